Source: an optimization exercise on an open RTL-to-GDS flow (aim: small area, a short achievable clock period and few clock cycles per item). Production flows keep margins and buffers that such runs may drop. The RTL was checked by simulation tests, not by an equivalence proof against the original design. Order is by start time. A run may have started before the one above it ended, and the first run may already hold edits. Not every run is shown, and edits may drop behaviour that the tests do not exercise. Power is estimated from default activity; no workload was simulated. The clock port is modelled as an ideal driver; clocking choices that lean on that would not hold on a real chip.

`design/flow/config.mk`:
```
export PLATFORM = sky130hd
export DESIGN_NAME = map_update_ctrl
export DESIGN_NICKNAME = map_update_ctrl
export VERILOG_FILES = /design/flow/design.v
export SDC_FILE = /design/flow/constraint.sdc
export NUM_CORES = 4
export LEC_CHECK = 0
export CAP_MARGIN = 20
export CORE_MARGIN = 2
export CORE_UTILIZATION = 40
export SLEW_MARGIN = 20
```
`design/flow/design.v`:
```
package map_ctrl_pkg;
    localparam int unsigned SLOTS    = 144;
    localparam int unsigned CARD_W   = 6;
    localparam int unsigned VB_START = 480;
    localparam logic [1:0] OP_WRITE     = 2'b00;
    localparam logic [1:0] OP_CLEAR     = 2'b01;
    localparam logic [1:0] OP_TOGGLE    = 2'b10;
    localparam logic [1:0] OP_DESEL_ALL = 2'b11;
    localparam logic [CARD_W-1:0] CARD_EMPTY = '0;
    localparam logic GNT_LOC = 1'b0;
    localparam logic GNT_REM = 1'b1;
    typedef enum logic [1:0] {
        StIdle,
        StExec,
        StAck,
        StCommit
    } state_e;
endpackage
module rr_arbiter2 (
    input  logic [1:0] req,
    input  logic       last_grant,
    output logic [1:0] grant
);
    always_comb begin
        grant = req;
        if (req == 2'b11) begin
            grant = last_grant ? 2'b01 : 2'b10;
        end
    end
endmodule
module map_update_ctrl
(
    input  logic                    clk,
    input  logic                    rst,
    input  logic [9:0]              v_cnt,
    input  logic                    loc_req,
    input  logic [1:0]              loc_op,
    input  logic [7:0]              loc_pos,
    input  logic [map_ctrl_pkg::CARD_W-1:0]       loc_card,
    output logic                    loc_ack,
    input  logic                    rem_req,
    input  logic [1:0]              rem_op,
    input  logic [7:0]              rem_pos,
    input  logic [map_ctrl_pkg::CARD_W-1:0]       rem_card,
    output logic                    rem_ack,
    output logic                    err,
    output logic                    busy,
    output logic [map_ctrl_pkg::SLOTS*map_ctrl_pkg::CARD_W-1:0] map,
    output logic [map_ctrl_pkg::SLOTS-1:0] sel_card
);
    localparam int unsigned SLOTS  = map_ctrl_pkg::SLOTS;
    localparam int unsigned CARD_W = map_ctrl_pkg::CARD_W;
    localparam int unsigned VB_START = map_ctrl_pkg::VB_START;
    localparam logic [1:0] OP_WRITE     = map_ctrl_pkg::OP_WRITE;
    localparam logic [1:0] OP_CLEAR     = map_ctrl_pkg::OP_CLEAR;
    localparam logic [1:0] OP_TOGGLE    = map_ctrl_pkg::OP_TOGGLE;
    localparam logic [1:0] OP_DESEL_ALL = map_ctrl_pkg::OP_DESEL_ALL;
    localparam logic [CARD_W-1:0] CARD_EMPTY = map_ctrl_pkg::CARD_EMPTY;
    localparam logic GNT_LOC = map_ctrl_pkg::GNT_LOC;
    localparam logic GNT_REM = map_ctrl_pkg::GNT_REM;
    typedef map_ctrl_pkg::state_e state_e;
    state_e                    state;
    logic [SLOTS*CARD_W-1:0]   shadow_map;
    logic [SLOTS-1:0]          shadow_sel;
    logic [1:0]                op_q;
    logic [7:0]                pos_q;
    logic [CARD_W-1:0]         card_q;
    logic                      gnt_rem_q;
    logic                      last_grant;
    logic                      dirty;
    logic                      commit_pend;
    logic                      vb_q;
    logic                      vb;
    logic                      vb_rise;
    logic                      accept;
    logic [1:0]                grant;
    assign vb      = (v_cnt >= 10'(VB_START));
    assign vb_rise = vb & ~vb_q;
    assign accept  = (pos_q < 8'(SLOTS)) || (op_q == OP_DESEL_ALL);
    rr_arbiter2 u_arb (
        .req        ({rem_req, loc_req}),
        .last_grant (last_grant),
        .grant      (grant)
    );
    always_ff @(posedge clk or posedge rst) begin
        if (rst) begin
            state       <= map_ctrl_pkg::StIdle;
            shadow_map  <= '0;
            shadow_sel  <= '0;
            map         <= '0;
            sel_card    <= '0;
            op_q        <= OP_WRITE;
            pos_q       <= '0;
            card_q      <= CARD_EMPTY;
            gnt_rem_q   <= GNT_LOC;
            last_grant  <= GNT_REM;
            dirty       <= 1'b0;
            commit_pend <= 1'b0;
            vb_q        <= 1'b0;
            loc_ack     <= 1'b0;
            rem_ack     <= 1'b0;
            err         <= 1'b0;
            busy        <= 1'b0;
        end else begin
            vb_q <= vb;
            if (vb_rise && (dirty || (state == map_ctrl_pkg::StExec && accept))) begin
                commit_pend <= 1'b1;
            end
            case (state)
                map_ctrl_pkg::StIdle: begin
                    if (commit_pend || (vb_rise && dirty)) begin
                        state <= map_ctrl_pkg::StCommit;
                        busy  <= 1'b1;
                    end else if (|grant) begin
                        state      <= map_ctrl_pkg::StExec;
                        busy       <= 1'b1;
                        gnt_rem_q  <= grant[1];
                        last_grant <= grant[1];
                        op_q       <= grant[1] ? rem_op   : loc_op;
                        pos_q      <= grant[1] ? rem_pos  : loc_pos;
                        card_q     <= grant[1] ? rem_card : loc_card;
                    end
                end
                map_ctrl_pkg::StExec: begin
                    state   <= map_ctrl_pkg::StAck;
                    err     <= ~accept;
                    loc_ack <= ~gnt_rem_q;
                    rem_ack <= gnt_rem_q;
                    if (accept) begin
                        dirty <= 1'b1;
                        unique case (op_q)
                            OP_WRITE: shadow_map[int'(pos_q)*CARD_W +: CARD_W] <= card_q;
                            OP_CLEAR: begin
                                shadow_map[int'(pos_q)*CARD_W +: CARD_W] <= CARD_EMPTY;
                                shadow_sel[pos_q] <= 1'b0;
                            end
                            OP_TOGGLE:    shadow_sel[pos_q] <= ~shadow_sel[pos_q];
                            OP_DESEL_ALL: shadow_sel <= '0;
                        endcase
                    end
                end
                map_ctrl_pkg::StAck: begin
                    state   <= map_ctrl_pkg::StIdle;
                    busy    <= 1'b0;
                    loc_ack <= 1'b0;
                    rem_ack <= 1'b0;
                    err     <= 1'b0;
                end
                map_ctrl_pkg::StCommit: begin
                    state       <= map_ctrl_pkg::StIdle;
                    busy        <= 1'b0;
                    map         <= shadow_map;
                    sel_card    <= shadow_sel;
                    dirty       <= 1'b0;
                    commit_pend <= 1'b0;
                end
                default: state <= map_ctrl_pkg::StIdle;
            endcase
        end
    end
endmodule
```
`design/flow/constraint.sdc`:
```
create_clock -name core_clock -period 5.5 [get_ports {clk}]
set_input_delay 1.1000 -clock core_clock [delete_from_list [all_inputs] [get_ports {clk}]]
set_output_delay 1.1000 -clock core_clock [all_outputs]
set_load 0.01 [all_outputs]
```
`design/flow/run.sh`:
```
#!/bin/bash
# synth_recipe.tcl (not shown) runs the flow's synth.tcl, then flattens the netlist and writes it again
# the make line also repeats each setting of config.mk as NAME=value (left out here)
make -C /OpenROAD-flow-scripts/flow DESIGN_CONFIG=/design/flow/config.mk WORK_HOME=/design/flow/orfs CLKGATE_MAP_FILE= SYNTH_SCRIPT=/design/flow/synth_recipe.tcl finish
```
==> run_results.csv, run 1 <==
group,metric,value,unit
logic_synthesis,yosysMostFrequentCell,"dfrtp_1",
sta,max_freq,192,MHz
worst_setup_path,r2r_cells,12,
logic_synthesis,yosysTopAreaCellShare,0.634,
worst_setup_path,crit_family,"simple AND/OR/NAND/NOR gates",
power,switching_share,0.421,
place,hpwl,197,mm
floorplanning,ios,1058,
final_layout,syn_to_final_growth,27.2,%
logic_synthesis,synth_edf_count,0,
clock_tree,cts_tree,"built",
worst_setup_path,crit_top_cell,"nand3_1",
global_route,grt-ovfl-total,0,
sta,skew,0.0707,ns
floorplanning,start_util,0.403,
sta,fin_tns_setup,0,ns
logic_synthesis,synthSimpleGateAreaFrac,0.0313,
min_path,worstHoldEndpoint,"map[823]",
route,first_pass_iters,8,
min_path,min-delay-start,"shadow_map[823]",
logic_synthesis,synthArstFlopShare,1.00,
global_route,antenna_found_initial,16,
logic_synthesis,synth_area,80600,um^2
global_route,grt_pass1_wl,413,mm
sta,fin_crit_sh,0.949,
worst_setup_path,r2r-start,"pos_q[2]",
worst_setup_path,required,6.16,ns
route,routed_wl,289,mm
power,power_density,510,nW/um^2
logic_synthesis,synth-xor-area-share,0.00258,
sta,worst_pin_slew,1.31,ns
worst_setup_path,cp_num_buf_inv,3,
worst_setup_path,critical_path_class,"flop to flop",
power,ir_worst_vdd,0.000805,V
logic_synthesis,synth_ff_type,"dfrtp_1",
worst_setup_path,regToRegSetupSlack,0.28,ns
clock_tree,ctsHoldBuffers,0,
worst_setup_path,slowest_delay,0.77,ns
sta,finalHoldViolCount,0,
worst_setup_path,cp.arrival,5.88,ns
global_route,grt_max_degree,175,
floorplanning,chipWidth,453,um
route,wl_per_cell,28.1,um
sta,drv_slew,0,
logic_synthesis,ys_seq_area_frac,0.634,
place,routabilityCongestion,0.923,
clock_tree,clk_path_buf_depth,3,
logic_synthesis,synthTopCellsByCount,"dfrtp_1 (2042), o21ai_0 (1623), mux2_2 (1011), clkbuf_1 (468), nand2_1 (229)",
sta,maxSlewHeadroom,0.117,
route,drtIter0Drc,5255,
route,avgViaCountPerCell,5.65,
power,leakage,46.5,nW
sta,timing.hold.ws,0.481,ns
logic_synthesis,synthAdderAreaFrac,0.00397,
worst_setup_path,cp_slowest_cell,"nor2_1",
worst_setup_path,crit_chain,"clkinv_1 > fa_1 > xor2_1 > buf_4 > nand3_1 > o31ai_1 > nand3_1 > nor2_1 > buf_4 > nand3_1 > o21ai_0 > o21ai_0",
clock_tree,cts_buffers,210,
min_path,hold_depth,1,
logic_synthesis,synth-compound-area-share,0.145,
floorplanning,die_y,453,um
logic_synthesis,synth_fp_nets,6513,
logic_synthesis,synth-seq-cells,2043,
sta,period_minus_slack,5.22,ns
route,dr_total_vias,58031,
worst_setup_path,crit_fanout,20,
power,netSwitchingPower,0.0220,W
floorplanning,dieArea,205000,um^2
clock_tree,cts_root_buffer,"clkbuf_16",
clock_tree,clock-sinks,2043,
floorplanning,core_area,200000,um^2
final_layout,final_net_count,7489,
power,pwr-share-comb,0.385,
logic_synthesis,synthesis.instances,6442,
logic_synthesis,synthMuxAreaShare,0.157,
min_path,hp-class,"flop to flop",
place,portBuffers,1052,
power,seqPwrFrac,0.326,
outcome,status,"complete, no violations",
logic_synthesis,synth.distinct_cells,83,
sta,setup_viol,0,
worst_setup_path,worstSetupStartpointType,"flop",
route,route.detailed.drc,0,
final_layout,drive_above_1_share,0.228,
sta,rsz0062_at_grt,"yes",
clock_tree,cts.clk_slew.worst_paths,0.06,ns
global_route,track_usage,0.276,
clock_tree,insertion_delay,0.88,ns
logic_synthesis,synth_top_cell_by_area,"dfrtp_1",
floorplanning,num_rows,164,
logic_synthesis,syn_area_per_cell,12.5,um^2
logic_synthesis,synth_comb_area_leader,"multiplexers",
run,drv_cap,0,
worst_setup_path,r2r-end,"shadow_map[849]",
clock_tree,cts_max_level,4,
logic_synthesis,synthTopCellsByArea,"dfrtp_1 (63%), mux2_2 (14%), o21ai_0 (10%)",
logic_synthesis,yosysWarnings,2,
power,p_int,0.0303,W
route,antenna_left,0,
final_layout,final_util,0.513,
power,p_clk_frac,0.289,
global_route,grt_pass1_vias,57145,
worst_setup_path,endpoint_kind,"flop",
cell type report:
type,instances,area (um^2)
Sequential cell,2043,51100
Multi-Input combinational cell,3868,27800
Fill cell,17356,97500
Timing Repair Buffer,1274,12700
Inverter,21,82.6
Clock buffer,311,6200
Antenna cell,8,20.0
Clock inverter,83,1230
Tap cell,2656,3320
routing by layer:
| layer | track usage | wire length [um] |
|---|---|---|
| met1 | 0.358 | 117000 |
| met5 | 0 | 20 |
| met4 | 0.155 | 18300 |
| met2 | 0.430 | 133000 |
| met3 | 0.0606 | 20500 |
worst register-to-register path: stages (launching register included):
cell and delay, ns:
dfrtp_1 0.61, clkinv_1 0.28, fa_1 0.50, xor2_1 0.20
buf_4 0.22, nand3_1 0.27, o31ai_1 0.51, nand3_1 0.34
nor2_1 0.77, buf_4 0.28, nand3_1 0.50, o21ai_0 0.40
o21ai_0 0.13
per-stage QoR:
step	instances	power [W]	worst slack, ns	area, um^2
final	10264	0.0523	0.281	103000
after detailed placement	9852	0.0371	-0.0891	94900
after global placement	9850	0.0369	0.0644	94800
after CTS	10246	0.0523	-0.0231	102000
after floorplan	6442	0.0266	-23.97	80600
after global routing	10257	0.0541	-0.00182	103000
power groups by stage:
stage,registers (W),logic (W),clock network [W]
floorplan,0.0173,0.00929,0
global placement,0.0173,0.0196,0
detailed placement,0.0173,0.0198,0
CTS,0.0171,0.0198,0.0154
global route,0.0172,0.0209,0.0160
finish,0.0171,0.0201,0.0151
how the worst max path moves through the flow:
| stage | from | end | slack, ns | cells past startpoint |
|---|---|---|---|---|
| 6_report | pos_q[2] | shadow_map[849] | 0.28 | 12 |
| 5_1_grt | pos_q[2] | shadow_map[849] | -0.002 | 12 |
| 4_1_cts | pos_q[2] | shadow_map[206] | -0.02 | 14 |
| 3_5_place_dp | pos_q[2] | shadow_map[144] | -0.09 | 14 |
| 3_3_place_gp | pos_q[2] | shadow_map[134] | 0.06 | 14 |
| 2_1_floorplan | rst | busy | -23.97 | 1 |
logic make-up (layout without fill, tap and decap cells):
| kind of cell | count (synthesis) | in the layout |
|---|---|---|
| other | 0 | 8 |
| AND/OR/NAND/NOR | 564 | 564 |
| multiplexers | 1077 | 1077 |
| XOR/XNOR | 22 | 22 |
| adder cells (fa/ha/maj) | 25 | 25 |
| buffers and inverters | 532 | 1689 |
| flip-flops | 2043 | 2043 |
| AO/OA/AOI/OAI | 2179 | 2180 |
state kept, by name, summed over array words and instances, names as in the netlist:
| signal | count |
|---|---|
| shadow_sel | 144 |
| shadow_map | 864 |
| sel_card | 144 |
| state | 2 |
| dirty | 1 |
| commit_pend | 1 |
| err | 1 |
| busy | 1 |
| op_q | 2 |
| map | 864 |
| card_q | 6 |
| last_grant | 1 |
| gnt_rem_q | 1 |
| rem_ack | 1 |
| vb_q | 1 |
| pos_q | 8 |
| loc_ack | 1 |
cell usage in the layout (no fill, tap or decap), types with 22 or more instances in the layout:
cell and n:
clkbuf_16 210, nor2_1 146, clkbuf_1 44, nand2_1 200, nand2_2 27, mux4_2 47, bufinv_16 22, a22o_1 66
a21oi_1 160, buf_12 43, clkinv_2 41, clkdlybuf4s50_1 1052, clkbuf_8 57, o21ai_1 166, mux2_2 1011, dfrtp_1 2041
o2bb2ai_1 31, nand3_1 68, a32o_1 27, buf_4 178, o21ai_0 1623
repair_timing:
action / 4_1_cts / 5_1_grt
endpoints found under the setup margin: 14 / 317
gates cloned: 0 / 1
hold endpoints to repair: 0 / 0
resized for setup: 2 / 16
setup buffers: 0 / 8
pin swaps: 0 / 1
Testbench counts, summed over its fixed seeds: cycles 14,456, edits 4,800.
==> run 2: changes to the inputs <==
==> design/flow/design.v (replaced) <==
package map_ctrl_pkg;
    localparam int unsigned SLOTS    = 144;
    localparam int unsigned CARD_W   = 6;
    localparam int unsigned VB_START = 480;
    localparam logic [1:0] OP_WRITE     = 2'b00;
    localparam logic [1:0] OP_CLEAR     = 2'b01;
    localparam logic [1:0] OP_TOGGLE    = 2'b10;
    localparam logic [1:0] OP_DESEL_ALL = 2'b11;
    localparam logic [CARD_W-1:0] CARD_EMPTY = '0;
    localparam logic GNT_LOC = 1'b0;
    localparam logic GNT_REM = 1'b1;
    typedef enum logic [1:0] {
        StIdle,
        StExec,
        StAck,
        StCommit
    } state_e;
endpackage
module rr_arbiter2 (
    input  logic [1:0] req,
    input  logic       last_grant,
    output logic [1:0] grant
);
    always_comb begin
        grant = req;
        if (req == 2'b11) begin
            grant = last_grant ? 2'b01 : 2'b10;
        end
    end
endmodule
module map_update_ctrl
(
    input  logic                    clk,
    input  logic                    rst,
    input  logic [9:0]              v_cnt,
    input  logic                    loc_req,
    input  logic [1:0]              loc_op,
    input  logic [7:0]              loc_pos,
    input  logic [map_ctrl_pkg::CARD_W-1:0]       loc_card,
    output logic                    loc_ack,
    input  logic                    rem_req,
    input  logic [1:0]              rem_op,
    input  logic [7:0]              rem_pos,
    input  logic [map_ctrl_pkg::CARD_W-1:0]       rem_card,
    output logic                    rem_ack,
    output logic                    err,
    output logic                    busy,
    output logic [map_ctrl_pkg::SLOTS*map_ctrl_pkg::CARD_W-1:0] map,
    output logic [map_ctrl_pkg::SLOTS-1:0] sel_card
);
    localparam int unsigned SLOTS  = map_ctrl_pkg::SLOTS;
    localparam int unsigned CARD_W = map_ctrl_pkg::CARD_W;
    localparam int unsigned VB_START = map_ctrl_pkg::VB_START;
    localparam logic [1:0] OP_WRITE     = map_ctrl_pkg::OP_WRITE;
    localparam logic [1:0] OP_CLEAR     = map_ctrl_pkg::OP_CLEAR;
    localparam logic [1:0] OP_TOGGLE    = map_ctrl_pkg::OP_TOGGLE;
    localparam logic [1:0] OP_DESEL_ALL = map_ctrl_pkg::OP_DESEL_ALL;
    localparam logic GNT_LOC = map_ctrl_pkg::GNT_LOC;
    localparam logic GNT_REM = map_ctrl_pkg::GNT_REM;
    localparam int unsigned ROWS = (SLOTS + 15) / 16;    
    logic            last_grant;    
    logic            vb_q;
    logic            pub_q;         
    logic            rst_q;         
    logic [ROWS-1:0] row_card_q;    
    logic [ROWS-1:0] row_sel_q;     
    logic [15:0]     col_q;         
    logic [CARD_W-1:0] card_q;      
    logic            tog_q;         
    logic            desel_q;       
    logic [SLOTS*CARD_W-1:0] shadow_map;
    logic [SLOTS-1:0]        shadow_sel;
    logic [1:0] elig, grant;
    logic       g_rem, g_any;
    logic [1:0] op_s;
    logic [7:0] pos_s;
    logic [CARD_W-1:0] card_s;
    logic       in_range, vb, vb_rise;
    assign elig = {rem_req & ~rem_ack, loc_req & ~loc_ack};
    rr_arbiter2 u_arb (
        .req        (elig),
        .last_grant (last_grant),
        .grant      (grant)
    );
    assign g_rem   = grant[1];
    assign g_any   = |grant;
    assign op_s    = g_rem ? rem_op   : loc_op;
    assign pos_s   = g_rem ? rem_pos  : loc_pos;
    assign card_s  = g_rem ? rem_card : loc_card;
    assign in_range = (pos_s < 8'(SLOTS));
    assign vb      = (v_cnt >= 10'(VB_START));
    assign vb_rise = vb & ~vb_q;
    always_ff @(posedge clk or posedge rst) begin
        if (rst) begin
            loc_ack    <= 1'b0;
            rem_ack    <= 1'b0;
            busy       <= 1'b0;
            last_grant <= GNT_REM;
            vb_q       <= 1'b0;
            pub_q      <= 1'b1;
            rst_q      <= 1'b1;
        end else begin
            loc_ack <= grant[0];
            rem_ack <= grant[1];
            busy    <= loc_req | rem_req | vb_rise;
            if (g_any) last_grant <= g_rem;
            vb_q    <= vb;
            pub_q   <= vb_rise;
            rst_q   <= 1'b0;
        end
    end
    always_ff @(posedge clk) begin
        err     <= ~in_range & (op_s != OP_DESEL_ALL);
        for (int r = 0; r < int'(ROWS); r++) begin
            row_card_q[r] <= g_any & in_range & (pos_s[7:4] == 4'(r)) &
                             ((op_s == OP_WRITE) | (op_s == OP_CLEAR));
            row_sel_q[r]  <= g_any & in_range & (pos_s[7:4] == 4'(r)) &
                             ((op_s == OP_TOGGLE) | (op_s == OP_CLEAR));
        end
        for (int c = 0; c < 16; c++) col_q[c] <= (pos_s[3:0] == 4'(c));
        card_q  <= (op_s == OP_WRITE) ? card_s : '0;
        tog_q   <= (op_s == OP_TOGGLE);
        desel_q <= g_any & (op_s == OP_DESEL_ALL);
    end
    logic [ROWS-1:0]   row_card_w;
    logic [15:0]       col_w;
    logic [CARD_W-1:0] card_w;
    logic              sel_clr_all;
    assign row_card_w  = row_card_q | {ROWS{rst_q}};
    assign col_w       = col_q | {16{rst_q}};
    assign card_w      = card_q & {CARD_W{~rst_q}};
    assign sel_clr_all = rst_q | desel_q;
    for (genvar s = 0; s < int'(SLOTS); s++) begin : g_slot
        logic wr_card, hit_sel;
        assign wr_card = row_card_w[s / 16] & col_w[s % 16];
        assign hit_sel = row_sel_q[s / 16] & col_q[s % 16];
        always_ff @(posedge clk) begin
            if (wr_card) shadow_map[s*CARD_W +: CARD_W] <= card_w;
            if (sel_clr_all)  shadow_sel[s] <= 1'b0;
            else if (hit_sel) shadow_sel[s] <= tog_q & ~shadow_sel[s];
            if (pub_q) begin
                map[s*CARD_W +: CARD_W] <= shadow_map[s*CARD_W +: CARD_W];
                sel_card[s]             <= shadow_sel[s];
            end
        end
    end
endmodule
==> run_results.csv, run 2 <==
group,metric,value,unit
outcome,status,"complete, no violations",
sta,max_freq,324,MHz
power,ir_worst_vdd,0.000303,V
power,power_density,392,nW/um^2
logic_synthesis,synthArstFlopShare,0.00339,
route,avgViaCountPerCell,5.00,
power,switching_share,0.213,
clock_tree,ctsHoldBuffers,0,
route,route.detailed.drc,0,
logic_synthesis,yosysWarnings,2,
floorplanning,ios,1058,
final_layout,layout_common_cells,"edfxtp_1 (1872), clkdlybuf4s50_1 (1052), clkbuf_16 (200), dfxtp_1 (170), a21oi_1 (167)",
logic_synthesis,synth_top_cell_by_area,"edfxtp_1",
place,hpwl,118,mm
route,wl_per_cell,28.7,um
min_path,worstHoldEndpoint,"map[248]",
sta,finalHoldViolCount,0,
sta,timing.hold.ws,0.398,ns
clock_tree,postCtsSetupBuffers,0,
place,place_area,78800,um^2
clock_tree,cts.clk_slew.worst_paths,0.06,ns
route,drtIter0Drc,3308,
floorplanning,num_rows,148,
clock_tree,cts_resized,0,
min_path,hp-class,"flop to flop",
logic_synthesis,synth_ff_type,"edfxtp_1",
final_layout,biggestRegsByFlops,"map: 864 flops, shadow_map: 864 flops",
place,routabilityCongestion,0.827,
worst_setup_path,crit_fanout,1,
place,portBuffers,1052,
clock_tree,cts_root_buffer,"clkbuf_16",
logic_synthesis,syn_area_per_cell,23.0,um^2
sta,period_minus_slack,3.09,ns
route,first_pass_iters,7,
worst_setup_path,crit_family,"buffers and inverters",
power,seqPwrFrac,0.549,
global_route,grt_pass1_vias,30822,
logic_synthesis,synthTopCellsByCount,"edfxtp_1 (1872), dfxtp_1 (187), a21oi_1 (167), a21o_1 (145), clkbuf_1 (93)",
worst_setup_path,cp.arrival,1.99,ns
floorplanning,chipWidth,409,um
sta,maxSlewHeadroom,0.221,
worst_setup_path,endpoint_kind,"primary output",
logic_synthesis,yosysTopAreaCellShare,0.859,
logic_synthesis,synth-seq-cells,2066,
clock_tree,insertion_delay,0.84,ns
worst_setup_path,crit_chain,"clkdlybuf4s50_1",
final_layout,syn_to_final_growth,30.2,%
min_path,min-delay-start,"shadow_map[248]",
sta,fin_crit_sh,0.562,
logic_synthesis,synthTopCellsByArea,"edfxtp_1 (86%), dfxtp_1 (5.7%), a21o_1 (1.7%)",
clock_tree,cts_max_level,4,
worst_setup_path,required,4.40,ns
global_route,grt_max_degree,145,
sta,rsz0062_at_grt,"no",
sta,drv_slew,0,
power,pwr-share-comb,0.055,
route,routed_wl,182,mm
clock_tree,clock-sinks,2066,
worst_setup_path,cp_slowest_cell,"clkdlybuf4s50_1",
logic_synthesis,synth_edf_count,1872,
final_layout,final_common_cell,"edfxtp_1",
logic_synthesis,yosysMostFrequentCell,"edfxtp_1",
power,p_clk_frac,0.396,
power,p_int,0.0263,W
worst_setup_path,r2r-start,"rst_q",
worst_setup_path,regToRegSetupSlack,2.59,ns
floorplanning,die_y,409,um
worst_setup_path,r2r-end,"shadow_map[491]",
worst_setup_path,r2r_cells,3,
floorplanning,dieArea,167000,um^2
floorplanning,start_util,0.403,
min_path,hold_depth,0,
logic_synthesis,synth_fp_nets,2891,
route,antenna_left,0,
final_layout,final_util,0.524,
clock_tree,cts_tree,"built",
global_route,grt_pass1_wl,247,mm
logic_synthesis,ys_seq_area_frac,0.918,
power,netSwitchingPower,0.00713,W
worst_setup_path,slowest_delay,0.62,ns
sta,setup_viol,0,
clock_tree,cts_buffers,197,
floorplanning,core_area,163000,um^2
power,leakage,29.4,nW
worst_setup_path,critical_path_class,"flop to primary output",
run,drv_cap,0,
global_route,track_usage,0.213,
clock_tree,clk_path_buf_depth,3,
logic_synthesis,synth_area,65500,um^2
sta,worst_pin_slew,1.17,ns
global_route,grt-ovfl-total,0,
worst_setup_path,cp_num_buf_inv,1,
logic_synthesis,synthesis.instances,2842,
worst_setup_path,crit_cells,1,
sta,skew,0.0384,ns
final_layout,final_net_count,4055,
global_route,antenna_found_initial,14,
final_layout,drive_above_1_share,0.105,
route,dr_total_vias,31764,
logic_synthesis,synth.distinct_cells,48,
worst_setup_path,worstSetupStartpointType,"flop",
final_layout,final_area,85200,um^2
final_layout,n_fill_cell,12677,
==> run 2: cell types whose count changed after synthesis, sizes merged, moves of 144 or more <==
cell and delta:
dfrtp -2038, edfxtp +1872, nor2 -146, o21ai -1786, dfxtp +187, mux2 -1010
nand2 -222, a311oi +144, clkbuf -375
==> run 2: layout make-up <==
type                            instances  area (um^2)  share of cell area
Sequential cell                      2066        60200               0.706
Timing Repair Buffer                 1120        11200               0.132
Clock buffer                          246         5220              0.0612
Multi-Input combinational cell        612         4680              0.0549
Tap cell                             2175         2720              0.0319
Clock inverter                        116         1150              0.0135
Inverter                                9         33.8            0.000396
Antenna cell                            5         12.5            0.000147
==> run 2: worst max path at each step <==
| stage | from | end | slack, ns |
|---|---|---|---|
| detailed placement | rem_req | row_sel_q[7] | 1.88 |
| CTS | map[474] | map[474] | 2.34 |
| finish | busy | busy | 2.41 |
| global route | map[468] | map[468] | 2.35 |
| floorplan | pub_q | map[0] | -1.46 |
| global placement | rem_req | row_sel_q[2] | 1.89 |
==> run 2: kinds of logic (layout without fill, tap and decap cells) <==
kind of cell	after synthesis	count (layout)	synth area share
simple gates	101	101	0.00948
compound gates	504	504	0.0601
other cells	1	6	0.0000573
buf+inv	164	1491	0.0109
flops	2066	2066	0.918
fa+ha+maj	3	3	0.000573
mux	3	3	0.000478
==> run 2: power groups by stage <==
| stage | registers [W] | logic, W | clock network (W) |
|---|---|---|---|
| 6_report | 0.0184 | 0.00185 | 0.0132 |
| 2_1_floorplan | 0.0190 | 0.000361 | 0 |
| 5_1_grt | 0.0184 | 0.00194 | 0.0141 |
| 4_1_cts | 0.0184 | 0.00189 | 0.0135 |
| 3_3_place_gp | 0.0187 | 0.00187 | 0 |
| 3_5_place_dp | 0.0187 | 0.00188 | 0 |
==> run 2: stage by stage <==
step,setup WS (ns),TNS [ns],power (W),instances
after floorplan,-1.46,-1471.67,0.0193,2842
after global placement,1.89,0,0.0205,5980
after detailed placement,1.88,0,0.0206,5980
after CTS,2.34,0,0.0337,6342
after global routing,2.35,0,0.0344,6348
final,2.41,0,0.0334,6349
==> run 2: per-layer routing <==
metal / track usage / up-vias / routed length, um
li1: - / 13801 / -
met1: 0.257 / 16369 / 70100
met2: 0.357 / 1340 / 90500
met3: 0.0727 / 244 / 16000
met4: 0.0720 / 10 / 5840
met5: 0 / - / 61
Testbench counts for the RTL of run 2, summed over its fixed seeds: cycles 4,808, edits 4,800.
==> run 3: changes to the inputs <==
--- a/design/flow/config.mk
+++ b/design/flow/config.mk
@@ -10,2 +10,3 @@
 export CORE_UTILIZATION = 40
+export SETUP_SLACK_MARGIN = 3.1
 export SLEW_MARGIN = 20
==> run_results.csv, run 3 <==
group,metric,value,unit
worst_setup_path,worstSetupStartpointType,"flop",
final_layout,final_area,82200,um^2
place,portBuffers,1052,
clock_tree,cts_root_buffer,"clkbuf_16",
logic_synthesis,yosysWarnings,2,
clock_tree,clk_path_buf_depth,3,
worst_setup_path,required,4.40,ns
min_path,hp-class,"flop to flop",
power,pwr-share-comb,0.051,
logic_synthesis,synthArstFlopShare,0.00339,
final_layout,n_fill_cell,13223,
global_route,grt-ovfl-total,0,
worst_setup_path,crit_chain,"buf_2",
worst_setup_path,endpoint_kind,"primary output",
place,routabilityCongestion,0.818,
sta,setup_viol,0,
worst_setup_path,crit_fanout,1,
logic_synthesis,synth-seq-cells,2066,
global_route,grt_pass1_wl,250,mm
sta,finalHoldViolCount,0,
route,first_pass_iters,5,
clock_tree,cts.clk_slew.worst_paths,0.06,ns
power,switching_share,0.219,
route,avgViaCountPerCell,5.02,
route,routed_wl,184,mm
worst_setup_path,slowest_delay,0.50,ns
global_route,grt.busiest_layer,"met2",
final_layout,final_util,0.506,
sta,fin_crit_sh,0.478,
floorplanning,start_util,0.403,
worst_setup_path,cp_num_buf_inv,1,
power,p_clk_frac,0.392,
power,total_power,0.0330,W
floorplanning,dieArea,167000,um^2
worst_setup_path,crit_family,"flip-flops",
global_route,grt_max_degree,135,
clock_tree,cts_tree,"built",
run,drv_cap,0,
logic_synthesis,synth_top_cell_by_area,"edfxtp_1",
logic_synthesis,yosysMostFrequentCell,"edfxtp_1",
worst_setup_path,cp.arrival,1.53,ns
logic_synthesis,synth.distinct_cells,48,
sta,max_freq,380,MHz
worst_setup_path,critical_path_class,"flop to primary output",
route,route.detailed.drc,0,
route,dr_total_vias,31958,
sta,fin_tns_setup,0,ns
sta,drv_slew,0,
sta,timing.hold.ws,0.348,ns
logic_synthesis,syn_area_per_cell,23.0,um^2
final_layout,layout_common_cells,"edfxtp_1 (1872), buf_2 (710), buf_6 (304), clkbuf_16 (199), dfxtp_1 (170)",
logic_synthesis,synth_area,65500,um^2
final_layout,final_common_cell,"edfxtp_1",
clock_tree,cts_max_level,4,
clock_tree,insertion_delay,0.84,ns
logic_synthesis,synth_edf_count,1872,
place,place_area,78800,um^2
sta,period_minus_slack,2.63,ns
route,antenna_left,0,
final_layout,syn_to_final_growth,25.5,%
floorplanning,ios,1058,
global_route,track_usage,0.215,
clock_tree,clock-sinks,2066,
logic_synthesis,synth_fp_nets,2891,
power,leakage,30.3,nW
final_layout,seq_area,60200,um^2
power,seqPwrFrac,0.556,
place,hpwl,117,mm
logic_synthesis,ys_seq_area_frac,0.918,
final_layout,final_net_count,4074,
clock_tree,cts_buffers,197,
final_layout,multiInputGateArea,4720,um^2
power,p_int,0.0258,W
sta,skew,0.0702,ns
logic_synthesis,yosysTopAreaCellShare,0.859,
power,power_density,401,nW/um^2
worst_setup_path,cp_slowest_cell,"edfxtp_1",
logic_synthesis,synthTopCellsByArea,"edfxtp_1 (86%), dfxtp_1 (5.7%), a21o_1 (1.7%)",
sta,worst_pin_slew,1.06,ns
floorplanning,core_area,163000,um^2
logic_synthesis,synthTopCellsByCount,"edfxtp_1 (1872), dfxtp_1 (187), a21oi_1 (167), a21o_1 (145), clkbuf_1 (93)",
final_layout,drive_above_1_share,0.349,
global_route,grt_util_met3,0.0724,
floorplanning,chipWidth,409,um
global_route,met1_usage,0.263,
sta,maxSlewHeadroom,0.294,
floorplanning,num_rows,148,
sta,rsz0062_at_grt,"yes",
floorplanning,die_y,409,um
outcome,status,"complete, no violations",
global_route,antenna_found_initial,25,
power,netSwitchingPower,0.00723,W
logic_synthesis,synthesis.instances,2842,
route,wl_per_cell,28.8,um
final_layout,biggestRegsByFlops,"map: 864 flops, shadow_map: 864 flops",
global_route,met2_usage,0.359,
route,drtIter0Drc,3007,
logic_synthesis,synth_ff_type,"edfxtp_1",
power,ir_worst_vdd,0.000347,V
global_route,grt_pass1_vias,30934,
[run 3: cell counts after synthesis]
Identical to the previous run, type by type.
[run 3: cells by family after synthesis]
family / after synthesis / synth area share
DFF: 2066 / 0.918
AOI/OAI and AO/OA: 504 / 0.0601
buffers and inverters: 164 / 0.0109
and+or+nand+nor: 101 / 0.00948
muxes: 3 / 0.000478
adders and majority gates: 3 / 0.000573
other: 1 / 0.0000573
[run 3: path summary, 6_finish.rpt]
kind | slack (ns) | from | cells after the start | endpoint
setup / recovery | 2.87 | map[525] | 1 | map[525]
hold / removal | 0.35 | shadow_map[799] | 0 | map[799]
setup reg to reg | 3.18 | pub_q | 2 | map[127]
hold reg to reg | 0.35 | shadow_map[799] | 0 | map[799]
max in group asynchronous | 4.61 | rst | 2 | last_grant
min in group asynchronous | 0.55 | rst | 2 | vb_q
[run 3: cell type report]
cell class,count,area share
Multi-Input combinational cell,613,0.0574
Clock buffer,261,0.0648
Clock inverter,102,0.0116
Timing Repair Buffer,1138,0.101
Sequential cell,2066,0.732
Tap cell,2175,0.0331
Inverter,9,0.000502
Antenna cell,4,0.000122
[run 3: stage by stage]
step	setup slack, ns	instances
floorplan	-1.46	2842
global placement	1.80	5988
detailed placement	1.79	5988
CTS	2.78	6362
global route	2.81	6367
finish	2.87	6368
[run 3: timing repair]
| item | CTS | global route |
|---|---|---|
| cloned | 3 | 0 |
| setup endpoints to repair | 1945 | 1021 |
| pin swaps | 0 | 2 |
| hold buffers | 0 | 0 |
| setup buffers | 8 | 2 |
| gates resized for setup | 4496 | 203 |
[run 3: power by group through the flow]
stage          Sequential, W  Clock [W]  Combinational [W]
2_1_floorplan         0.0190          0           0.000366
3_3_place_gp          0.0187          0            0.00186
3_5_place_dp          0.0187          0            0.00187
4_1_cts               0.0183     0.0132            0.00168
5_1_grt               0.0184     0.0138            0.00178
6_report              0.0184     0.0130            0.00169
[run 3: layer usage]
metal / routed length [um] / up-vias
met5: 137 / -
met4: 5740 / 22
met3: 16700 / 277
met2: 91400 / 1509
met1: 69700 / 16329
li1: - / 13821
==> run 4: changes to the inputs <==
==> design/flow/flow/run.sh (new file) <==
#!/bin/bash
# Standard layout with: buf_1 port buffers, no CTS dummy loads, and stronger timing-driven
# net weights in global placement.
export BUFFER_PORTS_ARGS="-buffer_cell sky130_fd_sc_hd__buf_1"
export CTS_ARGS="-sink_clustering_enable -repair_clock_nets -dont_use_dummy_load"
export GLOBAL_PLACEMENT_ARGS="-timing_driven_net_weight_max 8 -timing_driven_nets_percentage 35"
bash standard.sh > standard.log 2>&1
==> design/flow/standard.sh (new file) <==
#!/bin/bash
# synth_recipe.tcl (not shown) runs the flow's synth.tcl, then flattens the netlist and writes it again
# the make line also repeats each setting of config.mk as NAME=value (left out here)
make -C /OpenROAD-flow-scripts/flow DESIGN_CONFIG=/design/flow/config.mk WORK_HOME=/design/flow/orfs CLKGATE_MAP_FILE= SYNTH_SCRIPT=/design/flow/synth_recipe.tcl "${@:-finish}"
--- a/design/flow/config.mk
+++ b/design/flow/config.mk
@@ -9,3 +9,4 @@
 export CORE_MARGIN = 2
-export CORE_UTILIZATION = 40
+export CORE_UTILIZATION = 65
+export PLACE_DENSITY_LB_ADDON = 0.15
 export SETUP_SLACK_MARGIN = 3.1
removed: design/flow/run.sh
==> run_results.csv, run 4 <==
group,metric,value,unit
final_layout,layout_common_cells,"edfxtp_1 (1872), buf_6 (332), clkbuf_2 (326), buf_2 (286), clkbuf_16 (185)",
global_route,track_usage,0.336,
worst_setup_path,slowest_delay,0.49,ns
final_layout,final_util,0.790,
clock_tree,cts_root_buffer,"clkbuf_16",
sta,finalHoldViolCount,0,
power,power_density,392,nW/um^2
sta,worst_pin_slew,1.11,ns
logic_synthesis,synthTopCellsByArea,"edfxtp_1 (86%), dfxtp_1 (5.7%), a21o_1 (1.7%)",
route,routed_wl,179,mm
logic_synthesis,synth-seq-cells,2066,
worst_setup_path,crit_fanout,1,
power,ir_worst_vdd,0.000397,V
worst_setup_path,cp.arrival,1.44,ns
final_layout,final_common_cell,"edfxtp_1",
logic_synthesis,ys_seq_area_frac,0.918,
route,antenna_left,0,
logic_synthesis,yosysMostFrequentCell,"edfxtp_1",
route,route.detailed.drc,0,
logic_synthesis,synthArstFlopShare,0.00339,
route,wl_per_cell,33.8,um
worst_setup_path,cp_slowest_cell,"edfxtp_1",
logic_synthesis,synth_ff_type,"edfxtp_1",
clock_tree,cts_tree,"built",
sta,maxSlewHeadroom,0.261,
sta,drv_slew,0,
final_layout,biggestRegsByFlops,"map: 864 flops, shadow_map: 864 flops",
sta,max_freq,394,MHz
floorplanning,core_area,100000,um^2
global_route,grt_pass1_wl,238,mm
place,dp_worst_setup_slack,2.28,ns
sta,setup_ws,2.96,ns
min_path,hp-class,"input pin to async pin",
logic_synthesis,yosysWarnings,2,
clock_tree,cts_buffers,185,
route,dr_total_vias,33005,
sta,period_minus_slack,2.54,ns
power,p_int,0.0244,W
clock_tree,cts.clk_slew.worst_paths,0.06,ns
worst_setup_path,worstSetupStartpointType,"flop",
worst_setup_path,crit_family,"flip-flops",
worst_setup_path,cp_num_buf_inv,1,
place,portBuffers,1052,
route,avgViaCountPerCell,6.24,
sta,skew,0.0628,ns
worst_setup_path,r2r-start,"rst_q",
place,hpwl,108,mm
clock_tree,clk_path_buf_depth,3,
worst_setup_path,r2r_cells,3,
worst_setup_path,endpoint_kind,"primary output",
floorplanning,start_util,0.655,
floorplanning,die_y,321,um
power,p_clk_frac,0.352,
power,leakage,29.0,nW
clock_tree,cts_max_level,4,
power,netSwitchingPower,0.00651,W
global_route,grt-ovfl-total,0,
worst_setup_path,regToRegSetupSlack,3.19,ns
worst_setup_path,required,4.40,ns
logic_synthesis,synthTopCellsByCount,"edfxtp_1 (1872), dfxtp_1 (187), a21oi_1 (167), a21o_1 (145), clkbuf_1 (93)",
global_route,antenna_found_initial,18,
worst_setup_path,critical_path_class,"flop to primary output",
place,place_area,70900,um^2
run,drv_cap,0,
sta,timing.hold.ws,0.256,ns
logic_synthesis,synth_edf_count,1872,
global_route,grt_max_degree,175,
logic_synthesis,synth_fp_nets,2891,
final_layout,drive_above_1_share,0.320,
power,seqPwrFrac,0.596,
floorplanning,ios,1058,
logic_synthesis,synth.distinct_cells,48,
global_route,grt_pass1_vias,30832,
final_layout,syn_to_final_growth,20.6,%
outcome,status,"complete, no violations",
logic_synthesis,synth_top_cell_by_area,"edfxtp_1",
logic_synthesis,synthesis.instances,2842,
clock_tree,clock-sinks,2066,
route,first_pass_iters,5,
sta,fin_crit_sh,0.462,
logic_synthesis,yosysTopAreaCellShare,0.859,
power,total_power,0.0309,W
worst_setup_path,r2r-end,"shadow_map[558]",
final_layout,final_area,79000,um^2
floorplanning,num_rows,116,
worst_setup_path,crit_chain,"buf_6",
clock_tree,insertion_delay,0.78,ns
floorplanning,chipWidth,321,um
power,switching_share,0.210,
final_layout,n_fill_cell,4778,
route,drtIter0Drc,4017,
sta,rsz0062_at_grt,"yes",
sta,setup_viol,0,
floorplanning,dieArea,103000,um^2
power,pwr-share-comb,0.052,
place,routabilityCongestion,0.877,
logic_synthesis,synth_area,65500,um^2
final_layout,final_net_count,4031,
logic_synthesis,syn_area_per_cell,23.0,um^2
==> run 4: worst max-delay path by stage <==
stage	end	start	cells past startpoint	slack [ns]
finish	map[248]	map[248]	1	2.96
global route	map[248]	map[248]	1	2.91
CTS	map[661]	map[661]	1	2.95
detailed placement	row_sel_q[7]	rem_req	9	2.28
global placement	row_sel_q[1]	rem_req	9	2.29
floorplan	map[0]	pub_q	0	-1.46
==> run 4: kinds of logic after synthesis <==
group           Yosys count  share of synthesized area
simple gates            101                    0.00948
fa+ha+maj                 3                   0.000573
compound gates          504                     0.0601
mux                       3                   0.000478
buf+inv                 164                     0.0109
other cells               1                  0.0000573
flops                  2066                      0.918
==> run 4: stage by stage <==
stage / setup TNS [ns] / std cells
6_report: 0 / 5286
5_1_grt: 0 / 5285
4_1_cts: 0 / 5277
3_5_place_dp: 0 / 5086
3_3_place_gp: 0 / 5086
2_1_floorplan: -1471.67 / 2842
==> run 4: cell type report <==
cell class | instances | area (um^2) | share of cell area
Inverter | 9 | 38.8 | 0.000491
Sequential cell | 2066 | 60200 | 0.762
Tap cell | 1298 | 1620 | 0.0206
Multi-Input combinational cell | 615 | 4700 | 0.0596
Clock buffer | 185 | 4630 | 0.0586
Timing Repair Buffer | 1105 | 7770 | 0.0984
Antenna cell | 8 | 20.0 | 0.000254
==> run 4: power groups by stage <==
stage          sequential [W]  combinational, W  clock [W]
6_report               0.0185           0.00160     0.0109
5_1_grt                0.0185           0.00166     0.0115
4_1_cts                0.0184           0.00153     0.0109
3_5_place_dp           0.0187           0.00134          0
3_3_place_gp           0.0187           0.00133          0
2_1_floorplan          0.0190          0.000366          0
==> run 4: metal layers <==
layer | track usage | share of wire | wire [um]
met1 | 0.414 | 0.33 | 59600
met2 | 0.548 | 0.50 | 89200
met3 | 0.0981 | 0.11 | 19700
met4 | 0.173 | 0.058 | 10400
met5 | 0 | 0.00055 | 99
==> run 4: what timing repair did <==
item,CTS,global route
cloned,3,0
setup buffers,3,1
pin swaps,1,0
hold buffers,0,0
setup endpoints to repair,2537,995
gates resized for setup,1095,506
==> run 5: changes to the inputs <==
==> design/flow/flow/run.sh (replaced) <==
#!/bin/bash
# Standard layout with: buf_1 port buffers, no CTS dummy loads, larger sink clusters.
export BUFFER_PORTS_ARGS="-buffer_cell sky130_fd_sc_hd__buf_1"
export CTS_ARGS="-sink_clustering_enable -repair_clock_nets -dont_use_dummy_load -sink_clustering_size 24 -sink_clustering_max_diameter 60"
bash standard.sh > standard.log 2>&1
==> run_results.csv, run 5 <==
group,metric,value,unit
outcome,status,"complete, no violations",
final_layout,syn_to_final_growth,15.5,%
worst_setup_path,cp_num_buf_inv,1,
clock_tree,cts_max_level,3,
clock_tree,cts.clk_slew.worst_paths,0.08,ns
worst_setup_path,slowest_delay,0.48,ns
logic_synthesis,yosysTopAreaCellShare,0.859,
floorplanning,num_rows,116,
place,dp_worst_setup_slack,2.26,ns
clock_tree,cts_buffers,116,
sta,maxSlewHeadroom,0.195,
power,ir_worst_vdd,0.000625,V
worst_setup_path,r2r_cells,3,
power,pwr-share-comb,0.053,
run,drv_cap,0,
worst_setup_path,crit_chain,"buf_6",
sta,timing.hold.ws,0.338,ns
floorplanning,start_util,0.655,
sta,worst_pin_slew,1.21,ns
worst_setup_path,worstSetupStartpointType,"flop",
logic_synthesis,syn_area_per_cell,23.0,um^2
logic_synthesis,synthTopCellsByArea,"edfxtp_1 (86%), dfxtp_1 (5.7%), a21o_1 (1.7%)",
clock_tree,insertion_delay,0.73,ns
logic_synthesis,synth.distinct_cells,48,
route,routed_wl,170,mm
floorplanning,die_y,321,um
sta,max_freq,405,MHz
worst_setup_path,crit_family,"flip-flops",
power,netSwitchingPower,0.00589,W
logic_synthesis,synth_edf_count,1872,
place,place_area,70900,um^2
floorplanning,ios,1058,
worst_setup_path,required,4.40,ns
worst_setup_path,r2r-start,"rst_q",
worst_setup_path,critical_path_class,"flop to primary output",
sta,finalHoldViolCount,0,
floorplanning,core_area,100000,um^2
sta,rsz0062_at_grt,"yes",
logic_synthesis,synth_ff_type,"edfxtp_1",
sta,fin_tns_setup,0,ns
global_route,grt-ovfl-total,0,
route,drtIter0Drc,4127,
place,portBuffers,1052,
floorplanning,dieArea,103000,um^2
logic_synthesis,synth_fp_nets,2891,
logic_synthesis,synthArstFlopShare,0.00339,
route,route.detailed.drc,0,
sta,drv_slew,0,
worst_setup_path,endpoint_kind,"primary output",
min_path,hp-class,"input pin to async pin",
final_layout,biggestRegsByFlops,"map: 864 flops, shadow_map: 864 flops",
clock_tree,ctsHoldBuffers,0,
logic_synthesis,synth_area,65500,um^2
clock_tree,clk_path_buf_depth,3,
final_layout,drive_above_1_share,0.200,
logic_synthesis,ys_seq_area_frac,0.918,
power,p_clk_frac,0.291,
place,hpwl,109,mm
final_layout,final_common_cell,"edfxtp_1",
worst_setup_path,r2r-end,"shadow_map[452]",
worst_setup_path,cp.arrival,1.37,ns
global_route,track_usage,0.324,
final_layout,layout_common_cells,"edfxtp_1 (1872), buf_1 (530), buf_2 (254), dfxtp_1 (171), a21oi_1 (167)",
route,avgViaCountPerCell,6.10,
power,seqPwrFrac,0.656,
final_layout,final_util,0.756,
global_route,grt_max_degree,182,
global_route,antenna_found_initial,17,
route,dr_total_vias,31785,
worst_setup_path,cp_slowest_cell,"edfxtp_1",
route,first_pass_iters,6,
worst_setup_path,regToRegSetupSlack,3.07,ns
final_layout,final_area,75600,um^2
sta,skew,0.0649,ns
logic_synthesis,synthesis.instances,2842,
logic_synthesis,yosysMostFrequentCell,"edfxtp_1",
worst_setup_path,crit_fanout,1,
power,power_density,370,nW/um^2
sta,fin_crit_sh,0.449,
sta,setup_ws,3.03,ns
power,leakage,26.6,nW
global_route,grt_pass1_vias,29509,
route,antenna_left,0,
logic_synthesis,synthTopCellsByCount,"edfxtp_1 (1872), dfxtp_1 (187), a21oi_1 (167), a21o_1 (145), clkbuf_1 (93)",
sta,period_minus_slack,2.47,ns
final_layout,final_net_count,3962,
logic_synthesis,synth-seq-cells,2066,
route,wl_per_cell,32.7,um
sta,setup_viol,0,
logic_synthesis,yosysWarnings,2,
power,p_int,0.0221,W
clock_tree,cts_tree,"built",
place,routabilityCongestion,0.886,
final_layout,n_fill_cell,5311,
clock_tree,clock-sinks,2066,
power,switching_share,0.210,
floorplanning,chipWidth,321,um
clock_tree,cts_root_buffer,"clkbuf_16",
global_route,grt_pass1_wl,229,mm
logic_synthesis,synth_top_cell_by_area,"edfxtp_1",
## run 5: worst max path at each step
stage | startpoint | to | slack [ns] | cells past startpoint
finish | map[650] | map[650] | 3.03 | 1
global route | map[435] | map[435] | 3.01 | 1
CTS | map[650] | map[650] | 3.00 | 1
detailed placement | rem_req | row_sel_q[8] | 2.26 | 9
global placement | rem_req | row_sel_q[2] | 2.33 | 9
floorplan | pub_q | map[0] | -1.46 | 0
## run 5: per-layer routing
layer  track usage  up-vias  routed length (um)
li1              -    13404                   -
met5             0        -                 103
met2         0.541     2069               85600
met3        0.0883      334               18100
met1         0.404    15964               58600
met4         0.135       14                8030
## run 5: cells by family after synthesis
| kind of cell | synth area share |
|---|---|
| other | 0.0000573 |
| DFF | 0.918 |
| muxes | 0.000478 |
| adders and majority gates | 0.000573 |
| AOI/OAI and AO/OA | 0.0601 |
| buffers and inverters | 0.0109 |
| and+or+nand+nor | 0.00948 |
## run 5: power groups by stage
stage / clock, W / sequential [W] / combinational (W)
final: 0.00816 / 0.0184 / 0.00148
after global placement: 0 / 0.0187 / 0.00134
after global routing: 0.00874 / 0.0184 / 0.00155
after detailed placement: 0 / 0.0187 / 0.00135
after floorplan: 0 / 0.0190 / 0.000366
after CTS: 0.00822 / 0.0184 / 0.00145
## run 5: repair_timing
| item | CTS | global route |
|---|---|---|
| pin swaps | 1 | 1 |
| setup buffers | 0 | 3 |
| gates cloned | 2 | 1 |
| setup endpoints to repair | 1390 | 730 |
| resized for setup | 685 | 169 |
## run 5: layout make-up
class                   count  area (um^2)  area share
flip-flops and latches   2066        60200       0.795
repair buffers           1105         6190      0.0818
multi-input cells         615         4700      0.0622
clock buffers             116         2900      0.0384
well taps                1298         1620      0.0215
inverters                   9         38.8    0.000513
diodes                      5         12.5    0.000165
## run 5: stage by stage
step / cells / total power [W]
2_1_floorplan: 2842 / 0.0193
5_1_grt: 5210 / 0.0287
3_5_place_dp: 5087 / 0.0201
4_1_cts: 5205 / 0.0280
3_3_place_gp: 5087 / 0.0200
6_report: 5214 / 0.0280
==> run 6: changes to the inputs <==
==> design/flow/flow/run.sh (replaced) <==
#!/bin/bash
# Standard layout with: buf_1 port buffers, no CTS dummy loads, larger CTS sink clusters,
# and stronger timing-driven net weights in global placement.
export BUFFER_PORTS_ARGS="-buffer_cell sky130_fd_sc_hd__buf_1"
export CTS_ARGS="-sink_clustering_enable -repair_clock_nets -dont_use_dummy_load -sink_clustering_size 32 -sink_clustering_max_diameter 70"
export GLOBAL_PLACEMENT_ARGS="-timing_driven_net_weight_max 8 -timing_driven_nets_percentage 35"
bash standard.sh > standard.log 2>&1
==> run_results.csv, run 6 <==
group,metric,value,unit
outcome,status,"complete, no violations",
route,routed_wl,168,mm
logic_synthesis,yosysTopAreaCellShare,0.859,
global_route,track_usage,0.318,
power,leakage,25.7,nW
worst_setup_path,cp_slowest_cell,"edfxtp_1",
worst_setup_path,regToRegSetupSlack,3.16,ns
run,drv_cap,0,
clock_tree,clock-sinks,2066,
final_layout,biggestRegsByFlops,"map: 864 flops, shadow_map: 864 flops",
worst_setup_path,cp_num_buf_inv,1,
floorplanning,die_y,321,um
logic_synthesis,synth_edf_count,1872,
worst_setup_path,crit_family,"flip-flops",
floorplanning,num_rows,116,
worst_setup_path,r2r_cells,3,
place,hpwl,108,mm
worst_setup_path,crit_fanout,1,
logic_synthesis,ys_seq_area_frac,0.918,
logic_synthesis,synth_ff_type,"edfxtp_1",
worst_setup_path,worstSetupStartpointType,"flop",
sta,maxSlewHeadroom,0.217,
route,avgViaCountPerCell,6.12,
global_route,grt_pass1_wl,225,mm
logic_synthesis,synth.distinct_cells,48,
logic_synthesis,synth-seq-cells,2066,
logic_synthesis,synth_fp_nets,2891,
floorplanning,dieArea,103000,um^2
global_route,antenna_found_initial,15,
logic_synthesis,synthesis.instances,2842,
worst_setup_path,slowest_delay,0.53,ns
floorplanning,chipWidth,321,um
sta,drv_slew,0,
worst_setup_path,cp.arrival,1.42,ns
place,placed_cells,5086,
logic_synthesis,synth_top_cell_by_area,"edfxtp_1",
sta,max_freq,396,MHz
worst_setup_path,endpoint_kind,"primary output",
floorplanning,core_area,100000,um^2
clock_tree,insertion_delay,0.71,ns
floorplanning,ios,1058,
sta,setup_viol,0,
worst_setup_path,crit_end,"map[636]",
route,first_pass_iters,5,
final_layout,layout_common_cells,"edfxtp_1 (1872), buf_1 (647), buf_2 (238), dfxtp_1 (171), a21oi_1 (167)",
route,route.detailed.drc,0,
worst_setup_path,startpoint,"map[636]",
clock_tree,cts_buffers,82,
final_layout,syn_to_final_growth,13.5,%
logic_synthesis,yosysMostFrequentCell,"edfxtp_1",
sta,fin_tns_setup,0,ns
final_layout,final_net_count,3926,
clock_tree,cts.clk_slew.worst_paths,0.11,ns
clock_tree,clk_path_buf_depth,3,
place,portBuffers,1052,
logic_synthesis,syn_area_per_cell,23.0,um^2
place,dp_worst_setup_slack,2.28,ns
worst_setup_path,r2r-end,"shadow_map[72]",
route,dr_total_vias,31698,
route,wl_per_cell,32.4,um
worst_setup_path,required,4.40,ns
final_layout,final_common_cell,"edfxtp_1",
sta,period_minus_slack,2.52,ns
global_route,grt_pass1_vias,28790,
global_route,grt_max_degree,175,
global_route,grt-ovfl-total,0,
logic_synthesis,synthTopCellsByArea,"edfxtp_1 (86%), dfxtp_1 (5.7%), a21o_1 (1.7%)",
route,antenna_left,0,
worst_setup_path,crit_chain,"buf_6",
final_layout,drive_above_1_share,0.163,
min_path,hp-class,"input pin to async pin",
logic_synthesis,synthTopCellsByCount,"edfxtp_1 (1872), dfxtp_1 (187), a21oi_1 (167), a21o_1 (145), clkbuf_1 (93)",
power,ir_worst_vdd,0.000303,V
final_layout,instances_no_fill,5176,
place,routabilityCongestion,0.877,
sta,worst_pin_slew,1.17,ns
clock_tree,cts_tree,"built",
clock_tree,ctsHoldBuffers,0,
floorplanning,start_util,0.655,
sta,skew,0.0827,ns
power,total_power,0.0267,W
logic_synthesis,synthArstFlopShare,0.00339,
clock_tree,cts_max_level,3,
worst_setup_path,r2r-start,"rst_q",
sta,rsz0062_at_grt,"yes",
power,power_density,359,nW/um^2
logic_synthesis,yosysWarnings,2,
sta,fin_crit_sh,0.459,
clock_tree,cts_root_buffer,"clkbuf_16",
worst_setup_path,critical_path_class,"flop to primary output",
sta,setup_ws,2.98,ns
sta,finalHoldViolCount,0,
worst_setup_path,crit_cells,1,
logic_synthesis,synth_area,65500,um^2
route,drtIter0Drc,3875,
-- run 6: how the worst min path moves through the flow --
stage,to,start,slack [ns],cells after the start
6_report,busy,rst,0.33,2
5_1_grt,busy,rst,0.32,2
4_1_cts,busy,rst,0.29,2
3_5_place_dp,pub_q,vb_q,0.37,1
3_3_place_gp,pub_q,vb_q,0.36,1
2_1_floorplan,pub_q,vb_q,0.35,1
-- run 6: what timing repair did --
item	4_1_cts	5_1_grt
pin swaps	1	0
resized for setup	534	97
cloned	2	0
setup buffers	2	1
endpoints found under the setup margin	1742	265
-- run 6: through the flow --
| stage | util | cell area, um^2 | hold WS (ns) |
|---|---|---|---|
| after detailed placement | 0.709 | 70900 | 0.371 |
| after global routing | 0.743 | 74300 | 0.318 |
| after CTS | 0.741 | 74100 | 0.291 |
| after global placement | 0.709 | 70900 | 0.360 |
| final | 0.743 | 74300 | 0.328 |
| after floorplan | - | 65500 | 0.351 |
-- run 6: cell families (layout without fill, tap and decap cells) --
family / count (synthesis) / count (layout) / share of synthesized area
simple gates: 101 / 103 / 0.00948
compound gates: 504 / 504 / 0.0601
other cells: 1 / 4 / 0.0000573
mux: 3 / 3 / 0.000478
buf+inv: 164 / 1195 / 0.0109
flops: 2066 / 2066 / 0.918
fa+ha+maj: 3 / 3 / 0.000573
-- run 6: cell type report --
type                    count  area, um^2
diodes                      3        7.51
clock buffers              82        2050
fillers                  5515       25700
inverters                   9        38.8
multi-input cells         614        4710
flip-flops and latches   2066       60200
well taps                1298        1620
repair buffers           1104        5710
-- run 6: power breakdown --
group / internal [W] / switching [W]
logic: 0.000332 / 0.00111
clock network: 0.00269 / 0.00417
registers: 0.0180 / 0.000328
total: 0.0211 / 0.00561
-- run 6: layer usage --
| layer | vias up | routed length (um) | GRT usage |
|---|---|---|---|
| met1 | 16109 | 58600 | 0.407 |
| li1 | 13342 | - | - |
| met4 | 10 | 7430 | 0.131 |
| met5 | - | 72 | 0 |
| met3 | 302 | 16800 | 0.0784 |
| met2 | 1935 | 84700 | 0.529 |
==> run 7: changes to the inputs <==
==> design/flow/flow/run.sh (replaced) <==
#!/bin/bash
# Standard layout with: buf_1 port buffers, no CTS dummy loads, larger CTS sink clusters,
# and stronger timing-driven net weights in global placement.
export BUFFER_PORTS_ARGS="-buffer_cell sky130_fd_sc_hd__buf_1"
export CTS_ARGS="-sink_clustering_enable -repair_clock_nets -dont_use_dummy_load -sink_clustering_size 24 -sink_clustering_max_diameter 60"
export GLOBAL_PLACEMENT_ARGS="-timing_driven_net_weight_max 8 -timing_driven_nets_percentage 35"
bash standard.sh > standard.log 2>&1
==> run_results.csv, run 7 <==
group,metric,value,unit
outcome,status,"complete, no violations",
floorplanning,core_area,100000,um^2
global_route,grt_pass1_vias,29241,
logic_synthesis,synth_fp_nets,2891,
floorplanning,dieArea,103000,um^2
clock_tree,clk_path_buf_depth,3,
final_layout,final_common_cell,"edfxtp_1",
final_layout,syn_to_final_growth,15.2,%
sta,rsz0062_at_grt,"yes",
floorplanning,die_y,321,um
logic_synthesis,synthTopCellsByCount,"edfxtp_1 (1872), dfxtp_1 (187), a21oi_1 (167), a21o_1 (145), clkbuf_1 (93)",
sta,setup_viol,0,
floorplanning,start_util,0.655,
clock_tree,cts_buffers,113,
sta,finalHoldViolCount,0,
floorplanning,num_rows,116,
worst_setup_path,r2r_cells,3,
worst_setup_path,crit_cells,1,
global_route,grt_pass1_wl,228,mm
worst_setup_path,crit_family,"flip-flops",
floorplanning,ios,1058,
sta,fin_crit_sh,0.449,
logic_synthesis,synth_area,65500,um^2
logic_synthesis,synth_edf_count,1872,
logic_synthesis,synth-seq-cells,2066,
logic_synthesis,yosysMostFrequentCell,"edfxtp_1",
min_path,hp-class,"input pin to async pin",
worst_setup_path,slowest_delay,0.49,ns
clock_tree,cts_max_level,3,
route,route.detailed.drc,0,
clock_tree,cts.clk_slew.worst_paths,0.09,ns
worst_setup_path,cp_num_buf_inv,1,
worst_setup_path,critical_path_class,"flop to primary output",
power,netSwitchingPower,0.00581,W
route,first_pass_iters,6,
final_layout,n_fill_cell,5390,
logic_synthesis,syn_area_per_cell,23.0,um^2
route,wl_per_cell,32.5,um
worst_setup_path,crit_chain,"buf_6",
final_layout,final_area,75400,um^2
final_layout,instances_no_fill,5209,
power,leakage,26.5,nW
logic_synthesis,synthTopCellsByArea,"edfxtp_1 (86%), dfxtp_1 (5.7%), a21o_1 (1.7%)",
clock_tree,cts_root_buffer,"clkbuf_16",
worst_setup_path,cp.arrival,1.37,ns
place,place_area,70900,um^2
power,seqPwrFrac,0.660,
global_route,antenna_found_initial,13,
global_route,grt-ovfl-total,0,
route,dr_total_vias,31921,
logic_synthesis,yosysTopAreaCellShare,0.859,
logic_synthesis,synth_top_cell_by_area,"edfxtp_1",
power,switching_share,0.209,
place,hpwl,108,mm
place,portBuffers,1052,
power,ir_worst_vdd,0.000406,V
floorplanning,chipWidth,321,um
logic_synthesis,ys_seq_area_frac,0.918,
sta,maxSlewHeadroom,0.237,
global_route,grt_max_degree,175,
logic_synthesis,yosysWarnings,2,
power,p_int,0.0220,W
clock_tree,cts_tree,"built",
sta,skew,0.0676,ns
power,power_density,369,nW/um^2
power,pwr-share-comb,0.053,
place,routabilityCongestion,0.877,
sta,worst_pin_slew,1.14,ns
logic_synthesis,synthArstFlopShare,0.00339,
logic_synthesis,synthesis.instances,2842,
final_layout,drive_above_1_share,0.194,
worst_setup_path,crit_fanout,1,
logic_synthesis,synth_ff_type,"edfxtp_1",
sta,period_minus_slack,2.47,ns
clock_tree,clock-sinks,2066,
route,routed_wl,169,mm
clock_tree,ctsHoldBuffers,0,
worst_setup_path,worstSetupStartpointType,"flop",
final_layout,final_net_count,3958,
clock_tree,insertion_delay,0.72,ns
route,avgViaCountPerCell,6.13,
worst_setup_path,required,4.40,ns
route,antenna_left,0,
logic_synthesis,synth.distinct_cells,48,
worst_setup_path,endpoint_kind,"primary output",
final_layout,layout_common_cells,"edfxtp_1 (1872), buf_1 (551), buf_2 (255), dfxtp_1 (171), a21oi_1 (167)",
global_route,track_usage,0.321,
route,drtIter0Drc,3836,
run,drv_cap,0,
sta,drv_slew,0,
worst_setup_path,cp_slowest_cell,"edfxtp_1",
sta,max_freq,405,MHz
final_layout,biggestRegsByFlops,"map: 864 flops, shadow_map: 864 flops",
power,p_clk_frac,0.287,
place,placed_cells,5086,
[run 7: cell counts after synthesis]
Identical to the previous run, type by type.
[run 7: timing repair]
item | 4_1_cts | 5_1_grt
cloned | 2 | 1
endpoints found under the setup margin | 1957 | 473
pin swaps | 1 | 1
resized for setup | 631 | 173
setup buffers | 2 | 1
[run 7: path summary, 6_finish.rpt]
kind	start	to	slack (ns)
worst max-delay path	map[437]	map[437]	3.03
worst max register to register	rst_q	shadow_map[276]	3.17
worst min-delay path	rst	vb_q	0.32
min in group core_clock	shadow_map[194]	map[194]	0.37
worst min register to register	shadow_map[194]	map[194]	0.37
max in group asynchronous	rst	rst_q	4.88
[run 7: metal layers]
metal / part of all wire / up-vias / routed length (um) / GRT usage
li1: - / 13401 / - / -
met5: 0.00033 / - / 55 / 0
met2: 0.50 / 2001 / 85400 / 0.531
met3: 0.096 / 303 / 16200 / 0.0754
met4: 0.045 / 8 / 7660 / 0.134
met1: 0.35 / 16208 / 59900 / 0.414
[run 7: area by class of cell]
type	instances	area, um^2	share of cell area
Sequential cell	2066	60200	0.798
Tap cell	1298	1620	0.0215
Timing Repair Buffer	1104	6050	0.0802
Inverter	9	38.8	0.000514
Antenna cell	4	10.0	0.000133
Multi-Input combinational cell	615	4700	0.0624
Clock buffer	113	2830	0.0375
[run 7: power groups by stage]
stage | registers [W] | clock network (W) | logic, W
floorplan | 0.0190 | 0 | 0.000366
global placement | 0.0187 | 0 | 0.00133
detailed placement | 0.0187 | 0 | 0.00134
CTS | 0.0184 | 0.00806 | 0.00145
global route | 0.0184 | 0.00859 | 0.00154
finish | 0.0184 | 0.00799 | 0.00147
[run 7: stage by stage]
step / utilization / hold WS, ns / worst slack [ns] / power, W / TNS, ns
floorplan: - / 0.351 / -1.46 / 0.0193 / -1471.67
global placement: 0.709 / 0.360 / 2.29 / 0.0200 / 0
detailed placement: 0.709 / 0.371 / 2.28 / 0.0201 / 0
CTS: 0.751 / 0.284 / 3.01 / 0.0279 / 0
global route: 0.754 / 0.315 / 3.02 / 0.0286 / 0
finish: 0.754 / 0.317 / 3.03 / 0.0278 / 0
[run 7: logic make-up (layout without fill, tap and decap cells)]
| group | count (synthesis) | in the layout | synth area share |
|---|---|---|---|
| AOI/OAI and AO/OA | 504 | 504 | 0.0601 |
| adders and majority gates | 3 | 3 | 0.000573 |
| buffers and inverters | 164 | 1226 | 0.0109 |
| DFF | 2066 | 2066 | 0.918 |
| muxes | 3 | 3 | 0.000478 |
| other | 1 | 5 | 0.0000573 |
| and+or+nand+nor | 101 | 104 | 0.00948 |
==> run 8: changes to the inputs <==
--- a/design/flow/config.mk
+++ b/design/flow/config.mk
@@ -11,3 +11,3 @@
 export PLACE_DENSITY_LB_ADDON = 0.15
-export SETUP_SLACK_MARGIN = 3.1
+export SETUP_SLACK_MARGIN = 3.0
 export SLEW_MARGIN = 20
==> run_results.csv, run 8 <==
group,metric,value,unit
outcome,status,"complete, no violations",
worst_setup_path,slowest_delay,0.52,ns
min_path,hp-class,"input pin to async pin",
global_route,grt_pass1_wl,234,mm
power,power_density,377,nW/um^2
floorplanning,die_y,321,um
route,route.detailed.drc,0,
power,ir_worst_vdd,0.000413,V
clock_tree,clock-sinks,2066,
global_route,grt_pass1_vias,29930,
clock_tree,cts_max_level,3,
place,portBuffers,1052,
logic_synthesis,yosysWarnings,2,
run,drv_cap,0,
route,routed_wl,175,mm
logic_synthesis,synthArstFlopShare,0.00339,
logic_synthesis,synthTopCellsByArea,"edfxtp_1 (86%), dfxtp_1 (5.7%), a21o_1 (1.7%)",
final_layout,seq_area,60200,um^2
logic_synthesis,yosysTopAreaCellShare,0.859,
global_route,grt-ovfl-total,0,
clock_tree,cts.clk_slew.worst_paths,0.08,ns
sta,maxSlewHeadroom,0.229,
final_layout,final_common_cell,"edfxtp_1",
logic_synthesis,ys_seq_area_frac,0.918,
clock_tree,clk_path_buf_depth,3,
logic_synthesis,synth_edf_count,1872,
sta,fin_crit_sh,0.465,
final_layout,syn_to_final_growth,13.3,%
sta,skew,0.0786,ns
floorplanning,ios,1058,
sta,fin_tns_setup,0,ns
logic_synthesis,synth_fp_nets,2891,
final_layout,multiInputGateArea,4710,um^2
sta,drv_slew,0,
route,first_pass_iters,6,
logic_synthesis,synthesis.instances,2842,
sta,max_freq,391,MHz
sta,finalHoldViolCount,0,
route,drtIter0Drc,4257,
logic_synthesis,synth_area,65500,um^2
worst_setup_path,crit_fanout,1,
floorplanning,num_rows,116,
route,antenna_left,0,
sta,rsz0062_at_grt,"yes",
worst_setup_path,cp_num_buf_inv,1,
final_layout,layout_common_cells,"edfxtp_1 (1872), buf_1 (974), dfxtp_1 (171), a21oi_1 (167), a21o_1 (145)",
place,routabilityCongestion,0.875,
floorplanning,start_util,0.655,
clock_tree,cts_buffers,118,
global_route,antenna_found_initial,18,
floorplanning,core_area,100000,um^2
worst_setup_path,endpoint_kind,"primary output",
logic_synthesis,synth.distinct_cells,48,
worst_setup_path,cp_slowest_cell,"edfxtp_1",
sta,timing.hold.ws,0.330,ns
power,leakage,25.1,nW
sta,period_minus_slack,2.55,ns
floorplanning,chipWidth,321,um
global_route,grt_max_degree,176,
route,dr_total_vias,32341,
clock_tree,insertion_delay,0.75,ns
final_layout,n_fill_cell,5518,
logic_synthesis,synth_top_cell_by_area,"edfxtp_1",
logic_synthesis,synth_ff_type,"edfxtp_1",
logic_synthesis,synth-seq-cells,2066,
clock_tree,cts_tree,"built",
clock_tree,cts_root_buffer,"clkbuf_16",
worst_setup_path,worstSetupStartpointType,"flop",
final_layout,drive_above_1_share,0.0888,
sta,setup_viol,0,
floorplanning,dieArea,103000,um^2
logic_synthesis,yosysMostFrequentCell,"edfxtp_1",
worst_setup_path,cp.arrival,1.45,ns
final_layout,biggestRegsByFlops,"map: 864 flops, shadow_map: 864 flops",
place,hpwl,114,mm
route,wl_per_cell,33.4,um
worst_setup_path,required,4.40,ns
sta,worst_pin_slew,1.16,ns
worst_setup_path,regToRegSetupSlack,3.07,ns
route,avgViaCountPerCell,6.19,
worst_setup_path,crit_chain,"buf_6",
worst_setup_path,crit_family,"flip-flops",
global_route,track_usage,0.332,
logic_synthesis,synthTopCellsByCount,"edfxtp_1 (1872), dfxtp_1 (187), a21oi_1 (167), a21o_1 (145), clkbuf_1 (93)",
logic_synthesis,syn_area_per_cell,23.0,um^2
final_layout,final_net_count,3970,
worst_setup_path,critical_path_class,"flop to primary output",
==> run 8: metrics by stage <==
step / std cells / util / total power (W) / area, um^2 / setup slack (ns)
2_1_floorplan: 2842 / - / 0.0193 / 65500 / -1.46
3_3_place_gp: 5094 / 0.710 / 0.0200 / 71000 / 2.33
3_5_place_dp: 5094 / 0.710 / 0.0201 / 71000 / 2.30
4_1_cts: 5216 / 0.741 / 0.0280 / 74100 / 2.92
5_1_grt: 5218 / 0.742 / 0.0286 / 74200 / 2.94
6_report: 5226 / 0.742 / 0.0280 / 74200 / 2.95
==> run 8: report_power, final <==
| part | switching (W) | total, W | internal, W |
|---|---|---|---|
| clock | 0.00442 | 0.00820 | 0.00378 |
| sequential | 0.000336 | 0.0184 | 0.0180 |
| combinational | 0.00114 | 0.00140 | 0.000259 |
| total | 0.00590 | 0.0280 | 0.0221 |
==> run 8: cell type report <==
class                   instances  share of cell area
repair buffers               1111              0.0632
clock buffers                 118              0.0398
diodes                          9            0.000304
well taps                    1298              0.0219
flip-flops and latches       2066               0.811
inverters                       9            0.000523
multi-input cells             615              0.0634
==> run 8: cell families after synthesis <==
logic type	after synthesis	synth area share
multiplexers	3	0.000478
AND/OR/NAND/NOR	101	0.00948
other	1	0.0000573
flip-flops	2066	0.918
adder cells (fa/ha/maj)	3	0.000573
buffers and inverters	164	0.0109
AO/OA/AOI/OAI	504	0.0601
==> run 8: final timing paths <==
kind / from / endpoint / depth (start not counted)
min in group core_clock: shadow_map[65] / map[65] / 0
max reg2reg: rst_q / shadow_sel[31] / 3
max: map[592] / map[592] / 1
min: rst / loc_ack / 2
min reg2reg: shadow_map[65] / map[65] / 0
max in group asynchronous: rst / pub_q / 2
==> run 8: what timing repair did <==
action	in CTS	in global routing
pin swaps	1	0
endpoints found under the setup margin	605	357
resized for setup	85	16
setup buffers	1	1
gates cloned	3	0
hold buffers	0	0
==> run 8: metal layers <==
layer	up-vias	part of all wire	GRT usage
met5	-	0.00056	0
met2	2226	0.48	0.528
li1	13456	-	-
met1	16304	0.35	0.430
met4	16	0.050	0.156
met3	339	0.11	0.0935
==> run 9: changes to the inputs <==
--- a/design/flow/config.mk
+++ b/design/flow/config.mk
@@ -9,5 +9,5 @@
 export CORE_MARGIN = 2
-export CORE_UTILIZATION = 65
-export PLACE_DENSITY_LB_ADDON = 0.15
-export SETUP_SLACK_MARGIN = 3.0
+export CORE_UTILIZATION = 75
+export PLACE_DENSITY_LB_ADDON = 0.1
+export SETUP_SLACK_MARGIN = 3.1
 export SLEW_MARGIN = 20
==> run_results.csv, run 9 <==
group,metric,value,unit
logic_synthesis,synth_area,65500,um^2
final_layout,layout_common_cells,"edfxtp_1 (1872), buf_1 (673), dfxtp_1 (170), buf_2 (169), a21oi_1 (166)",
route,wl_per_cell,40.1,um
logic_synthesis,synth_top_cell_by_area,"edfxtp_1",
final_layout,multiInputGateArea,4720,um^2
worst_setup_path,cp.arrival,1.46,ns
logic_synthesis,yosysWarnings,2,
route,avgViaCountPerCell,6.99,
logic_synthesis,yosysMostFrequentCell,"edfxtp_1",
global_route,antenna_found_initial,21,
sta,rsz0062_at_grt,"yes",
min_path,min-delay-start,"shadow_map[211]",
clock_tree,ctsHoldBuffers,0,
place,hpwl,124,mm
power,ir_worst_vdd,0.000540,V
logic_synthesis,synth-seq-cells,2066,
worst_setup_path,critical_path_class,"flop to primary output",
route,first_pass_iters,6,
power,total_power,0.0281,W
final_layout,seq_area,60200,um^2
clock_tree,clock-sinks,2066,
logic_synthesis,synth_fp_nets,2891,
route,route.detailed.drc,0,
worst_setup_path,slowest_delay,0.57,ns
outcome,status,"complete, no violations",
min_path,hp-class,"flop to flop",
floorplanning,core_area,86600,um^2
final_layout,n_fill_cell,3306,
worst_setup_path,endpoint_kind,"primary output",
floorplanning,ios,1058,
global_route,grt_pass1_wl,274,mm
clock_tree,cts_buffers,107,
worst_setup_path,crit_family,"flip-flops",
logic_synthesis,synth.distinct_cells,48,
sta,max_freq,390,MHz
sta,worst_pin_slew,1.24,ns
route,routed_wl,203,mm
final_layout,biggestRegsByFlops,"map: 864 flops, shadow_map: 864 flops",
sta,maxSlewHeadroom,0.173,
sta,period_minus_slack,2.56,ns
floorplanning,die_y,299,um
place,portBuffers,1052,
clock_tree,insertion_delay,0.71,ns
sta,drv_slew,0,
worst_setup_path,regToRegSetupSlack,3.15,ns
global_route,grt-ovfl-total,0,
logic_synthesis,synthTopCellsByCount,"edfxtp_1 (1872), dfxtp_1 (187), a21oi_1 (167), a21o_1 (145), clkbuf_1 (93)",
sta,fin_crit_sh,0.466,
clock_tree,cts_tree,"built",
logic_synthesis,ys_seq_area_frac,0.918,
sta,finalHoldViolCount,0,
clock_tree,cts_root_buffer,"clkbuf_16",
logic_synthesis,synthArstFlopShare,0.00339,
sta,fin_tns_setup,0,ns
final_layout,drive_above_1_share,0.162,
route,dr_total_vias,35399,
sta,timing.hold.ws,0.394,ns
worst_setup_path,r2r-end,"shadow_map[188]",
logic_synthesis,synth_ff_type,"edfxtp_1",
min_path,hold_depth,0,
worst_setup_path,r2r-start,"rst_q",
logic_synthesis,syn_area_per_cell,23.0,um^2
final_layout,final_net_count,3950,
worst_setup_path,r2r_cells,4,
logic_synthesis,synth_edf_count,1872,
route,drtIter0Drc,6488,
worst_setup_path,worstSetupStartpointType,"flop",
floorplanning,chipWidth,299,um
worst_setup_path,required,4.40,ns
final_layout,syn_to_final_growth,14.3,%
worst_setup_path,cp_num_buf_inv,1,
worst_setup_path,crit_fanout,1,
global_route,track_usage,0.452,
floorplanning,num_rows,108,
worst_setup_path,crit_chain,"clkbuf_2",
floorplanning,start_util,0.756,
route,antenna_left,0,
clock_tree,cts_max_level,3,
worst_setup_path,cp_slowest_cell,"edfxtp_1",
sta,skew,0.0746,ns
logic_synthesis,synthesis.instances,2842,
final_layout,final_common_cell,"edfxtp_1",
min_path,worstHoldEndpoint,"map[211]",
floorplanning,dieArea,89700,um^2
clock_tree,clk_path_buf_depth,3,
power,power_density,376,nW/um^2
logic_synthesis,yosysTopAreaCellShare,0.859,
logic_synthesis,synthTopCellsByArea,"edfxtp_1 (86%), dfxtp_1 (5.7%), a21o_1 (1.7%)",
clock_tree,cts.clk_slew.worst_paths,0.10,ns
power,leakage,26.0,nW
place,routabilityCongestion,0.915,
sta,setup_viol,0,
run,drv_cap,0,
global_route,grt_max_degree,153,
global_route,grt_pass1_vias,33453,
run 9: worst max-delay path by stage:
stage | cells after the start | startpoint | slack [ns] | endpoint
after floorplan | 0 | pub_q | -1.46 | map[0]
after CTS | 1 | map[132] | 2.97 | map[132]
after global placement | 9 | rem_req | 2.34 | row_sel_q[3]
after global routing | 1 | map[132] | 2.97 | map[132]
after detailed placement | 9 | rem_req | 2.27 | row_sel_q[1]
final | 1 | map[132] | 2.94 | map[132]
run 9: layout make-up:
| type | count | share of cell area |
|---|---|---|
| diodes | 11 | 0.000368 |
| clock buffers | 107 | 0.0358 |
| inverters | 9 | 0.000518 |
| multi-input cells | 614 | 0.0630 |
| flip-flops and latches | 2066 | 0.804 |
| well taps | 1155 | 0.0193 |
| repair buffers | 1103 | 0.0769 |
run 9: timing repair:
action                                   CTS  global route
endpoints found under the setup margin  1756           295
resized for setup                        509           129
gates cloned                               2             0
setup buffers                              3             4
pin swaps                                  1             0
run 9: cell families (layout without fill, tap and decap cells):
logic type,after synthesis,in the layout,synth area share
muxes,3,3,0.000478
buffers and inverters,164,1219,0.0109
AOI/OAI and AO/OA,504,504,0.0601
other,1,12,0.0000573
and+or+nand+nor,101,103,0.00948
DFF,2066,2066,0.918
adders and majority gates,3,3,0.000573
run 9: layer usage:
metal | global-route usage | share of wire | up-vias
met5 | 0 | 0.0010 | -
met4 | 0.276 | 0.077 | 28
met3 | 0.145 | 0.14 | 678
met2 | 0.712 | 0.48 | 3678
met1 | 0.557 | 0.30 | 17606
li1 | - | - | 13409
run 9: stage by stage:
step                       util  std cells  area, um^2  setup slack (ns)
after detailed placement  0.816       4938       70700              2.27
after floorplan               -       2842       65500             -1.46
after global placement    0.816       4938       70700              2.34
final                     0.864       5065       74800              2.94
after global routing      0.864       5058       74800              2.97
after CTS                 0.860       5050       74500              2.97
run 9: power breakdown:
part	switching [W]	total (W)	leakage, nW	internal (W)
logic	0.00117	0.00150	4.55	0.000335
clock network	0.00464	0.00810	1.32	0.00346
registers	0.000472	0.0185	20.1	0.0181
==> run 10: changes to the inputs <==
--- a/design/flow/design.v
+++ b/design/flow/design.v
@@ -73,7 +73,3 @@
     logic [1:0] elig, grant;
-    logic       g_rem, g_any;
-    logic [1:0] op_s;
-    logic [7:0] pos_s;
-    logic [CARD_W-1:0] card_s;
-    logic       in_range, vb, vb_rise;
+    logic       vb, vb_rise;
     assign elig = {rem_req & ~rem_ack, loc_req & ~loc_ack};
@@ -84,8 +80,29 @@
     );
-    assign g_rem   = grant[1];
-    assign g_any   = |grant;
-    assign op_s    = g_rem ? rem_op   : loc_op;
-    assign pos_s   = g_rem ? rem_pos  : loc_pos;
-    assign card_s  = g_rem ? rem_card : loc_card;
-    assign in_range = (pos_s < 8'(SLOTS));
+    logic [1:0][ROWS-1:0]   dec_row_card, dec_row_sel;
+    logic [1:0][15:0]       dec_col;
+    logic [1:0][CARD_W-1:0] dec_card;
+    logic [1:0]             dec_tog, dec_desel, dec_err;
+    for (genvar q = 0; q < 2; q++) begin : g_dec
+        logic [1:0]        op;
+        logic [7:0]        pos;
+        logic [CARD_W-1:0] card;
+        logic              in_range;
+        assign op       = q ? rem_op   : loc_op;
+        assign pos      = q ? rem_pos  : loc_pos;
+        assign card     = q ? rem_card : loc_card;
+        assign in_range = (pos < 8'(SLOTS));
+        for (genvar r = 0; r < int'(ROWS); r++) begin : g_row
+            assign dec_row_card[q][r] = in_range & (pos[7:4] == 4'(r)) &
+                                        ((op == OP_WRITE) | (op == OP_CLEAR));
+            assign dec_row_sel[q][r]  = in_range & (pos[7:4] == 4'(r)) &
+                                        ((op == OP_TOGGLE) | (op == OP_CLEAR));
+        end
+        for (genvar c = 0; c < 16; c++) begin : g_col
+            assign dec_col[q][c] = (pos[3:0] == 4'(c));
+        end
+        assign dec_card[q]  = (op == OP_WRITE) ? card : '0;
+        assign dec_tog[q]   = (op == OP_TOGGLE);
+        assign dec_desel[q] = (op == OP_DESEL_ALL);
+        assign dec_err[q]   = ~in_range & (op != OP_DESEL_ALL);
+    end
     assign vb      = (v_cnt >= 10'(VB_START));
@@ -105,3 +122,3 @@
             busy    <= loc_req | rem_req | vb_rise;
-            if (g_any) last_grant <= g_rem;
+            if (|grant) last_grant <= grant[1];
             vb_q    <= vb;
@@ -112,13 +129,9 @@
     always_ff @(posedge clk) begin
-        err     <= ~in_range & (op_s != OP_DESEL_ALL);
-        for (int r = 0; r < int'(ROWS); r++) begin
-            row_card_q[r] <= g_any & in_range & (pos_s[7:4] == 4'(r)) &
-                             ((op_s == OP_WRITE) | (op_s == OP_CLEAR));
-            row_sel_q[r]  <= g_any & in_range & (pos_s[7:4] == 4'(r)) &
-                             ((op_s == OP_TOGGLE) | (op_s == OP_CLEAR));
-        end
-        for (int c = 0; c < 16; c++) col_q[c] <= (pos_s[3:0] == 4'(c));
-        card_q  <= (op_s == OP_WRITE) ? card_s : '0;
-        tog_q   <= (op_s == OP_TOGGLE);
-        desel_q <= g_any & (op_s == OP_DESEL_ALL);
+        err        <= grant[1] ? dec_err[1] : dec_err[0];
+        row_card_q <= ({ROWS{grant[0]}} & dec_row_card[0]) | ({ROWS{grant[1]}} & dec_row_card[1]);
+        row_sel_q  <= ({ROWS{grant[0]}} & dec_row_sel[0])  | ({ROWS{grant[1]}} & dec_row_sel[1]);
+        col_q      <= grant[1] ? dec_col[1]  : dec_col[0];
+        card_q     <= grant[1] ? dec_card[1] : dec_card[0];
+        tog_q      <= grant[1] ? dec_tog[1]  : dec_tog[0];
+        desel_q    <= (grant[0] & dec_desel[0]) | (grant[1] & dec_desel[1]);
     end
==> design/flow/flow/run.sh (replaced) <==
#!/bin/bash
# Standard layout with: buf_1 port buffers, no CTS dummy loads, larger CTS sink clusters,
# stronger timing-driven net weights in global placement, and each output's buffer and
# driving register pulled next to its pin before detailed placement (flow/pull_io.tcl).
export BUFFER_PORTS_ARGS="-buffer_cell sky130_fd_sc_hd__buf_1"
export CTS_ARGS="-sink_clustering_enable -repair_clock_nets -dont_use_dummy_load -sink_clustering_size 24 -sink_clustering_max_diameter 60"
export GLOBAL_PLACEMENT_ARGS="-timing_driven_net_weight_max 8 -timing_driven_nets_percentage 35"
export PRE_DETAIL_PLACE_TCL="$PWD/flow/pull_io.tcl"
bash standard.sh > standard.log 2>&1
==> design/flow/flow/pull_io.tcl (new file) <==
# Pull each output port's buffer next to its pin and the register that drives that buffer
# next to the buffer, so the register-to-output paths have short wires. Detailed placement
# (run right after this) legalises the moved cells.
set block [ord::get_db_block]
set core [$block getCoreArea]
set cx0 [$core xMin]; set cy0 [$core yMin]; set cx1 [$core xMax]; set cy1 [$core yMax]
set moved 0
proc pull_io_target {px py dist} {
  upvar cx0 cx0 cy0 cy0 cx1 cx1 cy1 cy1
  # move from the pin straight into the core by dist (dbu)
  set dl [expr {abs($px - $cx0)}]; set dr [expr {abs($cx1 - $px)}]
  set db [expr {abs($py - $cy0)}]; set dt [expr {abs($cy1 - $py)}]
  set m [lindex [lsort -real [list $dl $dr $db $dt]] 0]
  set x [expr {min(max($px, $cx0), $cx1)}]
  set y [expr {min(max($py, $cy0), $cy1)}]
  if {$m == $dl} { set x [expr {$cx0 + $dist}] } elseif {$m == $dr} { set x [expr {$cx1 - $dist}] } \
  elseif {$m == $db} { set y [expr {$cy0 + $dist}] } else { set y [expr {$cy1 - $dist}] }
  return [list $x $y]
}
proc pull_io_driver {net} {
  foreach it [$net getITerms] {
    if {[$it isOutputSignal]} { return [$it getInst] }
  }
  return ""
}
proc pull_io_place {inst x y} {
  set m [$inst getMaster]
  set w [$m getWidth]; set h [$m getHeight]
  $inst setLocation [expr {int($x - $w/2)}] [expr {int($y - $h/2)}]
  $inst setPlacementStatus PLACED
}
foreach bterm [$block getBTerms] {
  if {[$bterm getIoType] ne "OUTPUT"} { continue }
  set net [$bterm getNet]
  if {$net eq "NULL" || $net eq ""} { continue }
  set buf [pull_io_driver $net]
  if {$buf eq ""} { continue }
  set loc [$bterm getFirstPinLocation]
  if {[lindex $loc 0] == 0} { continue }
  set px [lindex $loc 1]; set py [lindex $loc 2]
  set t [pull_io_target $px $py 3000]
  pull_io_place $buf [lindex $t 0] [lindex $t 1]
  set a [$buf findITerm A]
  if {$a eq "NULL" || $a eq ""} { continue }
  set n2 [$a getNet]
  set ff [pull_io_driver $n2]
  if {$ff eq ""} { continue }
  if {![[$ff getMaster] isSequential]} { continue }
  set t [pull_io_target $px $py 9000]
  pull_io_place $ff [lindex $t 0] [lindex $t 1]
  incr moved
}
puts "pull_io: moved $moved output registers and their buffers"
--- a/design/flow/config.mk
+++ b/design/flow/config.mk
@@ -9,4 +9,4 @@
 export CORE_MARGIN = 2
-export CORE_UTILIZATION = 75
-export PLACE_DENSITY_LB_ADDON = 0.1
+export CORE_UTILIZATION = 65
+export PLACE_DENSITY_LB_ADDON = 0.15
 export SETUP_SLACK_MARGIN = 3.1
==> run_results.csv, run 10 <==
group,metric,value,unit
logic_synthesis,synthArstFlopShare,0.00339,
clock_tree,ctsHoldBuffers,0,
logic_synthesis,syn_area_per_cell,23.1,um^2
final_layout,final_common_cell,"edfxtp_1",
clock_tree,clock-sinks,2066,
sta,rsz0062_at_grt,"yes",
global_route,track_usage,0.402,
final_layout,drive_above_1_share,0.172,
route,antenna_left,0,
place,portBuffers,1052,
worst_setup_path,cp.arrival,1.46,ns
clock_tree,cts_root_buffer,"clkbuf_16",
worst_setup_path,cp_num_buf_inv,1,
final_layout,syn_to_final_growth,14.8,%
logic_synthesis,synth_fp_nets,2873,
worst_setup_path,r2r-start,"row_sel_q[5]",
global_route,grt_pass1_vias,33934,
worst_setup_path,worstSetupStartpointType,"flop",
clock_tree,cts.clk_slew.worst_paths,0.10,ns
floorplanning,ios,1058,
sta,skew,0.0890,ns
logic_synthesis,synth_ff_type,"edfxtp_1",
worst_setup_path,crit_fanout,1,
clock_tree,insertion_delay,0.74,ns
worst_setup_path,startpoint,"map[365]",
worst_setup_path,critical_path_class,"flop to primary output",
route,route.detailed.drc,0,
logic_synthesis,synthesis.instances,2819,
logic_synthesis,synth_comb_area_leader,"compound AO/OA/AOI/OAI gates",
clock_tree,cts_tree,"built",
final_layout,final_util,0.750,
floorplanning,chipWidth,320,um
sta,maxSlewHeadroom,0.230,
worst_setup_path,crit_family,"flip-flops",
power,pwr-share-comb,0.046,
logic_synthesis,yosysTopAreaCellShare,0.864,
floorplanning,dieArea,103000,um^2
final_layout,final_net_count,3965,
sta,max_freq,390,MHz
logic_synthesis,synthTopCellsByCount,"edfxtp_1 (1872), dfxtp_1 (187), a21o_1 (144), a21oi_1 (144), a311oi_1 (139)",
logic_synthesis,synth_edf_count,1872,
sta,drv_slew,0,
power,p_int,0.0220,W
sta,setup_viol,0,
floorplanning,start_util,0.653,
clock_tree,cts_buffers,115,
worst_setup_path,crit_end,"map[365]",
sta,worst_pin_slew,1.15,ns
route,drtIter0Drc,6121,
logic_synthesis,synthTopCellsByArea,"edfxtp_1 (86%), dfxtp_1 (5.8%), a311oi_1 (1.9%)",
global_route,grt-ovfl-total,0,
logic_synthesis,synth-xor-area-share,0,
final_layout,layout_common_cells,"edfxtp_1 (1872), buf_1 (609), clkbuf_2 (310), dfxtp_1 (176)",
logic_synthesis,synth_area,65000,um^2
power,seqPwrFrac,0.657,
worst_setup_path,r2r-end,"shadow_sel[87]",
power,ir_worst_vdd,0.000318,V
logic_synthesis,yosysMostFrequentCell,"edfxtp_1",
power,power_density,379,nW/um^2
route,first_pass_iters,6,
route,wl_per_cell,40.6,um
logic_synthesis,synth-seq-cells,2066,
logic_synthesis,synth-compound-area-share,0.0515,
place,hpwl,131,mm
sta,fin_tns_setup,0,ns
global_route,antenna_found_initial,17,
power,netSwitchingPower,0.00632,W
logic_synthesis,synth.distinct_cells,46,
logic_synthesis,synthSimpleGateAreaFrac,0.00877,
floorplanning,core_area,99600,um^2
route,dr_total_vias,35932,
worst_setup_path,slowest_delay,0.49,ns
route,routed_wl,212,mm
sta,period_minus_slack,2.56,ns
logic_synthesis,yosysWarnings,2,
sta,finalHoldViolCount,0,
power,switching_share,0.223,
outcome,status,"complete, no violations",
worst_setup_path,required,4.40,ns
logic_synthesis,synthMuxAreaShare,0.00281,
worst_setup_path,r2r_cells,3,
sta,timing.hold.ws,0.344,ns
global_route,grt_pass1_wl,279,mm
worst_setup_path,regToRegSetupSlack,3.07,ns
place,routabilityCongestion,0.868,
worst_setup_path,cp_slowest_cell,"edfxtp_1",
clock_tree,cts_max_level,3,
clock_tree,clk_path_buf_depth,3,
route,avgViaCountPerCell,6.88,
run,drv_cap,0,
logic_synthesis,ys_seq_area_frac,0.925,
min_path,hp-class,"input pin to async pin",
power,leakage,26.4,nW
floorplanning,die_y,320,um
worst_setup_path,endpoint_kind,"primary output",
sta,fin_crit_sh,0.466,
power,p_clk_frac,0.297,
logic_synthesis,synthAdderAreaFrac,0.00154,
floorplanning,num_rows,116,
logic_synthesis,synth_top_cell_by_area,"edfxtp_1",
global_route,grt_max_degree,124,
worst_setup_path,crit_cells,1,
final_layout,biggestRegsByFlops,"map: 864 flops, shadow_map: 864 flops",
worst_setup_path,crit_chain,"buf_1",
[run 10: cell count changes after synthesis, moves of 8 or more]
cell      previous run  this run
a311oi_1            84       139
a311oi_2            60         5
a21oi_1            167       144
buf_2               34        18
nand2_1              6        20
o22ai_1              0        14
clkbuf_1            93       104
mux2_2               0        10
nand4_1             13         3
o211ai_1            11         1
or4_1               10         0
nor3_1               2        10
[run 10: layout make-up]
type	count	area [um^2]
inverter	11	41.3
tap	1298	1620
fill	4912	24900
sequential	2066	60200
antenna	18	45.0
timing repair buffer	1117	5620
multi-input combinational	600	4300
clock buffer	115	2880
[run 10: cells by family after synthesis]
logic type / Yosys count
flops: 2066
compound gates: 466
buf+inv: 158
simple gates: 103
mux: 17
fa+ha+maj: 8
other cells: 1
[run 10: through the flow]
step / setup slack, ns / total power (W) / instances / area [um^2]
final: 2.94 / 0.0283 / 5225 / 74700
after global routing: 2.96 / 0.0288 / 5212 / 74600
after global placement: 2.39 / 0.0198 / 5077 / 70600
after detailed placement: 2.33 / 0.0200 / 5077 / 70600
after CTS: 2.93 / 0.0281 / 5203 / 74000
after floorplan: -1.46 / 0.0192 / 2819 / 65100
[run 10: metal layers]
layer,track usage,share of wire
met1,0.460,0.29
met2,0.664,0.49
met3,0.110,0.13
met4,0.275,0.083
met5,0,0.00027
[run 10: worst min-delay path by stage]
stage                          from        to  cells after the start
floorplan                      vb_q     pub_q                      1
global placement    shadow_map[380]  map[380]                      0
detailed placement  shadow_map[178]  map[178]                      0
CTS                             rst      vb_q                      2
global route                    rst      vb_q                      2
finish                          rst      vb_q                      2
[run 10: what timing repair did]
action,4_1_cts,5_1_grt
endpoints found under the setup margin,1623,510
pin swaps,1,0
setup buffers,7,3
gates resized for setup,163,385
cloned,4,1
[run 10: power groups by stage]
stage	clock network, W	logic (W)	registers (W)
6_report	0.00841	0.00131	0.0186
5_1_grt	0.00882	0.00136	0.0186
4_1_cts	0.00832	0.00124	0.0185
3_5_place_dp	0	0.00115	0.0189
3_3_place_gp	0	0.00123	0.0186
2_1_floorplan	0	0.000335	0.0189
Testbench counts for the RTL of run 10, summed over its fixed seeds: cycles 4,808, edits 4,800.
==> run 11: changes to the inputs <==
==> design/flow/flow/run.sh (replaced) <==
#!/bin/bash
# Standard layout with: buf_1 port buffers, no CTS dummy loads, larger CTS sink clusters,
# and stronger timing-driven net weights in global placement.
export BUFFER_PORTS_ARGS="-buffer_cell sky130_fd_sc_hd__buf_1"
export CTS_ARGS="-sink_clustering_enable -repair_clock_nets -dont_use_dummy_load -sink_clustering_size 24 -sink_clustering_max_diameter 60"
export GLOBAL_PLACEMENT_ARGS="-timing_driven_net_weight_max 8 -timing_driven_nets_percentage 35"
bash standard.sh > standard.log 2>&1
--- a/design/flow/config.mk
+++ b/design/flow/config.mk
@@ -11,3 +11,3 @@
 export PLACE_DENSITY_LB_ADDON = 0.15
-export SETUP_SLACK_MARGIN = 3.1
+export SETUP_SLACK_MARGIN = 3.3
 export SLEW_MARGIN = 20
removed: design/flow/flow/pull_io.tcl
==> run_results.csv, run 11 <==
group,metric,value,unit
logic_synthesis,synthTopCellsByArea,"edfxtp_1 (86%), dfxtp_1 (5.8%), a311oi_1 (1.9%)",
route,met3_length,17.4,mm
clock_tree,cts_root_buffer,"clkbuf_16",
floorplanning,start_util,0.653,
logic_synthesis,yosysWarnings,2,
logic_synthesis,synth.distinct_cells,46,
logic_synthesis,yosysTopAreaCellShare,0.864,
floorplanning,dieArea,103000,um^2
logic_synthesis,synthesis.instances,2819,
worst_setup_path,r2r_cells,3,
worst_setup_path,crit_chain,"buf_1",
logic_synthesis,ys_seq_area_frac,0.925,
worst_setup_path,cp_num_buf_inv,1,
power,power_density,365,nW/um^2
final_layout,final_common_cell,"edfxtp_1",
route,route.detailed.drc,0,
sta,fin_crit_sh,0.456,
floorplanning,die_y,320,um
worst_setup_path,cp.arrival,1.41,ns
logic_synthesis,synth_fp_nets,2873,
sta,max_freq,399,MHz
sta,maxSlewHeadroom,0.241,
route,antenna_left,0,
worst_setup_path,endpoint_kind,"primary output",
floorplanning,chipWidth,320,um
floorplanning,core_area,99600,um^2
route,dr_total_vias,32328,
global_route,grt_pass1_wl,233,mm
route,first_pass_iters,6,
clock_tree,cts_buffers,118,
logic_synthesis,synth_area,65000,um^2
logic_synthesis,synthTopCellsByCount,"edfxtp_1 (1872), dfxtp_1 (187), a21o_1 (144), a21oi_1 (144), a311oi_1 (139)",
place,routabilityCongestion,0.929,
logic_synthesis,synth_edf_count,1872,
logic_synthesis,synthArstFlopShare,0.00339,
place,portBuffers,1052,
place,place_area,70600,um^2
logic_synthesis,syn_area_per_cell,23.1,um^2
global_route,antenna_found_initial,4,
global_route,grt_max_degree,134,
worst_setup_path,slowest_delay,0.49,ns
sta,skew,0.0874,ns
final_layout,syn_to_final_growth,18.2,%
route,routed_wl,174,mm
route,wl_per_cell,33.4,um
clock_tree,cts_max_level,3,
sta,rsz0062_at_grt,"yes",
sta,worst_pin_slew,1.13,ns
logic_synthesis,yosysMostFrequentCell,"edfxtp_1",
worst_setup_path,cp_slowest_cell,"edfxtp_1",
route,wl_met2,87.2,mm
sta,setup_viol,0,
outcome,status,"complete, no violations",
power,leakage,28.4,nW
clock_tree,clock-sinks,2066,
clock_tree,ctsHoldBuffers,0,
logic_synthesis,synth_top_cell_by_area,"edfxtp_1",
place,hpwl,112,mm
route,drtIter0Drc,4484,
worst_setup_path,crit_fanout,1,
worst_setup_path,worstSetupStartpointType,"flop",
final_layout,layout_common_cells,"edfxtp_1 (1872), clkbuf_2 (432), buf_6 (299), buf_2 (221), dfxtp_1 (176)",
worst_setup_path,critical_path_class,"flop to primary output",
worst_setup_path,required,4.40,ns
worst_setup_path,crit_family,"flip-flops",
worst_setup_path,crit_cells,1,
final_layout,drive_above_1_share,0.304,
final_layout,final_net_count,3978,
min_path,hp-class,"input pin to async pin",
logic_synthesis,synth_ff_type,"edfxtp_1",
route,met1_length,60.2,mm
sta,finalHoldViolCount,0,
final_layout,biggestRegsByFlops,"map: 864 flops, shadow_map: 864 flops",
global_route,track_usage,0.334,
sta,period_minus_slack,2.51,ns
floorplanning,ios,1058,
route,highest_layer,"met5",
clock_tree,cts.clk_slew.worst_paths,0.08,ns
route,avgViaCountPerCell,6.19,
global_route,grt_pass1_vias,29926,
run,drv_cap,0,
clock_tree,clk_path_buf_depth,3,
logic_synthesis,synth-seq-cells,2066,
floorplanning,num_rows,116,
sta,drv_slew,0,
clock_tree,insertion_delay,0.71,ns
power,ir_worst_vdd,0.000293,V
final_layout,final_area,76900,um^2
global_route,grt-ovfl-total,0,
power,total_power,0.0281,W
clock_tree,cts_tree,"built",
run 11: cell counts after synthesis:
No cell type changed its count.
run 11: cell type report:
| type | count | area, um^2 |
|---|---|---|
| antenna | 1 | 2.50 |
| timing repair buffer | 1128 | 7810 |
| fill | 5141 | 22700 |
| clock buffer | 118 | 2950 |
| inverter | 11 | 41.3 |
| multi-input combinational | 599 | 4300 |
| tap | 1298 | 1620 |
| sequential | 2066 | 60200 |
run 11: layer usage:
| layer | up-vias | track usage |
|---|---|---|
| met5 | - | 0 |
| met4 | 2 | 0.154 |
| met3 | 346 | 0.0731 |
| met2 | 2213 | 0.556 |
| met1 | 16401 | 0.426 |
| li1 | 13366 | - |
run 11: cell families after synthesis:
| family | share of synthesized area |
|---|---|
| multiplexers | 0.00281 |
| adder cells (fa/ha/maj) | 0.00154 |
| flip-flops | 0.925 |
| AO/OA/AOI/OAI | 0.0515 |
| AND/OR/NAND/NOR | 0.00877 |
| other | 0.0000577 |
| buffers and inverters | 0.0105 |
run 11: final timing paths:
kind	from	to	slack, ns
setup / recovery	map[298]	map[298]	2.99
hold / removal	rst	vb_q	0.30
setup reg to reg	row_sel_q[7]	shadow_sel[115]	3.33
hold reg to reg	shadow_map[4]	map[4]	0.35
max in group asynchronous	rst	rst_q	4.88
min in group core_clock	shadow_map[4]	map[4]	0.35
run 11: where the power goes:
group	internal [W]	total, W	leakage [nW]	switching [W]
registers	0.0180	0.0183	20.1	0.000349
logic	0.000461	0.00152	6.84	0.00106
clock network	0.00378	0.00822	1.45	0.00444
total	0.0222	0.0281	28.4	0.00585
run 11: stage by stage:
stage          TNS (ns)  instances   util  hold slack (ns)  setup WS [ns]
2_1_floorplan  -1471.67       2819      -            0.351          -1.46
3_3_place_gp          0       5080  0.709            0.391           2.41
3_5_place_dp          0       5080  0.709            0.379           2.36
4_1_cts               0       5217  0.762            0.265           2.96
5_1_grt               0       5220  0.772            0.346           2.95
6_report              0       5221  0.772            0.302           2.99
run 11: what timing repair did:
| action | in CTS | in global routing |
|---|---|---|
| setup buffers | 14 | 3 |
| setup endpoints to repair | 2774 | 1065 |
| cloned | 5 | 0 |
| pin swaps | 1 | 1 |
| resized for setup | 960 | 569 |
==> run 12: changes to the inputs <==
--- a/design/flow/config.mk
+++ b/design/flow/config.mk
@@ -11,3 +11,3 @@
 export PLACE_DENSITY_LB_ADDON = 0.15
-export SETUP_SLACK_MARGIN = 3.3
+export SETUP_SLACK_MARGIN = 3.1
 export SLEW_MARGIN = 20
==> run_results.csv, run 12 <==
group,metric,value,unit
final_layout,final_util,0.752,
worst_setup_path,r2r_cells,3,
global_route,grt_pass1_wl,229,mm
floorplanning,core_area,99600,um^2
floorplanning,num_rows,116,
worst_setup_path,r2r-start,"row_sel_q[8]",
logic_synthesis,synth_top_cell_by_area,"edfxtp_1",
logic_synthesis,synth_ff_type,"edfxtp_1",
worst_setup_path,slowest_delay,0.51,ns
final_layout,drive_above_1_share,0.170,
global_route,grt_max_degree,124,
clock_tree,clk_path_buf_depth,3,
route,route.detailed.drc,0,
route,antenna_left,0,
route,wl_per_cell,32.7,um
logic_synthesis,synth_fp_nets,2873,
logic_synthesis,synth-seq-cells,2066,
clock_tree,cts_max_level,3,
worst_setup_path,cp_num_buf_inv,1,
sta,rsz0062_at_grt,"yes",
sta,finalHoldViolCount,0,
clock_tree,cts_root_buffer,"clkbuf_16",
place,portBuffers,1052,
min_path,hp-class,"input pin to async pin",
logic_synthesis,synth.distinct_cells,46,
floorplanning,chipWidth,320,um
sta,worst_pin_slew,1.18,ns
logic_synthesis,yosysMostFrequentCell,"edfxtp_1",
clock_tree,insertion_delay,0.71,ns
clock_tree,clock-sinks,2066,
sta,timing.hold.ws,0.287,ns
outcome,status,"complete, no violations",
logic_synthesis,synthTopCellsByCount,"edfxtp_1 (1872), dfxtp_1 (187), a21o_1 (144), a21oi_1 (144), a311oi_1 (139)",
sta,period_minus_slack,2.50,ns
final_layout,final_net_count,3965,
sta,setup_viol,0,
global_route,grt_pass1_vias,29460,
final_layout,instances_no_fill,5210,
place,placed_cells,5077,
final_layout,biggestRegsByFlops,"map: 864 flops, shadow_map: 864 flops",
logic_synthesis,yosysTopAreaCellShare,0.864,
route,avgViaCountPerCell,6.15,
place,routabilityCongestion,0.868,
place,hpwl,110,mm
sta,skew,0.0655,ns
route,drtIter0Drc,4184,
route,dr_total_vias,32031,
floorplanning,start_util,0.653,
power,leakage,26.4,nW
sta,fin_crit_sh,0.455,
worst_setup_path,crit_fanout,1,
floorplanning,ios,1058,
worst_setup_path,crit_chain,"buf_1",
worst_setup_path,worstSetupStartpointType,"flop",
worst_setup_path,cp.arrival,1.40,ns
worst_setup_path,crit_cells,1,
sta,drv_slew,0,
final_layout,layout_common_cells,"edfxtp_1 (1872), buf_1 (615), buf_2 (217), dfxtp_1 (175)",
worst_setup_path,regToRegSetupSlack,3.19,ns
route,routed_wl,170,mm
worst_setup_path,critical_path_class,"flop to primary output",
floorplanning,die_y,320,um
sta,max_freq,400,MHz
power,ir_worst_vdd,0.000272,V
power,power_density,372,nW/um^2
logic_synthesis,synthesis.instances,2819,
worst_setup_path,crit_family,"flip-flops",
sta,maxSlewHeadroom,0.213,
worst_setup_path,endpoint_kind,"primary output",
global_route,grt-ovfl-total,0,
worst_setup_path,required,4.40,ns
clock_tree,cts.clk_slew.worst_paths,0.09,ns
final_layout,syn_to_final_growth,15.1,%
logic_synthesis,syn_area_per_cell,23.1,um^2
clock_tree,cts_buffers,117,
logic_synthesis,synth_edf_count,1872,
logic_synthesis,synthTopCellsByArea,"edfxtp_1 (86%), dfxtp_1 (5.8%), a311oi_1 (1.9%)",
worst_setup_path,cp_slowest_cell,"edfxtp_1",
worst_setup_path,r2r-end,"shadow_sel[134]",
final_layout,final_common_cell,"edfxtp_1",
sta,setup_ws,3.00,ns
route,first_pass_iters,6,
logic_synthesis,ys_seq_area_frac,0.925,
logic_synthesis,synthArstFlopShare,0.00339,
run,drv_cap,0,
logic_synthesis,yosysWarnings,2,
place,dp_worst_setup_slack,2.38,ns
logic_synthesis,synth_area,65000,um^2
clock_tree,cts_tree,"built",
floorplanning,dieArea,103000,um^2
global_route,track_usage,0.327,
global_route,antenna_found_initial,5,
==> run 12: routing by layer <==
| layer | up-vias | GRT usage | wire (um) |
|---|---|---|---|
| met3 | 312 | 0.0626 | 16200 |
| met1 | 16286 | 0.422 | 59300 |
| met5 | - | 0 | 27 |
| met4 | 4 | 0.159 | 9450 |
| li1 | 13346 | - | - |
| met2 | 2083 | 0.543 | 85300 |
==> run 12: logic make-up after synthesis <==
kind of cell,synth area share
AOI/OAI and AO/OA,0.0515
muxes,0.00281
buffers and inverters,0.0105
and+or+nand+nor,0.00877
adders and majority gates,0.00154
DFF,0.925
other,0.0000577
==> run 12: how the worst max path moves through the flow <==
stage	slack, ns	end	from
2_1_floorplan	-1.46	map[0]	pub_q
3_3_place_gp	2.39	tog_q	rem_req
3_5_place_dp	2.38	tog_q	rem_req
4_1_cts	2.96	map[347]	map[347]
5_1_grt	2.97	map[344]	map[344]
6_report	3.00	map[344]	map[344]
==> run 12: power by group <==
part           leakage [nW]  internal, W  switching (W)
Combinational          4.84     0.000330        0.00103
Clock                  1.44      0.00375        0.00440
Sequential             20.1       0.0180       0.000341
==> run 12: final cells by class <==
type / instances / area, um^2
antenna: 3 / 7.51
clock buffer: 117 / 2930
multi-input combinational: 600 / 4300
sequential: 2066 / 60200
timing repair buffer: 1115 / 5780
fill: 5423 / 24700
inverter: 11 / 41.3
tap: 1298 / 1620
==> run 12: what timing repair did <==
| item | 4_1_cts | 5_1_grt |
|---|---|---|
| endpoints found under the setup margin | 1580 | 346 |
| endpoints found under the hold margin | 0 | 0 |
| pin swaps | 1 | 1 |
| setup buffers | 6 | 2 |
| hold buffers | 0 | 0 |
| cloned | 4 | 1 |
| resized for setup | 469 | 154 |
==> run 12: stage by stage <==
step	setup TNS [ns]	power (W)	cell area, um^2
6_report	0	0.0278	74800
5_1_grt	0	0.0285	74800
4_1_cts	0	0.0279	74600
3_5_place_dp	0	0.0199	70600
3_3_place_gp	0	0.0198	70600
2_1_floorplan	-1471.67	0.0192	65100
==> run 13: changes to the inputs <==
==> design/flow/flow/run.sh (replaced) <==
#!/bin/bash
# Standard layout with: buf_1 port buffers, no CTS dummy loads, larger CTS sink clusters,
# and stronger timing-driven net weights in global placement.
export BUFFER_PORTS_ARGS="-buffer_cell sky130_fd_sc_hd__buf_1"
export CTS_ARGS="-sink_clustering_enable -repair_clock_nets -dont_use_dummy_load -sink_clustering_size 20 -sink_clustering_max_diameter 45"
export GLOBAL_PLACEMENT_ARGS="-timing_driven_net_weight_max 8 -timing_driven_nets_percentage 35"
bash standard.sh > standard.log 2>&1
==> run_results.csv, run 13 <==
group,metric,value,unit
logic_synthesis,synthArstFlopShare,0.00339,
global_route,grt_pass1_vias,30196,
worst_setup_path,cp_slowest_cell,"edfxtp_1",
power,power_density,381,nW/um^2
floorplanning,start_util,0.653,
min_path,hp-class,"input pin to async pin",
logic_synthesis,synthTopCellsByCount,"edfxtp_1 (1872), dfxtp_1 (187), a21o_1 (144), a21oi_1 (144), a311oi_1 (139)",
worst_setup_path,cp.arrival,1.46,ns
worst_setup_path,r2r-start,"rst_q",
logic_synthesis,yosysMostFrequentCell,"edfxtp_1",
sta,drv_slew,0,
route,antenna_left,0,
logic_synthesis,synth_top_cell_by_area,"edfxtp_1",
final_layout,final_util,0.774,
global_route,grt_max_degree,124,
sta,maxSlewHeadroom,0.224,
final_layout,syn_to_final_growth,18.6,%
final_layout,biggestRegsByFlops,"map: 864 flops, shadow_map: 864 flops",
clock_tree,cts_max_level,4,
sta,setup_ws,2.94,ns
floorplanning,dieArea,103000,um^2
logic_synthesis,yosysTopAreaCellShare,0.864,
route,route.detailed.drc,0,
global_route,track_usage,0.335,
run,drv_cap,0,
route,routed_wl,175,mm
logic_synthesis,yosysWarnings,2,
floorplanning,core_area,99600,um^2
clock_tree,cts_tree,"built",
worst_setup_path,required,4.40,ns
sta,period_minus_slack,2.56,ns
logic_synthesis,synth_fp_nets,2873,
clock_tree,clk_path_buf_depth,3,
worst_setup_path,worstSetupStartpointType,"flop",
clock_tree,cts_buffers,152,
final_layout,final_net_count,3998,
worst_setup_path,critical_path_class,"flop to primary output",
logic_synthesis,synth-seq-cells,2066,
sta,fin_crit_sh,0.466,
power,ir_worst_vdd,0.000470,V
place,routabilityCongestion,0.868,
sta,skew,0.0630,ns
logic_synthesis,synth.distinct_cells,46,
worst_setup_path,cp_num_buf_inv,1,
floorplanning,die_y,320,um
worst_setup_path,regToRegSetupSlack,3.20,ns
worst_setup_path,crit_fanout,1,
global_route,antenna_found_initial,4,
final_layout,layout_common_cells,"edfxtp_1 (1872), clkbuf_2 (345), buf_6 (248), buf_1 (245), buf_2 (217)",
route,wl_per_cell,33.3,um
global_route,grt_pass1_wl,235,mm
logic_synthesis,ys_seq_area_frac,0.925,
worst_setup_path,r2r_cells,2,
worst_setup_path,slowest_delay,0.51,ns
logic_synthesis,syn_area_per_cell,23.1,um^2
clock_tree,cts_root_buffer,"clkbuf_16",
worst_setup_path,crit_chain,"buf_6",
worst_setup_path,endpoint_kind,"primary output",
final_layout,final_common_cell,"edfxtp_1",
floorplanning,num_rows,116,
clock_tree,cts.clk_slew.worst_paths,0.08,ns
place,portBuffers,1052,
worst_setup_path,r2r-end,"shadow_map[481]",
outcome,status,"complete, no violations",
logic_synthesis,synth_area,65000,um^2
sta,worst_pin_slew,1.16,ns
floorplanning,ios,1058,
sta,finalHoldViolCount,0,
place,dp_worst_setup_slack,2.38,ns
logic_synthesis,synthesis.instances,2819,
logic_synthesis,synthTopCellsByArea,"edfxtp_1 (86%), dfxtp_1 (5.8%), a311oi_1 (1.9%)",
global_route,grt-ovfl-total,0,
clock_tree,insertion_delay,0.75,ns
sta,max_freq,390,MHz
clock_tree,clock-sinks,2066,
worst_setup_path,crit_family,"flip-flops",
logic_synthesis,synth_ff_type,"edfxtp_1",
floorplanning,chipWidth,320,um
sta,timing.hold.ws,0.263,ns
power,leakage,28.2,nW
sta,rsz0062_at_grt,"yes",
route,dr_total_vias,32618,
logic_synthesis,synth_edf_count,1872,
sta,setup_viol,0,
route,drtIter0Drc,4575,
route,avgViaCountPerCell,6.22,
place,hpwl,110,mm
clock_tree,ctsHoldBuffers,0,
sta,fin_tns_setup,0,ns
final_layout,drive_above_1_share,0.271,
route,first_pass_iters,5,
[run 13: cell counts after synthesis]
No cell type changed its count.
[run 13: kinds of logic after synthesis]
family                   synth area share
AO/OA/AOI/OAI                      0.0515
buffers and inverters              0.0105
AND/OR/NAND/NOR                   0.00877
multiplexers                      0.00281
adder cells (fa/ha/maj)           0.00154
other                           0.0000577
flip-flops                          0.925
[run 13: worst max-delay path by stage]
stage,end,slack [ns],depth (start not counted),start
6_report,map[106],2.94,1,map[106]
5_1_grt,map[106],2.89,1,map[106]
4_1_cts,map[347],2.91,1,map[347]
3_5_place_dp,tog_q,2.38,5,rem_req
3_3_place_gp,tog_q,2.39,5,rem_req
2_1_floorplan,map[0],-1.46,0,pub_q
[run 13: per-layer routing]
layer	part of all wire	up-vias	track usage	wire length, um
met3	0.097	389	0.0701	17000
met4	0.060	4	0.175	10400
met5	0.00015	-	0	27
met2	0.50	2300	0.548	87400
met1	0.34	16524	0.431	60000
li1	-	13401	-	-
[run 13: repair_timing]
action / in CTS / in global routing
endpoints found under the setup margin: 1939 / 871
pin swaps: 1 / 0
resized for setup: 848 / 444
gates cloned: 5 / 0
setup buffers: 6 / 0
[run 13: power by group]
group | switching [W] | internal (W) | total, W
clock network | 0.00469 | 0.00486 | 0.00956
registers | 0.000364 | 0.0180 | 0.0183
logic | 0.00104 | 0.000416 | 0.00145
[run 13: cell type report]
type                            instances  area [um^2]
Clock buffer                          152         3800
Tap cell                             1298         1620
Multi-Input combinational cell        600         4300
Inverter                               11         41.3
Sequential cell                      2066        60200
Fill cell                            5085        22500
Antenna cell                            3         7.51
Timing Repair Buffer                 1113         7170
[run 13: stage by stage]
stage	area (um^2)	std cells	total power [W]
2_1_floorplan	65100	2819	0.0192
3_3_place_gp	70600	5077	0.0198
3_5_place_dp	70600	5077	0.0199
4_1_cts	76400	5240	0.0293
5_1_grt	77100	5243	0.0300
6_report	77100	5243	0.0293
==> run 14: changes to the inputs <==
==> design/flow/flow/run.sh (replaced) <==
#!/bin/bash
# Standard layout with: buf_1 port buffers, no CTS dummy loads, larger CTS sink clusters,
# stronger timing-driven net weights in global placement, and the registers that drive
# output ports placed in a band along the die edge next to their pins (flow/ring.tcl,
# before global placement; flow/unfix_ring.tcl lets detailed placement legalise them).
export BUFFER_PORTS_ARGS="-buffer_cell sky130_fd_sc_hd__buf_1"
export CTS_ARGS="-sink_clustering_enable -repair_clock_nets -dont_use_dummy_load -sink_clustering_size 24 -sink_clustering_max_diameter 60"
export GLOBAL_PLACEMENT_ARGS="-timing_driven_net_weight_max 8 -timing_driven_nets_percentage 35"
export PRE_GLOBAL_PLACE_TCL="$PWD/flow/ring.tcl"
export PRE_DETAIL_PLACE_TCL="$PWD/flow/unfix_ring.tcl"
bash standard.sh > standard.log 2>&1
==> design/flow/flow/ring.tcl (new file) <==
# Place the registers that drive output ports in a band along the die edge, next to their
# pins and in the order of their pins, and hold them there (FIRM) while global placement
# places everything else around them. unfix_ring.tcl makes them movable again before
# detailed placement, which legalises them.
set block [ord::get_db_block]
set core [$block getCoreArea]
set cx0 [$core xMin]; set cy0 [$core yMin]; set cx1 [$core xMax]; set cy1 [$core yMax]
set row_h 2720
set site_w 460
set sides [dict create B {} T {} L {} R {}]
foreach bterm [$block getBTerms] {
  if {[$bterm getIoType] ne "OUTPUT"} { continue }
  set net [$bterm getNet]
  if {$net eq "NULL" || $net eq ""} { continue }
  set ff ""
  foreach it [$net getITerms] {
    if {[$it isOutputSignal]} { set ff [$it getInst] }
  }
  if {$ff eq "" || ![[$ff getMaster] isSequential]} { continue }
  set loc [$bterm getFirstPinLocation]
  if {[lindex $loc 0] == 0} { continue }
  set px [lindex $loc 1]; set py [lindex $loc 2]
  set d [dict create B [expr {abs($py - $cy0)}] T [expr {abs($cy1 - $py)}] \
                     L [expr {abs($px - $cx0)}] R [expr {abs($cx1 - $px)}]]
  set side B; set best [dict get $d B]
  foreach s {T L R} { if {[dict get $d $s] < $best} { set best [dict get $d $s]; set side $s } }
  set along [expr {($side eq "B" || $side eq "T") ? $px : $py}]
  dict lappend sides $side [list $along $ff]
}
proc ring_snap {v o p} { return [expr {$o + int(round(double($v - $o) / $p)) * $p}] }
# bands along the bottom and top edges: rows of cells, each cell in the row nearest its pin
set nrow [dict create B 0 T 0]
foreach side {B T} {
  set items [lsort -real -index 0 [dict get $sides $side]]
  set n [llength $items]
  if {$n == 0} { continue }
  set wsum 0
  foreach it $items { incr wsum [[[lindex $it 1] getMaster] getWidth] }
  set rows [expr {int(ceil(double($wsum) / (0.9 * ($cx1 - $cx0))))}]
  dict set nrow $side $rows
  # deal the cells, in pin order, round robin over the rows; in each row pack them from
  # their pin position, never overlapping the previous cell of that row
  set nextx [lrepeat $rows $cx0]
  set rowcells [lrepeat $rows {}]
  set i 0
  foreach it $items {
    set r [expr {$i % $rows}]
    lset rowcells $r [concat [lindex $rowcells $r] [list $it]]
    incr i
  }
  for {set r 0} {$r < $rows} {incr r} {
    set cells [lindex $rowcells $r]
    set y [expr {$side eq "B" ? $cy0 + $r * $row_h : $cy1 - ($r + 1) * $row_h}]
    # first pass: left to right, no overlap
    set xs {}
    set x $cx0
    foreach it $cells {
      set w [[[lindex $it 1] getMaster] getWidth]
      set want [ring_snap [expr {[lindex $it 0] - $w / 2}] $cx0 $site_w]
      if {$want < $x} { set want $x }
      lappend xs $want
      set x [expr {$want + $w}]
    }
    # second pass: right to left, keep inside the core
    set lim $cx1
    for {set k [expr {[llength $cells] - 1}]} {$k >= 0} {incr k -1} {
      set inst [lindex [lindex $cells $k] 1]
      set w [[$inst getMaster] getWidth]
      set xk [lindex $xs $k]
      if {$xk + $w > $lim} { set xk [expr {$lim - $w}] }
      lset xs $k $xk
      set lim $xk
    }
    set k 0
    foreach it $cells {
      set inst [lindex $it 1]
      $inst setOrient [expr {($r % 2 == 0) == ($side eq "B") ? "R0" : "MX"}]
      $inst setLocation [lindex $xs $k] $y
      $inst setPlacementStatus FIRM
      incr k
    }
  }
}
# bands along the left and right edges, between the bottom and top bands: columns of
# cells stacked one per row, each cell in the row nearest its pin
set ylo [expr {$cy0 + [dict get $nrow B] * $row_h}]
set yhi [expr {$cy1 - [dict get $nrow T] * $row_h}]
foreach side {L R} {
  set items [lsort -real -index 0 [dict get $sides $side]]
  set n [llength $items]
  if {$n == 0} { continue }
  set nrows [expr {($yhi - $ylo) / $row_h}]
  set cols [expr {int(ceil(double($n) / (0.9 * $nrows)))}]
  set wmax 0
  foreach it $items { set wmax [expr {max($wmax, [[[lindex $it 1] getMaster] getWidth])}] }
  set i 0
  set groups {}
  # groups of cols cells share a row
  for {set i 0} {$i < $n} {incr i $cols} {
    lappend groups [lrange $items $i [expr {$i + $cols - 1}]]
  }
  set ys {}
  set y $ylo
  foreach g $groups {
    set a 0.0
    foreach it $g { set a [expr {$a + [lindex $it 0]}] }
    set a [expr {$a / [llength $g]}]
    set want [ring_snap [expr {int($a) - $row_h / 2}] $cy0 $row_h]
    if {$want < $y} { set want $y }
    lappend ys $want
    set y [expr {$want + $row_h}]
  }
  set lim $yhi
  for {set k [expr {[llength $groups] - 1}]} {$k >= 0} {incr k -1} {
    set yk [lindex $ys $k]
    if {$yk + $row_h > $lim} { set yk [expr {$lim - $row_h}] }
    lset ys $k $yk
    set lim $yk
  }
  set k 0
  foreach g $groups {
    set y [lindex $ys $k]
    set c 0
    foreach it $g {
      set inst [lindex $it 1]
      set x [expr {$side eq "L" ? $cx0 + $c * $wmax : $cx1 - ($c + 1) * $wmax}]
      set x [ring_snap $x $cx0 $site_w]
      set orient [expr {((($y - $cy0) / $row_h) % 2 == 0) ? "R0" : "MX"}]
      $inst setOrient $orient
      $inst setLocation $x $y
      $inst setPlacementStatus FIRM
      incr c
    }
    incr k
  }
}
puts "ring: [llength [dict get $sides B]] bottom, [llength [dict get $sides T]] top, [llength [dict get $sides L]] left, [llength [dict get $sides R]] right output registers fixed at the edge"
==> design/flow/flow/unfix_ring.tcl (new file) <==
# Make the output registers that ring.tcl fixed at the die edge movable again, so detailed
# placement can legalise them.
foreach inst [[ord::get_db_block] getInsts] {
  if {[$inst getPlacementStatus] eq "FIRM" || [$inst getPlacementStatus] eq "FIXED"} {
    if {[[$inst getMaster] isSequential]} { $inst setPlacementStatus PLACED }
  }
}
==> run_results.csv, run 14 <==
group,metric,value,unit
logic_synthesis,synth.distinct_cells,46,
global_route,grt-ovfl-total,0,
floorplanning,dieArea,103000,um^2
place,portBuffers,1052,
route,avgViaCountPerCell,6.70,
final_layout,syn_to_final_growth,15.8,%
floorplanning,core_area,99600,um^2
clock_tree,cts_max_level,3,
power,ir_worst_vdd,0.000284,V
route,route.detailed.drc,0,
sta,worst_pin_slew,1.14,ns
final_layout,final_common_cell,"edfxtp_1",
floorplanning,num_rows,116,
logic_synthesis,synth_area,65000,um^2
clock_tree,cts_root_buffer,"clkbuf_16",
final_layout,drive_above_1_share,0.198,
final_layout,n_fill_cell,5030,
floorplanning,chipWidth,320,um
logic_synthesis,synthTopCellsByArea,"edfxtp_1 (86%), dfxtp_1 (5.8%), a311oi_1 (1.9%)",
sta,fin_crit_sh,0.473,
final_layout,final_net_count,3943,
sta,fin_tns_setup,0,ns
worst_setup_path,r2r_cells,1,
sta,setup_viol,0,
final_layout,final_area,75300,um^2
worst_setup_path,slowest_delay,0.53,ns
global_route,grt_pass1_vias,32645,
worst_setup_path,endpoint_kind,"primary output",
route,antenna_left,0,
clock_tree,cts_buffers,118,
worst_setup_path,crit_fanout,1,
logic_synthesis,ys_seq_area_frac,0.925,
sta,drv_slew,0,
logic_synthesis,synth_ff_type,"edfxtp_1",
power,power_density,377,nW/um^2
logic_synthesis,synth_fp_nets,2873,
sta,finalHoldViolCount,0,
global_route,grt_pass1_wl,271,mm
floorplanning,die_y,320,um
place,routabilityCongestion,1.24,
global_route,antenna_found_initial,33,
clock_tree,cts_tree,"built",
route,drtIter0Drc,5895,
clock_tree,cts.clk_slew.worst_paths,0.10,ns
worst_setup_path,required,4.40,ns
logic_synthesis,yosysMostFrequentCell,"edfxtp_1",
place,hpwl,137,mm
logic_synthesis,yosysWarnings,2,
logic_synthesis,synth_top_cell_by_area,"edfxtp_1",
route,routed_wl,207,mm
final_layout,biggestRegsByFlops,"map: 864 flops, shadow_map: 864 flops",
global_route,track_usage,0.393,
clock_tree,clock-sinks,2066,
run,drv_cap,0,
min_path,hp-class,"input pin to async pin",
place,place_area,70400,um^2
final_layout,layout_common_cells,"edfxtp_1 (1872), buf_1 (486), buf_2 (244), dfxtp_1 (179), clkbuf_2 (170)",
final_layout,instances_no_fill,5208,
route,dr_total_vias,34873,
worst_setup_path,cp_num_buf_inv,1,
clock_tree,ctsHoldBuffers,0,
route,wl_per_cell,39.7,um
logic_synthesis,synthTopCellsByCount,"edfxtp_1 (1872), dfxtp_1 (187), a21o_1 (144), a21oi_1 (144), a311oi_1 (139)",
outcome,status,"complete, no violations",
worst_setup_path,critical_path_class,"flop to primary output",
logic_synthesis,synth-seq-cells,2066,
logic_synthesis,yosysTopAreaCellShare,0.864,
floorplanning,ios,1058,
sta,maxSlewHeadroom,0.240,
logic_synthesis,syn_area_per_cell,23.1,um^2
clock_tree,clk_path_buf_depth,3,
sta,skew,0.0984,ns
global_route,grt_max_degree,146,
worst_setup_path,cp_slowest_cell,"edfxtp_1",
logic_synthesis,synthArstFlopShare,0.00339,
floorplanning,start_util,0.653,
worst_setup_path,crit_cells,1,
place,placed_cells,5060,
logic_synthesis,synthesis.instances,2819,
sta,max_freq,384,MHz
route,first_pass_iters,5,
power,leakage,26.8,nW
sta,period_minus_slack,2.60,ns
clock_tree,insertion_delay,0.75,ns
worst_setup_path,worstSetupStartpointType,"flop",
worst_setup_path,cp.arrival,1.50,ns
worst_setup_path,crit_chain,"buf_6",
logic_synthesis,synth_edf_count,1872,
sta,rsz0062_at_grt,"yes",
worst_setup_path,crit_family,"flip-flops",
-- run 14: layer usage --
| layer | vias up | routed length (um) | GRT usage |
|---|---|---|---|
| li1 | 13308 | - | - |
| met1 | 17041 | 60800 | 0.444 |
| met2 | 3548 | 98800 | 0.627 |
| met3 | 962 | 28000 | 0.135 |
| met4 | 14 | 18900 | 0.285 |
| met5 | - | 230 | 0 |
-- run 14: through the flow --
step / total power (W) / hold slack (ns) / utilization / setup WS, ns
after detailed placement: 0.0200 / 0.366 / 0.707 / 2.27
after global placement: 0.0200 / 0.384 / 0.707 / 2.25
after CTS: 0.0281 / 0.330 / 0.749 / 3.00
after global routing: 0.0289 / 0.366 / 0.756 / 2.89
final: 0.0284 / 0.363 / 0.756 / 2.90
after floorplan: 0.0192 / 0.351 / - / -1.46
-- run 14: repair_timing --
item | in CTS | in global routing
gates resized for setup | 546 | 330
endpoints found under the setup margin | 2028 | 682
cloned | 2 | 0
setup buffers | 5 | 0
-- run 14: final timing paths --
path,startpoint,to,slack [ns]
min in group core_clock,shadow_map[709],map[709],0.38
max reg2reg,pub_q,map[431],3.10
max in group asynchronous,rst,rst_q,4.74
max,map[285],map[285],2.90
min reg2reg,shadow_map[709],map[709],0.38
min,rst,loc_ack,0.36
-- run 14: kinds of logic after synthesis --
| logic type | synth area share |
|---|---|
| AO/OA/AOI/OAI | 0.0515 |
| adder cells (fa/ha/maj) | 0.00154 |
| buffers and inverters | 0.0105 |
| flip-flops | 0.925 |
| multiplexers | 0.00281 |
| other | 0.0000577 |
| AND/OR/NAND/NOR | 0.00877 |
-- run 14: power by group --
part           switching, W  internal (W)  leakage, nW
clock network       0.00465       0.00378         1.45
registers          0.000622        0.0180         20.1
logic              0.000969      0.000358         5.25
total               0.00624        0.0221         26.8
-- run 14: final cells by class --
cell class | instances | area [um^2] | area share
clock buffer | 118 | 2950 | 0.0392
timing repair buffer | 1097 | 6200 | 0.0824
inverter | 11 | 41.3 | 0.000548
antenna | 23 | 57.6 | 0.000764
sequential | 2066 | 60200 | 0.799
tap | 1298 | 1620 | 0.0216
multi-input combinational | 595 | 4260 | 0.0566
==> run 15: changes to the inputs <==
==> design/flow/flow/run.sh (replaced) <==
#!/bin/bash
# Standard layout with: buf_1 port buffers, no CTS dummy loads, larger CTS sink clusters,
# and stronger timing-driven net weights in global placement.
export BUFFER_PORTS_ARGS="-buffer_cell sky130_fd_sc_hd__buf_1"
export CTS_ARGS="-sink_clustering_enable -repair_clock_nets -dont_use_dummy_load -sink_clustering_size 24 -sink_clustering_max_diameter 60"
export GLOBAL_PLACEMENT_ARGS="-timing_driven_net_weight_max 25 -timing_driven_nets_percentage 50"
bash standard.sh > standard.log 2>&1
removed: design/flow/flow/ring.tcl
removed: design/flow/flow/unfix_ring.tcl
==> run_results.csv, run 15 <==
group,metric,value,unit
outcome,status,"complete, no violations",
clock_tree,ctsHoldBuffers,0,
min_path,hp-class,"input pin to async pin",
sta,skew,0.0553,ns
route,route.detailed.drc,0,
logic_synthesis,synth_ff_type,"edfxtp_1",
place,dp_worst_setup_slack,2.48,ns
worst_setup_path,critical_path_class,"flop to primary output",
logic_synthesis,synth_edf_count,1872,
worst_setup_path,endpoint_kind,"primary output",
logic_synthesis,yosysWarnings,2,
sta,drv_slew,0,
sta,period_minus_slack,2.48,ns
sta,setup_viol,0,
global_route,grt_pass1_vias,29911,
floorplanning,core_area,99600,um^2
logic_synthesis,yosysTopAreaCellShare,0.864,
clock_tree,cts_buffers,112,
worst_setup_path,cp_num_buf_inv,1,
final_layout,syn_to_final_growth,14.1,%
global_route,grt-ovfl-total,0,
logic_synthesis,synth.distinct_cells,46,
worst_setup_path,worstSetupStartpointType,"flop",
worst_setup_path,r2r-end,"shadow_sel[100]",
logic_synthesis,synthArstFlopShare,0.00339,
worst_setup_path,crit_fanout,1,
logic_synthesis,ys_seq_area_frac,0.925,
sta,timing.hold.ws,0.360,ns
route,first_pass_iters,6,
worst_setup_path,r2r_cells,3,
place,placed_cells,5075,
final_layout,final_common_cell,"edfxtp_1",
place,routabilityCongestion,0.926,
worst_setup_path,crit_family,"flip-flops",
logic_synthesis,yosysMostFrequentCell,"edfxtp_1",
sta,rsz0062_at_grt,"yes",
worst_setup_path,r2r-start,"rst_q",
sta,worst_pin_slew,1.16,ns
logic_synthesis,synthTopCellsByCount,"edfxtp_1 (1872), dfxtp_1 (187), a21o_1 (144), a21oi_1 (144), a311oi_1 (139)",
final_layout,final_net_count,3952,
final_layout,layout_common_cells,"edfxtp_1 (1872), buf_1 (691), clkbuf_2 (232), dfxtp_1 (175)",
global_route,antenna_found_initial,4,
logic_synthesis,synthTopCellsByArea,"edfxtp_1 (86%), dfxtp_1 (5.8%), a311oi_1 (1.9%)",
route,routed_wl,175,mm
global_route,grt_max_degree,145,
floorplanning,start_util,0.653,
sta,finalHoldViolCount,0,
route,avgViaCountPerCell,6.28,
clock_tree,insertion_delay,0.70,ns
clock_tree,cts_max_level,3,
route,drtIter0Drc,4602,
route,wl_per_cell,33.8,um
clock_tree,clk_path_buf_depth,3,
route,antenna_left,0,
final_layout,final_util,0.745,
final_layout,drive_above_1_share,0.148,
final_layout,biggestRegsByFlops,"map: 864 flops, shadow_map: 864 flops",
sta,fin_crit_sh,0.450,
power,power_density,373,nW/um^2
worst_setup_path,required,4.40,ns
global_route,track_usage,0.337,
floorplanning,die_y,320,um
worst_setup_path,slowest_delay,0.50,ns
sta,max_freq,404,MHz
global_route,grt_pass1_wl,235,mm
power,ir_worst_vdd,0.000306,V
logic_synthesis,synth_area,65000,um^2
floorplanning,dieArea,103000,um^2
final_layout,diodes,0,
floorplanning,chipWidth,320,um
final_layout,instances_no_fill,5194,
logic_synthesis,synth-seq-cells,2066,
logic_synthesis,syn_area_per_cell,23.1,um^2
clock_tree,cts_tree,"built",
logic_synthesis,synthesis.instances,2819,
clock_tree,clock-sinks,2066,
clock_tree,cts.clk_slew.worst_paths,0.08,ns
floorplanning,num_rows,116,
route,dr_total_vias,32631,
power,total_power,0.0277,W
worst_setup_path,regToRegSetupSlack,3.21,ns
clock_tree,cts_root_buffer,"clkbuf_16",
worst_setup_path,crit_chain,"clkbuf_2",
place,hpwl,118,mm
logic_synthesis,synth_top_cell_by_area,"edfxtp_1",
place,portBuffers,1052,
worst_setup_path,cp.arrival,1.38,ns
floorplanning,ios,1058,
worst_setup_path,cp_slowest_cell,"edfxtp_1",
sta,maxSlewHeadroom,0.230,
power,leakage,26.0,nW
logic_synthesis,synth_fp_nets,2873,
sta,setup_ws,3.02,ns
run,drv_cap,0,
run 15: cell type report:
cell class              instances  area [um^2]
well taps                    1298         1620
repair buffers               1111         5310
inverters                      11         41.3
fillers                      5606        25400
flip-flops and latches       2066        60200
clock buffers                 112         2800
multi-input cells             596         4270
run 15: repair_timing:
action,in CTS,in global routing
gates cloned,1,0
setup buffers,6,0
endpoints found under the setup margin,1384,321
resized for setup,182,249
run 15: metal layers:
metal,global-route usage,vias up,wire (um)
li1,-,13295,-
met1,0.455,16649,61600
met2,0.546,2330,86800
met3,0.0551,353,17200
met4,0.168,4,9770
met5,0,-,28
run 15: logic make-up (layout without fill, tap and decap cells):
group,Yosys count,after routing,share of synthesized area
DFF,2066,2066,0.925
AOI/OAI and AO/OA,466,466,0.0515
buffers and inverters,158,1234,0.0105
and+or+nand+nor,103,104,0.00877
muxes,17,17,0.00281
adders and majority gates,8,8,0.00154
other,1,1,0.0000577
run 15: worst max-delay path by stage:
stage | slack, ns | startpoint | depth (start not counted) | to
after floorplan | -1.46 | pub_q | 0 | map[0]
after global placement | 2.55 | rem_req | 5 | tog_q
after detailed placement | 2.48 | rem_req | 5 | tog_q
after CTS | 2.98 | map[98] | 1 | map[98]
after global routing | 2.98 | map[343] | 1 | map[343]
final | 3.02 | map[445] | 1 | map[445]
run 15: stage by stage:
stage               cell area [um^2]   TNS, ns
floorplan                      65100  -1471.67
global placement               70600         0
detailed placement             70600         0
CTS                            73900         0
global route                   74200         0
finish                         74200         0
run 15: where the power goes:
group,internal (W),total (W),switching [W]
clock network,0.00360,0.00800,0.00440
logic,0.000292,0.00124,0.000948
registers,0.0180,0.0184,0.000440
total,0.0219,0.0277,0.00578
==> run 16: changes to the inputs <==
==> design/flow/flow/run.sh (replaced) <==
#!/bin/bash
# Standard layout with: buf_1 port buffers, no CTS dummy loads, larger CTS sink clusters,
# stronger timing-driven net weights in global placement, and the registers that drive
# output ports placed in a band along the die edge next to their pins (flow/ring.tcl,
# before global placement; flow/unfix_ring.tcl lets detailed placement legalise them).
export BUFFER_PORTS_ARGS="-buffer_cell sky130_fd_sc_hd__buf_1"
export CTS_ARGS="-sink_clustering_enable -repair_clock_nets -dont_use_dummy_load -sink_clustering_size 24 -sink_clustering_max_diameter 60"
export GLOBAL_PLACEMENT_ARGS="-timing_driven_net_weight_max 25 -timing_driven_nets_percentage 50"
export PRE_GLOBAL_PLACE_TCL="$PWD/flow/ring.tcl"
export PRE_DETAIL_PLACE_TCL="$PWD/flow/unfix_ring.tcl"
bash standard.sh > standard.log 2>&1
==> design/flow/flow/ring.tcl (new file) <==
# Place the registers that drive output ports in a band along the die edge, next to their
# pins and in the order of their pins, and hold them there (FIRM) while global placement
# places everything else around them. unfix_ring.tcl makes them movable again before
# detailed placement, which legalises them.
set block [ord::get_db_block]
set core [$block getCoreArea]
set cx0 [$core xMin]; set cy0 [$core yMin]; set cx1 [$core xMax]; set cy1 [$core yMax]
set row_h 2720
set site_w 460
# share of a band row the registers take; the rest is left for their output buffers
set fill 0.6
# rows (and, on the left and right, width) left free between the die edge and the band
set gap_rows 1
set gap_x 4600
set sides [dict create B {} T {} L {} R {}]
foreach bterm [$block getBTerms] {
  if {[$bterm getIoType] ne "OUTPUT"} { continue }
  set net [$bterm getNet]
  if {$net eq "NULL" || $net eq ""} { continue }
  set ff ""
  foreach it [$net getITerms] {
    if {[$it isOutputSignal]} { set ff [$it getInst] }
  }
  if {$ff eq "" || ![[$ff getMaster] isSequential]} { continue }
  set loc [$bterm getFirstPinLocation]
  if {[lindex $loc 0] == 0} { continue }
  set px [lindex $loc 1]; set py [lindex $loc 2]
  set d [dict create B [expr {abs($py - $cy0)}] T [expr {abs($cy1 - $py)}] \
                     L [expr {abs($px - $cx0)}] R [expr {abs($cx1 - $px)}]]
  set side B; set best [dict get $d B]
  foreach s {T L R} { if {[dict get $d $s] < $best} { set best [dict get $d $s]; set side $s } }
  set along [expr {($side eq "B" || $side eq "T") ? $px : $py}]
  dict lappend sides $side [list $along $ff]
}
proc ring_snap {v o p} { return [expr {$o + int(round(double($v - $o) / $p)) * $p}] }
# bands along the bottom and top edges: rows of cells, each cell in the row nearest its pin
set nrow [dict create B 0 T 0]
foreach side {B T} {
  set items [lsort -real -index 0 [dict get $sides $side]]
  set n [llength $items]
  if {$n == 0} { continue }
  set wsum 0
  foreach it $items { incr wsum [[[lindex $it 1] getMaster] getWidth] }
  set rows [expr {int(ceil(double($wsum) / ($fill * ($cx1 - $cx0))))}]
  dict set nrow $side $rows
  # deal the cells, in pin order, round robin over the rows; in each row pack them from
  # their pin position, never overlapping the previous cell of that row
  set nextx [lrepeat $rows $cx0]
  set rowcells [lrepeat $rows {}]
  set i 0
  foreach it $items {
    set r [expr {$i % $rows}]
    lset rowcells $r [concat [lindex $rowcells $r] [list $it]]
    incr i
  }
  for {set r 0} {$r < $rows} {incr r} {
    set cells [lindex $rowcells $r]
    set y [expr {$side eq "B" ? $cy0 + ($r + $gap_rows) * $row_h : $cy1 - ($r + 1 + $gap_rows) * $row_h}]
    # first pass: left to right, no overlap
    set xs {}
    set x $cx0
    foreach it $cells {
      set w [[[lindex $it 1] getMaster] getWidth]
      set want [ring_snap [expr {[lindex $it 0] - $w / 2}] $cx0 $site_w]
      if {$want < $x} { set want $x }
      lappend xs $want
      set x [expr {$want + $w}]
    }
    # second pass: right to left, keep inside the core
    set lim $cx1
    for {set k [expr {[llength $cells] - 1}]} {$k >= 0} {incr k -1} {
      set inst [lindex [lindex $cells $k] 1]
      set w [[$inst getMaster] getWidth]
      set xk [lindex $xs $k]
      if {$xk + $w > $lim} { set xk [expr {$lim - $w}] }
      lset xs $k $xk
      set lim $xk
    }
    set k 0
    foreach it $cells {
      set inst [lindex $it 1]
      $inst setOrient [expr {($r % 2 == 0) == ($side eq "B") ? "R0" : "MX"}]
      $inst setLocation [lindex $xs $k] $y
      $inst setPlacementStatus FIRM
      incr k
    }
  }
}
# bands along the left and right edges, between the bottom and top bands: columns of
# cells stacked one per row, each cell in the row nearest its pin
set ylo [expr {$cy0 + ([dict get $nrow B] + $gap_rows) * $row_h}]
set yhi [expr {$cy1 - ([dict get $nrow T] + $gap_rows) * $row_h}]
foreach side {L R} {
  set items [lsort -real -index 0 [dict get $sides $side]]
  set n [llength $items]
  if {$n == 0} { continue }
  set nrows [expr {($yhi - $ylo) / $row_h}]
  set cols [expr {int(ceil(double($n) / ($fill * $nrows)))}]
  set wmax 0
  foreach it $items { set wmax [expr {max($wmax, [[[lindex $it 1] getMaster] getWidth])}] }
  set i 0
  set groups {}
  # groups of cols cells share a row
  for {set i 0} {$i < $n} {incr i $cols} {
    lappend groups [lrange $items $i [expr {$i + $cols - 1}]]
  }
  set ys {}
  set y $ylo
  foreach g $groups {
    set a 0.0
    foreach it $g { set a [expr {$a + [lindex $it 0]}] }
    set a [expr {$a / [llength $g]}]
    set want [ring_snap [expr {int($a) - $row_h / 2}] $cy0 $row_h]
    if {$want < $y} { set want $y }
    lappend ys $want
    set y [expr {$want + $row_h}]
  }
  set lim $yhi
  for {set k [expr {[llength $groups] - 1}]} {$k >= 0} {incr k -1} {
    set yk [lindex $ys $k]
    if {$yk + $row_h > $lim} { set yk [expr {$lim - $row_h}] }
    lset ys $k $yk
    set lim $yk
  }
  set k 0
  foreach g $groups {
    set y [lindex $ys $k]
    set c 0
    foreach it $g {
      set inst [lindex $it 1]
      set x [expr {$side eq "L" ? $cx0 + $gap_x + $c * $wmax : $cx1 - $gap_x - ($c + 1) * $wmax}]
      set x [ring_snap $x $cx0 $site_w]
      set orient [expr {((($y - $cy0) / $row_h) % 2 == 0) ? "R0" : "MX"}]
      $inst setOrient $orient
      $inst setLocation $x $y
      $inst setPlacementStatus FIRM
      incr c
    }
    incr k
  }
}
puts "ring: [llength [dict get $sides B]] bottom, [llength [dict get $sides T]] top, [llength [dict get $sides L]] left, [llength [dict get $sides R]] right output registers fixed at the edge"
==> design/flow/flow/unfix_ring.tcl (new file) <==
# Make the output registers that ring.tcl fixed at the die edge movable again, so detailed
# placement can legalise them.
foreach inst [[ord::get_db_block] getInsts] {
  if {[$inst getPlacementStatus] eq "FIRM" || [$inst getPlacementStatus] eq "FIXED"} {
    if {[[$inst getMaster] isSequential]} { $inst setPlacementStatus PLACED }
  }
}
==> run_results.csv, run 16 <==
group,metric,value,unit
outcome,status,"complete, no violations",
logic_synthesis,synthTopCellsByArea,"edfxtp_1 (86%), dfxtp_1 (5.8%), a311oi_1 (1.9%)",
worst_setup_path,critical_path_class,"flop to primary output",
route,dr_total_vias,34472,
place,dp_worst_setup_slack,2.06,ns
route,antenna_left,0,
logic_synthesis,synth.distinct_cells,46,
global_route,antenna_found_initial,22,
sta,setup_ws,2.96,ns
floorplanning,num_rows,116,
power,ir_worst_vdd,0.000352,V
logic_synthesis,synth_fp_nets,2873,
sta,max_freq,393,MHz
global_route,grt-ovfl-total,0,
floorplanning,core_area,99600,um^2
route,routed_wl,194,mm
clock_tree,clk_path_buf_depth,3,
logic_synthesis,synthArstFlopShare,0.00339,
worst_setup_path,slowest_delay,0.52,ns
sta,finalHoldViolCount,0,
place,hpwl,128,mm
floorplanning,dieArea,103000,um^2
final_layout,n_fill_cell,5303,
power,power_density,380,nW/um^2
worst_setup_path,startpoint,"map[119]",
global_route,track_usage,0.367,
worst_setup_path,cp_slowest_cell,"edfxtp_1",
worst_setup_path,worstSetupStartpointType,"flop",
clock_tree,cts.clk_slew.worst_paths,0.09,ns
logic_synthesis,syn_area_per_cell,23.1,um^2
route,wl_per_cell,37.3,um
route,first_pass_iters,6,
sta,setup_viol,0,
logic_synthesis,synth_area,65000,um^2
logic_synthesis,yosysTopAreaCellShare,0.864,
logic_synthesis,synthesis.instances,2819,
global_route,grt_pass1_vias,31330,
route,drtIter0Drc,5567,
sta,fin_crit_sh,0.462,
sta,rsz0062_at_grt,"yes",
logic_synthesis,ys_seq_area_frac,0.925,
final_layout,layout_common_cells,"edfxtp_1 (1872), buf_1 (556), clkbuf_2 (395), dfxtp_1 (180)",
clock_tree,insertion_delay,0.76,ns
run,drv_cap,0,
worst_setup_path,crit_chain,"clkbuf_2",
logic_synthesis,synth-seq-cells,2066,
floorplanning,ios,1058,
clock_tree,ctsHoldBuffers,0,
sta,worst_pin_slew,1.26,ns
sta,period_minus_slack,2.54,ns
logic_synthesis,yosysWarnings,2,
logic_synthesis,yosysMostFrequentCell,"edfxtp_1",
logic_synthesis,synth_edf_count,1872,
sta,maxSlewHeadroom,0.160,
route,avgViaCountPerCell,6.63,
final_layout,biggestRegsByFlops,"map: 864 flops, shadow_map: 864 flops",
logic_synthesis,synth_top_cell_by_area,"edfxtp_1",
worst_setup_path,r2r-start,"pub_q",
clock_tree,cts_root_buffer,"clkbuf_16",
sta,timing.hold.ws,0.367,ns
final_layout,drive_above_1_share,0.180,
place,routabilityCongestion,0.906,
final_layout,final_common_cell,"edfxtp_1",
worst_setup_path,crit_fanout,1,
global_route,grt_max_degree,179,
place,portBuffers,1052,
global_route,grt_pass1_wl,255,mm
min_path,hp-class,"input pin to async pin",
floorplanning,die_y,320,um
logic_synthesis,synthTopCellsByCount,"edfxtp_1 (1872), dfxtp_1 (187), a21o_1 (144), a21oi_1 (144), a311oi_1 (139)",
final_layout,syn_to_final_growth,14.4,%
clock_tree,clock-sinks,2066,
sta,drv_slew,0,
floorplanning,chipWidth,320,um
worst_setup_path,crit_family,"flip-flops",
clock_tree,cts_buffers,120,
sta,skew,0.0648,ns
worst_setup_path,required,4.40,ns
worst_setup_path,cp_num_buf_inv,1,
power,leakage,26.4,nW
worst_setup_path,cp.arrival,1.44,ns
clock_tree,cts_max_level,3,
worst_setup_path,endpoint_kind,"primary output",
final_layout,final_net_count,3945,
route,route.detailed.drc,0,
clock_tree,cts_tree,"built",
floorplanning,start_util,0.653,
logic_synthesis,synth_ff_type,"edfxtp_1",
final_layout,final_util,0.747,
==> run 16: metal layers <==
layer,global-route usage,vias up,routed length [um]
li1,-,13285,-
met1,0.468,17409,62000
met2,0.617,3227,97900
met3,0.0746,529,23700
met4,0.170,22,10300
met5,0,-,150
==> run 16: repair_timing <==
action | in CTS | in global routing
setup endpoints to repair | 1848 | 602
resized for setup | 125 | 419
pin swaps | 1 | 1
setup buffers | 5 | 0
gates cloned | 4 | 2
==> run 16: power breakdown <==
part | internal (W) | total (W) | switching, W | leakage, nW
clock network | 0.00384 | 0.00844 | 0.00460 | 1.48
logic | 0.000292 | 0.00123 | 0.000934 | 4.78
registers | 0.0180 | 0.0186 | 0.000573 | 20.1
==> run 16: worst paths after layout <==
kind	to	slack [ns]	cells past startpoint
hold reg to reg	map[677]	0.39	0
setup / recovery	map[119]	2.96	1
setup reg to reg	map[406]	3.08	1
max in group asynchronous	rst_q	4.76	2
min in group core_clock	map[677]	0.39	0
hold / removal	vb_q	0.37	2
==> run 16: cell families after synthesis <==
logic type / after synthesis / share of synthesized area
AO/OA/AOI/OAI: 466 / 0.0515
AND/OR/NAND/NOR: 103 / 0.00877
flip-flops: 2066 / 0.925
other: 1 / 0.0000577
multiplexers: 17 / 0.00281
buffers and inverters: 158 / 0.0105
adder cells (fa/ha/maj): 8 / 0.00154
==> run 16: layout make-up <==
class	count	area, um^2	share of cell area
Antenna cell	11	27.5	0.000370
Clock buffer	120	3000	0.0404
Inverter	11	41.3	0.000555
Multi-Input combinational cell	601	4310	0.0579
Sequential cell	2066	60200	0.809
Tap cell	1298	1620	0.0218
Timing Repair Buffer	1091	5230	0.0703
==> run 16: per-stage QoR <==
step,TNS (ns),std cells,total power [W],cell area (um^2)
after floorplan,-1471.67,2819,0.0192,65100
after global placement,0,5056,0.0200,70400
after detailed placement,0,5056,0.0200,70400
after CTS,0,5185,0.0281,73800
after global routing,0,5187,0.0288,74400
final,0,5198,0.0282,74400
==> run 17: changes to the inputs <==
==> design/flow/flow/run.sh (replaced) <==
#!/bin/bash
# Standard layout with: buf_1 port buffers, no CTS dummy loads, larger CTS sink clusters,
# and stronger timing-driven net weights in global placement.
export BUFFER_PORTS_ARGS="-buffer_cell sky130_fd_sc_hd__buf_1"
export CTS_ARGS="-sink_clustering_enable -repair_clock_nets -dont_use_dummy_load -sink_clustering_size 28 -sink_clustering_max_diameter 70"
export GLOBAL_PLACEMENT_ARGS="-timing_driven_net_weight_max 25 -timing_driven_nets_percentage 50"
bash standard.sh > standard.log 2>&1
--- a/design/flow/config.mk
+++ b/design/flow/config.mk
@@ -9,3 +9,3 @@
 export CORE_MARGIN = 2
-export CORE_UTILIZATION = 65
+export CORE_UTILIZATION = 60
 export PLACE_DENSITY_LB_ADDON = 0.15
removed: design/flow/flow/ring.tcl
removed: design/flow/flow/unfix_ring.tcl
==> run_results.csv, run 17 <==
group,metric,value,unit
logic_synthesis,synthTopCellsByArea,"edfxtp_1 (86%), dfxtp_1 (5.8%), a311oi_1 (1.9%)",
power,netSwitchingPower,0.00567,W
place,routabilityCongestion,0.933,
floorplanning,dieArea,111000,um^2
floorplanning,start_util,0.606,
clock_tree,ctsHoldBuffers,0,
sta,drv_slew,0,
worst_setup_path,required,4.40,ns
min_path,hp-class,"flop to flop",
route,first_pass_iters,5,
logic_synthesis,synth_area,65000,um^2
final_layout,final_area,74000,um^2
final_layout,final_common_cell,"edfxtp_1",
floorplanning,ios,1058,
clock_tree,clk_path_buf_depth,3,
worst_setup_path,worstSetupStartpointType,"flop",
logic_synthesis,synth_ff_type,"edfxtp_1",
logic_synthesis,synth_fp_nets,2873,
run,drv_cap,0,
power,p_int,0.0213,W
power,leakage,26.0,nW
place,dp_worst_setup_slack,2.15,ns
sta,fin_crit_sh,0.452,
logic_synthesis,synth_edf_count,1872,
global_route,track_usage,0.309,
worst_setup_path,regToRegSetupSlack,3.13,ns
worst_setup_path,startpoint,"map[404]",
global_route,antenna_found_initial,1,
global_route,grt_pass1_wl,235,mm
worst_setup_path,crit_chain,"buf_1",
worst_setup_path,r2r_cells,1,
sta,setup_viol,0,
sta,finalHoldViolCount,0,
logic_synthesis,synth_top_cell_by_area,"edfxtp_1",
final_layout,diodes,0,
power,seqPwrFrac,0.681,
logic_synthesis,ys_seq_area_frac,0.925,
outcome,status,"complete, no violations",
logic_synthesis,synthArstFlopShare,0.00339,
worst_setup_path,cp_slowest_cell,"edfxtp_1",
clock_tree,cts.clk_slew.worst_paths,0.10,ns
global_route,grt-ovfl-total,0,
global_route,grt_max_degree,203,
worst_setup_path,cp.arrival,1.39,ns
final_layout,syn_to_final_growth,13.8,%
clock_tree,cts_buffers,94,
logic_synthesis,synthTopCellsByCount,"edfxtp_1 (1872), dfxtp_1 (187), a21o_1 (144), a21oi_1 (144), a311oi_1 (139)",
route,route.detailed.drc,0,
worst_setup_path,crit_family,"flip-flops",
sta,rsz0062_at_grt,"yes",
sta,period_minus_slack,2.49,ns
logic_synthesis,yosysMostFrequentCell,"edfxtp_1",
global_route,grt_pass1_vias,29530,
worst_setup_path,crit_fanout,1,
worst_setup_path,crit_cells,1,
route,antenna_left,0,
clock_tree,cts_tree,"built",
worst_setup_path,cp_num_buf_inv,1,
place,place_area,70600,um^2
place,hpwl,116,mm
worst_setup_path,critical_path_class,"flop to primary output",
sta,maxSlewHeadroom,0.292,
sta,timing.hold.ws,0.344,ns
route,drtIter0Drc,4486,
sta,worst_pin_slew,1.06,ns
logic_synthesis,yosysTopAreaCellShare,0.864,
power,power_density,365,nW/um^2
clock_tree,insertion_delay,0.68,ns
logic_synthesis,yosysWarnings,2,
route,avgViaCountPerCell,6.10,
worst_setup_path,r2r-end,"map[238]",
power,pwr-share-comb,0.048,
worst_setup_path,endpoint_kind,"primary output",
final_layout,drive_above_1_share,0.158,
sta,skew,0.0683,ns
logic_synthesis,synth-seq-cells,2066,
worst_setup_path,slowest_delay,0.51,ns
final_layout,final_net_count,3927,
floorplanning,core_area,107000,um^2
logic_synthesis,syn_area_per_cell,23.1,um^2
final_layout,layout_common_cells,"edfxtp_1 (1872), buf_1 (630), clkbuf_2 (235), dfxtp_1 (177)",
power,switching_share,0.210,
route,wl_per_cell,33.2,um
final_layout,n_fill_cell,6635,
worst_setup_path,crit_end,"map[404]",
clock_tree,clock-sinks,2066,
worst_setup_path,r2r-start,"pub_q",
clock_tree,cts_max_level,3,
sta,setup_ws,3.01,ns
logic_synthesis,synth.distinct_cells,46,
final_layout,final_util,0.689,
floorplanning,num_rows,120,
logic_synthesis,synthesis.instances,2819,
clock_tree,cts_root_buffer,"clkbuf_16",
place,portBuffers,1052,
final_layout,biggestRegsByFlops,"map: 864 flops, shadow_map: 864 flops",
floorplanning,chipWidth,333,um
power,ir_worst_vdd,0.000279,V
route,routed_wl,175,mm
route,dr_total_vias,32177,
sta,max_freq,402,MHz
floorplanning,die_y,333,um
power,p_clk_frac,0.272,
[run 17: cell counts after synthesis]
No cell type changed its count.
[run 17: how the worst min path moves through the flow]
stage | end | start | slack, ns | depth (start not counted)
after floorplan | pub_q | vb_q | 0.35 | 1
after global placement | map[396] | shadow_map[396] | 0.40 | 0
after detailed placement | map[113] | shadow_map[113] | 0.40 | 0
after CTS | busy | rst | 0.33 | 2
after global routing | busy | rst | 0.36 | 2
final | map[729] | shadow_map[729] | 0.34 | 0
[run 17: cell type report]
type,count,area (um^2),share of cell area
well taps,1403,1760,0.0237
flip-flops and latches,2066,60200,0.813
repair buffers,1103,5420,0.0733
clock buffers,94,2350,0.0318
inverters,11,41.3,0.000558
multi-input cells,597,4270,0.0577
[run 17: cell families (layout without fill, tap and decap cells)]
logic type / Yosys count / count (layout) / synth area share
DFF: 2066 / 2066 / 0.925
AOI/OAI and AO/OA: 466 / 466 / 0.0515
buffers and inverters: 158 / 1208 / 0.0105
and+or+nand+nor: 103 / 105 / 0.00877
muxes: 17 / 17 / 0.00281
adders and majority gates: 8 / 8 / 0.00154
other: 1 / 1 / 0.0000577
[run 17: power groups by stage]
| stage | sequential, W | combinational [W] | clock, W |
|---|---|---|---|
| after floorplan | 0.0189 | 0.000335 | 0 |
| after global placement | 0.0187 | 0.00120 | 0 |
| after detailed placement | 0.0187 | 0.00121 | 0 |
| after CTS | 0.0184 | 0.00126 | 0.00741 |
| after global routing | 0.0184 | 0.00135 | 0.00791 |
| final | 0.0184 | 0.00128 | 0.00733 |
[run 17: layer usage]
metal  vias up  share of wire  wire length, um  GRT usage
met4         0          0.059            10400      0.168
li1      13254              -                -          -
met1     16454           0.36            63200      0.410
met5         -              0                0          0
met3       347          0.089            15500     0.0512
met2      2122           0.49            86100      0.498
[run 17: repair_timing]
action,4_1_cts,5_1_grt
pin swaps,1,0
setup buffers,1,1
setup endpoints to repair,1219,814
gates resized for setup,251,274
cloned,2,1
[run 17: metrics by stage]
stage                     cells  total power, W  setup TNS (ns)
final                      5274          0.0270               0
after global routing       5274          0.0277               0
after CTS                  5272          0.0270               0
after detailed placement   5175          0.0199               0
after global placement     5175          0.0199               0
after floorplan            2819          0.0192        -1471.67
==> run 18: changes to the inputs <==
--- a/design/flow/config.mk
+++ b/design/flow/config.mk
@@ -9,5 +9,5 @@
 export CORE_MARGIN = 2
-export CORE_UTILIZATION = 60
+export CORE_UTILIZATION = 65
 export PLACE_DENSITY_LB_ADDON = 0.15
-export SETUP_SLACK_MARGIN = 3.1
+export SETUP_SLACK_MARGIN = 3.2
 export SLEW_MARGIN = 20
==> run_results.csv, run 18 <==
group,metric,value,unit
power,power_density,358,nW/um^2
sta,period_minus_slack,2.49,ns
sta,drv_slew,0,
logic_synthesis,synthesis.instances,2819,
place,hpwl,112,mm
final_layout,final_net_count,3928,
route,wl_per_cell,33.5,um
worst_setup_path,critical_path_class,"flop to primary output",
final_layout,n_fill_cell,5394,
global_route,grt_pass1_wl,231,mm
clock_tree,cts.clk_slew.worst_paths,0.11,ns
power,leakage,27.7,nW
final_layout,multiInputGateArea,4290,um^2
clock_tree,cts_tree,"built",
floorplanning,start_util,0.653,
place,dp_worst_setup_slack,2.51,ns
floorplanning,core_area,99600,um^2
clock_tree,ctsHoldBuffers,0,
clock_tree,clk_path_buf_depth,3,
logic_synthesis,synth_fp_nets,2873,
logic_synthesis,synthTopCellsByArea,"edfxtp_1 (86%), dfxtp_1 (5.8%), a311oi_1 (1.9%)",
sta,setup_viol,0,
logic_synthesis,synth_top_cell_by_area,"edfxtp_1",
logic_synthesis,ys_seq_area_frac,0.925,
global_route,grt_pass1_vias,29630,
worst_setup_path,required,4.40,ns
floorplanning,die_y,320,um
logic_synthesis,yosysTopAreaCellShare,0.864,
route,avgViaCountPerCell,6.29,
worst_setup_path,slowest_delay,0.49,ns
route,drtIter0Drc,4380,
place,placed_cells,5071,
worst_setup_path,crit_fanout,1,
worst_setup_path,cp_num_buf_inv,1,
worst_setup_path,crit_chain,"buf_6",
logic_synthesis,synth_area,65000,um^2
sta,fin_crit_sh,0.452,
clock_tree,cts_root_buffer,"clkbuf_16",
logic_synthesis,yosysWarnings,2,
power,ir_worst_vdd,0.000277,V
run,drv_cap,0,
sta,finalHoldViolCount,0,
floorplanning,chipWidth,320,um
route,dr_total_vias,32502,
final_layout,drive_above_1_share,0.283,
final_layout,final_common_cell,"edfxtp_1",
floorplanning,ios,1058,
global_route,track_usage,0.329,
sta,rsz0062_at_grt,"yes",
logic_synthesis,synth.distinct_cells,46,
final_layout,seq_area,60200,um^2
sta,worst_pin_slew,1.04,ns
logic_synthesis,synthTopCellsByCount,"edfxtp_1 (1872), dfxtp_1 (187), a21o_1 (144), a21oi_1 (144), a311oi_1 (139)",
min_path,hp-class,"input pin to async pin",
clock_tree,clock-sinks,2066,
worst_setup_path,crit_family,"flip-flops",
logic_synthesis,synth_edf_count,1872,
logic_synthesis,yosysMostFrequentCell,"edfxtp_1",
worst_setup_path,worstSetupStartpointType,"flop",
sta,fin_tns_setup,0,ns
worst_setup_path,r2r_cells,3,
sta,maxSlewHeadroom,0.301,
worst_setup_path,endpoint_kind,"primary output",
place,routabilityCongestion,0.966,
logic_synthesis,synthArstFlopShare,0.00339,
sta,skew,0.0684,ns
route,route.detailed.drc,0,
place,portBuffers,1052,
clock_tree,cts_max_level,3,
sta,setup_ws,3.01,ns
worst_setup_path,cp.arrival,1.39,ns
logic_synthesis,syn_area_per_cell,23.1,um^2
sta,max_freq,402,MHz
route,first_pass_iters,5,
power,total_power,0.0270,W
route,antenna_left,0,
logic_synthesis,synth-seq-cells,2066,
final_layout,biggestRegsByFlops,"map: 864 flops, shadow_map: 864 flops",
logic_synthesis,synth_ff_type,"edfxtp_1",
global_route,grt_max_degree,164,
final_layout,syn_to_final_growth,15.9,%
clock_tree,insertion_delay,0.68,ns
outcome,status,"complete, no violations",
global_route,antenna_found_initial,3,
final_layout,diodes,0,
clock_tree,cts_buffers,90,
worst_setup_path,cp_slowest_cell,"edfxtp_1",
floorplanning,num_rows,116,
floorplanning,dieArea,103000,um^2
final_layout,layout_common_cells,"edfxtp_1 (1872), clkbuf_2 (561), buf_6 (211), dfxtp_1 (176), buf_1 (148)",
worst_setup_path,crit_cells,1,
final_layout,instances_no_fill,5170,
route,routed_wl,173,mm
global_route,grt-ovfl-total,0,
run 18: cells by family (layout without fill, tap and decap cells):
group	Yosys count	count (layout)	share of synthesized area
flops	2066	2066	0.925
compound gates	466	466	0.0515
other cells	1	1	0.0000577
simple gates	103	107	0.00877
buf+inv	158	1207	0.0105
mux	17	17	0.00281
fa+ha+maj	8	8	0.00154
run 18: power breakdown:
group / switching (W) / leakage [nW] / internal, W / total (W)
Combinational: 0.000999 / 6.42 / 0.000404 / 0.00140
Clock: 0.00424 / 1.11 / 0.00293 / 0.00718
Sequential: 0.000403 / 20.1 / 0.0180 / 0.0184
Total: 0.00565 / 27.7 / 0.0213 / 0.0270
run 18: per-stage QoR:
stage / instance area, um^2 / hold WS (ns) / utilization
2_1_floorplan: 65100 / 0.351 / -
3_3_place_gp: 70500 / 0.382 / 0.708
3_5_place_dp: 70500 / 0.369 / 0.708
4_1_cts: 74300 / 0.294 / 0.746
5_1_grt: 75400 / 0.337 / 0.757
6_report: 75400 / 0.332 / 0.757
run 18: routing by layer:
metal	global-route usage	part of all wire	up-vias
li1	-	-	13251
met1	0.438	0.34	16512
met2	0.531	0.49	2372
met3	0.0623	0.10	367
met4	0.165	0.061	0
met5	0	0	-
run 18: final cells by class:
type                            count  area share
Clock buffer                       90      0.0299
Timing Repair Buffer             1106      0.0927
Tap cell                         1298      0.0216
Multi-Input combinational cell    599      0.0570
Sequential cell                  2066       0.798
Inverter                           11    0.000548
run 18: final timing paths:
check / start / endpoint / slack (ns)
setup reg to reg: rst_q / shadow_map[197] / 3.22
max in group asynchronous: rst / rst_q / 4.85
min in group core_clock: shadow_map[236] / map[236] / 0.39
hold reg to reg: shadow_map[236] / map[236] / 0.39
hold / removal: rst / busy / 0.33
setup / recovery: map[12] / map[12] / 3.01
run 18: timing repair:
item                                     CTS  global route
endpoints found under the setup margin  2702          1011
pin swaps                                  1             0
gates cloned                               4             0
setup buffers                              3             2
resized for setup                        645           656
==> run 19: changes to the inputs <==
--- a/design/flow/config.mk
+++ b/design/flow/config.mk
@@ -11,3 +11,3 @@
 export PLACE_DENSITY_LB_ADDON = 0.15
-export SETUP_SLACK_MARGIN = 3.2
+export SETUP_SLACK_MARGIN = 3.1
 export SLEW_MARGIN = 20
==> run_results.csv, run 19 <==
group,metric,value,unit
outcome,status,"complete, no violations",
route,drtIter0Drc,4586,
power,switching_share,0.209,
logic_synthesis,synthMuxAreaShare,0.00281,
logic_synthesis,synthAdderAreaFrac,0.00154,
sta,drv_slew,0,
worst_setup_path,worstSetupStartpointType,"flop",
clock_tree,insertion_delay,0.72,ns
logic_synthesis,synth_comb_area_leader,"compound AO/OA/AOI/OAI gates",
global_route,track_usage,0.335,
place,routabilityCongestion,0.926,
sta,worst_pin_slew,1.15,ns
run,drv_cap,0,
route,dr_total_vias,32501,
route,routed_wl,174,mm
logic_synthesis,syn_area_per_cell,23.1,um^2
logic_synthesis,yosysTopAreaCellShare,0.864,
floorplanning,start_util,0.653,
clock_tree,cts_buffers,91,
sta,maxSlewHeadroom,0.231,
route,wl_per_cell,33.7,um
final_layout,final_common_cell,"edfxtp_1",
power,netSwitchingPower,0.00562,W
power,leakage,25.6,nW
clock_tree,cts.clk_slew.worst_paths,0.10,ns
logic_synthesis,synth_fp_nets,2873,
place,place_area,70600,um^2
route,avgViaCountPerCell,6.28,
global_route,grt_max_degree,145,
power,p_clk_frac,0.268,
sta,timing.hold.ws,0.368,ns
worst_setup_path,endpoint_kind,"primary output",
sta,rsz0062_at_grt,"yes",
logic_synthesis,yosysWarnings,2,
worst_setup_path,cp.arrival,1.40,ns
clock_tree,cts_tree,"built",
sta,setup_ws,3.00,ns
worst_setup_path,crit_chain,"clkbuf_2",
sta,finalHoldViolCount,0,
logic_synthesis,synth_top_cell_by_area,"edfxtp_1",
final_layout,drive_above_1_share,0.132,
floorplanning,chipWidth,320,um
floorplanning,ios,1058,
final_layout,syn_to_final_growth,13.2,%
logic_synthesis,synthSimpleGateAreaFrac,0.00877,
worst_setup_path,crit_family,"flip-flops",
logic_synthesis,synthArstFlopShare,0.00339,
sta,fin_crit_sh,0.454,
power,seqPwrFrac,0.686,
logic_synthesis,synth-seq-cells,2066,
logic_synthesis,synth_area,65000,um^2
worst_setup_path,required,4.40,ns
worst_setup_path,crit_fanout,1,
logic_synthesis,synth-xor-area-share,0,
clock_tree,clk_path_buf_depth,3,
logic_synthesis,ys_seq_area_frac,0.925,
route,first_pass_iters,6,
logic_synthesis,synth.distinct_cells,46,
final_layout,final_area,73600,um^2
logic_synthesis,synthTopCellsByCount,"edfxtp_1 (1872), dfxtp_1 (187), a21o_1 (144), a21oi_1 (144), a311oi_1 (139)",
floorplanning,num_rows,116,
power,power_density,365,nW/um^2
final_layout,final_net_count,3931,
worst_setup_path,regToRegSetupSlack,3.24,ns
logic_synthesis,synth_ff_type,"edfxtp_1",
global_route,grt_pass1_wl,234,mm
sta,period_minus_slack,2.50,ns
logic_synthesis,synthTopCellsByArea,"edfxtp_1 (86%), dfxtp_1 (5.8%), a311oi_1 (1.9%)",
global_route,antenna_found_initial,6,
final_layout,layout_common_cells,"edfxtp_1 (1872), buf_1 (733), clkbuf_2 (201), dfxtp_1 (176)",
worst_setup_path,slowest_delay,0.52,ns
place,dp_worst_setup_slack,2.48,ns
logic_synthesis,yosysMostFrequentCell,"edfxtp_1",
logic_synthesis,synthesis.instances,2819,
final_layout,biggestRegsByFlops,"map: 864 flops, shadow_map: 864 flops",
min_path,hp-class,"input pin to async pin",
clock_tree,clock-sinks,2066,
sta,skew,0.0623,ns
floorplanning,dieArea,103000,um^2
route,route.detailed.drc,0,
global_route,grt_pass1_vias,29736,
worst_setup_path,cp_slowest_cell,"edfxtp_1",
power,ir_worst_vdd,0.000282,V
logic_synthesis,synth_edf_count,1872,
worst_setup_path,r2r-end,"map[434]",
place,portBuffers,1052,
clock_tree,cts_root_buffer,"clkbuf_16",
worst_setup_path,r2r_cells,1,
power,total_power,0.0268,W
clock_tree,ctsHoldBuffers,0,
floorplanning,die_y,320,um
place,hpwl,118,mm
power,pwr-share-comb,0.046,
worst_setup_path,cp_num_buf_inv,1,
global_route,grt-ovfl-total,0,
clock_tree,cts_max_level,3,
power,p_int,0.0212,W
sta,max_freq,401,MHz
sta,setup_viol,0,
logic_synthesis,synth-compound-area-share,0.0515,
route,antenna_left,0,
worst_setup_path,critical_path_class,"flop to primary output",
worst_setup_path,r2r-start,"pub_q",
floorplanning,core_area,99600,um^2
final_layout,n_fill_cell,5681,
-- run 19: metal layers --
| layer | share of wire | track usage |
|---|---|---|
| met5 | 0.000075 | 0 |
| met4 | 0.058 | 0.167 |
| met3 | 0.098 | 0.0542 |
| met1 | 0.35 | 0.448 |
| met2 | 0.49 | 0.545 |
-- run 19: how the worst max path moves through the flow --
stage / endpoint / from / depth (start not counted) / slack, ns
global placement: tog_q / rem_req / 5 / 2.55
CTS: map[98] / map[98] / 1 / 2.97
detailed placement: tog_q / rem_req / 5 / 2.48
finish: map[98] / map[98] / 1 / 3.00
floorplan: map[0] / pub_q / 0 / -1.46
global route: map[343] / map[343] / 1 / 2.98
-- run 19: final cells by class --
cell class                      instances  area [um^2]  area share
Sequential cell                      2066        60200       0.817
Timing Repair Buffer                 1111         5250      0.0713
Multi-Input combinational cell        596         4270      0.0579
Clock buffer                           91         2280      0.0309
Tap cell                             1298         1620      0.0221
Inverter                               11         41.3    0.000561
Antenna cell                            3         7.51    0.000102
-- run 19: through the flow --
stage | std cells | setup TNS (ns) | utilization
after floorplan | 2819 | -1471.67 | -
after global placement | 5074 | 0 | 0.709
after detailed placement | 5075 | 0 | 0.709
after CTS | 5172 | 0 | 0.736
after global routing | 5173 | 0 | 0.739
final | 5176 | 0 | 0.739
-- run 19: timing repair --
action / CTS / global route
setup endpoints to repair: 1323 / 400
cloned: 1 / 0
setup buffers: 5 / 1
resized for setup: 168 / 217
-- run 19: cell families after synthesis --
kind of cell / Yosys count
compound gates: 466
fa+ha+maj: 8
buf+inv: 158
flops: 2066
mux: 17
other cells: 1
simple gates: 103
-- run 19: power by group through the flow --
stage          Clock [W]  Sequential [W]  Combinational (W)
4_1_cts          0.00726          0.0184            0.00121
5_1_grt          0.00776          0.0184            0.00131
2_1_floorplan          0          0.0189           0.000335
6_report         0.00720          0.0184            0.00123
3_5_place_dp           0          0.0188            0.00117
3_3_place_gp           0          0.0188            0.00114
==> run 20: changes to the inputs <==
--- a/design/flow/flow/run.sh
+++ b/design/flow/flow/run.sh
@@ -5,3 +5,3 @@
 export CTS_ARGS="-sink_clustering_enable -repair_clock_nets -dont_use_dummy_load -sink_clustering_size 28 -sink_clustering_max_diameter 70"
-export GLOBAL_PLACEMENT_ARGS="-timing_driven_net_weight_max 25 -timing_driven_nets_percentage 50"
+export GLOBAL_PLACEMENT_ARGS="-timing_driven_net_weight_max 50 -timing_driven_nets_percentage 60"
 bash standard.sh > standard.log 2>&1
==> run_results.csv, run 20 <==
group,metric,value,unit
outcome,status,"complete, no violations",
floorplanning,ios,1058,
worst_setup_path,r2r-start,"pub_q",
final_layout,syn_to_final_growth,12.7,%
logic_synthesis,synthTopCellsByCount,"edfxtp_1 (1872), dfxtp_1 (187), a21o_1 (144), a21oi_1 (144), a311oi_1 (139)",
worst_setup_path,cp.arrival,1.40,ns
sta,setup_ws,3.00,ns
final_layout,instances_no_fill,5179,
global_route,track_usage,0.355,
global_route,grt_pass1_vias,30254,
sta,finalHoldViolCount,0,
final_layout,biggestRegsByFlops,"map: 864 flops, shadow_map: 864 flops",
logic_synthesis,synth_ff_type,"edfxtp_1",
logic_synthesis,synthArstFlopShare,0.00339,
power,pwr-share-comb,0.043,
power,leakage,25.3,nW
worst_setup_path,cp_num_buf_inv,1,
sta,fin_crit_sh,0.454,
clock_tree,cts_buffers,90,
clock_tree,clock-sinks,2066,
place,portBuffers,1052,
floorplanning,start_util,0.653,
clock_tree,cts_root_buffer,"clkbuf_16",
worst_setup_path,crit_family,"flip-flops",
logic_synthesis,yosysTopAreaCellShare,0.864,
sta,skew,0.0555,ns
final_layout,n_fill_cell,5666,
floorplanning,core_area,99600,um^2
clock_tree,cts_tree,"built",
sta,maxSlewHeadroom,0.217,
worst_setup_path,worstSetupStartpointType,"flop",
sta,period_minus_slack,2.50,ns
sta,rsz0062_at_grt,"yes",
logic_synthesis,synth-seq-cells,2066,
route,first_pass_iters,6,
sta,fin_tns_setup,0,ns
worst_setup_path,regToRegSetupSlack,3.10,ns
sta,timing.hold.ws,0.374,ns
run,drv_cap,0,
logic_synthesis,synthTopCellsByArea,"edfxtp_1 (86%), dfxtp_1 (5.8%), a311oi_1 (1.9%)",
logic_synthesis,synth_area,65000,um^2
global_route,grt-ovfl-total,0,
route,route.detailed.drc,0,
route,antenna_left,0,
worst_setup_path,slowest_delay,0.52,ns
logic_synthesis,synthesis.instances,2819,
floorplanning,chipWidth,320,um
final_layout,layout_common_cells,"edfxtp_1 (1872), buf_1 (830), dfxtp_1 (177), clkbuf_2 (165)",
final_layout,final_net_count,3928,
logic_synthesis,synth_top_cell_by_area,"edfxtp_1",
worst_setup_path,crit_chain,"buf_1",
logic_synthesis,synth_fp_nets,2873,
global_route,grt_max_degree,182,
clock_tree,cts_max_level,3,
floorplanning,dieArea,103000,um^2
floorplanning,num_rows,116,
logic_synthesis,synth.distinct_cells,46,
sta,worst_pin_slew,1.17,ns
sta,setup_viol,0,
power,switching_share,0.212,
global_route,grt_pass1_wl,245,mm
route,routed_wl,185,mm
power,p_int,0.0212,W
place,placed_cells,5074,
sta,drv_slew,0,
worst_setup_path,endpoint_kind,"primary output",
worst_setup_path,crit_fanout,1,
worst_setup_path,r2r_cells,1,
logic_synthesis,ys_seq_area_frac,0.925,
route,avgViaCountPerCell,6.41,
worst_setup_path,required,4.40,ns
place,hpwl,129,mm
global_route,antenna_found_initial,14,
clock_tree,cts.clk_slew.worst_paths,0.11,ns
power,power_density,367,nW/um^2
worst_setup_path,critical_path_class,"flop to primary output",
logic_synthesis,yosysMostFrequentCell,"edfxtp_1",
floorplanning,die_y,320,um
final_layout,final_common_cell,"edfxtp_1",
power,ir_worst_vdd,0.000250,V
power,p_clk_frac,0.267,
route,drtIter0Drc,4871,
route,wl_per_cell,35.8,um
logic_synthesis,synth_edf_count,1872,
power,netSwitchingPower,0.00570,W
clock_tree,insertion_delay,0.70,ns
place,routabilityCongestion,0.937,
place,dp_worst_setup_slack,2.52,ns
min_path,hp-class,"input pin to async pin",
route,dr_total_vias,33182,
clock_tree,clk_path_buf_depth,3,
worst_setup_path,cp_slowest_cell,"edfxtp_1",
sta,max_freq,401,MHz
power,seqPwrFrac,0.689,
final_layout,drive_above_1_share,0.106,
logic_synthesis,syn_area_per_cell,23.1,um^2
final_layout,final_util,0.736,
worst_setup_path,r2r-end,"map[176]",
logic_synthesis,yosysWarnings,2,
==> run 20: what timing repair did <==
action                      CTS  global route
resized for setup            76           176
setup endpoints to repair  1556           271
pin swaps                     1             0
gates cloned                  2             1
setup buffers                 2             1
hold buffers                  0             0
==> run 20: kinds of logic after synthesis <==
family | count (synthesis) | share of synthesized area
other cells | 1 | 0.0000577
flops | 2066 | 0.925
fa+ha+maj | 8 | 0.00154
simple gates | 103 | 0.00877
compound gates | 466 | 0.0515
mux | 17 | 0.00281
buf+inv | 158 | 0.0105
==> run 20: final cells by class <==
cell class,instances,area [um^2],area share
flip-flops and latches,2066,60200,0.821
repair buffers,1107,4880,0.0666
multi-input cells,598,4280,0.0584
clock buffers,90,2250,0.0307
well taps,1298,1620,0.0222
inverters,11,41.3,0.000564
diodes,9,22.5,0.000307
==> run 20: power by group through the flow <==
stage               Clock, W  Combinational [W]  Sequential (W)
floorplan                  0           0.000335          0.0189
global placement           0            0.00109          0.0189
detailed placement         0            0.00111          0.0189
CTS                  0.00724            0.00114          0.0185
global route         0.00774            0.00124          0.0185
finish               0.00719            0.00117          0.0185
==> run 20: worst max path at each step <==
stage	start	end	cells after the start
finish	sel_card[10]	sel_card[10]	1
global route	sel_card[10]	sel_card[10]	1
CTS	sel_card[10]	sel_card[10]	1
detailed placement	rem_req	tog_q	5
global placement	rem_req	tog_q	5
floorplan	pub_q	map[0]	0
==> run 20: per-layer routing <==
metal  track usage  up-vias  share of wire  routed length, um
li1              -    13261              -                  -
met2         0.586     2574           0.50              93200
met5             0        -        0.00052                 96
met4         0.184       14          0.058              10700
met1         0.453    16910           0.33              61400
met3        0.0712      423           0.11              19900
==> run 20: metrics by stage <==
step,cell area [um^2],total power (W)
floorplan,65100,0.0192
global placement,70500,0.0200
detailed placement,70500,0.0200
CTS,73000,0.0269
global route,73200,0.0275
finish,73300,0.0269
==> run 21: changes to the inputs <==
==> design/flow/flow/run.sh (replaced) <==
#!/bin/bash
# Standard layout with: buf_1 port buffers, no CTS dummy loads, larger CTS sink clusters,
# stronger timing-driven net weights in global placement, and each output port's buffer
# moved next to the register that drives it before detailed placement (flow/buf_to_ff.tcl).
export BUFFER_PORTS_ARGS="-buffer_cell sky130_fd_sc_hd__buf_1"
export CTS_ARGS="-sink_clustering_enable -repair_clock_nets -dont_use_dummy_load -sink_clustering_size 28 -sink_clustering_max_diameter 70"
export GLOBAL_PLACEMENT_ARGS="-timing_driven_net_weight_max 25 -timing_driven_nets_percentage 50"
export PRE_DETAIL_PLACE_TCL="$PWD/flow/buf_to_ff.tcl"
bash standard.sh > standard.log 2>&1
==> design/flow/flow/buf_to_ff.tcl (new file) <==
# Move each output port's buffer next to the register that drives it, so the register
# drives only a short wire and the (stronger) buffer drives the wire to the pin. Detailed
# placement legalises the moved buffers.
set block [ord::get_db_block]
set moved 0
foreach bterm [$block getBTerms] {
  if {[$bterm getIoType] ne "OUTPUT"} { continue }
  set net [$bterm getNet]
  if {$net eq "NULL" || $net eq ""} { continue }
  set buf ""
  foreach it [$net getITerms] { if {[$it isOutputSignal]} { set buf [$it getInst] } }
  if {$buf eq ""} { continue }
  set a [$buf findITerm A]
  if {$a eq "NULL" || $a eq ""} { continue }
  set ff ""
  foreach it [[$a getNet] getITerms] { if {[$it isOutputSignal]} { set ff [$it getInst] } }
  if {$ff eq "" || ![[$ff getMaster] isSequential]} { continue }
  set loc [$ff getLocation]
  set fw [[$ff getMaster] getWidth]
  # just right of the register's Q side, same row
  $buf setLocation [expr {[lindex $loc 0] + $fw}] [lindex $loc 1]
  $buf setPlacementStatus PLACED
  incr moved
}
puts "buf_to_ff: moved $moved output buffers next to their registers"
--- a/design/flow/config.mk
+++ b/design/flow/config.mk
@@ -11,3 +11,3 @@
 export PLACE_DENSITY_LB_ADDON = 0.15
-export SETUP_SLACK_MARGIN = 3.1
+export SETUP_SLACK_MARGIN = 3.25
 export SLEW_MARGIN = 20
==> run_results.csv, run 21 <==
group,metric,value,unit
worst_setup_path,required,4.40,ns
power,ir_worst_vdd,0.000276,V
worst_setup_path,cp_num_buf_inv,1,
run,drv_cap,0,
clock_tree,clk_path_buf_depth,3,
worst_setup_path,crit_chain,"buf_6",
sta,maxSlewHeadroom,0.201,
clock_tree,cts_root_buffer,"clkbuf_16",
min_path,hp-class,"input pin to async pin",
clock_tree,cts_buffers,89,
route,dr_total_vias,32481,
clock_tree,insertion_delay,0.70,ns
place,routabilityCongestion,0.964,
logic_synthesis,synth_area,65000,um^2
clock_tree,cts_max_level,3,
sta,drv_slew,0,
final_layout,biggestRegsByFlops,"map: 864 flops, shadow_map: 864 flops",
power,leakage,28.2,nW
worst_setup_path,cp_slowest_cell,"edfxtp_1",
worst_setup_path,worstSetupStartpointType,"flop",
logic_synthesis,synthesis.instances,2819,
worst_setup_path,endpoint_kind,"primary output",
sta,fin_tns_setup,0,ns
outcome,status,"complete, no violations",
sta,max_freq,415,MHz
global_route,grt-ovfl-total,0,
sta,period_minus_slack,2.41,ns
power,switching_share,0.211,
logic_synthesis,synth_ff_type,"edfxtp_1",
worst_setup_path,crit_fanout,1,
sta,rsz0062_at_grt,"yes",
route,wl_per_cell,35.2,um
logic_synthesis,synth_edf_count,1872,
global_route,grt_pass1_wl,243,mm
sta,setup_viol,0,
power,netSwitchingPower,0.00571,W
clock_tree,cts.clk_slew.worst_paths,0.11,ns
final_layout,drive_above_1_share,0.306,
logic_synthesis,yosysTopAreaCellShare,0.864,
sta,skew,0.0556,ns
global_route,grt_pass1_vias,29884,
sta,finalHoldViolCount,0,
power,p_int,0.0213,W
route,avgViaCountPerCell,6.26,
route,drtIter0Drc,4957,
floorplanning,num_rows,116,
power,power_density,354,nW/um^2
logic_synthesis,syn_area_per_cell,23.1,um^2
route,antenna_left,0,
final_layout,n_fill_cell,5221,
place,hpwl,121,mm
sta,worst_pin_slew,1.20,ns
final_layout,final_common_cell,"edfxtp_1",
place,dp_worst_setup_slack,2.40,ns
route,first_pass_iters,6,
final_layout,final_net_count,3946,
final_layout,layout_common_cells,"edfxtp_1 (1872), buf_2 (407), buf_6 (331), clkbuf_2 (246), dfxtp_1 (177)",
logic_synthesis,synth_top_cell_by_area,"edfxtp_1",
global_route,grt_max_degree,156,
floorplanning,start_util,0.653,
logic_synthesis,yosysWarnings,2,
floorplanning,dieArea,103000,um^2
worst_setup_path,critical_path_class,"flop to primary output",
route,route.detailed.drc,0,
sta,setup_ws,3.09,ns
logic_synthesis,synthTopCellsByCount,"edfxtp_1 (1872), dfxtp_1 (187), a21o_1 (144), a21oi_1 (144), a311oi_1 (139)",
worst_setup_path,r2r_cells,2,
worst_setup_path,crit_cells,1,
power,p_clk_frac,0.265,
sta,timing.hold.ws,0.319,ns
sta,fin_crit_sh,0.438,
final_layout,multiInputGateArea,4310,um^2
logic_synthesis,ys_seq_area_frac,0.925,
clock_tree,clock-sinks,2066,
logic_synthesis,synth-seq-cells,2066,
logic_synthesis,synthTopCellsByArea,"edfxtp_1 (86%), dfxtp_1 (5.8%), a311oi_1 (1.9%)",
power,seqPwrFrac,0.676,
clock_tree,cts_tree,"built",
floorplanning,chipWidth,320,um
global_route,track_usage,0.351,
clock_tree,ctsHoldBuffers,0,
logic_synthesis,synth.distinct_cells,46,
logic_synthesis,yosysMostFrequentCell,"edfxtp_1",
floorplanning,ios,1058,
worst_setup_path,cp.arrival,1.31,ns
worst_setup_path,slowest_delay,0.44,ns
logic_synthesis,synthArstFlopShare,0.00339,
global_route,antenna_found_initial,9,
floorplanning,core_area,99600,um^2
final_layout,syn_to_final_growth,17.5,%
place,portBuffers,1052,
route,routed_wl,182,mm
logic_synthesis,synth_fp_nets,2873,
power,pwr-share-comb,0.058,
worst_setup_path,crit_family,"flip-flops",
final_layout,seq_area,60200,um^2
floorplanning,die_y,320,um
==> run 21: changes by cell type in the layout (fill, tap and decap cells not counted), sizes merged <==
cell	delta
clkbuf	+81
buf	-66
diode	-8
nor2b	+2
or2	+1
==> run 21: power groups by stage <==
stage	sequential (W)	combinational [W]	clock, W
finish	0.0183	0.00158	0.00718
global route	0.0183	0.00163	0.00770
CTS	0.0183	0.00151	0.00720
detailed placement	0.0186	0.00130	0
global placement	0.0187	0.00117	0
floorplan	0.0189	0.000337	0
==> run 21: area by class of cell <==
class                      instances  share of cell area
antenna                            1           0.0000327
tap                             1298              0.0212
timing repair buffer            1123               0.105
inverter                          11            0.000540
clock buffer                      89              0.0291
multi-input combinational        601              0.0564
sequential                      2066               0.787
==> run 21: logic make-up after synthesis <==
kind of cell / synth area share
simple gates: 0.00877
other cells: 0.0000577
mux: 0.00281
fa+ha+maj: 0.00154
flops: 0.925
buf+inv: 0.0105
compound gates: 0.0515
==> run 21: worst paths after layout <==
kind / from / endpoint / slack [ns]
worst max-delay path: map[205] / map[205] / 3.09
max in group asynchronous: rst / rst_q / 4.88
min in group core_clock: shadow_map[378] / map[378] / 0.38
worst min-delay path: rst / busy / 0.32
worst min register to register: shadow_map[378] / map[378] / 0.38
worst max register to register: pub_q / map[136] / 3.29
==> run 21: metrics by stage <==
| step | total power [W] | cell area (um^2) | cells | utilization |
|---|---|---|---|---|
| global placement | 0.0199 | 70600 | 5079 | 0.709 |
| detailed placement | 0.0199 | 70600 | 5079 | 0.709 |
| finish | 0.0271 | 76400 | 5189 | 0.768 |
| floorplan | 0.0192 | 65100 | 2819 | - |
| CTS | 0.0270 | 75400 | 5186 | 0.757 |
| global route | 0.0277 | 76400 | 5188 | 0.768 |
==> run 21: timing repair <==
item                       in CTS  in global routing
setup buffers                  13                  0
setup endpoints to repair    3066               1095
resized for setup            1183                468
gates cloned                    5                  2
pin swaps                       1                  1
==> run 21: metal layers <==
layer | vias to the layer above | track usage | part of all wire
met5 | - | 0.00378 | 0.00031
met4 | 2 | 0.204 | 0.069
met3 | 411 | 0.0949 | 0.12
met2 | 2474 | 0.567 | 0.49
met1 | 16308 | 0.433 | 0.33
li1 | 13286 | - | -
==> run 22: changes to the inputs <==
--- a/design/flow/config.mk
+++ b/design/flow/config.mk
@@ -11,3 +11,3 @@
 export PLACE_DENSITY_LB_ADDON = 0.15
-export SETUP_SLACK_MARGIN = 3.25
+export SETUP_SLACK_MARGIN = 3.4
 export SLEW_MARGIN = 20
==> run_results.csv, run 22 <==
group,metric,value,unit
outcome,status,"complete, no violations",
worst_setup_path,worstSetupStartpointType,"flop",
route,wl_per_cell,35.1,um
sta,drv_slew,0,
route,routed_wl,183,mm
clock_tree,cts_buffers,89,
worst_setup_path,crit_cells,1,
logic_synthesis,syn_area_per_cell,23.1,um^2
logic_synthesis,ys_seq_area_frac,0.925,
clock_tree,ctsHoldBuffers,0,
logic_synthesis,synth_ff_type,"edfxtp_1",
run,drv_cap,0,
clock_tree,clk_path_buf_depth,3,
sta,maxSlewHeadroom,0.204,
sta,rsz0062_at_grt,"yes",
clock_tree,cts_tree,"built",
logic_synthesis,yosysMostFrequentCell,"edfxtp_1",
sta,max_freq,411,MHz
final_layout,multiInputGateArea,4320,um^2
worst_setup_path,r2r_cells,2,
place,portBuffers,1052,
worst_setup_path,slowest_delay,0.43,ns
floorplanning,die_y,320,um
sta,worst_pin_slew,1.19,ns
logic_synthesis,synth_area,65000,um^2
route,first_pass_iters,5,
global_route,grt_pass1_wl,244,mm
route,route.detailed.drc,0,
global_route,track_usage,0.352,
worst_setup_path,cp_num_buf_inv,1,
floorplanning,ios,1058,
logic_synthesis,yosysTopAreaCellShare,0.864,
floorplanning,dieArea,103000,um^2
power,power_density,353,nW/um^2
clock_tree,clock-sinks,2066,
sta,timing.hold.ws,0.320,ns
sta,period_minus_slack,2.43,ns
floorplanning,chipWidth,320,um
worst_setup_path,cp.arrival,1.33,ns
final_layout,final_common_cell,"edfxtp_1",
final_layout,syn_to_final_growth,17.9,%
clock_tree,insertion_delay,0.69,ns
clock_tree,cts_max_level,3,
final_layout,biggestRegsByFlops,"map: 864 flops, shadow_map: 864 flops",
global_route,antenna_found_initial,9,
route,dr_total_vias,32676,
sta,skew,0.0551,ns
logic_synthesis,yosysWarnings,2,
place,dp_worst_setup_slack,2.40,ns
final_layout,layout_common_cells,"edfxtp_1 (1872), buf_2 (403), buf_6 (334), clkbuf_2 (246), dfxtp_1 (176)",
final_layout,drive_above_1_share,0.309,
logic_synthesis,synth.distinct_cells,46,
place,routabilityCongestion,0.964,
global_route,grt_max_degree,156,
global_route,grt_pass1_vias,29914,
logic_synthesis,synth_edf_count,1872,
clock_tree,cts_root_buffer,"clkbuf_16",
worst_setup_path,crit_fanout,1,
min_path,hp-class,"input pin to async pin",
route,antenna_left,0,
floorplanning,num_rows,116,
place,hpwl,121,mm
logic_synthesis,synthTopCellsByArea,"edfxtp_1 (86%), dfxtp_1 (5.8%), a311oi_1 (1.9%)",
floorplanning,start_util,0.653,
logic_synthesis,synthTopCellsByCount,"edfxtp_1 (1872), dfxtp_1 (187), a21o_1 (144), a21oi_1 (144), a311oi_1 (139)",
logic_synthesis,synthesis.instances,2819,
sta,setup_viol,0,
sta,finalHoldViolCount,0,
final_layout,final_net_count,3961,
logic_synthesis,synthArstFlopShare,0.00339,
sta,setup_ws,3.07,ns
worst_setup_path,crit_chain,"buf_2",
global_route,grt-ovfl-total,0,
worst_setup_path,endpoint_kind,"primary output",
logic_synthesis,synth-seq-cells,2066,
worst_setup_path,required,4.40,ns
logic_synthesis,synth_top_cell_by_area,"edfxtp_1",
worst_setup_path,cp_slowest_cell,"edfxtp_1",
clock_tree,cts.clk_slew.worst_paths,0.11,ns
route,avgViaCountPerCell,6.28,
power,ir_worst_vdd,0.000274,V
worst_setup_path,crit_family,"flip-flops",
worst_setup_path,critical_path_class,"flop to primary output",
sta,fin_crit_sh,0.442,
final_layout,final_util,0.770,
power,total_power,0.0271,W
power,leakage,28.3,nW
route,drtIter0Drc,5044,
final_layout,n_fill_cell,5202,
floorplanning,core_area,99600,um^2
logic_synthesis,synth_fp_nets,2873,
final_layout,seq_area,60200,um^2
[run 22: cell types whose count changed in the layout (fill, tap and decap cells not counted), sizes merged]
cell    change
diode       +2
bufbuf      +1
clkbuf      -1
buf        +15
[run 22: where the power goes]
group	switching, W	internal [W]
Sequential	0.000330	0.0180
Clock	0.00429	0.00290
Combinational	0.00111	0.000495
Total	0.00573	0.0214
[run 22: path summary, 6_finish.rpt]
kind,slack (ns),from,end
setup / recovery,3.07,map[0],map[0]
hold / removal,0.32,rst,busy
setup reg to reg,3.41,rst_q,shadow_map[752]
hold reg to reg,0.38,shadow_map[378],map[378]
max in group asynchronous,4.87,rst,rst_q
min in group core_clock,0.38,shadow_map[378],map[378]
[run 22: repair_timing]
item,4_1_cts,5_1_grt
gates cloned,7,0
endpoints found under the setup margin,3373,1498
pin swaps,1,1
setup buffers,20,8
gates resized for setup,1188,475
[run 22: layout make-up]
| class | count | share of cell area |
|---|---|---|
| repair buffers | 1138 | 0.108 |
| flip-flops and latches | 2066 | 0.785 |
| multi-input cells | 601 | 0.0563 |
| diodes | 3 | 0.0000979 |
| clock buffers | 89 | 0.0291 |
| inverters | 11 | 0.000539 |
| well taps | 1298 | 0.0212 |
[run 22: metrics by stage]
stage | cell area, um^2 | std cells | setup TNS [ns]
final | 76600 | 5206 | 0
after CTS | 75600 | 5195 | 0
after detailed placement | 70600 | 5079 | 0
after global routing | 76600 | 5203 | 0
after floorplan | 65100 | 2819 | -1471.67
after global placement | 70600 | 5079 | 0
[run 22: per-layer routing]
| layer | global-route usage | wire length [um] |
|---|---|---|
| met2 | 0.572 | 89200 |
| met5 | 0.00378 | 70 |
| met4 | 0.195 | 12300 |
| met1 | 0.438 | 59600 |
| met3 | 0.0898 | 21500 |
[run 22: logic make-up after synthesis]
kind of cell | count (synthesis) | synth area share
flops | 2066 | 0.925
buf+inv | 158 | 0.0105
simple gates | 103 | 0.00877
fa+ha+maj | 8 | 0.00154
other cells | 1 | 0.0000577
compound gates | 466 | 0.0515
mux | 17 | 0.00281
==> run 23: changes to the inputs <==
--- a/design/flow/config.mk
+++ b/design/flow/config.mk
@@ -11,3 +11,3 @@
 export PLACE_DENSITY_LB_ADDON = 0.15
-export SETUP_SLACK_MARGIN = 3.4
+export SETUP_SLACK_MARGIN = 3.1
 export SLEW_MARGIN = 20
==> run_results.csv, run 23 <==
group,metric,value,unit
outcome,status,"complete, no violations",
logic_synthesis,yosysMostFrequentCell,"edfxtp_1",
global_route,antenna_found_initial,4,
place,portBuffers,1052,
clock_tree,cts_buffers,89,
route,first_pass_iters,6,
clock_tree,cts.clk_slew.worst_paths,0.10,ns
final_layout,instances_no_fill,5173,
logic_synthesis,synth_ff_type,"edfxtp_1",
run,drv_cap,0,
worst_setup_path,slowest_delay,0.44,ns
floorplanning,chipWidth,320,um
worst_setup_path,crit_cells,1,
final_layout,seq_area,60200,um^2
clock_tree,clock-sinks,2066,
clock_tree,ctsHoldBuffers,0,
route,avgViaCountPerCell,6.24,
route,dr_total_vias,32254,
clock_tree,insertion_delay,0.73,ns
floorplanning,dieArea,103000,um^2
final_layout,syn_to_final_growth,13.4,%
floorplanning,ios,1058,
logic_synthesis,synthTopCellsByCount,"edfxtp_1 (1872), dfxtp_1 (187), a21o_1 (144), a21oi_1 (144), a311oi_1 (139)",
worst_setup_path,critical_path_class,"flop to primary output",
place,place_area,70600,um^2
global_route,grt-ovfl-total,0,
clock_tree,cts_tree,"built",
final_layout,multiInputGateArea,4270,um^2
power,ir_worst_vdd,0.000289,V
worst_setup_path,regToRegSetupSlack,3.20,ns
route,routed_wl,177,mm
route,wl_per_cell,34.3,um
logic_synthesis,synth_fp_nets,2873,
final_layout,drive_above_1_share,0.151,
sta,finalHoldViolCount,0,
global_route,grt_max_degree,145,
sta,skew,0.0637,ns
clock_tree,clk_path_buf_depth,3,
floorplanning,core_area,99600,um^2
route,met1_length,59.3,mm
place,routabilityCongestion,0.926,
logic_synthesis,synthArstFlopShare,0.00339,
worst_setup_path,r2r_cells,3,
logic_synthesis,synth.distinct_cells,46,
sta,max_freq,412,MHz
worst_setup_path,cp_num_buf_inv,1,
place,hpwl,121,mm
worst_setup_path,crit_family,"flip-flops",
sta,period_minus_slack,2.43,ns
logic_synthesis,yosysWarnings,2,
place,placed_cells,5075,
sta,rsz0062_at_grt,"yes",
sta,setup_viol,0,
logic_synthesis,synthesis.instances,2819,
worst_setup_path,endpoint_kind,"primary output",
logic_synthesis,ys_seq_area_frac,0.925,
route,met3_length,20.0,mm
global_route,grt_pass1_vias,29503,
worst_setup_path,r2r-start,"rst_q",
sta,worst_pin_slew,1.21,ns
logic_synthesis,synth-seq-cells,2066,
logic_synthesis,synth_edf_count,1872,
floorplanning,num_rows,116,
sta,maxSlewHeadroom,0.190,
sta,fin_crit_sh,0.441,
worst_setup_path,crit_fanout,1,
logic_synthesis,synthTopCellsByArea,"edfxtp_1 (86%), dfxtp_1 (5.8%), a311oi_1 (1.9%)",
power,power_density,364,nW/um^2
route,highest_layer,"met5",
logic_synthesis,synth_area,65000,um^2
logic_synthesis,syn_area_per_cell,23.1,um^2
route,drtIter0Drc,4914,
worst_setup_path,required,4.40,ns
route,route.detailed.drc,0,
worst_setup_path,crit_end,"map[476]",
logic_synthesis,yosysTopAreaCellShare,0.864,
final_layout,biggestRegsByFlops,"map: 864 flops, shadow_map: 864 flops",
worst_setup_path,cp.arrival,1.33,ns
worst_setup_path,cp_slowest_cell,"edfxtp_1",
floorplanning,die_y,320,um
worst_setup_path,worstSetupStartpointType,"flop",
power,leakage,25.8,nW
global_route,track_usage,0.342,
sta,drv_slew,0,
logic_synthesis,synth_top_cell_by_area,"edfxtp_1",
final_layout,final_common_cell,"edfxtp_1",
clock_tree,cts_max_level,3,
clock_tree,cts_root_buffer,"clkbuf_16",
route,wl_met2,86.6,mm
worst_setup_path,r2r-end,"shadow_sel[36]",
min_path,hp-class,"input pin to async pin",
worst_setup_path,crit_chain,"buf_6",
final_layout,layout_common_cells,"edfxtp_1 (1872), buf_1 (659), buf_2 (302), dfxtp_1 (177)",
global_route,grt_pass1_wl,239,mm
floorplanning,start_util,0.653,
final_layout,final_net_count,3930,
worst_setup_path,startpoint,"map[476]",
final_layout,final_area,73700,um^2
final_layout,n_fill_cell,5631,
route,antenna_left,0,
## run 23: what timing repair did
item | CTS | global route
gates cloned | 1 | 0
setup endpoints to repair | 1270 | 128
setup buffers | 6 | 1
resized for setup | 433 | 69
## run 23: cell families after synthesis
logic type,after synthesis,synth area share
AO/OA/AOI/OAI,466,0.0515
other,1,0.0000577
adder cells (fa/ha/maj),8,0.00154
AND/OR/NAND/NOR,103,0.00877
multiplexers,17,0.00281
flip-flops,2066,0.925
buffers and inverters,158,0.0105
## run 23: through the flow
stage | TNS, ns | util | power [W] | setup WS, ns | hold WS, ns
4_1_cts | 0 | 0.739 | 0.0268 | 3.05 | 0.312
3_3_place_gp | 0 | 0.709 | 0.0199 | 2.55 | 0.377
5_1_grt | 0 | 0.740 | 0.0274 | 3.05 | 0.350
3_5_place_dp | 0 | 0.709 | 0.0199 | 2.46 | 0.378
6_report | 0 | 0.740 | 0.0268 | 3.07 | 0.354
2_1_floorplan | -1471.67 | - | 0.0192 | -1.46 | 0.351
## run 23: power by group
part	switching [W]	total [W]	internal, W
clock network	0.00425	0.00715	0.00290
registers	0.000332	0.0183	0.0180
logic	0.00106	0.00137	0.000304
## run 23: how the worst min path moves through the flow
stage | startpoint | cells past startpoint | end | slack, ns
6_report | rst | 2 | rem_ack | 0.35
5_1_grt | rst | 2 | rem_ack | 0.35
4_1_cts | rst | 2 | rem_ack | 0.31
3_5_place_dp | vb_q | 1 | pub_q | 0.38
3_3_place_gp | vb_q | 1 | pub_q | 0.38
2_1_floorplan | vb_q | 1 | pub_q | 0.35
## run 23: layout make-up
cell class | instances | area share
inverter | 11 | 0.000560
antenna | 1 | 0.0000339
tap | 1298 | 0.0220
clock buffer | 89 | 0.0302
multi-input combinational | 596 | 0.0579
timing repair buffer | 1112 | 0.0733
sequential | 2066 | 0.816
## run 23: routing by layer
layer | track usage | vias to the layer above
li1 | - | 13271
met1 | 0.429 | 16273
met2 | 0.557 | 2310
met3 | 0.0859 | 396
met4 | 0.187 | 4
met5 | 0 | -
==> run 24: changes to the inputs <==
--- a/design/flow/config.mk
+++ b/design/flow/config.mk
@@ -11,3 +11,3 @@
 export PLACE_DENSITY_LB_ADDON = 0.15
-export SETUP_SLACK_MARGIN = 3.1
+export SETUP_SLACK_MARGIN = 3.05
 export SLEW_MARGIN = 20
==> run_results.csv, run 24 <==
group,metric,value,unit
outcome,status,"complete, no violations",
logic_synthesis,synth_fp_nets,2873,
clock_tree,insertion_delay,0.70,ns
power,power_density,367,nW/um^2
final_layout,seq_area,60200,um^2
route,antenna_left,0,
logic_synthesis,synthTopCellsByArea,"edfxtp_1 (86%), dfxtp_1 (5.8%), a311oi_1 (1.9%)",
logic_synthesis,synth_ff_type,"edfxtp_1",
power,p_clk_frac,0.268,
final_layout,final_common_cell,"edfxtp_1",
final_layout,layout_common_cells,"edfxtp_1 (1872), buf_1 (957), dfxtp_1 (177), a21o_1 (144), a21oi_1 (144)",
final_layout,final_area,73000,um^2
logic_synthesis,syn_area_per_cell,23.1,um^2
logic_synthesis,synth_area,65000,um^2
worst_setup_path,r2r_cells,2,
global_route,grt_pass1_wl,238,mm
logic_synthesis,synthTopCellsByCount,"edfxtp_1 (1872), dfxtp_1 (187), a21o_1 (144), a21oi_1 (144), a311oi_1 (139)",
sta,worst_pin_slew,1.14,ns
power,switching_share,0.210,
min_path,hp-class,"input pin to async pin",
sta,finalHoldViolCount,0,
sta,setup_viol,0,
final_layout,n_fill_cell,5672,
final_layout,final_net_count,3916,
route,drtIter0Drc,4177,
worst_setup_path,regToRegSetupSlack,3.19,ns
place,hpwl,117,mm
logic_synthesis,synthArstFlopShare,0.00339,
sta,skew,0.0454,ns
final_layout,drive_above_1_share,0.0705,
worst_setup_path,cp_slowest_cell,"edfxtp_1",
worst_setup_path,slowest_delay,0.36,ns
worst_setup_path,worstSetupStartpointType,"flop",
worst_setup_path,r2r-start,"rst_q",
worst_setup_path,cp.arrival,1.35,ns
global_route,antenna_found_initial,2,
route,wl_per_cell,34.2,um
place,portBuffers,1052,
floorplanning,core_area,99600,um^2
global_route,grt-ovfl-total,0,
worst_setup_path,crit_family,"flip-flops",
clock_tree,clk_path_buf_depth,3,
sta,fin_tns_setup,0,ns
route,route.detailed.drc,0,
run,drv_cap,0,
logic_synthesis,yosysMostFrequentCell,"edfxtp_1",
place,routabilityCongestion,0.931,
clock_tree,cts_buffers,90,
floorplanning,dieArea,103000,um^2
logic_synthesis,synth-seq-cells,2066,
route,first_pass_iters,6,
power,seqPwrFrac,0.682,
worst_setup_path,required,4.40,ns
logic_synthesis,synth_top_cell_by_area,"edfxtp_1",
place,dp_worst_setup_slack,2.50,ns
sta,rsz0062_at_grt,"no",
floorplanning,die_y,320,um
worst_setup_path,crit_fanout,1,
sta,setup_ws,3.05,ns
route,routed_wl,177,mm
power,pwr-share-comb,0.050,
floorplanning,chipWidth,320,um
worst_setup_path,crit_chain,"buf_1",
floorplanning,num_rows,116,
clock_tree,cts.clk_slew.worst_paths,0.10,ns
worst_setup_path,critical_path_class,"flop to primary output",
worst_setup_path,r2r-end,"shadow_map[406]",
logic_synthesis,ys_seq_area_frac,0.925,
sta,max_freq,409,MHz
final_layout,biggestRegsByFlops,"map: 864 flops, shadow_map: 864 flops",
sta,drv_slew,0,
sta,period_minus_slack,2.45,ns
logic_synthesis,synth.distinct_cells,46,
power,netSwitchingPower,0.00564,W
worst_setup_path,endpoint_kind,"primary output",
sta,maxSlewHeadroom,0.239,
clock_tree,clock-sinks,2066,
logic_synthesis,yosysTopAreaCellShare,0.864,
final_layout,multiInputGateArea,4260,um^2
final_layout,syn_to_final_growth,12.2,%
clock_tree,cts_root_buffer,"clkbuf_16",
clock_tree,cts_tree,"built",
power,leakage,24.8,nW
logic_synthesis,synthesis.instances,2819,
global_route,track_usage,0.341,
worst_setup_path,cp_num_buf_inv,1,
floorplanning,ios,1058,
logic_synthesis,yosysWarnings,2,
global_route,grt_max_degree,166,
power,p_int,0.0211,W
clock_tree,cts_max_level,3,
global_route,grt_pass1_vias,29670,
sta,fin_crit_sh,0.445,
route,avgViaCountPerCell,6.21,
floorplanning,start_util,0.653,
place,place_area,70500,um^2
power,ir_worst_vdd,0.000306,V
route,dr_total_vias,32016,
logic_synthesis,synth_edf_count,1872,
run 24: changes by cell type in the layout (fill, tap and decap cells not counted), moves of 2 or more:
cell      delta
buf_1      +298
buf_12       +2
buf_2      -229
buf_4       -21
buf_6       -48
clkbuf_2    -16
nor2b_2      -2
run 24: power groups by stage:
| stage | clock network [W] | logic, W | registers [W] |
|---|---|---|---|
| after floorplan | 0 | 0.000335 | 0.0189 |
| after global placement | 0 | 0.00116 | 0.0187 |
| after detailed placement | 0 | 0.00130 | 0.0186 |
| after CTS | 0.00723 | 0.00134 | 0.0183 |
| after global routing | 0.00772 | 0.00139 | 0.0183 |
| final | 0.00717 | 0.00134 | 0.0183 |
run 24: timing repair:
action | CTS | global route
hold buffers | 0 | 0
gates cloned | 0 | 1
resized for setup | 75 | 22
endpoints found under the setup margin | 932 | 25
setup buffers | 3 | 0
pin swaps | 0 | 1
run 24: cell type report:
class                           count  area share
Timing Repair Buffer             1097      0.0632
Tap cell                         1298      0.0223
Clock buffer                       90      0.0309
Multi-Input combinational cell    596      0.0584
Inverter                           11    0.000566
Antenna cell                        1   0.0000343
Sequential cell                  2066       0.825
run 24: per-layer routing:
| metal | part of all wire | vias to the layer above | GRT usage |
|---|---|---|---|
| met5 | 0.000085 | - | 0 |
| met4 | 0.055 | 2 | 0.162 |
| met3 | 0.12 | 380 | 0.102 |
| met2 | 0.50 | 2214 | 0.564 |
| met1 | 0.33 | 16190 | 0.415 |
| li1 | - | 13230 | - |
run 24: how the worst max path moves through the flow:
stage	from	end	slack (ns)	depth (start not counted)
2_1_floorplan	pub_q	map[0]	-1.46	0
3_3_place_gp	rem_req	tog_q	2.50	5
3_5_place_dp	rem_req	tog_q	2.50	5
4_1_cts	map[94]	map[94]	3.05	1
5_1_grt	sel_card[16]	sel_card[16]	3.05	1
6_report	map[338]	map[338]	3.05	1
run 24: through the flow:
step / total power [W] / cells / hold WS [ns] / util
after floorplan: 0.0192 / 2819 / 0.351 / -
after global placement: 0.0199 / 5064 / 0.400 / 0.708
after detailed placement: 0.0199 / 5064 / 0.405 / 0.708
after CTS: 0.0268 / 5157 / 0.300 / 0.732
after global routing: 0.0274 / 5158 / 0.337 / 0.733
final: 0.0268 / 5159 / 0.342 / 0.733
run 24: cells by family (layout without fill, tap and decap cells):
group	Yosys count	after routing	share of synthesized area
compound gates	466	466	0.0515
simple gates	103	104	0.00877
mux	17	17	0.00281
flops	2066	2066	0.925
other cells	1	2	0.0000577
buf+inv	158	1198	0.0105
fa+ha+maj	8	8	0.00154
==> run 25: changes to the inputs <==
--- a/design/flow/flow/run.sh
+++ b/design/flow/flow/run.sh
@@ -6,3 +6,3 @@
 export CTS_ARGS="-sink_clustering_enable -repair_clock_nets -dont_use_dummy_load -sink_clustering_size 28 -sink_clustering_max_diameter 70"
-export GLOBAL_PLACEMENT_ARGS="-timing_driven_net_weight_max 25 -timing_driven_nets_percentage 50"
+export GLOBAL_PLACEMENT_ARGS="-timing_driven_net_weight_max 50 -timing_driven_nets_percentage 60"
 export PRE_DETAIL_PLACE_TCL="$PWD/flow/buf_to_ff.tcl"
--- a/design/flow/config.mk
+++ b/design/flow/config.mk
@@ -11,3 +11,3 @@
 export PLACE_DENSITY_LB_ADDON = 0.15
-export SETUP_SLACK_MARGIN = 3.05
+export SETUP_SLACK_MARGIN = 3.1
 export SLEW_MARGIN = 20
==> run_results.csv, run 25 <==
group,metric,value,unit
run,drv_cap,0,
final_layout,final_common_cell,"edfxtp_1",
logic_synthesis,synthArstFlopShare,0.00339,
power,pwr-share-comb,0.047,
clock_tree,clk_path_buf_depth,3,
logic_synthesis,synth.distinct_cells,46,
clock_tree,clock-sinks,2066,
worst_setup_path,cp.arrival,2.76,ns
sta,skew,0.0564,ns
route,wl_per_cell,36.4,um
global_route,antenna_found_initial,11,
power,seqPwrFrac,0.687,
logic_synthesis,synth-xor-area-share,0,
route,antenna_left,0,
floorplanning,core_area,99600,um^2
final_layout,final_net_count,3925,
logic_synthesis,yosysMostFrequentCell,"edfxtp_1",
clock_tree,ctsHoldBuffers,0,
global_route,grt_max_degree,182,
power,ir_worst_vdd,0.000272,V
global_route,grt-ovfl-total,0,
final_layout,drive_above_1_share,0.0928,
logic_synthesis,yosysTopAreaCellShare,0.864,
floorplanning,die_y,320,um
clock_tree,cts.clk_slew.worst_paths,0.10,ns
power,switching_share,0.213,
route,dr_total_vias,33008,
final_layout,final_area,73100,um^2
sta,maxSlewHeadroom,0.213,
place,routabilityCongestion,0.937,
logic_synthesis,synth-compound-area-share,0.0515,
logic_synthesis,synth_area,65000,um^2
logic_synthesis,synthMuxAreaShare,0.00281,
route,avgViaCountPerCell,6.38,
place,dp_worst_setup_slack,2.51,ns
floorplanning,dieArea,103000,um^2
final_layout,layout_common_cells,"edfxtp_1 (1872), buf_1 (880), dfxtp_1 (177), buf_2 (148)",
power,leakage,25.1,nW
outcome,status,"complete, no violations",
route,routed_wl,188,mm
floorplanning,start_util,0.653,
worst_setup_path,required,5.85,ns
worst_setup_path,critical_path_class,"flop to flop",
logic_synthesis,synthAdderAreaFrac,0.00154,
floorplanning,num_rows,116,
power,p_clk_frac,0.267,
logic_synthesis,synth-seq-cells,2066,
final_layout,n_fill_cell,5757,
sta,fin_crit_sh,0.438,
power,netSwitchingPower,0.00571,W
floorplanning,chipWidth,320,um
global_route,grt_pass1_vias,29809,
clock_tree,cts_root_buffer,"clkbuf_16",
logic_synthesis,synth_fp_nets,2873,
sta,period_minus_slack,2.41,ns
worst_setup_path,crit_fanout,49,
sta,drv_slew,0,
route,first_pass_iters,6,
place,hpwl,133,mm
sta,finalHoldViolCount,0,
clock_tree,cts_buffers,89,
global_route,track_usage,0.364,
worst_setup_path,worstSetupStartpointType,"flop",
global_route,grt_pass1_wl,252,mm
logic_synthesis,synth_comb_area_leader,"compound AO/OA/AOI/OAI gates",
logic_synthesis,yosysWarnings,2,
sta,setup_viol,0,
logic_synthesis,synthesis.instances,2819,
min_path,hp-class,"input pin to async pin",
power,power_density,367,nW/um^2
final_layout,syn_to_final_growth,12.4,%
clock_tree,cts_tree,"built",
sta,worst_pin_slew,1.18,ns
logic_synthesis,synthTopCellsByCount,"edfxtp_1 (1872), dfxtp_1 (187), a21o_1 (144), a21oi_1 (144), a311oi_1 (139)",
logic_synthesis,syn_area_per_cell,23.1,um^2
sta,rsz0062_at_grt,"yes",
final_layout,biggestRegsByFlops,"map: 864 flops, shadow_map: 864 flops",
clock_tree,insertion_delay,0.70,ns
place,place_area,70500,um^2
logic_synthesis,synth_ff_type,"edfxtp_1",
logic_synthesis,synthSimpleGateAreaFrac,0.00877,
route,drtIter0Drc,5027,
place,portBuffers,1052,
logic_synthesis,synthTopCellsByArea,"edfxtp_1 (86%), dfxtp_1 (5.8%), a311oi_1 (1.9%)",
sta,max_freq,415,MHz
power,p_int,0.0211,W
route,route.detailed.drc,0,
clock_tree,cts_max_level,3,
logic_synthesis,synth_edf_count,1872,
logic_synthesis,ys_seq_area_frac,0.925,
worst_setup_path,endpoint_kind,"flop",
final_layout,final_util,0.734,
logic_synthesis,synth_top_cell_by_area,"edfxtp_1",
sta,setup_ws,3.09,ns
floorplanning,ios,1058,
==> run 25: cell counts after synthesis <==
No cell type changed its count.
==> run 25: stage by stage <==
stage | cells | TNS [ns] | power (W) | hold slack (ns)
floorplan | 2819 | -1471.67 | 0.0192 | 0.351
global placement | 5074 | 0 | 0.0200 | 0.375
detailed placement | 5074 | 0 | 0.0200 | 0.364
CTS | 5167 | 0 | 0.0269 | 0.327
global route | 5167 | 0 | 0.0275 | 0.369
finish | 5173 | 0 | 0.0269 | 0.348
==> run 25: worst max-delay path, stage by stage (launching register included) <==
cell and delay (ns):
dfstp_4 1.02, buf_4 0.65, a21o_1 0.34
==> run 25: kinds of logic (layout without fill, tap and decap cells) <==
logic type / after synthesis / count (layout)
AO/OA/AOI/OAI: 466 / 466
adder cells (fa/ha/maj): 8 / 8
buffers and inverters: 158 / 1206
flip-flops: 2066 / 2066
multiplexers: 17 / 17
other: 1 / 7
AND/OR/NAND/NOR: 103 / 105
==> run 25: worst paths after layout <==
path,cells after the start,startpoint,end,slack [ns]
max in group asynchronous,2,rst,last_grant,4.82
setup / recovery,2,rst_q,shadow_map[441],3.09
setup reg to reg,2,rst_q,shadow_map[441],3.09
hold reg to reg,0,shadow_map[739],map[739],0.40
min in group core_clock,0,shadow_map[739],map[739],0.40
hold / removal,2,rst,vb_q,0.35
==> run 25: power by group through the flow <==
stage	sequential, W	clock [W]	combinational (W)
6_report	0.0184	0.00716	0.00126
5_1_grt	0.0185	0.00769	0.00131
4_1_cts	0.0184	0.00718	0.00125
3_5_place_dp	0.0188	0	0.00121
3_3_place_gp	0.0189	0	0.00109
2_1_floorplan	0.0189	0	0.000335
==> run 25: cell type report <==
class | instances | area (um^2) | share of cell area
clock buffer | 89 | 2230 | 0.0305
tap | 1298 | 1620 | 0.0222
sequential | 2066 | 60200 | 0.823
antenna | 6 | 15.0 | 0.000205
multi-input combinational | 597 | 4270 | 0.0584
timing repair buffer | 1106 | 4750 | 0.0650
inverter | 11 | 41.3 | 0.000565
==> run 25: metal layers <==
| layer | part of all wire | GRT usage | vias up |
|---|---|---|---|
| met3 | 0.11 | 0.0821 | 467 |
| met4 | 0.067 | 0.200 | 10 |
| met1 | 0.32 | 0.450 | 16671 |
| li1 | - | - | 13257 |
| met5 | 0.00040 | 0 | - |
| met2 | 0.50 | 0.606 | 2603 |
==> run 25: what timing repair did <==
action,in CTS,in global routing
setup endpoints to repair,1494,124
resized for setup,172,24
setup buffers,2,0
pin swaps,1,0
gates cloned,2,0
==> run 26: changes to the inputs <==
==> design/flow/flow/run.sh (replaced) <==
#!/bin/bash
# Standard layout with: buf_1 port buffers, no CTS dummy loads, larger CTS sink clusters,
# stronger timing-driven net weights in global placement, and each output port's buffer
# moved next to the register that drives it before detailed placement (flow/buf_to_ff.tcl).
export BUFFER_PORTS_ARGS="-buffer_cell sky130_fd_sc_hd__buf_1"
export CTS_ARGS="-sink_clustering_enable -repair_clock_nets -dont_use_dummy_load -sink_clustering_size 30 -sink_clustering_max_diameter 80"
export GLOBAL_PLACEMENT_ARGS="-timing_driven_net_weight_max 25 -timing_driven_nets_percentage 50"
export PRE_DETAIL_PLACE_TCL="$PWD/flow/buf_to_ff.tcl"
bash standard.sh > standard.log 2>&1
==> run_results.csv, run 26 <==
group,metric,value,unit
final_layout,n_fill_cell,5657,
final_layout,final_common_cell,"edfxtp_1",
final_layout,biggestRegsByFlops,"map: 864 flops, shadow_map: 864 flops",
clock_tree,cts_buffers,79,
route,avgViaCountPerCell,6.22,
floorplanning,ios,1058,
worst_setup_path,endpoint_kind,"primary output",
logic_synthesis,synthesis.instances,2819,
clock_tree,cts_root_buffer,"clkbuf_16",
route,route.detailed.drc,0,
worst_setup_path,crit_chain,"buf_6",
final_layout,seq_area,60200,um^2
global_route,grt_pass1_wl,238,mm
worst_setup_path,worstSetupStartpointType,"flop",
sta,drv_slew,0,
final_layout,instances_no_fill,5165,
route,wl_per_cell,34.2,um
power,p_int,0.0209,W
clock_tree,insertion_delay,0.71,ns
global_route,track_usage,0.341,
worst_setup_path,crit_end,"map[476]",
worst_setup_path,crit_fanout,1,
logic_synthesis,synth_area,65000,um^2
final_layout,drive_above_1_share,0.142,
floorplanning,start_util,0.653,
place,placed_cells,5075,
worst_setup_path,cp.arrival,1.30,ns
final_layout,final_area,73400,um^2
floorplanning,die_y,320,um
worst_setup_path,r2r_cells,3,
place,routabilityCongestion,0.926,
worst_setup_path,slowest_delay,0.44,ns
power,seqPwrFrac,0.692,
place,portBuffers,1052,
place,place_area,70600,um^2
sta,finalHoldViolCount,0,
clock_tree,clk_path_buf_depth,3,
route,first_pass_iters,7,
logic_synthesis,synth_ff_type,"edfxtp_1",
outcome,status,"complete, no violations",
clock_tree,cts_tree,"built",
worst_setup_path,cp_num_buf_inv,1,
route,routed_wl,177,mm
logic_synthesis,ys_seq_area_frac,0.925,
logic_synthesis,yosysWarnings,2,
worst_setup_path,cp_slowest_cell,"edfxtp_1",
floorplanning,num_rows,116,
global_route,grt_pass1_vias,29428,
sta,skew,0.0727,ns
clock_tree,ctsHoldBuffers,0,
sta,setup_viol,0,
final_layout,multiInputGateArea,4270,um^2
power,ir_worst_vdd,0.000295,V
clock_tree,clock-sinks,2066,
global_route,grt-ovfl-total,0,
logic_synthesis,yosysMostFrequentCell,"edfxtp_1",
power,switching_share,0.211,
logic_synthesis,synth_top_cell_by_area,"edfxtp_1",
place,hpwl,121,mm
sta,worst_pin_slew,1.20,ns
power,pwr-share-comb,0.052,
sta,max_freq,417,MHz
route,drtIter0Drc,4629,
power,leakage,25.6,nW
worst_setup_path,r2r-end,"shadow_sel[35]",
logic_synthesis,synth_edf_count,1872,
worst_setup_path,regToRegSetupSlack,3.19,ns
final_layout,layout_common_cells,"edfxtp_1 (1872), buf_1 (688), buf_2 (310), dfxtp_1 (177)",
global_route,grt_max_degree,145,
worst_setup_path,crit_cells,1,
logic_synthesis,synth.distinct_cells,46,
power,power_density,360,nW/um^2
sta,period_minus_slack,2.40,ns
logic_synthesis,synthTopCellsByCount,"edfxtp_1 (1872), dfxtp_1 (187), a21o_1 (144), a21oi_1 (144), a311oi_1 (139)",
min_path,hp-class,"input pin to async pin",
global_route,antenna_found_initial,7,
logic_synthesis,synth_fp_nets,2873,
logic_synthesis,synthTopCellsByArea,"edfxtp_1 (86%), dfxtp_1 (5.8%), a311oi_1 (1.9%)",
logic_synthesis,synthArstFlopShare,0.00339,
worst_setup_path,startpoint,"map[476]",
sta,maxSlewHeadroom,0.199,
worst_setup_path,crit_family,"flip-flops",
logic_synthesis,synth-seq-cells,2066,
clock_tree,cts.clk_slew.worst_paths,0.11,ns
logic_synthesis,syn_area_per_cell,23.1,um^2
floorplanning,dieArea,103000,um^2
worst_setup_path,r2r-start,"rst_q",
floorplanning,chipWidth,320,um
logic_synthesis,yosysTopAreaCellShare,0.864,
final_layout,final_net_count,3921,
sta,rsz0062_at_grt,"yes",
route,antenna_left,0,
route,dr_total_vias,32131,
final_layout,syn_to_final_growth,12.8,%
run,drv_cap,0,
floorplanning,core_area,99600,um^2
power,netSwitchingPower,0.00558,W
worst_setup_path,critical_path_class,"flop to primary output",
sta,timing.hold.ws,0.341,ns
power,p_clk_frac,0.257,
worst_setup_path,required,4.40,ns
clock_tree,cts_max_level,3,
sta,fin_crit_sh,0.436,
-- run 26: cell counts after synthesis --
Identical to the previous run, type by type.
-- run 26: how the worst min path moves through the flow --
| stage | to | slack, ns | depth (start not counted) |
|---|---|---|---|
| 2_1_floorplan | pub_q | 0.35 | 1 |
| 3_3_place_gp | pub_q | 0.38 | 1 |
| 3_5_place_dp | pub_q | 0.38 | 1 |
| 4_1_cts | vb_q | 0.29 | 2 |
| 5_1_grt | busy | 0.33 | 2 |
| 6_report | busy | 0.34 | 2 |
-- run 26: final cells by class --
| cell class | instances | area share |
|---|---|---|
| Inverter | 11 | 0.000563 |
| Antenna cell | 2 | 0.0000682 |
| Multi-Input combinational cell | 596 | 0.0581 |
| Tap cell | 1298 | 0.0221 |
| Clock buffer | 79 | 0.0269 |
| Timing Repair Buffer | 1113 | 0.0722 |
| Sequential cell | 2066 | 0.820 |
-- run 26: per-stage QoR --
step	power, W	worst slack [ns]	utilization	setup TNS, ns
6_report	0.0264	3.10	0.737	0
5_1_grt	0.0270	3.06	0.737	0
3_3_place_gp	0.0199	2.55	0.709	0
4_1_cts	0.0265	3.06	0.735	0
2_1_floorplan	0.0192	-1.46	-	-1471.67
3_5_place_dp	0.0199	2.46	0.709	0
-- run 26: logic make-up (layout without fill, tap and decap cells) --
logic type	after synthesis	count (layout)	share of synthesized area
DFF	2066	2066	0.925
AOI/OAI and AO/OA	466	466	0.0515
buffers and inverters	158	1203	0.0105
adders and majority gates	8	8	0.00154
and+or+nand+nor	103	104	0.00877
muxes	17	17	0.00281
other	1	3	0.0000577
-- run 26: routing by layer --
metal,up-vias,track usage,routed length (um)
li1,13215,-,-
met1,16252,0.428,58900
met2,2285,0.559,86800
met3,375,0.0837,19900
met4,4,0.181,11300
met5,-,0,22
-- run 26: timing repair --
action                     4_1_cts  5_1_grt
gates resized for setup        392       50
setup endpoints to repair     1371      106
setup buffers                    6        1
cloned                           1        0
-- run 26: power by group through the flow --
stage               combinational [W]  sequential (W)  clock [W]
finish                        0.00136          0.0183    0.00678
global route                  0.00142          0.0183    0.00729
CTS                           0.00135          0.0183    0.00684
detailed placement            0.00128          0.0187          0
global placement              0.00114          0.0188          0
floorplan                    0.000335          0.0189          0

## re-timing with driven ports
The flow's constraints put no driver on any port. The routed layouts listed below were extracted and timed again, unchanged, in two steps. Step 1 assumes that a clkbuf_16 drives the clock port and a buf_2 every other input. Step 2 also shifts input and output timing later by t, the mid clock arrival at the registers, as if the neighbouring blocks saw the same clock. Three values: no drivers, after step 1, after step 2; two values: the first two.
run | t, ns | setup slack, ns | latest minus earliest clock arrival (ns)
run 1 | 0.929 | 0.281 / 0.281 / 0.281 | 0.074 / 0.074
run 2 | 0.903 | 2.411 / 2.329 / 1.792 | 0.039 / 0.039
run 3 | 0.881 | 2.871 / 2.792 / 2.613 | 0.082 / 0.081
run 4 | 0.828 | 2.961 / 2.880 / 2.425 | 0.072 / 0.072
run 5 | 0.772 | 3.030 / 2.956 / 2.444 | 0.072 / 0.073
run 6 | 0.744 | 2.977 / 2.900 / 2.536 | 0.086 / 0.087
run 7 | 0.754 | 3.032 / 2.956 / 2.473 | 0.098 / 0.097
run 8 | 0.783 | 2.945 / 2.865 / 2.449 | 0.102 / 0.102
run 9 | 0.747 | 2.939 / 2.866 / 2.396 | 0.077 / 0.076
run 10 | 0.765 | 2.938 / 2.864 / 2.617 | 0.100 / 0.101
run 11 | 0.763 | 2.993 / 2.917 / 2.786 | 0.123 / 0.123
run 12 | 0.753 | 2.999 / 2.928 / 2.548 | 0.069 / 0.068
run 13 | 0.792 | 2.936 / 2.867 / 2.413 | 0.080 / 0.080
run 14 | 0.773 | 2.896 / 2.822 / 2.647 | 0.124 / 0.125
run 15 | 0.750 | 3.025 / 2.950 / 2.650 | 0.067 / 0.068
run 16 | 0.789 | 2.959 / 2.886 / 2.508 | 0.082 / 0.082
run 17 | 0.730 | 3.014 / 2.946 / 2.645 | 0.089 / 0.089
run 18 | 0.739 | 3.014 / 2.939 / 2.840 | 0.103 / 0.104
run 19 | 0.748 | 3.004 / 2.927 / 2.649 | 0.093 / 0.093
run 20 | 0.748 | 3.004 / 2.931 / 2.571 | 0.061 / 0.061
run 21 | 0.753 | 3.089 / 3.016 / 2.763 | 0.077 / 0.078
run 22 | 0.754 | 3.070 / 2.995 / 2.875 | 0.079 / 0.079
run 23 | 0.762 | 3.073 / 3.004 / 2.620 | 0.069 / 0.069
run 24 | 0.749 | 3.055 / 2.979 / 2.412 | 0.055 / 0.056
run 25 | 0.752 | 3.089 / 3.021 / 2.573 | 0.058 / 0.057
run 26 | 0.742 | 3.102 / 3.030 / 2.642 | 0.073 / 0.074
After both steps setup and hold are still met in every run listed. For run 24, which loses most, drivers alone change the setup slack by -0.076 ns; drivers and shift together by -0.643 ns.
